What follows belongs to an exercise in optimizing a design on an open flow for small area, a short achievable clock period and few clock cycles; a production flow would make more cautious choices. At most, simulation tests tie the RTL to the original design; equivalence was not proved. The runs stand in the order in which they began. Some may have run side by side, so a run need not build on the results above it, and the first need not be the original design. The series may have gaps, and a smaller design here may also do less where the tests do not look. Only the layout flow was run in run 2; the RTL was not checked for function there. Power and IR drop assume default switching activity.

[config.mk]
export PLATFORM = sky130hd
export DESIGN_NAME = mips32_pipe_core_p
export DESIGN_NICKNAME = mips32_pipe_core_p
export VERILOG_FILES = /design/flow/design.v
export SDC_FILE = /design/flow/constraint.sdc
export NUM_CORES = 4
export LEC_CHECK = 0
export CAP_MARGIN = 20
export CORE_MARGIN = 2
export CORE_UTILIZATION = 40
export SLEW_MARGIN = 20
[constraint.sdc]
create_clock -name core_clock -period 12.0 [get_ports {clock}]
set_input_delay 2.4000 -clock core_clock [delete_from_list [all_inputs] [get_ports {clock}]]
set_output_delay 2.4000 -clock core_clock [all_outputs]
set_load 0.01 [all_outputs]
[design.v]
`default_nettype none
module mips32_pipe_core_p #(
    parameter int XLEN       = 32,
    parameter int ADDR_W     = 10,
    parameter int RESET_PC   = 0,
    parameter int FORWARD_EN = 1,
    parameter int CNT_W      = 32
) (
    input  logic              clock,
    input  logic              reset,
    output logic [ADDR_W-1:0] imem_addr,
    input  logic [31:0]       imem_rdata,
    output logic [ADDR_W-1:0] dmem_addr,
    output logic [XLEN-1:0]   dmem_wdata,
    output logic              dmem_we,
    input  logic [XLEN-1:0]   dmem_rdata,
    output logic              halted,
    output logic [CNT_W-1:0]  retired
);
    localparam logic [5:0] c_OP_ADD   = 6'b000000, c_OP_SUB  = 6'b000001, c_OP_AND  = 6'b000010;
    localparam logic [5:0] c_OP_OR    = 6'b000100, c_OP_SLT  = 6'b000101, c_OP_MUL  = 6'b000110;
    localparam logic [5:0] c_OP_LW    = 6'b001000, c_OP_SW   = 6'b001001, c_OP_ADDI = 6'b001010;
    localparam logic [5:0] c_OP_SUBI  = 6'b001011, c_OP_SLTI = 6'b001100, c_OP_BNEQZ = 6'b001101;
    localparam logic [5:0] c_OP_BEQZ  = 6'b001110, c_OP_HLT  = 6'b111111;
    logic [XLEN-1:0]   r_rf [32];
    logic [ADDR_W-1:0] r_pc;
    logic              r_fetch_stop, r_halted;
    logic [CNT_W-1:0]  r_retired;
    logic              r_ifid_valid;
    logic [31:0]       r_ifid_ir;
    logic [ADDR_W-1:0] r_ifid_pc;
    logic              r_idex_valid, r_idex_we, r_idex_cnt;
    logic [5:0]        r_idex_op;
    logic [4:0]        r_idex_rs, r_idex_rt, r_idex_dst;
    logic [XLEN-1:0]   r_idex_a, r_idex_b, r_idex_imm;
    logic [ADDR_W-1:0] r_idex_npc;
    logic              r_exmem_valid, r_exmem_we, r_exmem_cnt;
    logic [5:0]        r_exmem_op;
    logic [4:0]        r_exmem_dst;
    logic [XLEN-1:0]   r_exmem_alu, r_exmem_sdata;
    logic              r_memwb_valid, r_memwb_we, r_memwb_cnt, r_memwb_hlt;
    logic [4:0]        r_memwb_dst;
    logic [XLEN-1:0]   r_memwb_wdata;
    logic [5:0]      w_op;
    logic [4:0]      w_rs, w_rt, w_rd, w_dst;
    logic            w_use_rs, w_use_rt, w_we, w_cnt;
    logic [XLEN-1:0] w_imm, w_rs_val, w_rt_val;
    logic            w_wb_wr, w_hit_ex, w_hit_mem, w_hit_wb, w_hazard, w_stall, w_id_hlt;
    assign w_op  = r_ifid_ir[31:26];
    assign w_rs  = r_ifid_ir[25:21];
    assign w_rt  = r_ifid_ir[20:16];
    assign w_rd  = r_ifid_ir[15:11];
    assign w_imm = XLEN'($signed(r_ifid_ir[15:0]));
    always_comb begin
        w_use_rs = 1'b0;
        w_use_rt = 1'b0;
        w_we     = 1'b0;
        w_cnt    = 1'b1;
        w_dst    = w_rd;
        case (w_op)
            c_OP_ADD, c_OP_SUB, c_OP_AND, c_OP_OR, c_OP_SLT, c_OP_MUL: begin
                w_use_rs = 1'b1;
                w_use_rt = 1'b1;
                w_we     = 1'b1;
            end
            c_OP_ADDI, c_OP_SUBI, c_OP_SLTI, c_OP_LW: begin
                w_use_rs = 1'b1;
                w_we     = 1'b1;
                w_dst    = w_rt;
            end
            c_OP_SW: begin
                w_use_rs = 1'b1;
                w_use_rt = 1'b1;
            end
            c_OP_BNEQZ, c_OP_BEQZ: w_use_rs = 1'b1;
            c_OP_HLT:              w_cnt    = 1'b1;
            default:               w_cnt    = 1'b0;
        endcase
        if (w_dst == 5'd0) w_we = 1'b0;
    end
    assign w_wb_wr  = r_memwb_valid && r_memwb_we;
    assign w_rs_val = (w_rs == 5'd0) ? '0 :
                      (w_wb_wr && r_memwb_dst == w_rs) ? r_memwb_wdata : r_rf[w_rs];
    assign w_rt_val = (w_rt == 5'd0) ? '0 :
                      (w_wb_wr && r_memwb_dst == w_rt) ? r_memwb_wdata : r_rf[w_rt];
    assign w_hit_ex  = r_idex_valid && r_idex_we &&
                       ((w_use_rs && w_rs == r_idex_dst) || (w_use_rt && w_rt == r_idex_dst));
    assign w_hit_mem = r_exmem_valid && r_exmem_we &&
                       ((w_use_rs && w_rs == r_exmem_dst) || (w_use_rt && w_rt == r_exmem_dst));
    assign w_hit_wb  = r_memwb_valid && r_memwb_we &&
                       ((w_use_rs && w_rs == r_memwb_dst) || (w_use_rt && w_rt == r_memwb_dst));
    assign w_hazard  = (FORWARD_EN != 0) ? (w_hit_ex && r_idex_op == c_OP_LW)
                                         : (w_hit_ex || w_hit_mem || w_hit_wb);
    logic            w_fa_mem, w_fa_wb, w_fb_mem, w_fb_wb, w_taken;
    logic [XLEN-1:0] w_ex_a, w_ex_b, w_alu;
    logic [ADDR_W-1:0] w_target;
    assign w_fa_mem = (FORWARD_EN != 0) && r_exmem_valid && r_exmem_we &&
                      r_exmem_op != c_OP_LW && r_exmem_dst == r_idex_rs;
    assign w_fa_wb  = (FORWARD_EN != 0) && w_wb_wr && r_memwb_dst == r_idex_rs;
    assign w_fb_mem = (FORWARD_EN != 0) && r_exmem_valid && r_exmem_we &&
                      r_exmem_op != c_OP_LW && r_exmem_dst == r_idex_rt;
    assign w_fb_wb  = (FORWARD_EN != 0) && w_wb_wr && r_memwb_dst == r_idex_rt;
    assign w_ex_a   = w_fa_mem ? r_exmem_alu : (w_fa_wb ? r_memwb_wdata : r_idex_a);
    assign w_ex_b   = w_fb_mem ? r_exmem_alu : (w_fb_wb ? r_memwb_wdata : r_idex_b);
    always_comb begin
        w_alu = '0;
        case (r_idex_op)
            c_OP_ADD:           w_alu = w_ex_a + w_ex_b;
            c_OP_SUB:           w_alu = w_ex_a - w_ex_b;
            c_OP_AND:           w_alu = w_ex_a & w_ex_b;
            c_OP_OR:            w_alu = w_ex_a | w_ex_b;
            c_OP_SLT:           w_alu = XLEN'($signed(w_ex_a) < $signed(w_ex_b));
            c_OP_MUL:           w_alu = w_ex_a * w_ex_b;
            c_OP_ADDI, c_OP_LW, c_OP_SW: w_alu = w_ex_a + r_idex_imm;
            c_OP_SUBI:          w_alu = w_ex_a - r_idex_imm;
            c_OP_SLTI:          w_alu = XLEN'($signed(w_ex_a) < $signed(r_idex_imm));
            default:            w_alu = '0;
        endcase
    end
    assign w_taken  = r_idex_valid && ((r_idex_op == c_OP_BEQZ  && w_ex_a == '0) ||
                                       (r_idex_op == c_OP_BNEQZ && w_ex_a != '0));
    assign w_target = r_idex_npc + ADDR_W'(r_idex_imm);
    assign w_stall  = r_ifid_valid && w_hazard && !w_taken;
    assign w_id_hlt = r_ifid_valid && w_op == c_OP_HLT && !w_taken;
    always_ff @(posedge clock) begin
        if (reset) begin
            r_pc          <= ADDR_W'(RESET_PC);
            r_fetch_stop  <= 1'b0;
            r_halted      <= 1'b0;
            r_retired     <= '0;
            r_ifid_valid  <= 1'b0;
            r_idex_valid  <= 1'b0;
            r_exmem_valid <= 1'b0;
            r_memwb_valid <= 1'b0;
            for (int i = 0; i < 32; i++) r_rf[i] <= '0;
        end else if (!r_halted) begin
            if (w_taken) begin
                r_pc         <= w_target;
                r_ifid_valid <= 1'b0;
            end else if (!w_stall) begin
                if (w_id_hlt || r_fetch_stop) begin
                    r_ifid_valid <= 1'b0;
                end else begin
                    r_ifid_valid <= 1'b1;
                    r_ifid_ir    <= imem_rdata;
                    r_ifid_pc    <= r_pc;
                    r_pc         <= r_pc + ADDR_W'(1);
                end
            end
            if (w_id_hlt) r_fetch_stop <= 1'b1;
            r_idex_valid <= r_ifid_valid && !w_taken && !w_stall;
            r_idex_op    <= w_op;
            r_idex_rs    <= w_rs;
            r_idex_rt    <= w_rt;
            r_idex_dst   <= w_dst;
            r_idex_we    <= w_we;
            r_idex_cnt   <= w_cnt;
            r_idex_a     <= w_rs_val;
            r_idex_b     <= w_rt_val;
            r_idex_imm   <= w_imm;
            r_idex_npc   <= r_ifid_pc + ADDR_W'(1);
            r_exmem_valid <= r_idex_valid;
            r_exmem_op    <= r_idex_op;
            r_exmem_dst   <= r_idex_dst;
            r_exmem_we    <= r_idex_we;
            r_exmem_cnt   <= r_idex_cnt;
            r_exmem_alu   <= w_alu;
            r_exmem_sdata <= w_ex_b;
            r_memwb_valid <= r_exmem_valid;
            r_memwb_dst   <= r_exmem_dst;
            r_memwb_we    <= r_exmem_we;
            r_memwb_cnt   <= r_exmem_cnt;
            r_memwb_hlt   <= r_exmem_op == c_OP_HLT;
            r_memwb_wdata <= (r_exmem_op == c_OP_LW) ? dmem_rdata : r_exmem_alu;
            if (w_wb_wr) r_rf[r_memwb_dst] <= r_memwb_wdata;
            if (r_memwb_valid && r_memwb_cnt && r_retired != '1) r_retired <= r_retired + CNT_W'(1);
            if (r_memwb_valid && r_memwb_hlt) r_halted <= 1'b1;
        end
    end
    assign imem_addr  = r_pc;
    assign dmem_addr  = ADDR_W'(r_exmem_alu);
    assign dmem_wdata = r_exmem_sdata;
    assign dmem_we    = r_exmem_valid && r_exmem_op == c_OP_SW && !r_halted && !reset;
    assign halted     = r_halted;
    assign retired    = r_retired;
endmodule
`default_nettype wire
[run.sh]
#!/bin/bash
# synth_recipe.tcl (not shown) runs the flow's synth.tcl, then flattens the netlist and writes it again
# the make line also repeats each setting of config.mk as NAME=value (left out here)
make -C /OpenROAD-flow-scripts/flow DESIGN_CONFIG=/design/flow/config.mk WORK_HOME=/design/flow/orfs CLKGATE_MAP_FILE= SYNTH_SCRIPT=/design/flow/synth_recipe.tcl finish
==> flow_summary.json, run 1 <==
{
  "outcome": "timing/DRC/antenna clean",
  "worst_setup_path_end_kind": "flop",
  "cts_buffer_depth": 3,
  "clockRootBuffer": "clkbuf_16",
  "timing.rr.end": "r_exmem_alu[30]",
  "async_reset_ff_share_pct": 0,
  "startpoint_type": "flop",
  "fin_cells": 10391,
  "cts_tree": "built",
  "holdPathStages": 0,
  "first_pass_iters": 6,
  "cts-hold-fix-buffers": 0,
  "cts_setup_buffers": 0,
  "die_w_um": 480,
  "yosys-top-cells-area": "edfxtp_1 (43%), mux4_2 (14%), fa_1 (9.1%), and2_1 (7.1%), ha_1 (4.1%)",
  "dominantRegCellSynth": "edfxtp_1",
  "worstReg2RegStart": "r_idex_rs[4]",
  "dp.cells": 10098,
  "grt_pass1_vias": 64599,
  "grt_pass1_wl_um": 487000,
  "routed_wl_um": 348700,
  "port_buffers": 151,
  "area_delta_synth_final_pct": 11.23,
  "p_int_mw": 16.19,
  "drc": 0,
  "r2r_cells": 30,
  "core-area_um2": 225100,
  "power_switching_mw": 15.14,
  "post-dp-hpwl_um": 229800,
  "hold_viol": 0,
  "grt_antenna_before_repair": 29,
  "power_leakage_nw": 38.53,
  "syn_area_um2": 90630,
  "dpl_cell_area_um2": 95710,
  "start_util_pct": 40.26,
  "grt_overflow": 0,
  "netSwitchingFraction_pct": 48.33,
  "ys_seq_elements": 1344,
  "die_area_um2": 230400,
  "cts.sinks": 1344,
  "fin_ws_ns": 0.8758,
  "yosysSeqAreaShare_pct": 44.00,
  "path_class": "flop to flop",
  "clk_pin_slew_worst_paths_ns": 0.06,
  "fin_worst_skew_ns": 0.06041,
  "die_h_um": 480,
  "path_common_cell": "fa_1",
  "tightest_slew_ns": 1.212,
  "final.period_utilization_pct": 92.70,
  "powerDensity_nw_per_um2": 310.8,
  "fmax_mhz": 89.89,
  "whs_endpoint": "r_idex_imm[4]",
  "drv_slew": 0,
  "period_minus_slack_ns": 11.12,
  "synth_enable_flop_cells": 1296,
  "crit_fanout": 17,
  "drtAntennaViolNets": 0,
  "place_ws_ns": 1.031,
  "h-tree-depth": 4,
  "required_ns": 12.54,
  "comb_power_share_pct": 66.8,
  "setup_violations": 0,
  "drv_cap": 0,
  "fin_hold_ws_ns": 0.4238,
  "clk_latency_ns": 0.85,
  "row_count": 174,
  "ys_types": 91,
  "relSlewSlack_pct": 18.34,
  "tns_ns": 0,
  "drive_gt1_share_pct": 16.94,
  "viasPerCell": 6.124,
  "syn-mean-instance-area_um2": 12.40,
  "rsz0062_at_grt": "no",
  "holdCritPathClass": "flop to flop",
  "cp.arrival_ns": 11.66,
  "peakVddDrop_v": 0.001178,
  "ios": 152,
  "yosysTopAreaCell": "edfxtp_1",
  "post_cts_resized": 0,
  "p_clk_share_pct": 15.2,
  "synth_top_area_share_pct": 42.94,
  "slowest_stage": "or4_1",
  "grt_usage_pct": 29.98,
  "critPathMaxStageDelay_ns": 0.79,
  "wl_per_cell_um": 33.56,
  "numCtsBuffers": 155,
  "vias": 63637,
  "synth_warnings": 1,
  "grt_max_degree": 109,
  "syn_inst": 7308,
  "power_frac_seq_pct": 18.0,
  "synth_fp_nets": 8081,
  "drt_iter0_drc": 8278,
  "design_area_um2": 100800,
  "r2r_setup_slack_ns": 0.88,
  "fin_nets": 8037,
  "place.gp.congestion": 0.9927,
  "hp-start": "r_ifid_ir[4]"
}
power by group through the flow:
| stage | combinational [mW] | clock (mW) | sequential [mW] |
|---|---|---|---|
| 6_report | 20.9 | 4.77 | 5.64 |
| 3_3_place_gp | 20.3 | 0 | 5.71 |
| 2_1_floorplan | 13.7 | 0 | 5.60 |
| 3_5_place_dp | 20.7 | 0 | 5.72 |
| 4_1_cts | 20.8 | 4.82 | 5.63 |
| 5_1_grt | 22.6 | 5.00 | 5.65 |
cell type report:
class | count | area, um2
sequential | 1344 | 39880
inverter | 510 | 1918
timing repair buffer | 380 | 3368
clock inverter | 93 | 975.9
antenna | 10 | 25.02
fill | 20401 | 124300
clock buffer | 189 | 4078
multi-input combinational | 4873 | 46820
tap | 2992 | 3744
critical path, delay by kind of cell, from the launching register on:
kind	cells	cell delay [ns]
adder cells (fa/ha/maj)	9	4.24
AO/OA/AOI/OAI	8	3.11
AND/OR/NAND/NOR	6	2.10
buffers and inverters	6	0.80
flip-flops	1	0.42
XOR/XNOR	1	0.18
synth_stat cells, types with 47 or more instances:
master and number:
ha_1 296, nand3_1 75, clkbuf_1 430, a21oi_1 188, fa_1 411, edfxtp_1 1296, xor2_1 86, a211oi_1 67
nand2_1 413, dfxtp_1 48, mux2i_1 157, mux2_2 67, buf_1 95, and2_1 1033, inv_1 480, mux4_2 546
nor3_1 57, xnor2_1 165, nor2_1 550, o21ai_0 155, o22ai_1 47
flip-flops by register name, summed over array words and instances (netlist names), 6 cells and up:
signal         cells
r_ifid_pc         10
r_idex_op          6
r_pc              10
r_exmem_alu       32
r_retired         32
r_exmem_sdata     32
r_memwb_wdata     32
r_idex_a          32
r_idex_imm        16
r_exmem_op         6
r_rf            1024
r_ifid_ir         32
r_idex_npc        10
r_idex_b          32
layout by cell type (no fill, tap or decap), types with 39 or more instances in the layout:
cell type        instances
edfxtp_1              1296
and2_1                1033
mux4_2                 546
nor2_1                 513
inv_1                  480
nand2_1                412
fa_1                   411
ha_1                   296
buf_4                  218
a21oi_1                188
xnor2_1                164
mux2i_1                157
clkbuf_16              156
o21ai_0                154
clkdlybuf4s50_1        150
xor2_1                  86
nand3_1                 73
a211oi_1                67
mux2_2                  67
nor3_1                  56
dfxtp_1                 48
o22ai_1                 46
a221oi_1                45
nor2_4                  39
per-stage QoR:
step	power [mW]	utilization (%)
3_3_place_gp	26.04	42.51
5_1_grt	33.23	44.77
4_1_cts	31.27	44.76
3_5_place_dp	26.38	42.52
2_1_floorplan	19.25	-
6_report	31.33	44.78
layer usage:
metal	GRT usage (%)	vias to the layer above	share of wire, %
met5	0	-	0.033
li1	-	26015	-
met1	36.89	32737	36
met4	18.84	18	7.4
met2	47.59	3923	46
met3	7.144	944	10
worst max path at each step:
| stage | to | from | depth (start not counted) |
|---|---|---|---|
| final | r_exmem_alu[30] | r_idex_rs[4] | 30 |
| after global routing | r_exmem_alu[30] | r_exmem_op[5] | 36 |
| after CTS | r_exmem_alu[30] | r_idex_rs[4] | 30 |
| after detailed placement | r_exmem_alu[30] | r_idex_rs[4] | 30 |
| after global placement | r_exmem_alu[30] | r_exmem_op[5] | 36 |
| after floorplan | dmem_we | reset | 4 |
logic make-up after synthesis:
logic type	synth area share [%]
buffers and inverters	4.730
xor gates and xnor gates	2.593
and+or+nand+nor	13.62
adders and majority gates	13.16
muxes	16.15
AOI/OAI and AO/OA	5.743
DFF	44.00
Testbench counts, summed over its fixed seeds: cycles 82,102.
--- run 2: outline of the changes from run 1 ---
design.v: 187 -> 1753 lines; modules unchanged: 0
  mips32_pipe_core_p: edited, 185 -> 1751 lines, shown in part
==> module mips32_pipe_core_p, changes in run 2, first 33 of 1839 lines <==
@@ -21,40 +21,42 @@
     localparam logic [5:0] c_OP_LW    = 6'b001000, c_OP_SW   = 6'b001001, c_OP_ADDI = 6'b001010;
     localparam logic [5:0] c_OP_SUBI  = 6'b001011, c_OP_SLTI = 6'b001100, c_OP_BNEQZ = 6'b001101;
     localparam logic [5:0] c_OP_BEQZ  = 6'b001110, c_OP_HLT  = 6'b111111;
-    logic [XLEN-1:0]   r_rf [32];
+    logic              r_rst;             
+    logic [31:0]       r_rf [1:31];
     logic [ADDR_W-1:0] r_pc;
-    logic              r_fetch_stop, r_halted;
+    logic              r_fetch_stop, r_halted, r_dwe;
     logic [CNT_W-1:0]  r_retired;
     logic              r_ifid_valid;
     logic [31:0]       r_ifid_ir;
-    logic [ADDR_W-1:0] r_ifid_pc;
-    logic              r_idex_valid, r_idex_we, r_idex_cnt;
-    logic [5:0]        r_idex_op;
-    logic [4:0]        r_idex_rs, r_idex_rt, r_idex_dst;
-    logic [XLEN-1:0]   r_idex_a, r_idex_b, r_idex_imm;
-    logic [ADDR_W-1:0] r_idex_npc;
-    logic              r_exmem_valid, r_exmem_we, r_exmem_cnt;
-    logic [5:0]        r_exmem_op;
+    logic              r_idex_valid, r_idex_we, r_idex_cnt, r_idex_late;
+    logic              r_idex_sw, r_idex_mul, r_idex_lw, r_idex_hlt, r_idex_br, r_idex_bnez;
+    logic              r_idex_fa_ex, r_idex_fa_wb, r_idex_fb_ex, r_idex_fb_wb, r_idex_uimm;
+    logic              r_idex_sub, r_idex_s_sum, r_idex_s_and, r_idex_s_or, r_idex_s_slt;
+    logic [4:0]        r_idex_dst;
+    logic [XLEN-1:0]   r_idex_a, r_idex_b;
+    logic [15:0]       r_idex_imm;
+    logic [ADDR_W-1:0] r_idex_target;
+    logic              r_exmem_valid, r_exmem_we, r_exmem_lw, r_exmem_mul;
     logic [4:0]        r_exmem_dst;
     logic [XLEN-1:0]   r_exmem_alu, r_exmem_sdata;
-    logic              r_memwb_valid, r_memwb_we, r_memwb_cnt, r_memwb_hlt;
==> run 2 against run 1 <==
Still clean on timing, DRC and antenna. Register-to-register slack improved by 5.1 ns. Combinational power decreased by 58%. Synthesized cell count decreased by 11%. First-iteration DRC count increased by 79%. Cell count decreased by 14%. Count of clock-buffer cells in the layout increased by 13. Via count increased by 2.4%. Sequential cell count increased by 67. Total power decreased by 36%. Highest routed layer unchanged.
==> flow_summary.json, run 2 <==
{
  "post-dp-hpwl_um": 195300,
  "post_cts_resized": 0,
  "synth-simple-area-share_pct": 7.492,
  "final.period_utilization_pct": 50.20,
  "port_buffers": 151,
  "peakVddDrop_v": 0.0006834,
  "die_w_um": 430.7,
  "syn_inst": 6521,
  "cts_setup_buffers": 0,
  "clk_pin_slew_worst_paths_ns": 0.06,
  "synth.most_common_cell": "edfxtp_1",
  "synthXorXnorAreaFrac_pct": 2.771,
  "finalPower_mw": 19.98,
  "drtAntennaViolNets": 0,
  "crit_fanout": 40,
  "syn_area_um2": 72830,
  "startpoint_type": "flop",
  "synth-compound-area-share_pct": 24.79,
  "path_class": "flop to flop",
  "dp.cells": 8683,
  "cts_tree": "built",
  "syn-mean-instance-area_um2": 11.17,
  "mostFrequentLayoutCell": "edfxtp_1",
  "dominantRegCellSynth": "edfxtp_1",
  "grt_pass1_vias": 60306,
  "required_ns": 12.68,
  "final_cell_mix": "edfxtp_1 (1,024), a21oi_1 (610), a22oi_1 (554)",
  "fin_worst_skew_ns": 0.07132,
  "ios": 152,
  "power_switching_mw": 8.504,
  "routed_wl_um": 340000,
  "yosys-top-cells-count": "edfxtp_1 (1,024), a21oi_1 (625), a22oi_1 (554)",
  "cts_buffer_depth": 3,
  "p_int_mw": 11.48,
  "synth_warnings": 34,
  "fin_cells": 8973,
  "p_clk_share_pct": 23.6,
  "period_minus_slack_ns": 6.024,
  "muxShareOfSynthArea_pct": 0.7164,
  "yosys-top-cells-area": "edfxtp_1 (42%), dfxtp_1 (11%), a22oi_1 (5.7%), fa_1 (5.3%), a21oi_1 (4.3%)",
  "clk_latency_ns": 0.83,
  "die_h_um": 430.7,
  "synth_fp_nets": 6881,
  "fin_hold_ws_ns": 0.3331,
  "largest_reg_flops": 992,
  "cts.sinks": 1411,
  "synthAdderAreaFrac_pct": 7.020,
  "tightest_slew_ns": 1.358,
  "die_area_um2": 185500,
  "multi_input_area_um2": 32100,
  "comb_power_share_pct": 44.4,
  "h-tree-depth": 4,
  "startpoint": "r_idex_fb_ex",
  "grt_antenna_before_repair": 14,
  "tns_ns": 0,
  "holdCritPathClass": "flop to flop",
  "async_reset_ff_share_pct": 0,
  "vias": 65184,
  "place.gp.congestion": 0.9878,
  "cp.arrival_ns": 6.70,
  "area_delta_synth_final_pct": 13.38,
  "first_pass_iters": 10,
  "netSwitchingFraction_pct": 42.56,
  "ys_seq_elements": 1411,
  "power_frac_seq_pct": 32.0,
  "drt_iter0_drc": 14853,
  "powerDensity_nw_per_um2": 242.0,
  "worst_setup_path_end_kind": "flop",
  "grt_usage_pct": 35.27,
  "largest-register": "r_rf",
  "synth_comb_area_leader": "compound AO/OA/AOI/OAI gates",
  "setup_violations": 0,
  "wl_per_cell_um": 37.89,
  "yosysTopAreaCell": "edfxtp_1",
  "power_leakage_nw": 29.06,
  "hp-start": "r_idex_lw",
  "drc": 0,
  "row_count": 156,
  "grt_max_degree": 84,
  "clockRootBuffer": "clkbuf_16",
  "cts-hold-fix-buffers": 0,
  "drv_cap": 0,
  "synth_top_area_share_pct": 42.22,
  "drive_gt1_share_pct": 10.39,
  "drv_slew": 0,
  "holdPathStages": 0,
  "grt_overflow": 0,
  "rsz0062_at_grt": "no",
  "core-area_um2": 180700,
  "outcome": "timing/DRC/antenna clean",
  "numCtsBuffers": 154,
  "seqCellArea_um2": 38510,
  "viasPerCell": 7.264,
  "yosysSeqAreaShare_pct": 52.86,
  "r2r_cells": 18,
  "worstReg2RegStart": "r_idex_fb_ex",
  "fmax_mhz": 166.0,
  "relSlewSlack_pct": 8.614,
  "start_util_pct": 40.29,
  "hold_viol": 0,
  "synth_enable_flop_cells": 1024,
  "ys_types": 82,
  "grt_pass1_wl_um": 465600,
  "fin_nets": 6829,
  "fillCellCount": 16376
}
run 2: cell types whose count changed in the layout (fill, tap and decap cells not counted), sizes merged, moves of 272 or more:
cell | previous run | this run
nor2 | 560 | 255
and2 | 1034 | 5
mux4 | 546 | 0
inv | 508 | 204
a22oi | 3 | 554
dfxtp | 48 | 387
a21oi | 197 | 653
edfxtp | 1296 | 1024
run 2: layout make-up:
type                            count  share of cell area, %
Antenna cell                       11                0.03333
Sequential cell                  1411                  46.63
Multi-Input combinational cell   4310                  38.87
Clock buffer                      202                  5.094
Clock inverter                     77                 0.8713
Inverter                          206                 0.9364
Tap cell                         2370                  3.591
Timing Repair Buffer              386                  3.967
run 2: metal layers:
layer | GRT usage, % | part of all wire, %
met1 | 42.71 | 34
met2 | 51.26 | 41
met3 | 14.15 | 16
met4 | 24.38 | 8.9
met5 | 0 | 0.041
run 2: kinds of logic (layout without fill, tap and decap cells):
family,count (synthesis),after routing
AOI/OAI and AO/OA,2636,2636
DFF,1411,1411
and+or+nand+nor,1102,1102
buffers and inverters,800,871
adders and majority gates,294,294
xor gates and xnor gates,228,228
muxes,50,50
other,0,11
run 2: worst max-delay path, cell delays in order (launching register included):
cell      delay, ns
dfxtp_1        0.30
buf_4          0.39
nor2_4         0.06
buf_4          0.32
a21oi_4        0.22
buf_4          0.41
inv_1          0.54
nand2_1        0.74
o221ai_1       0.23
a22oi_1        0.32
fa_1           0.52
fa_1           0.43
xnor2_1        0.19
xnor2_1        0.15
xnor2_1        0.17
xnor2_1        0.16
xnor2_1        0.15
xnor2_1        0.17
xnor3_1        0.34
run 2: power groups by stage:
stage                     Sequential, mW  Combinational [mW]  Clock (mW)
after CTS                           6.38                8.47        4.73
after global routing                6.44                9.39        4.92
after floorplan                     6.32                5.09           0
after global placement              6.47                8.28           0
final                               6.40                8.87        4.71
after detailed placement            6.48                8.41           0
run 2: per-stage QoR:
stage | area [um2] | setup slack (ns) | utilization (%)
5_1_grt | 82550 | 5.731 | 45.67
6_report | 82580 | 5.976 | 45.69
2_1_floorplan | 72830 | 7.488 | -
3_3_place_gp | 77530 | 6.193 | 42.90
4_1_cts | 82460 | 6.121 | 45.62
3_5_place_dp | 77530 | 6.134 | 42.90
run 2: final timing paths:
kind                              endpoint  slack, ns
worst max-delay path              r_mq31_0       5.98
worst min register to register  r_exmem_lw       0.33
worst max register to register    r_mq31_0       5.98
worst min-delay path            r_exmem_lw       0.33
## Run 3: large edit since run 2, in outline
design.v: 1753 -> 1843 lines; modules unchanged: 0
  mips32_pipe_core_p: edited, 1751 -> 1841 lines, shown in part
==> module mips32_pipe_core_p, changes in run 3, first 33 of 1568 lines <==
@@ -28,87 +28,119 @@
     logic [CNT_W-1:0]  r_retired;
     logic              r_ifid_valid;
     logic [31:0]       r_ifid_ir;
+    logic [ADDR_W-1:0] r_ifid_pc;
     logic              r_idex_valid, r_idex_we, r_idex_cnt, r_idex_late;
-    logic              r_idex_sw, r_idex_mul, r_idex_lw, r_idex_hlt, r_idex_br, r_idex_bnez;
-    logic              r_idex_fa_ex, r_idex_fa_wb, r_idex_fb_ex, r_idex_fb_wb, r_idex_uimm;
+    logic              r_idex_sw, r_idex_mul, r_idex_lw, r_idex_hlt, r_idex_slt;
+    logic              r_idex_fa_ex, r_idex_fa_wb, r_idex_fa_rf;
+    logic              r_idex_fb_exp, r_idex_fb_exn, r_idex_fb_wbp, r_idex_fb_wbn, r_idex_fb_rf;
     logic              r_idex_sub, r_idex_s_sum, r_idex_s_and, r_idex_s_or, r_idex_s_slt;
     logic [4:0]        r_idex_dst;
     logic [XLEN-1:0]   r_idex_a, r_idex_b;
-    logic [15:0]       r_idex_imm;
-    logic [ADDR_W-1:0] r_idex_target;
-    logic              r_exmem_valid, r_exmem_we, r_exmem_lw, r_exmem_mul;
+    logic [ADDR_W-1:0] r_idex_imm;
+    logic              r_exmem_valid, r_exmem_we, r_exmem_lw, r_exmem_mul, r_exmem_lw_or_mul;
     logic [4:0]        r_exmem_dst;
     logic [XLEN-1:0]   r_exmem_alu, r_exmem_sdata;
-    logic              r_memwb_we;
-    logic [4:0]        r_memwb_dst;
+    logic [31:1]       r_memwb_wen;       
     logic [XLEN-1:0]   r_memwb_wdata;
+    logic [31:1]       r_zf;              
+    logic              r_m_ex_rs, r_m_ex_rt, r_m_mem_rs, r_m_mem_rt, r_m_wb_rs, r_m_wb_rt;
     logic [5:0]      w_op;
     logic [4:0]      w_rs, w_rt, w_rd, w_dst;
-    logic            w_use_rs, w_use_rt, w_we, w_cnt, w_uimm, w_late;
-    logic [XLEN-1:0] w_rs_val, w_rt_val;
-    logic            w_stall, w_id_hlt, w_taken;
+    logic            w_we, w_cnt, w_uimm, w_late;
removed: run.sh
==> flow/run.sh (new file) <==
#!/bin/bash
# The standard layout (standard.sh), with two changes to how it is made:
#  - the timing repair steps aim for a setup margin (the clock period and
#    constraints stay the standard flow's);
#  - the port buffers are plain buffers instead of the library's pick.
set -euo pipefail
export SETUP_SLACK_MARGIN=8
export BUFFER_PORTS_ARGS="-buffer_cell sky130_fd_sc_hd__buf_2"
bash standard.sh > standard_flow.log 2>&1
==> standard.sh (new file) <==
#!/bin/bash
# synth_recipe.tcl (not shown) runs the flow's synth.tcl, then flattens the netlist and writes it again
# the make line also repeats each setting of config.mk as NAME=value (left out here)
make -C /OpenROAD-flow-scripts/flow DESIGN_CONFIG=/design/flow/config.mk WORK_HOME=/design/flow/orfs CLKGATE_MAP_FILE= SYNTH_SCRIPT=/design/flow/synth_recipe.tcl "${@:-finish}"
--- a/config.mk
+++ b/config.mk
@@ -8,4 +8,6 @@
 export CAP_MARGIN = 20
 export CORE_MARGIN = 2
 export CORE_UTILIZATION = 40
+export CTS_CLUSTER_SIZE = 30
+export PLACE_DENSITY = 0.5
 export SLEW_MARGIN = 20
==> run 3 against run 2 <==
Critical path depth shrank 8. Total power grew 22%. Register-to-register slack gained 1.8 ns. Synthesized cell count grew 4.7%. Non-clock buffer count grew 312. Cell count grew 8.8%. Hold slack gained 0.013 ns.
==> flow_summary.json, run 3 <==
{
  "path_class": "flop to flop",
  "holdCritPathClass": "flop to flop",
  "r2r_setup_slack_ns": 7.80,
  "cp_top_family": "adder cells",
  "drv_slew": 0,
  "ios": 152,
  "slowest_stage": "fa_2",
  "clk_pin_slew_worst_paths_ns": 0.06,
  "synth_warnings": 34,
  "grt_overflow": 0,
  "relSlewSlack_pct": 5.778,
  "ys_types": 78,
  "fmax_mhz": 237.9,
  "rsz0062_at_grt": "yes",
  "fin_worst_skew_ns": 0.05869,
  "peakVddDrop_v": 0.0004141,
  "power_leakage_nw": 33.63,
  "syn-mean-instance-area_um2": 11.21,
  "synth_top_area_share_pct": 41.77,
  "path_common_cell": "fa_1",
  "period_minus_slack_ns": 4.204,
  "largest_reg_flops": 992,
  "h-tree-depth": 4,
  "whs_endpoint": "r_exmem_mul",
  "synth.most_common_cell": "edfxtp_1",
  "cts_buffer_depth": 3,
  "yosysSeqAreaShare_pct": 52.60,
  "required_ns": 12.69,
  "crit_fanout": 6,
  "clockRootBuffer": "clkbuf_16",
  "final_cell_mix": "edfxtp_1 (1,065), a21oi_1 (436), buf_4 (418)",
  "drt_iter0_drc": 13194,
  "tightest_slew_ns": 1.410,
  "dominantRegCellSynth": "edfxtp_1",
  "die_w_um": 441.5,
  "cp.arrival_ns": 4.90,
  "drive_gt1_share_pct": 20.70,
  "viasPerCell": 7.183,
  "clk_latency_ns": 0.86,
  "setup_violations": 0,
  "core-area_um2": 190200,
  "cts.sinks": 1479,
  "async_reset_ff_share_pct": 0,
  "drv_cap": 0,
  "grt_antenna_before_repair": 29,
  "die_h_um": 441.5,
  "grt_max_degree": 58,
  "cp_num_buf_inv": 1,
  "routed_wl_um": 415700,
  "row_count": 160,
  "cp_cell_sequence": "mux2i_4 -> nand3_4 -> xnor2_1 -> and2_4 -> a221oi_4 -> fa_2 -> inv_1 -> fa_1 -> fa_1 -> fa_1",
  "numCtsBuffers": 163,
  "yosys-top-cells-area": "edfxtp_1 (42%), dfxtp_1 (11%), a221oi_1 (5.1%), fa_1 (5.0%), a22oi_1 (3.6%)",
  "die_area_um2": 194900,
  "syn_inst": 6830,
  "start_util_pct": 40.26,
  "final.period_utilization_pct": 35.03,
  "place.gp.congestion": 0.9448,
  "yosysTopAreaCell": "edfxtp_1",
  "holdPathStages": 0,
  "drtAntennaViolNets": 0,
  "port_buffers": 151,
  "drc": 0,
  "grt_pass1_vias": 64792,
  "worstReg2RegStart": "r_memwb_wdata[16]",
  "hold_viol": 0,
  "wl_per_cell_um": 42.59,
  "fin_hold_ws_ns": 0.3466,
  "area_delta_synth_final_pct": 20.76,
  "post-dp-hpwl_um": 243200,
  "startpoint_type": "flop",
  "synth_fp_nets": 7232,
  "critPathMaxStageDelay_ns": 0.64,
  "grt_pass1_wl_um": 550100,
  "cts_tree": "built",
  "grt_usage_pct": 40.93,
  "r2r_cells": 10,
  "timing.rr.end": "r_mq30_0",
  "yosys-top-cells-count": "edfxtp_1 (1,065), clkbuf_1 (495), a21oi_1 (461)",
  "powerDensity_nw_per_um2": 262.7,
  "mostFrequentLayoutCell": "edfxtp_1",
  "fin_nets": 7504,
  "largest-register": "r_rf",
  "tns_ns": 0,
  "ys_seq_elements": 1479,
  "synth_enable_flop_cells": 1065,
  "outcome": "timing/DRC/antenna clean",
  "fillCellCount": 17095,
  "first_pass_iters": 9,
  "syn_area_um2": 76560,
  "worst_setup_path_end_kind": "flop",
  "vias": 70102,
  "hp-start": "r_idex_mul"
}
[run 3: changes by cell type after synthesis, moves of 68 or more]
cell / previous run / this run
a221oi_1: 184 / 443
nand2_1: 257 / 401
a22oi_1: 554 / 365
nor2_1: 248 / 316
o22ai_1: 237 / 164
a22o_1: 223 / 309
a21oi_1: 625 / 461
[run 3: layout make-up]
| class | count | area (um2) | share of cell area, % |
|---|---|---|---|
| Antenna cell | 8 | 20.02 | 0.02165 |
| Sequential cell | 1479 | 40440 | 43.74 |
| Inverter | 255 | 1167 | 1.263 |
| Multi-Input combinational cell | 4501 | 35580 | 38.48 |
| Timing Repair Buffer | 698 | 6449 | 6.975 |
| Tap cell | 2511 | 3142 | 3.398 |
| Clock inverter | 107 | 1264 | 1.367 |
| Timing Repair inverter | 4 | 37.54 | 0.04060 |
| Clock buffer | 196 | 4358 | 4.713 |
[run 3: logic make-up after synthesis]
logic type | Yosys count | share of synthesized area, %
fa+ha+maj | 337 | 7.396
xor+xnor | 262 | 3.035
simple gates | 1297 | 8.109
flops | 1479 | 52.60
mux | 98 | 1.441
compound gates | 2497 | 23.07
buf+inv | 860 | 4.352
[run 3: where the power goes]
group,total [mW],leakage [nW],switching (mW),internal (mW)
sequential,6.91,14.5,0.545,6.36
combinational,12.1,16.5,7.58,4.48
clock,5.33,2.71,2.28,3.05
total,24.3,33.6,10.4,13.9
[run 3: worst max-delay path by stage]
| stage | from | to | slack (ns) | depth (start not counted) |
|---|---|---|---|---|
| 2_1_floorplan | r_idex_fb_wbn | r_mq30_0 | 7.98 | 14 |
| 3_3_place_gp | r_idex_fb_exp | r_mq30_0 | 6.38 | 13 |
| 3_5_place_dp | r_idex_fb_exp | r_mq30_0 | 6.34 | 13 |
| 4_1_cts | r_idex_fb_wbp | r_mq30_0 | 7.77 | 11 |
| 5_1_grt | r_idex_fa_wb | r_mq30_0 | 7.75 | 13 |
| 6_report | r_memwb_wdata[16] | r_mq30_0 | 7.80 | 10 |
[run 3: stage by stage]
| stage | worst slack, ns | area [um2] | util, % | power, mW | cells |
|---|---|---|---|---|---|
| 2_1_floorplan | 7.979 | 76820 | - | 12.91 | 6830 |
| 6_report | 7.796 | 92460 | 48.62 | 24.29 | 9759 |
| 3_3_place_gp | 6.377 | 80910 | 42.54 | 16.96 | 9161 |
| 4_1_cts | 7.774 | 89910 | 47.28 | 23.13 | 9610 |
| 5_1_grt | 7.748 | 92440 | 48.61 | 25.18 | 9752 |
| 3_5_place_dp | 6.337 | 80930 | 42.55 | 16.99 | 9161 |
[run 3: what timing repair did]
item,in CTS,in global routing
setup endpoints to repair,192,133
resized for setup,446,247
setup buffers,117,126
hold buffers,0,0
gates cloned,29,14
pin swaps,58,77
[run 3: layer usage]
metal	share of wire [%]	GRT usage (%)	vias up
met5	0.044	0	-
met4	10	32.34	28
met3	13	12.44	2026
met2	43	61.60	6341
met1	34	48.74	34381
li1	-	-	27326
Testbench counts for the RTL of run 3, summed over its fixed seeds: cycles 78,428.
==> run 4, diff against run 3 <==
--- a/flow/run.sh
+++ b/flow/run.sh
@@ -4,6 +4,6 @@
 #    constraints stay the standard flow's);
 #  - the port buffers are plain buffers instead of the library's pick.
 set -euo pipefail
-export SETUP_SLACK_MARGIN=8
+export SETUP_SLACK_MARGIN=7
 export BUFFER_PORTS_ARGS="-buffer_cell sky130_fd_sc_hd__buf_2"
 bash standard.sh > standard_flow.log 2>&1
==> run 4 against run 3 <==
Cell count is 3.0% lower. Sequential power hardly changed. Global-route usage is 1.3 points lower. Sequential cell count stayed put. First-iteration DRC count is 1.4% lower. Setup slack worse by 0.75 ns. Critical path depth is 2 higher. Synthesized cell count stayed put. Largest cell class unchanged. Sequential share of layout area is 2.8 points higher.
==> flow_summary.json, run 4 <==
{
  "yosys-top-cells-area": "edfxtp_1 (42%), dfxtp_1 (11%), a221oi_1 (5.1%), fa_1 (5.0%), a22oi_1 (3.6%)",
  "path_common_cell": "fa_1",
  "slowest_stage": "a221oi_1",
  "largest-register": "r_rf",
  "holdPathStages": 0,
  "grt_pass1_vias": 63506,
  "whs_endpoint": "r_exmem_mul",
  "peakVddDrop_v": 0.0003256,
  "fillCellCount": 17547,
  "drive_gt1_share_pct": 12.78,
  "vias": 67857,
  "mostFrequentLayoutCell": "edfxtp_1",
  "fin_worst_skew_ns": 0.06251,
  "cp_top_family": "adder cells",
  "synth_fp_nets": 7232,
  "timing.rr.end": "r_mq28_0",
  "start_util_pct": 40.26,
  "holdCritPathClass": "flop to flop",
  "die_w_um": 441.5,
  "crit_fanout": 14,
  "hp-start": "r_idex_mul",
  "syn-mean-instance-area_um2": 11.21,
  "drc": 0,
  "h-tree-depth": 4,
  "synth_comb_area_leader": "compound AO/OA/AOI/OAI gates",
  "core-area_um2": 190200,
  "syn_inst": 6830,
  "power_leakage_nw": 31.18,
  "cts.sinks": 1479,
  "muxShareOfSynthArea_pct": 1.441,
  "ys_seq_elements": 1479,
  "first_pass_iters": 11,
  "cp_cell_sequence": "mux2i_1 -> nand3_2 -> nor2_2 -> buf_4 -> nand2_1 -> o21ai_0 -> a21oi_1 -> a221oi_1 -> fa_1 -> inv_1 -> fa_1 -> fa_1",
  "synth-simple-area-share_pct": 8.109,
  "outcome": "timing/DRC/antenna clean",
  "fin_nets": 7217,
  "viasPerCell": 7.166,
  "largest_reg_flops": 992,
  "clk_pin_slew_worst_paths_ns": 0.06,
  "drv_slew": 0,
  "yosysTopAreaCell": "edfxtp_1",
  "async_reset_ff_share_pct": 0,
  "cp.depth": 12,
  "synth-compound-area-share_pct": 23.07,
  "cts_tree": "built",
  "design_area_um2": 86580,
  "syn_area_um2": 76560,
  "cts-hold-fix-buffers": 0,
  "path_class": "flop to flop",
  "drv_cap": 0,
  "grt_usage_pct": 39.63,
  "ios": 152,
  "synth.most_common_cell": "edfxtp_1",
  "drt_iter0_drc": 13004,
  "post-dp-hpwl_um": 242300,
  "yosys-top-cells-count": "edfxtp_1 (1,065), clkbuf_1 (495), a21oi_1 (461)",
  "synth_enable_flop_cells": 1065,
  "dpl_cell_area_um2": 80820,
  "grt_max_degree": 69,
  "dominantRegCellSynth": "edfxtp_1",
  "synth_top_area_share_pct": 41.77,
  "startpoint_type": "flop",
  "numCtsBuffers": 164,
  "relSlewSlack_pct": 13.09,
  "area_delta_synth_final_pct": 13.08,
  "synthAdderAreaFrac_pct": 7.396,
  "cp.arrival_ns": 5.64,
  "rsz0062_at_grt": "no",
  "worst_setup_path_end_kind": "flop",
  "hold_viol": 0,
  "die_h_um": 441.5,
  "r2r_setup_slack_ns": 7.05,
  "cts_buffer_depth": 3,
  "port_buffers": 151,
  "wl_per_cell_um": 41.96,
  "grt_pass1_wl_um": 534300,
  "grt_overflow": 0,
  "grt_antenna_before_repair": 23,
  "period_minus_slack_ns": 4.950,
  "final_cell_mix": "edfxtp_1 (1,065), a21oi_1 (461), a221oi_1 (441)",
  "required_ns": 12.69,
  "yosysSeqAreaShare_pct": 52.60,
  "powerDensity_nw_per_um2": 260.9,
  "setup_violations": 0,
  "cp_num_buf_inv": 2,
  "tns_ns": 0,
  "synth_warnings": 34,
  "synthXorXnorAreaFrac_pct": 3.035,
  "r2r_cells": 12,
  "place.gp.congestion": 0.9644,
  "worstReg2RegStart": "r_exmem_alu[16]",
  "row_count": 160,
  "critPathMaxStageDelay_ns": 0.76,
  "routed_wl_um": 397400,
  "fmax_mhz": 202.0,
  "clk_latency_ns": 0.85,
  "final.period_utilization_pct": 41.25,
  "drtAntennaViolNets": 0,
  "die_area_um2": 194900,
  "tightest_slew_ns": 1.290,
  "ys_types": 78,
  "clockRootBuffer": "clkbuf_16"
}
==> run 4: cells by family after synthesis <==
kind of cell	after synthesis
simple gates	1297
buf+inv	860
fa+ha+maj	337
compound gates	2497
flops	1479
mux	98
xor+xnor	262
==> run 4: per-stage QoR <==
step | power [mW] | hold slack, ns | setup WS [ns] | utilization [%] | cells
after global routing | 23.61 | 0.3536 | 7.006 | 45.52 | 9463
after CTS | 22.28 | 0.3496 | 6.961 | 45.37 | 9452
after global placement | 17.10 | 0.3381 | 6.476 | 42.46 | 9150
after detailed placement | 17.11 | 0.3408 | 6.641 | 42.50 | 9151
after floorplan | 12.88 | 0.3231 | 7.549 | - | 6830
final | 22.59 | 0.3463 | 7.050 | 45.53 | 9469
==> run 4: final cells by class <==
type / count / area (um2) / share of cell area, %
clock buffer: 200 / 4362 / 5.038
sequential: 1479 / 40320 / 46.57
timing repair buffer: 422 / 2848 / 3.289
inverter: 255 / 985.9 / 1.139
multi-input combinational: 4492 / 33870 / 39.12
clock inverter: 100 / 1020 / 1.178
timing repair inverter: 1 / 5.005 / 0.005781
tap: 2511 / 3142 / 3.629
antenna: 9 / 22.52 / 0.02601
==> run 4: worst max path at each step <==
| stage | start | slack (ns) | end |
|---|---|---|---|
| finish | r_exmem_alu[16] | 7.05 | r_mq28_0 |
| global route | r_exmem_alu[1] | 7.01 | r_mq27_0 |
| CTS | r_idex_fb_exp | 6.96 | r_mq30_0 |
| detailed placement | r_exmem_alu[16] | 6.64 | r_mq30_0 |
| global placement | r_exmem_alu[16] | 6.48 | r_mq30_0 |
| floorplan | r_idex_fb_wbp | 7.55 | r_pc[1] |
==> run 4: power breakdown <==
part	internal, mW	switching (mW)
registers	6.36	0.529
clock network	2.89	2.24
logic	3.66	6.93
total	12.9	9.69
==> run 4: per-layer routing <==
metal	GRT usage (%)	vias up	routed length, um
met4	28.58	30	35360
met2	60.09	5837	173400
met5	0	-	203
met1	48.16	33567	140400
li1	-	26706	-
met3	11.59	1717	48020
==> run 4: what timing repair did <==
action / CTS / global route
setup buffers: 0 / 6
gates cloned: 1 / 1
pin swaps: 0 / 1
setup endpoints to repair: 29 / 41
resized for setup: 18 / 44
==> run 5, diff against run 4 <==
--- a/design.v
+++ b/design.v
@@ -30,6 +30,7 @@
     logic              r_ifid_valid;
     logic [31:0]       r_ifid_ir;
     logic [ADDR_W-1:0] r_ifid_pc;
+    logic              r_ifid_pred;       
     logic              r_idex_valid, r_idex_we, r_idex_cnt, r_idex_late;
     logic              r_idex_sw, r_idex_mul, r_idex_lw, r_idex_hlt, r_idex_slt;
     logic              r_idex_fa_ex, r_idex_fa_wb, r_idex_fa_rf;
@@ -141,9 +142,21 @@
     assign w_rs_zero = w_ex_rs ? w_z_ex : w_mem_rs ? (r_exmem_alu == '0) : r_m_wb_rs ? w_z_wb : w_z_rf;
     logic [ADDR_W-1:0] w_target;
     assign w_target  = r_ifid_pc + r_ifid_ir[ADDR_W-1:0] + ADDR_W'(1);
-    assign w_taken   = r_ifid_valid && w_br && !w_stall && (w_rs_zero ^ (w_op == c_OP_BNEQZ));
+    logic              w_redirect;
+    logic [ADDR_W-1:0] w_redirect_pc;
+    assign w_taken       = w_rs_zero ^ (w_op == c_OP_BNEQZ);
+    assign w_redirect    = r_ifid_valid && w_br && !w_stall && (w_taken != r_ifid_pred);
+    assign w_redirect_pc = w_taken ? w_target : r_ifid_pc + ADDR_W'(1);
+    logic              w_f_pred;
+    logic [ADDR_W-1:0] w_f_target;
+    assign w_f_pred   = (w_n_op == c_OP_BEQZ || w_n_op == c_OP_BNEQZ) &&
+                        ((w_n_rs == 5'd0) ? (w_n_op == c_OP_BEQZ) : imem_rdata[ADDR_W-1]);
+    assign w_f_target = r_pc + imem_rdata[ADDR_W-1:0] + ADDR_W'(1);
     logic [XLEN-1:0] w_mul;
     logic w_bo0, w_bt0, w_bn0;
+    logic w_boex0, w_btex0;
+    logic w_bowb0, w_btwb0;
+    logic w_borf0, w_btrf0;
     logic w_pp0_0;
     logic w_pp0_1;
     logic w_pp0_2;
@@ -177,6 +190,9 @@
     logic w_pp0_30;
     logic w_pp0_31;
     logic w_bo1, w_bt1, w_bn1;
+    logic w_boex1, w_btex1;
+    logic w_bowb1, w_btwb1;
+    logic w_borf1, w_btrf1;
     logic w_pp1_0;
     logic w_pp1_1;
     logic w_pp1_2;
@@ -208,6 +224,9 @@
     logic w_pp1_28;
     logic w_pp1_29;
     logic w_bo2, w_bt2, w_bn2;
+    logic w_boex2, w_btex2;
+    logic w_bowb2, w_btwb2;
+    logic w_borf2, w_btrf2;
     logic w_pp2_0;
     logic w_pp2_1;
     logic w_pp2_2;
@@ -237,6 +256,9 @@
     logic w_pp2_26;
     logic w_pp2_27;
     logic w_bo3, w_bt3, w_bn3;
+    logic w_boex3, w_btex3;
+    logic w_bowb3, w_btwb3;
+    logic w_borf3, w_btrf3;
     logic w_pp3_0;
     logic w_pp3_1;
     logic w_pp3_2;
@@ -264,6 +286,9 @@
     logic w_pp3_24;
     logic w_pp3_25;
     logic w_bo4, w_bt4, w_bn4;
+    logic w_boex4, w_btex4;
+    logic w_bowb4, w_btwb4;
+    logic w_borf4, w_btrf4;
     logic w_pp4_0;
     logic w_pp4_1;
     logic w_pp4_2;
@@ -289,6 +314,9 @@
     logic w_pp4_22;
     logic w_pp4_23;
     logic w_bo5, w_bt5, w_bn5;
+    logic w_boex5, w_btex5;
+    logic w_bowb5, w_btwb5;
+    logic w_borf5, w_btrf5;
     logic w_pp5_0;
     logic w_pp5_1;
     logic w_pp5_2;
@@ -312,6 +340,9 @@
     logic w_pp5_20;
     logic w_pp5_21;
     logic w_bo6, w_bt6, w_bn6;
+    logic w_boex6, w_btex6;
+    logic w_bowb6, w_btwb6;
+    logic w_borf6, w_btrf6;
     logic w_pp6_0;
     logic w_pp6_1;
     logic w_pp6_2;
@@ -333,6 +364,9 @@
     logic w_pp6_18;
     logic w_pp6_19;
     logic w_bo7, w_bt7, w_bn7;
+    logic w_boex7, w_btex7;
+    logic w_bowb7, w_btwb7;
+    logic w_borf7, w_btrf7;
     logic w_pp7_0;
     logic w_pp7_1;
     logic w_pp7_2;
@@ -352,6 +386,9 @@
     logic w_pp7_16;
     logic w_pp7_17;
     logic w_bo8, w_bt8, w_bn8;
+    logic w_boex8, w_btex8;
+    logic w_bowb8, w_btwb8;
+    logic w_borf8, w_btrf8;
     logic w_pp8_0;
     logic w_pp8_1;
     logic w_pp8_2;
@@ -369,6 +406,9 @@
     logic w_pp8_14;
     logic w_pp8_15;
     logic w_bo9, w_bt9, w_bn9;
+    logic w_boex9, w_btex9;
+    logic w_bowb9, w_btwb9;
+    logic w_borf9, w_btrf9;
     logic w_pp9_0;
     logic w_pp9_1;
     logic w_pp9_2;
@@ -384,6 +424,9 @@
     logic w_pp9_12;
     logic w_pp9_13;
     logic w_bo10, w_bt10, w_bn10;
+    logic w_boex10, w_btex10;
+    logic w_bowb10, w_btwb10;
+    logic w_borf10, w_btrf10;
     logic w_pp10_0;
     logic w_pp10_1;
     logic w_pp10_2;
@@ -397,6 +440,9 @@
     logic w_pp10_10;
     logic w_pp10_11;
     logic w_bo11, w_bt11, w_bn11;
+    logic w_boex11, w_btex11;
+    logic w_bowb11, w_btwb11;
+    logic w_borf11, w_btrf11;
     logic w_pp11_0;
     logic w_pp11_1;
     logic w_pp11_2;
@@ -408,6 +454,9 @@
     logic w_pp11_8;
     logic w_pp11_9;
     logic w_bo12, w_bt12, w_bn12;
+    logic w_boex12, w_btex12;
+    logic w_bowb12, w_btwb12;
+    logic w_borf12, w_btrf12;
     logic w_pp12_0;
     logic w_pp12_1;
     logic w_pp12_2;
@@ -417,6 +466,9 @@
     logic w_pp12_6;
     logic w_pp12_7;
     logic w_bo13, w_bt13, w_bn13;
+    logic w_boex13, w_btex13;
+    logic w_bowb13, w_btwb13;
+    logic w_borf13, w_btrf13;
     logic w_pp13_0;
     logic w_pp13_1;
     logic w_pp13_2;
@@ -424,11 +476,17 @@
     logic w_pp13_4;
     logic w_pp13_5;
     logic w_bo14, w_bt14, w_bn14;
+    logic w_boex14, w_btex14;
+    logic w_bowb14, w_btwb14;
+    logic w_borf14, w_btrf14;
     logic w_pp14_0;
     logic w_pp14_1;
     logic w_pp14_2;
     logic w_pp14_3;
     logic w_bo15, w_bt15, w_bn15;
+    logic w_boex15, w_btex15;
+    logic w_bowb15, w_btwb15;
+    logic w_borf15, w_btrf15;
     logic w_pp15_0;
     logic w_pp15_1;
     logic w_s1, w_c2;
@@ -815,9 +873,15 @@
     logic w_x478;
     logic w_x479;
     logic w_x480;
-    assign w_bo0 = w_ex_b[0] ^ 1'b0;
-    assign w_bt0 = (w_ex_b[1] & ~w_ex_b[0] & ~1'b0) | (~w_ex_b[1] & w_ex_b[0] & 1'b0);
-    assign w_bn0 = w_ex_b[1];
+    assign w_boex0 = r_exmem_alu[0] ^ 1'b0;
+    assign w_btex0 = (r_exmem_alu[1] & ~r_exmem_alu[0] & ~1'b0) | (~r_exmem_alu[1] & r_exmem_alu[0] & 1'b0);
+    assign w_bowb0 = r_memwb_wdata[0] ^ 1'b0;
+    assign w_btwb0 = (r_memwb_wdata[1] & ~r_memwb_wdata[0] & ~1'b0) | (~r_memwb_wdata[1] & r_memwb_wdata[0] & 1'b0);
+    assign w_borf0 = r_idex_b[0] ^ 1'b0;
+    assign w_btrf0 = (r_idex_b[1] & ~r_idex_b[0] & ~1'b0) | (~r_idex_b[1] & r_idex_b[0] & 1'b0);
+    assign w_bo0 = (r_idex_fb_exp & w_boex0) | (r_idex_fb_wbp & w_bowb0) | (r_idex_fb_rf & w_borf0);
+    assign w_bt0 = (r_idex_fb_exp & w_btex0) | (r_idex_fb_wbp & w_btwb0) | (r_idex_fb_rf & w_btrf0);
+    assign w_bn0 = (r_idex_fb_exp & r_exmem_alu[1]) | (r_idex_fb_wbp & r_memwb_wdata[1]) | (r_idex_fb_rf & r_idex_b[1]);
     assign w_pp0_0 = (w_bo0 & w_ex_a[0]) ^ w_bn0;
     assign w_pp0_1 = ((w_bo0 & w_ex_a[1]) | (w_bt0 & w_ex_a[0])) ^ w_bn0;
     assign w_pp0_2 = ((w_bo0 & w_ex_a[2]) | (w_bt0 & w_ex_a[1])) ^ w_bn0;
@@ -850,9 +914,15 @@
     assign w_pp0_29 = ((w_bo0 & w_ex_a[29]) | (w_bt0 & w_ex_a[28])) ^ w_bn0;
     assign w_pp0_30 = ((w_bo0 & w_ex_a[30]) | (w_bt0 & w_ex_a[29])) ^ w_bn0;
     assign w_pp0_31 = ((w_bo0 & w_ex_a[31]) | (w_bt0 & w_ex_a[30])) ^ w_bn0;
-    assign w_bo1 = w_ex_b[2] ^ w_ex_b[1];
-    assign w_bt1 = (w_ex_b[3] & ~w_ex_b[2] & ~w_ex_b[1]) | (~w_ex_b[3] & w_ex_b[2] & w_ex_b[1]);
-    assign w_bn1 = w_ex_b[3];
+    assign w_boex1 = r_exmem_alu[2] ^ r_exmem_alu[1];
+    assign w_btex1 = (r_exmem_alu[3] & ~r_exmem_alu[2] & ~r_exmem_alu[1]) | (~r_exmem_alu[3] & r_exmem_alu[2] & r_exmem_alu[1]);
+    assign w_bowb1 = r_memwb_wdata[2] ^ r_memwb_wdata[1];
+    assign w_btwb1 = (r_memwb_wdata[3] & ~r_memwb_wdata[2] & ~r_memwb_wdata[1]) | (~r_memwb_wdata[3] & r_memwb_wdata[2] & r_memwb_wdata[1]);
+    assign w_borf1 = r_idex_b[2] ^ r_idex_b[1];
+    assign w_btrf1 = (r_idex_b[3] & ~r_idex_b[2] & ~r_idex_b[1]) | (~r_idex_b[3] & r_idex_b[2] & r_idex_b[1]);
+    assign w_bo1 = (r_idex_fb_exp & w_boex1) | (r_idex_fb_wbp & w_bowb1) | (r_idex_fb_rf & w_borf1);
+    assign w_bt1 = (r_idex_fb_exp & w_btex1) | (r_idex_fb_wbp & w_btwb1) | (r_idex_fb_rf & w_btrf1);
+    assign w_bn1 = (r_idex_fb_exp & r_exmem_alu[3]) | (r_idex_fb_wbp & r_memwb_wdata[3]) | (r_idex_fb_rf & r_idex_b[3]);
     assign w_pp1_0 = (w_bo1 & w_ex_a[0]) ^ w_bn1;
     assign w_pp1_1 = ((w_bo1 & w_ex_a[1]) | (w_bt1 & w_ex_a[0])) ^ w_bn1;
     assign w_pp1_2 = ((w_bo1 & w_ex_a[2]) | (w_bt1 & w_ex_a[1])) ^ w_bn1;
@@ -883,9 +953,15 @@
     assign w_pp1_27 = ((w_bo1 & w_ex_a[27]) | (w_bt1 & w_ex_a[26])) ^ w_bn1;
     assign w_pp1_28 = ((w_bo1 & w_ex_a[28]) | (w_bt1 & w_ex_a[27])) ^ w_bn1;
     assign w_pp1_29 = ((w_bo1 & w_ex_a[29]) | (w_bt1 & w_ex_a[28])) ^ w_bn1;
-    assign w_bo2 = w_ex_b[4] ^ w_ex_b[3];
-    assign w_bt2 = (w_ex_b[5] & ~w_ex_b[4] & ~w_ex_b[3]) | (~w_ex_b[5] & w_ex_b[4] & w_ex_b[3]);
-    assign w_bn2 = w_ex_b[5];
+    assign w_boex2 = r_exmem_alu[4] ^ r_exmem_alu[3];
+    assign w_btex2 = (r_exmem_alu[5] & ~r_exmem_alu[4] & ~r_exmem_alu[3]) | (~r_exmem_alu[5] & r_exmem_alu[4] & r_exmem_alu[3]);
+    assign w_bowb2 = r_memwb_wdata[4] ^ r_memwb_wdata[3];
+    assign w_btwb2 = (r_memwb_wdata[5] & ~r_memwb_wdata[4] & ~r_memwb_wdata[3]) | (~r_memwb_wdata[5] & r_memwb_wdata[4] & r_memwb_wdata[3]);
+    assign w_borf2 = r_idex_b[4] ^ r_idex_b[3];
+    assign w_btrf2 = (r_idex_b[5] & ~r_idex_b[4] & ~r_idex_b[3]) | (~r_idex_b[5] & r_idex_b[4] & r_idex_b[3]);
+    assign w_bo2 = (r_idex_fb_exp & w_boex2) | (r_idex_fb_wbp & w_bowb2) | (r_idex_fb_rf & w_borf2);
+    assign w_bt2 = (r_idex_fb_exp & w_btex2) | (r_idex_fb_wbp & w_btwb2) | (r_idex_fb_rf & w_btrf2);
+    assign w_bn2 = (r_idex_fb_exp & r_exmem_alu[5]) | (r_idex_fb_wbp & r_memwb_wdata[5]) | (r_idex_fb_rf & r_idex_b[5]);
     assign w_pp2_0 = (w_bo2 & w_ex_a[0]) ^ w_bn2;
     assign w_pp2_1 = ((w_bo2 & w_ex_a[1]) | (w_bt2 & w_ex_a[0])) ^ w_bn2;
     assign w_pp2_2 = ((w_bo2 & w_ex_a[2]) | (w_bt2 & w_ex_a[1])) ^ w_bn2;
@@ -914,9 +990,15 @@
     assign w_pp2_25 = ((w_bo2 & w_ex_a[25]) | (w_bt2 & w_ex_a[24])) ^ w_bn2;
     assign w_pp2_26 = ((w_bo2 & w_ex_a[26]) | (w_bt2 & w_ex_a[25])) ^ w_bn2;
     assign w_pp2_27 = ((w_bo2 & w_ex_a[27]) | (w_bt2 & w_ex_a[26])) ^ w_bn2;
-    assign w_bo3 = w_ex_b[6] ^ w_ex_b[5];
-    assign w_bt3 = (w_ex_b[7] & ~w_ex_b[6] & ~w_ex_b[5]) | (~w_ex_b[7] & w_ex_b[6] & w_ex_b[5]);
-    assign w_bn3 = w_ex_b[7];
+    assign w_boex3 = r_exmem_alu[6] ^ r_exmem_alu[5];
+    assign w_btex3 = (r_exmem_alu[7] & ~r_exmem_alu[6] & ~r_exmem_alu[5]) | (~r_exmem_alu[7] & r_exmem_alu[6] & r_exmem_alu[5]);
+    assign w_bowb3 = r_memwb_wdata[6] ^ r_memwb_wdata[5];
+    assign w_btwb3 = (r_memwb_wdata[7] & ~r_memwb_wdata[6] & ~r_memwb_wdata[5]) | (~r_memwb_wdata[7] & r_memwb_wdata[6] & r_memwb_wdata[5]);
+    assign w_borf3 = r_idex_b[6] ^ r_idex_b[5];
+    assign w_btrf3 = (r_idex_b[7] & ~r_idex_b[6] & ~r_idex_b[5]) | (~r_idex_b[7] & r_idex_b[6] & r_idex_b[5]);
+    assign w_bo3 = (r_idex_fb_exp & w_boex3) | (r_idex_fb_wbp & w_bowb3) | (r_idex_fb_rf & w_borf3);
+    assign w_bt3 = (r_idex_fb_exp & w_btex3) | (r_idex_fb_wbp & w_btwb3) | (r_idex_fb_rf & w_btrf3);
+    assign w_bn3 = (r_idex_fb_exp & r_exmem_alu[7]) | (r_idex_fb_wbp & r_memwb_wdata[7]) | (r_idex_fb_rf & r_idex_b[7]);
     assign w_pp3_0 = (w_bo3 & w_ex_a[0]) ^ w_bn3;
     assign w_pp3_1 = ((w_bo3 & w_ex_a[1]) | (w_bt3 & w_ex_a[0])) ^ w_bn3;
     assign w_pp3_2 = ((w_bo3 & w_ex_a[2]) | (w_bt3 & w_ex_a[1])) ^ w_bn3;
@@ -943,9 +1025,15 @@
     assign w_pp3_23 = ((w_bo3 & w_ex_a[23]) | (w_bt3 & w_ex_a[22])) ^ w_bn3;
     assign w_pp3_24 = ((w_bo3 & w_ex_a[24]) | (w_bt3 & w_ex_a[23])) ^ w_bn3;
     assign w_pp3_25 = ((w_bo3 & w_ex_a[25]) | (w_bt3 & w_ex_a[24])) ^ w_bn3;
-    assign w_bo4 = w_ex_b[8] ^ w_ex_b[7];
-    assign w_bt4 = (w_ex_b[9] & ~w_ex_b[8] & ~w_ex_b[7]) | (~w_ex_b[9] & w_ex_b[8] & w_ex_b[7]);
-    assign w_bn4 = w_ex_b[9];
+    assign w_boex4 = r_exmem_alu[8] ^ r_exmem_alu[7];
+    assign w_btex4 = (r_exmem_alu[9] & ~r_exmem_alu[8] & ~r_exmem_alu[7]) | (~r_exmem_alu[9] & r_exmem_alu[8] & r_exmem_alu[7]);
+    assign w_bowb4 = r_memwb_wdata[8] ^ r_memwb_wdata[7];
+    assign w_btwb4 = (r_memwb_wdata[9] & ~r_memwb_wdata[8] & ~r_memwb_wdata[7]) | (~r_memwb_wdata[9] & r_memwb_wdata[8] & r_memwb_wdata[7]);
+    assign w_borf4 = r_idex_b[8] ^ r_idex_b[7];
+    assign w_btrf4 = (r_idex_b[9] & ~r_idex_b[8] & ~r_idex_b[7]) | (~r_idex_b[9] & r_idex_b[8] & r_idex_b[7]);
+    assign w_bo4 = (r_idex_fb_exp & w_boex4) | (r_idex_fb_wbp & w_bowb4) | (r_idex_fb_rf & w_borf4);
+    assign w_bt4 = (r_idex_fb_exp & w_btex4) | (r_idex_fb_wbp & w_btwb4) | (r_idex_fb_rf & w_btrf4);
+    assign w_bn4 = (r_idex_fb_exp & r_exmem_alu[9]) | (r_idex_fb_wbp & r_memwb_wdata[9]) | (r_idex_fb_rf & r_idex_b[9]);
     assign w_pp4_0 = (w_bo4 & w_ex_a[0]) ^ w_bn4;
     assign w_pp4_1 = ((w_bo4 & w_ex_a[1]) | (w_bt4 & w_ex_a[0])) ^ w_bn4;
     assign w_pp4_2 = ((w_bo4 & w_ex_a[2]) | (w_bt4 & w_ex_a[1])) ^ w_bn4;
@@ -970,9 +1058,15 @@
     assign w_pp4_21 = ((w_bo4 & w_ex_a[21]) | (w_bt4 & w_ex_a[20])) ^ w_bn4;
     assign w_pp4_22 = ((w_bo4 & w_ex_a[22]) | (w_bt4 & w_ex_a[21])) ^ w_bn4;
     assign w_pp4_23 = ((w_bo4 & w_ex_a[23]) | (w_bt4 & w_ex_a[22])) ^ w_bn4;
-    assign w_bo5 = w_ex_b[10] ^ w_ex_b[9];
-    assign w_bt5 = (w_ex_b[11] & ~w_ex_b[10] & ~w_ex_b[9]) | (~w_ex_b[11] & w_ex_b[10] & w_ex_b[9]);
-    assign w_bn5 = w_ex_b[11];
+    assign w_boex5 = r_exmem_alu[10] ^ r_exmem_alu[9];
+    assign w_btex5 = (r_exmem_alu[11] & ~r_exmem_alu[10] & ~r_exmem_alu[9]) | (~r_exmem_alu[11] & r_exmem_alu[10] & r_exmem_alu[9]);
+    assign w_bowb5 = r_memwb_wdata[10] ^ r_memwb_wdata[9];
+    assign w_btwb5 = (r_memwb_wdata[11] & ~r_memwb_wdata[10] & ~r_memwb_wdata[9]) | (~r_memwb_wdata[11] & r_memwb_wdata[10] & r_memwb_wdata[9]);
+    assign w_borf5 = r_idex_b[10] ^ r_idex_b[9];
+    assign w_btrf5 = (r_idex_b[11] & ~r_idex_b[10] & ~r_idex_b[9]) | (~r_idex_b[11] & r_idex_b[10] & r_idex_b[9]);
+    assign w_bo5 = (r_idex_fb_exp & w_boex5) | (r_idex_fb_wbp & w_bowb5) | (r_idex_fb_rf & w_borf5);
+    assign w_bt5 = (r_idex_fb_exp & w_btex5) | (r_idex_fb_wbp & w_btwb5) | (r_idex_fb_rf & w_btrf5);
+    assign w_bn5 = (r_idex_fb_exp & r_exmem_alu[11]) | (r_idex_fb_wbp & r_memwb_wdata[11]) | (r_idex_fb_rf & r_idex_b[11]);
     assign w_pp5_0 = (w_bo5 & w_ex_a[0]) ^ w_bn5;
     assign w_pp5_1 = ((w_bo5 & w_ex_a[1]) | (w_bt5 & w_ex_a[0])) ^ w_bn5;
     assign w_pp5_2 = ((w_bo5 & w_ex_a[2]) | (w_bt5 & w_ex_a[1])) ^ w_bn5;
@@ -995,9 +1089,15 @@
     assign w_pp5_19 = ((w_bo5 & w_ex_a[19]) | (w_bt5 & w_ex_a[18])) ^ w_bn5;
     assign w_pp5_20 = ((w_bo5 & w_ex_a[20]) | (w_bt5 & w_ex_a[19])) ^ w_bn5;
     assign w_pp5_21 = ((w_bo5 & w_ex_a[21]) | (w_bt5 & w_ex_a[20])) ^ w_bn5;
-    assign w_bo6 = w_ex_b[12] ^ w_ex_b[11];
-    assign w_bt6 = (w_ex_b[13] & ~w_ex_b[12] & ~w_ex_b[11]) | (~w_ex_b[13] & w_ex_b[12] & w_ex_b[11]);
-    assign w_bn6 = w_ex_b[13];
+    assign w_boex6 = r_exmem_alu[12] ^ r_exmem_alu[11];
+    assign w_btex6 = (r_exmem_alu[13] & ~r_exmem_alu[12] & ~r_exmem_alu[11]) | (~r_exmem_alu[13] & r_exmem_alu[12] & r_exmem_alu[11]);
+    assign w_bowb6 = r_memwb_wdata[12] ^ r_memwb_wdata[11];
+    assign w_btwb6 = (r_memwb_wdata[13] & ~r_memwb_wdata[12] & ~r_memwb_wdata[11]) | (~r_memwb_wdata[13] & r_memwb_wdata[12] & r_memwb_wdata[11]);
+    assign w_borf6 = r_idex_b[12] ^ r_idex_b[11];
+    assign w_btrf6 = (r_idex_b[13] & ~r_idex_b[12] & ~r_idex_b[11]) | (~r_idex_b[13] & r_idex_b[12] & r_idex_b[11]);
+    assign w_bo6 = (r_idex_fb_exp & w_boex6) | (r_idex_fb_wbp & w_bowb6) | (r_idex_fb_rf & w_borf6);
+    assign w_bt6 = (r_idex_fb_exp & w_btex6) | (r_idex_fb_wbp & w_btwb6) | (r_idex_fb_rf & w_btrf6);
+    assign w_bn6 = (r_idex_fb_exp & r_exmem_alu[13]) | (r_idex_fb_wbp & r_memwb_wdata[13]) | (r_idex_fb_rf & r_idex_b[13]);
     assign w_pp6_0 = (w_bo6 & w_ex_a[0]) ^ w_bn6;
     assign w_pp6_1 = ((w_bo6 & w_ex_a[1]) | (w_bt6 & w_ex_a[0])) ^ w_bn6;
     assign w_pp6_2 = ((w_bo6 & w_ex_a[2]) | (w_bt6 & w_ex_a[1])) ^ w_bn6;
@@ -1018,9 +1118,15 @@
     assign w_pp6_17 = ((w_bo6 & w_ex_a[17]) | (w_bt6 & w_ex_a[16])) ^ w_bn6;
     assign w_pp6_18 = ((w_bo6 & w_ex_a[18]) | (w_bt6 & w_ex_a[17])) ^ w_bn6;
     assign w_pp6_19 = ((w_bo6 & w_ex_a[19]) | (w_bt6 & w_ex_a[18])) ^ w_bn6;
-    assign w_bo7 = w_ex_b[14] ^ w_ex_b[13];
-    assign w_bt7 = (w_ex_b[15] & ~w_ex_b[14] & ~w_ex_b[13]) | (~w_ex_b[15] & w_ex_b[14] & w_ex_b[13]);
-    assign w_bn7 = w_ex_b[15];
+    assign w_boex7 = r_exmem_alu[14] ^ r_exmem_alu[13];
+    assign w_btex7 = (r_exmem_alu[15] & ~r_exmem_alu[14] & ~r_exmem_alu[13]) | (~r_exmem_alu[15] & r_exmem_alu[14] & r_exmem_alu[13]);
+    assign w_bowb7 = r_memwb_wdata[14] ^ r_memwb_wdata[13];
+    assign w_btwb7 = (r_memwb_wdata[15] & ~r_memwb_wdata[14] & ~r_memwb_wdata[13]) | (~r_memwb_wdata[15] & r_memwb_wdata[14] & r_memwb_wdata[13]);
+    assign w_borf7 = r_idex_b[14] ^ r_idex_b[13];
+    assign w_btrf7 = (r_idex_b[15] & ~r_idex_b[14] & ~r_idex_b[13]) | (~r_idex_b[15] & r_idex_b[14] & r_idex_b[13]);
+    assign w_bo7 = (r_idex_fb_exp & w_boex7) | (r_idex_fb_wbp & w_bowb7) | (r_idex_fb_rf & w_borf7);
+    assign w_bt7 = (r_idex_fb_exp & w_btex7) | (r_idex_fb_wbp & w_btwb7) | (r_idex_fb_rf & w_btrf7);
+    assign w_bn7 = (r_idex_fb_exp & r_exmem_alu[15]) | (r_idex_fb_wbp & r_memwb_wdata[15]) | (r_idex_fb_rf & r_idex_b[15]);
     assign w_pp7_0 = (w_bo7 & w_ex_a[0]) ^ w_bn7;
     assign w_pp7_1 = ((w_bo7 & w_ex_a[1]) | (w_bt7 & w_ex_a[0])) ^ w_bn7;
     assign w_pp7_2 = ((w_bo7 & w_ex_a[2]) | (w_bt7 & w_ex_a[1])) ^ w_bn7;
@@ -1039,9 +1145,15 @@
     assign w_pp7_15 = ((w_bo7 & w_ex_a[15]) | (w_bt7 & w_ex_a[14])) ^ w_bn7;
     assign w_pp7_16 = ((w_bo7 & w_ex_a[16]) | (w_bt7 & w_ex_a[15])) ^ w_bn7;
     assign w_pp7_17 = ((w_bo7 & w_ex_a[17]) | (w_bt7 & w_ex_a[16])) ^ w_bn7;
-    assign w_bo8 = w_ex_b[16] ^ w_ex_b[15];
-    assign w_bt8 = (w_ex_b[17] & ~w_ex_b[16] & ~w_ex_b[15]) | (~w_ex_b[17] & w_ex_b[16] & w_ex_b[15]);
-    assign w_bn8 = w_ex_b[17];
+    assign w_boex8 = r_exmem_alu[16] ^ r_exmem_alu[15];
+    assign w_btex8 = (r_exmem_alu[17] & ~r_exmem_alu[16] & ~r_exmem_alu[15]) | (~r_exmem_alu[17] & r_exmem_alu[16] & r_exmem_alu[15]);
+    assign w_bowb8 = r_memwb_wdata[16] ^ r_memwb_wdata[15];
+    assign w_btwb8 = (r_memwb_wdata[17] & ~r_memwb_wdata[16] & ~r_memwb_wdata[15]) | (~r_memwb_wdata[17] & r_memwb_wdata[16] & r_memwb_wdata[15]);
+    assign w_borf8 = r_idex_b[16] ^ r_idex_b[15];
+    assign w_btrf8 = (r_idex_b[17] & ~r_idex_b[16] & ~r_idex_b[15]) | (~r_idex_b[17] & r_idex_b[16] & r_idex_b[15]);
+    assign w_bo8 = (r_idex_fb_exp & w_boex8) | (r_idex_fb_wbp & w_bowb8) | (r_idex_fb_rf & w_borf8);
+    assign w_bt8 = (r_idex_fb_exp & w_btex8) | (r_idex_fb_wbp & w_btwb8) | (r_idex_fb_rf & w_btrf8);
+    assign w_bn8 = (r_idex_fb_exp & r_exmem_alu[17]) | (r_idex_fb_wbp & r_memwb_wdata[17]) | (r_idex_fb_rf & r_idex_b[17]);
     assign w_pp8_0 = (w_bo8 & w_ex_a[0]) ^ w_bn8;
     assign w_pp8_1 = ((w_bo8 & w_ex_a[1]) | (w_bt8 & w_ex_a[0])) ^ w_bn8;
     assign w_pp8_2 = ((w_bo8 & w_ex_a[2]) | (w_bt8 & w_ex_a[1])) ^ w_bn8;
@@ -1058,9 +1170,15 @@
     assign w_pp8_13 = ((w_bo8 & w_ex_a[13]) | (w_bt8 & w_ex_a[12])) ^ w_bn8;
     assign w_pp8_14 = ((w_bo8 & w_ex_a[14]) | (w_bt8 & w_ex_a[13])) ^ w_bn8;
     assign w_pp8_15 = ((w_bo8 & w_ex_a[15]) | (w_bt8 & w_ex_a[14])) ^ w_bn8;
-    assign w_bo9 = w_ex_b[18] ^ w_ex_b[17];
-    assign w_bt9 = (w_ex_b[19] & ~w_ex_b[18] & ~w_ex_b[17]) | (~w_ex_b[19] & w_ex_b[18] & w_ex_b[17]);
-    assign w_bn9 = w_ex_b[19];
+    assign w_boex9 = r_exmem_alu[18] ^ r_exmem_alu[17];
+    assign w_btex9 = (r_exmem_alu[19] & ~r_exmem_alu[18] & ~r_exmem_alu[17]) | (~r_exmem_alu[19] & r_exmem_alu[18] & r_exmem_alu[17]);
+    assign w_bowb9 = r_memwb_wdata[18] ^ r_memwb_wdata[17];
+    assign w_btwb9 = (r_memwb_wdata[19] & ~r_memwb_wdata[18] & ~r_memwb_wdata[17]) | (~r_memwb_wdata[19] & r_memwb_wdata[18] & r_memwb_wdata[17]);
+    assign w_borf9 = r_idex_b[18] ^ r_idex_b[17];
+    assign w_btrf9 = (r_idex_b[19] & ~r_idex_b[18] & ~r_idex_b[17]) | (~r_idex_b[19] & r_idex_b[18] & r_idex_b[17]);
+    assign w_bo9 = (r_idex_fb_exp & w_boex9) | (r_idex_fb_wbp & w_bowb9) | (r_idex_fb_rf & w_borf9);
+    assign w_bt9 = (r_idex_fb_exp & w_btex9) | (r_idex_fb_wbp & w_btwb9) | (r_idex_fb_rf & w_btrf9);
+    assign w_bn9 = (r_idex_fb_exp & r_exmem_alu[19]) | (r_idex_fb_wbp & r_memwb_wdata[19]) | (r_idex_fb_rf & r_idex_b[19]);
     assign w_pp9_0 = (w_bo9 & w_ex_a[0]) ^ w_bn9;
     assign w_pp9_1 = ((w_bo9 & w_ex_a[1]) | (w_bt9 & w_ex_a[0])) ^ w_bn9;
     assign w_pp9_2 = ((w_bo9 & w_ex_a[2]) | (w_bt9 & w_ex_a[1])) ^ w_bn9;
@@ -1075,9 +1193,15 @@
     assign w_pp9_11 = ((w_bo9 & w_ex_a[11]) | (w_bt9 & w_ex_a[10])) ^ w_bn9;
     assign w_pp9_12 = ((w_bo9 & w_ex_a[12]) | (w_bt9 & w_ex_a[11])) ^ w_bn9;
     assign w_pp9_13 = ((w_bo9 & w_ex_a[13]) | (w_bt9 & w_ex_a[12])) ^ w_bn9;
-    assign w_bo10 = w_ex_b[20] ^ w_ex_b[19];
-    assign w_bt10 = (w_ex_b[21] & ~w_ex_b[20] & ~w_ex_b[19]) | (~w_ex_b[21] & w_ex_b[20] & w_ex_b[19]);
-    assign w_bn10 = w_ex_b[21];
+    assign w_boex10 = r_exmem_alu[20] ^ r_exmem_alu[19];
+    assign w_btex10 = (r_exmem_alu[21] & ~r_exmem_alu[20] & ~r_exmem_alu[19]) | (~r_exmem_alu[21] & r_exmem_alu[20] & r_exmem_alu[19]);
+    assign w_bowb10 = r_memwb_wdata[20] ^ r_memwb_wdata[19];
+    assign w_btwb10 = (r_memwb_wdata[21] & ~r_memwb_wdata[20] & ~r_memwb_wdata[19]) | (~r_memwb_wdata[21] & r_memwb_wdata[20] & r_memwb_wdata[19]);
+    assign w_borf10 = r_idex_b[20] ^ r_idex_b[19];
+    assign w_btrf10 = (r_idex_b[21] & ~r_idex_b[20] & ~r_idex_b[19]) | (~r_idex_b[21] & r_idex_b[20] & r_idex_b[19]);
+    assign w_bo10 = (r_idex_fb_exp & w_boex10) | (r_idex_fb_wbp & w_bowb10) | (r_idex_fb_rf & w_borf10);
+    assign w_bt10 = (r_idex_fb_exp & w_btex10) | (r_idex_fb_wbp & w_btwb10) | (r_idex_fb_rf & w_btrf10);
+    assign w_bn10 = (r_idex_fb_exp & r_exmem_alu[21]) | (r_idex_fb_wbp & r_memwb_wdata[21]) | (r_idex_fb_rf & r_idex_b[21]);
     assign w_pp10_0 = (w_bo10 & w_ex_a[0]) ^ w_bn10;
     assign w_pp10_1 = ((w_bo10 & w_ex_a[1]) | (w_bt10 & w_ex_a[0])) ^ w_bn10;
     assign w_pp10_2 = ((w_bo10 & w_ex_a[2]) | (w_bt10 & w_ex_a[1])) ^ w_bn10;
@@ -1090,9 +1214,15 @@
     assign w_pp10_9 = ((w_bo10 & w_ex_a[9]) | (w_bt10 & w_ex_a[8])) ^ w_bn10;
     assign w_pp10_10 = ((w_bo10 & w_ex_a[10]) | (w_bt10 & w_ex_a[9])) ^ w_bn10;
     assign w_pp10_11 = ((w_bo10 & w_ex_a[11]) | (w_bt10 & w_ex_a[10])) ^ w_bn10;
-    assign w_bo11 = w_ex_b[22] ^ w_ex_b[21];
-    assign w_bt11 = (w_ex_b[23] & ~w_ex_b[22] & ~w_ex_b[21]) | (~w_ex_b[23] & w_ex_b[22] & w_ex_b[21]);
-    assign w_bn11 = w_ex_b[23];
+    assign w_boex11 = r_exmem_alu[22] ^ r_exmem_alu[21];
+    assign w_btex11 = (r_exmem_alu[23] & ~r_exmem_alu[22] & ~r_exmem_alu[21]) | (~r_exmem_alu[23] & r_exmem_alu[22] & r_exmem_alu[21]);
+    assign w_bowb11 = r_memwb_wdata[22] ^ r_memwb_wdata[21];
+    assign w_btwb11 = (r_memwb_wdata[23] & ~r_memwb_wdata[22] & ~r_memwb_wdata[21]) | (~r_memwb_wdata[23] & r_memwb_wdata[22] & r_memwb_wdata[21]);
+    assign w_borf11 = r_idex_b[22] ^ r_idex_b[21];
+    assign w_btrf11 = (r_idex_b[23] & ~r_idex_b[22] & ~r_idex_b[21]) | (~r_idex_b[23] & r_idex_b[22] & r_idex_b[21]);
+    assign w_bo11 = (r_idex_fb_exp & w_boex11) | (r_idex_fb_wbp & w_bowb11) | (r_idex_fb_rf & w_borf11);
+    assign w_bt11 = (r_idex_fb_exp & w_btex11) | (r_idex_fb_wbp & w_btwb11) | (r_idex_fb_rf & w_btrf11);
+    assign w_bn11 = (r_idex_fb_exp & r_exmem_alu[23]) | (r_idex_fb_wbp & r_memwb_wdata[23]) | (r_idex_fb_rf & r_idex_b[23]);
     assign w_pp11_0 = (w_bo11 & w_ex_a[0]) ^ w_bn11;
     assign w_pp11_1 = ((w_bo11 & w_ex_a[1]) | (w_bt11 & w_ex_a[0])) ^ w_bn11;
     assign w_pp11_2 = ((w_bo11 & w_ex_a[2]) | (w_bt11 & w_ex_a[1])) ^ w_bn11;
@@ -1103,9 +1233,15 @@
     assign w_pp11_7 = ((w_bo11 & w_ex_a[7]) | (w_bt11 & w_ex_a[6])) ^ w_bn11;
     assign w_pp11_8 = ((w_bo11 & w_ex_a[8]) | (w_bt11 & w_ex_a[7])) ^ w_bn11;
     assign w_pp11_9 = ((w_bo11 & w_ex_a[9]) | (w_bt11 & w_ex_a[8])) ^ w_bn11;
-    assign w_bo12 = w_ex_b[24] ^ w_ex_b[23];
-    assign w_bt12 = (w_ex_b[25] & ~w_ex_b[24] & ~w_ex_b[23]) | (~w_ex_b[25] & w_ex_b[24] & w_ex_b[23]);
-    assign w_bn12 = w_ex_b[25];
+    assign w_boex12 = r_exmem_alu[24] ^ r_exmem_alu[23];
+    assign w_btex12 = (r_exmem_alu[25] & ~r_exmem_alu[24] & ~r_exmem_alu[23]) | (~r_exmem_alu[25] & r_exmem_alu[24] & r_exmem_alu[23]);
+    assign w_bowb12 = r_memwb_wdata[24] ^ r_memwb_wdata[23];
+    assign w_btwb12 = (r_memwb_wdata[25] & ~r_memwb_wdata[24] & ~r_memwb_wdata[23]) | (~r_memwb_wdata[25] & r_memwb_wdata[24] & r_memwb_wdata[23]);
+    assign w_borf12 = r_idex_b[24] ^ r_idex_b[23];
+    assign w_btrf12 = (r_idex_b[25] & ~r_idex_b[24] & ~r_idex_b[23]) | (~r_idex_b[25] & r_idex_b[24] & r_idex_b[23]);
+    assign w_bo12 = (r_idex_fb_exp & w_boex12) | (r_idex_fb_wbp & w_bowb12) | (r_idex_fb_rf & w_borf12);
+    assign w_bt12 = (r_idex_fb_exp & w_btex12) | (r_idex_fb_wbp & w_btwb12) | (r_idex_fb_rf & w_btrf12);
+    assign w_bn12 = (r_idex_fb_exp & r_exmem_alu[25]) | (r_idex_fb_wbp & r_memwb_wdata[25]) | (r_idex_fb_rf & r_idex_b[25]);
     assign w_pp12_0 = (w_bo12 & w_ex_a[0]) ^ w_bn12;
     assign w_pp12_1 = ((w_bo12 & w_ex_a[1]) | (w_bt12 & w_ex_a[0])) ^ w_bn12;
     assign w_pp12_2 = ((w_bo12 & w_ex_a[2]) | (w_bt12 & w_ex_a[1])) ^ w_bn12;
@@ -1114,25 +1250,43 @@
     assign w_pp12_5 = ((w_bo12 & w_ex_a[5]) | (w_bt12 & w_ex_a[4])) ^ w_bn12;
     assign w_pp12_6 = ((w_bo12 & w_ex_a[6]) | (w_bt12 & w_ex_a[5])) ^ w_bn12;
     assign w_pp12_7 = ((w_bo12 & w_ex_a[7]) | (w_bt12 & w_ex_a[6])) ^ w_bn12;
-    assign w_bo13 = w_ex_b[26] ^ w_ex_b[25];
-    assign w_bt13 = (w_ex_b[27] & ~w_ex_b[26] & ~w_ex_b[25]) | (~w_ex_b[27] & w_ex_b[26] & w_ex_b[25]);
-    assign w_bn13 = w_ex_b[27];
+    assign w_boex13 = r_exmem_alu[26] ^ r_exmem_alu[25];
+    assign w_btex13 = (r_exmem_alu[27] & ~r_exmem_alu[26] & ~r_exmem_alu[25]) | (~r_exmem_alu[27] & r_exmem_alu[26] & r_exmem_alu[25]);
+    assign w_bowb13 = r_memwb_wdata[26] ^ r_memwb_wdata[25];
+    assign w_btwb13 = (r_memwb_wdata[27] & ~r_memwb_wdata[26] & ~r_memwb_wdata[25]) | (~r_memwb_wdata[27] & r_memwb_wdata[26] & r_memwb_wdata[25]);
+    assign w_borf13 = r_idex_b[26] ^ r_idex_b[25];
+    assign w_btrf13 = (r_idex_b[27] & ~r_idex_b[26] & ~r_idex_b[25]) | (~r_idex_b[27] & r_idex_b[26] & r_idex_b[25]);
+    assign w_bo13 = (r_idex_fb_exp & w_boex13) | (r_idex_fb_wbp & w_bowb13) | (r_idex_fb_rf & w_borf13);
+    assign w_bt13 = (r_idex_fb_exp & w_btex13) | (r_idex_fb_wbp & w_btwb13) | (r_idex_fb_rf & w_btrf13);
+    assign w_bn13 = (r_idex_fb_exp & r_exmem_alu[27]) | (r_idex_fb_wbp & r_memwb_wdata[27]) | (r_idex_fb_rf & r_idex_b[27]);
     assign w_pp13_0 = (w_bo13 & w_ex_a[0]) ^ w_bn13;
     assign w_pp13_1 = ((w_bo13 & w_ex_a[1]) | (w_bt13 & w_ex_a[0])) ^ w_bn13;
     assign w_pp13_2 = ((w_bo13 & w_ex_a[2]) | (w_bt13 & w_ex_a[1])) ^ w_bn13;
     assign w_pp13_3 = ((w_bo13 & w_ex_a[3]) | (w_bt13 & w_ex_a[2])) ^ w_bn13;
     assign w_pp13_4 = ((w_bo13 & w_ex_a[4]) | (w_bt13 & w_ex_a[3])) ^ w_bn13;
     assign w_pp13_5 = ((w_bo13 & w_ex_a[5]) | (w_bt13 & w_ex_a[4])) ^ w_bn13;
-    assign w_bo14 = w_ex_b[28] ^ w_ex_b[27];
-    assign w_bt14 = (w_ex_b[29] & ~w_ex_b[28] & ~w_ex_b[27]) | (~w_ex_b[29] & w_ex_b[28] & w_ex_b[27]);
-    assign w_bn14 = w_ex_b[29];
+    assign w_boex14 = r_exmem_alu[28] ^ r_exmem_alu[27];
+    assign w_btex14 = (r_exmem_alu[29] & ~r_exmem_alu[28] & ~r_exmem_alu[27]) | (~r_exmem_alu[29] & r_exmem_alu[28] & r_exmem_alu[27]);
+    assign w_bowb14 = r_memwb_wdata[28] ^ r_memwb_wdata[27];
+    assign w_btwb14 = (r_memwb_wdata[29] & ~r_memwb_wdata[28] & ~r_memwb_wdata[27]) | (~r_memwb_wdata[29] & r_memwb_wdata[28] & r_memwb_wdata[27]);
+    assign w_borf14 = r_idex_b[28] ^ r_idex_b[27];
+    assign w_btrf14 = (r_idex_b[29] & ~r_idex_b[28] & ~r_idex_b[27]) | (~r_idex_b[29] & r_idex_b[28] & r_idex_b[27]);
+    assign w_bo14 = (r_idex_fb_exp & w_boex14) | (r_idex_fb_wbp & w_bowb14) | (r_idex_fb_rf & w_borf14);
+    assign w_bt14 = (r_idex_fb_exp & w_btex14) | (r_idex_fb_wbp & w_btwb14) | (r_idex_fb_rf & w_btrf14);
+    assign w_bn14 = (r_idex_fb_exp & r_exmem_alu[29]) | (r_idex_fb_wbp & r_memwb_wdata[29]) | (r_idex_fb_rf & r_idex_b[29]);
     assign w_pp14_0 = (w_bo14 & w_ex_a[0]) ^ w_bn14;
     assign w_pp14_1 = ((w_bo14 & w_ex_a[1]) | (w_bt14 & w_ex_a[0])) ^ w_bn14;
     assign w_pp14_2 = ((w_bo14 & w_ex_a[2]) | (w_bt14 & w_ex_a[1])) ^ w_bn14;
     assign w_pp14_3 = ((w_bo14 & w_ex_a[3]) | (w_bt14 & w_ex_a[2])) ^ w_bn14;
-    assign w_bo15 = w_ex_b[30] ^ w_ex_b[29];
-    assign w_bt15 = (w_ex_b[31] & ~w_ex_b[30] & ~w_ex_b[29]) | (~w_ex_b[31] & w_ex_b[30] & w_ex_b[29]);
-    assign w_bn15 = w_ex_b[31];
+    assign w_boex15 = r_exmem_alu[30] ^ r_exmem_alu[29];
+    assign w_btex15 = (r_exmem_alu[31] & ~r_exmem_alu[30] & ~r_exmem_alu[29]) | (~r_exmem_alu[31] & r_exmem_alu[30] & r_exmem_alu[29]);
+    assign w_bowb15 = r_memwb_wdata[30] ^ r_memwb_wdata[29];
+    assign w_btwb15 = (r_memwb_wdata[31] & ~r_memwb_wdata[30] & ~r_memwb_wdata[29]) | (~r_memwb_wdata[31] & r_memwb_wdata[30] & r_memwb_wdata[29]);
+    assign w_borf15 = r_idex_b[30] ^ r_idex_b[29];
+    assign w_btrf15 = (r_idex_b[31] & ~r_idex_b[30] & ~r_idex_b[29]) | (~r_idex_b[31] & r_idex_b[30] & r_idex_b[29]);
+    assign w_bo15 = (r_idex_fb_exp & w_boex15) | (r_idex_fb_wbp & w_bowb15) | (r_idex_fb_rf & w_borf15);
+    assign w_bt15 = (r_idex_fb_exp & w_btex15) | (r_idex_fb_wbp & w_btwb15) | (r_idex_fb_rf & w_btrf15);
+    assign w_bn15 = (r_idex_fb_exp & r_exmem_alu[31]) | (r_idex_fb_wbp & r_memwb_wdata[31]) | (r_idex_fb_rf & r_idex_b[31]);
     assign w_pp15_0 = (w_bo15 & w_ex_a[0]) ^ w_bn15;
     assign w_pp15_1 = ((w_bo15 & w_ex_a[1]) | (w_bt15 & w_ex_a[0])) ^ w_bn15;
     assign w_s1 = w_pp0_24 ^ w_pp1_22;
@@ -1756,18 +1910,19 @@
             r_ifid_valid <= 1'b0;
             r_fetch_stop <= 1'b0;
         end else begin
-            if (w_taken) begin
-                r_pc         <= w_target;
+            if (w_redirect) begin
+                r_pc         <= w_redirect_pc;
                 r_ifid_valid <= 1'b0;
             end else if (!w_stall) begin
-                r_pc         <= r_pc + ADDR_W'(1);
+                r_pc         <= w_f_pred ? w_f_target : r_pc + ADDR_W'(1);
                 r_ifid_valid <= !(w_id_hlt || r_fetch_stop);
             end
             if (w_id_hlt) r_fetch_stop <= 1'b1;
         end
         if (!w_stall) begin
-            r_ifid_ir <= imem_rdata;
-            r_ifid_pc <= r_pc;
+            r_ifid_ir   <= imem_rdata;
+            r_ifid_pc   <= r_pc;
+            r_ifid_pred <= w_f_pred;
         end
         if (w_stall) begin
             r_m_ex_rs  <= 1'b0;
--- a/flow/run.sh
+++ b/flow/run.sh
@@ -4,6 +4,6 @@
 #    constraints stay the standard flow's);
 #  - the port buffers are plain buffers instead of the library's pick.
 set -euo pipefail
-export SETUP_SLACK_MARGIN=7
+export SETUP_SLACK_MARGIN=8
 export BUFFER_PORTS_ARGS="-buffer_cell sky130_fd_sc_hd__buf_2"
 bash standard.sh > standard_flow.log 2>&1
--- a/config.mk
+++ b/config.mk
@@ -7,7 +7,8 @@
 export LEC_CHECK = 0
 export CAP_MARGIN = 20
 export CORE_MARGIN = 2
-export CORE_UTILIZATION = 40
-export CTS_CLUSTER_SIZE = 30
-export PLACE_DENSITY = 0.5
+export CORE_UTILIZATION = 55
+export CTS_CLUSTER_DIAMETER = 250
+export CTS_CLUSTER_SIZE = 20
+export PLACE_DENSITY = 0.65
 export SLEW_MARGIN = 20
==> run 5 against run 4 <==
Still clean. Clock power shrank 39%. First-iteration DRC count grew 13%. Count of clock-buffer cells in the layout shrank 67. Critical path depth shrank 4. Setup slack gained 0.67 ns. Largest power group unchanged.
==> flow_summary.json, run 5 <==
{
  "outcome": "timing/DRC/antenna clean",
  "synth_top_area_share_pct": 42.00,
  "grt_use_met3_pct": 21.24,
  "clk_latency_ns": 0.80,
  "grt_antenna_before_repair": 19,
  "power_leakage_nw": 31.42,
  "cp_num_buf_inv": 2,
  "yosysTopAreaCell": "edfxtp_1",
  "fin_nets": 7146,
  "seqCellArea_um2": 40560,
  "relSlewSlack_pct": 18.68,
  "crit_fanout": 20,
  "drc": 0,
  "startpoint_type": "flop",
  "fin_util_pct": 62.11,
  "largest-register": "r_rf",
  "tns_ns": 0,
  "first_pass_iters": 15,
  "start_util_pct": 55.43,
  "async_reset_ff_share_pct": 0,
  "fin_worst_skew_ns": 0.07601,
  "yosysSeqAreaShare_pct": 53.01,
  "die_area_um2": 141600,
  "core-area_um2": 137500,
  "slowest_stage": "nor2_4",
  "syn_inst": 6649,
  "synth.most_common_cell": "edfxtp_1",
  "cts.sinks": 1485,
  "drv_slew": 0,
  "grt_pass1_vias": 60788,
  "cp.arrival_ns": 4.87,
  "synth_enable_flop_cells": 1066,
  "period_minus_slack_ns": 4.282,
  "path_class": "flop to flop",
  "wl_per_cell_um": 39.94,
  "place.gp.congestion": 1.019,
  "drtAntennaViolNets": 0,
  "h-tree-depth": 3,
  "vias": 65774,
  "yosys-top-cells-count": "edfxtp_1 (1,066), a22oi_1 (853), nand2_1 (556)",
  "grt_overflow": 0,
  "rsz0062_at_grt": "yes",
  "ys_types": 92,
  "area_delta_synth_final_pct": 12.05,
  "fmax_mhz": 233.5,
  "cp_top_family": "simple AND/OR/NAND/NOR gates",
  "synth_warnings": 34,
  "grt_pass1_wl_um": 462100,
  "grt.busiest_layer": "met2",
  "setup_violations": 0,
  "port_buffers": 151,
  "yosys-top-cells-area": "edfxtp_1 (42%), dfxtp_1 (11%), a22oi_1 (8.4%), fa_1 (5.1%), xnor2_1 (4.4%)",
  "cts_buffer_depth": 3,
  "syn_area_um2": 76210,
  "drv_cap": 0,
  "final_cell_mix": "edfxtp_1 (1,066), a22oi_1 (831), nand2_1 (530)",
  "ios": 152,
  "final.period_utilization_pct": 35.69,
  "ys_seq_elements": 1485,
  "met2_usage_pct": 65.31,
  "fin_ws_ns": 7.718,
  "clockRootBuffer": "clkbuf_16",
  "hold_viol": 0,
  "grtUsageMet1_pct": 56.36,
  "clk_pin_slew_worst_paths_ns": 0.09,
  "largest_reg_flops": 992,
  "peakVddDrop_v": 0.0004448,
  "holdCritPathClass": "flop to flop",
  "required_ns": 12.59,
  "routed_wl_um": 342900,
  "numCtsBuffers": 84,
  "finalPower_mw": 21.21,
  "critPathMaxStageDelay_ns": 0.98,
  "cp_cell_sequence": "buf_4 -> nand2_1 -> nor2_4 -> buf_4 -> a22oi_1 -> nand4_1 -> nor3_1 -> o21ai_0",
  "viasPerCell": 7.662,
  "die_w_um": 376.3,
  "place_ws_ns": 6.546,
  "mostFrequentLayoutCell": "edfxtp_1",
  "multi_input_area_um2": 34930,
  "grt_max_degree": 67,
  "post-dp-hpwl_um": 193300,
  "drive_gt1_share_pct": 15.66,
  "drt_iter0_drc": 14724,
  "tightest_slew_ns": 1.220,
  "die_h_um": 376.3,
  "row_count": 136,
  "powerDensity_nw_per_um2": 248.3,
  "syn-mean-instance-area_um2": 11.46,
  "synth_fp_nets": 7068,
  "grt_usage_pct": 46.50,
  "worst_setup_path_end_kind": "flop",
  "fillCellCount": 10870,
  "cts_tree": "built",
  "path_common_cell": "buf_4",
  "dominantRegCellSynth": "edfxtp_1"
}
-- run 5: changes by cell type in the layout (fill, tap and decap cells not counted), moves of 85 or more --
cell      before  now
a22oi_1      365  831
nand2_1      395  530
nor2_1       243  155
xor2_1        71  156
o22ai_1      161   22
o21ai_0      366  210
a221oi_1     441  161
a21oi_1      461  163
a22o_1       309   95
xnor2_1      182  373
-- run 5: cell families after synthesis --
family,count (synthesis),synth area share (%)
adder cells (fa/ha/maj),353,7.706
buffers and inverters,806,4.057
multiplexers,90,1.330
flip-flops,1485,53.01
XOR/XNOR,549,6.309
AO/OA/AOI/OAI,1886,18.08
AND/OR/NAND/NOR,1480,9.510
-- run 5: report_power, final --
part / internal [mW] / switching, mW
Clock: 1.36 / 1.77
Sequential: 6.42 / 0.555
Combinational: 4.46 / 6.65
Total: 12.2 / 8.97
-- run 5: through the flow --
stage	cells	area, um2	hold WS (ns)
global route	8575	85370	0.3539
finish	8585	85400	0.3426
floorplan	6649	76420	0.3231
detailed placement	8277	79420	0.3324
global placement	8277	79420	0.3287
CTS	8493	83630	0.3423
-- run 5: final cells by class --
type	instances	share of cell area [%]
Tap cell	1794	2.628
Sequential cell	1485	47.50
Multi-Input combinational cell	4367	40.90
Clock buffer	133	2.727
Clock inverter	6	0.1714
Antenna cell	11	0.03223
Timing Repair inverter	1	0.01026
Inverter	289	1.322
Timing Repair Buffer	499	4.706
-- run 5: path summary, 6_finish.rpt --
| path | start | endpoint | slack (ns) | cells after the start |
|---|---|---|---|---|
| setup / recovery | r_ifid_ir[25] | r_idex_a[8] | 7.72 | 8 |
| hold / removal | r_idex_mul | r_exmem_mul | 0.34 | 0 |
| setup reg to reg | r_ifid_ir[25] | r_idex_a[8] | 7.72 | 8 |
| hold reg to reg | r_idex_mul | r_exmem_mul | 0.34 | 0 |
-- run 5: what timing repair did --
action / in CTS / in global routing
pin swaps: 35 / 107
cloned: 17 / 8
resized for setup: 222 / 218
setup buffers: 60 / 73
hold buffers: 0 / 0
setup endpoints to repair: 107 / 81
-- run 5: layer usage --
layer,part of all wire [%],up-vias
li1,-,25331
met1,33,31444
met2,40,6774
met3,17,2205
met4,9.9,20
met5,0.049,-
Testbench counts for the RTL of run 5, summed over its fixed seeds: cycles 76,994.
==> run 6, diff against run 5 <==
--- a/config.mk
+++ b/config.mk
@@ -7,8 +7,8 @@
 export LEC_CHECK = 0
 export CAP_MARGIN = 20
 export CORE_MARGIN = 2
-export CORE_UTILIZATION = 55
+export CORE_UTILIZATION = 48
 export CTS_CLUSTER_DIAMETER = 250
 export CTS_CLUSTER_SIZE = 20
-export PLACE_DENSITY = 0.65
+export PLACE_DENSITY = 0.6
 export SLEW_MARGIN = 20
==> run 6 against run 5 <==
Still clean on timing, DRC and antenna. Hold slack got worse by 0.0010 ns. Die area rose by 14%. Clock power about the same. Sequential cell count is the same. Non-clock buffer count rose by 9. Fmax up 1.6%. Setup slack improved by 0.067 ns. Sequential share of layout area shrank 0.076 points. Combinational power fell by 4%. Largest cell class unchanged. Highest routed layer unchanged.
==> flow_summary.json, run 6 <==
{
  "cts_tree": "built",
  "h-tree-depth": 3,
  "synthAdderAreaFrac_pct": 7.706,
  "synth_warnings": 34,
  "cts_buffer_depth": 3,
  "grt_pass1_vias": 60326,
  "cts.sinks": 1485,
  "cts-hold-fix-buffers": 0,
  "fin_worst_skew_ns": 0.07757,
  "syn-mean-instance-area_um2": 11.46,
  "startpoint": "r_exmem_alu[22]",
  "worstReg2RegStart": "r_exmem_alu[22]",
  "power_leakage_nw": 31.40,
  "vias": 64871,
  "grt_antenna_before_repair": 15,
  "outcome": "timing/DRC/antenna clean",
  "grt_usage_pct": 41.15,
  "ys_types": 92,
  "synth_fp_nets": 7068,
  "grt_overflow": 0,
  "hp-start": "r_idex_lw",
  "yosys-top-cells-area": "edfxtp_1 (42%), dfxtp_1 (11%), a22oi_1 (8.4%), fa_1 (5.1%), xnor2_1 (4.4%)",
  "yosys-top-cells-count": "edfxtp_1 (1,066), a22oi_1 (853), nand2_1 (556)",
  "synth-simple-area-share_pct": 9.510,
  "die_w_um": 402.5,
  "viasPerCell": 7.321,
  "relSlewSlack_pct": 15.48,
  "async_reset_ff_share_pct": 0,
  "synth-compound-area-share_pct": 18.08,
  "post-dp-hpwl_um": 199100,
  "row_count": 146,
  "drc": 0,
  "start_util_pct": 48.23,
  "clk_latency_ns": 0.79,
  "port_buffers": 151,
  "clockRootBuffer": "clkbuf_16",
  "holdCritPathClass": "flop to flop",
  "period_minus_slack_ns": 4.215,
  "startpoint_type": "flop",
  "numCtsBuffers": 84,
  "synthXorXnorAreaFrac_pct": 6.309,
  "fin_cells": 8861,
  "cp.arrival_ns": 4.83,
  "path_class": "flop to flop",
  "clk_pin_slew_worst_paths_ns": 0.09,
  "yosysSeqAreaShare_pct": 53.01,
  "rsz0062_at_grt": "yes",
  "grt_max_degree": 65,
  "final.period_utilization_pct": 35.13,
  "syn_inst": 6649,
  "hold_viol": 0,
  "dominantRegCellSynth": "edfxtp_1",
  "yosysTopAreaCell": "edfxtp_1",
  "finalPower_mw": 20.76,
  "tightest_slew_ns": 1.254,
  "ios": 152,
  "routed_wl_um": 345500,
  "mostFrequentLayoutCell": "edfxtp_1",
  "drtAntennaViolNets": 0,
  "crit_fanout": 7,
  "setup_violations": 0,
  "worst_setup_path_end_kind": "flop",
  "dp.cells": 8576,
  "peakVddDrop_v": 0.0003096,
  "fmax_mhz": 237.2,
  "final_cell_mix": "edfxtp_1 (1,066), a22oi_1 (837), nand2_1 (541)",
  "wl_per_cell_um": 38.99,
  "area_delta_synth_final_pct": 12.17,
  "die_h_um": 402.5,
  "drt_iter0_drc": 14025,
  "synth_comb_area_leader": "compound AO/OA/AOI/OAI gates",
  "powerDensity_nw_per_um2": 242.8,
  "synth_top_area_share_pct": 42.00,
  "core-area_um2": 158000,
  "largest_reg_flops": 992,
  "syn_area_um2": 76210,
  "muxShareOfSynthArea_pct": 1.330,
  "place.gp.congestion": 0.9725,
  "grt_pass1_wl_um": 471200,
  "synth_enable_flop_cells": 1066,
  "drv_slew": 0,
  "largest-register": "r_rf",
  "r2r_setup_slack_ns": 7.78,
  "fin_nets": 7148,
  "first_pass_iters": 13,
  "fin_util_pct": 54.10,
  "drive_gt1_share_pct": 15.07,
  "drv_cap": 0,
  "required_ns": 12.61,
  "tns_ns": 0,
  "synth.most_common_cell": "edfxtp_1",
  "ys_seq_elements": 1485,
  "die_area_um2": 162000
}
[run 6: cell counts after synthesis]
Identical to the previous run, type by type.
[run 6: layout make-up]
| class | instances | area [um2] |
|---|---|---|
| fillers | 13472 | 72530 |
| repair inverters | 1 | 8.758 |
| inverters | 289 | 1130 |
| diodes | 7 | 17.52 |
| flip-flops and latches | 1485 | 40540 |
| well taps | 2072 | 2592 |
| repair buffers | 508 | 4133 |
| multi-input cells | 4360 | 34590 |
| clock buffers | 133 | 2307 |
| clock inverters | 6 | 166.4 |
[run 6: kinds of logic after synthesis]
logic type,count (synthesis)
AO/OA/AOI/OAI,1886
flip-flops,1485
AND/OR/NAND/NOR,1480
buffers and inverters,806
XOR/XNOR,549
adder cells (fa/ha/maj),353
multiplexers,90
[run 6: where the power goes]
group | internal, mW | leakage [nW] | switching (mW) | total, mW
Clock | 1.35 | 1.17 | 1.78 | 3.13
Sequential | 6.42 | 14.5 | 0.540 | 6.96
Combinational | 4.30 | 15.7 | 6.36 | 10.7
Total | 12.1 | 31.4 | 8.69 | 20.8
[run 6: final timing paths]
check,endpoint,cells after the start
setup reg to reg,r_pc[5],13
hold reg to reg,r_exmem_lw,0
setup / recovery,r_pc[5],13
hold / removal,r_exmem_lw,0
[run 6: worst max-delay path: stages (launching register included)]
cell and delay (ns):
dfxtp_2 0.63, mux2i_1 0.34, and4_1 0.43, inv_1 0.22, ha_1 0.39, nor4b_2 0.30, and4_1 0.24, nand4b_1 0.13
o311a_1 0.18, and2_4 0.19, o311a_4 0.35, mux2_4 0.38, a221oi_2 0.23, nor2_1 0.07
[run 6: per-stage QoR]
step,hold WS (ns),cell area [um2],worst slack [ns]
floorplan,0.3231,76420,7.712
global placement,0.3310,79920,6.931
detailed placement,0.3336,79930,6.867
CTS,0.3381,83970,7.890
global route,0.3431,85470,7.763
finish,0.3416,85490,7.785
[run 6: metal layers]
| metal | GRT usage, % | up-vias | part of all wire [%] |
|---|---|---|---|
| li1 | - | 25341 | - |
| met1 | 51.29 | 31409 | 34 |
| met2 | 59.36 | 6384 | 41 |
| met3 | 16.44 | 1721 | 16 |
| met4 | 26.22 | 16 | 8.5 |
| met5 | 0.1487 | - | 0.071 |
[run 6: repair_timing]
action,4_1_cts,5_1_grt
setup endpoints to repair,123,82
hold endpoints to repair,0,0
setup buffers,58,63
cloned,14,3
gates resized for setup,192,199
pin swaps,24,77
==> run 7, diff against run 6 <==
--- a/design.v
+++ b/design.v
@@ -32,7 +32,9 @@
     logic [ADDR_W-1:0] r_ifid_pc;
     logic              r_ifid_pred;       
     logic              r_idex_valid, r_idex_we, r_idex_cnt, r_idex_late;
-    logic              r_idex_sw, r_idex_mul, r_idex_lw, r_idex_hlt, r_idex_slt;
+    logic              r_idex_sw, r_idex_mul, r_idex_lw, r_idex_hlt;
+    logic              r_idex_lbr, r_idex_bnez, r_idex_pred;   
+    logic [ADDR_W-1:0] r_idex_alt;                            
     logic              r_idex_fa_ex, r_idex_fa_wb, r_idex_fa_rf;
     logic              r_idex_fb_exp, r_idex_fb_exn, r_idex_fb_wbp, r_idex_fb_wbn, r_idex_fb_rf;
     logic              r_idex_sub, r_idex_s_sum, r_idex_s_and, r_idex_s_or, r_idex_s_slt;
@@ -107,8 +109,7 @@
     assign w_br     = w_op == c_OP_BEQZ || w_op == c_OP_BNEQZ;
     assign w_stall  = r_ifid_valid &&
                       ((r_idex_late && (w_ex_rs || w_ex_rt)) ||
-                       (w_br && ((r_idex_slt && w_ex_rs) ||
-                                 (r_exmem_lw_or_mul && w_mem_rs))));
+                       1'b0);
     assign w_id_hlt = r_ifid_valid && w_op == c_OP_HLT;
     logic w_fb_ex, w_fb_wb;
     assign w_fb_ex = w_ex_rt;
@@ -121,37 +122,40 @@
     assign w_ex_b = ({XLEN{r_idex_fb_exp}} & r_exmem_alu) | ({XLEN{r_idex_fb_exn}} & ~r_exmem_alu) |
                     ({XLEN{r_idex_fb_wbp}} & r_memwb_wdata) | ({XLEN{r_idex_fb_wbn}} & ~r_memwb_wdata) |
                     ({XLEN{r_idex_fb_rf}} & r_idex_b);
-    assign w_sum  = w_ex_a + w_ex_b + XLEN'(r_idex_sub);
+    logic [XLEN:0] w_sum_x;
+    assign w_sum_x = {w_ex_a, 1'b1} + {w_ex_b, r_idex_sub};
+    assign w_sum   = w_sum_x[XLEN:1];
     assign w_lt   = (w_ex_a[XLEN-1] == w_ex_b[XLEN-1]) ? w_ex_a[XLEN-1] : w_sum[XLEN-1];
     assign w_alu  = ({XLEN{r_idex_s_sum}} & w_sum) |
                     ({XLEN{r_idex_s_and}} & (w_ex_a & w_ex_b)) |
                     ({XLEN{r_idex_s_or}}  & (w_ex_a | w_ex_b)) |
                     {{(XLEN-1){1'b0}}, r_idex_s_slt & w_lt};
     assign w_saddr = w_ex_a[ADDR_W-1:0] + r_idex_imm;
-    logic            w_zsum, w_zand, w_zor, w_z_ex, w_rs_zero;
-    logic [XLEN-1:0] w_zp, w_zk;
-    assign w_zp   = w_ex_a ^ w_ex_b;
-    assign w_zk   = {w_ex_a[XLEN-2:0] | w_ex_b[XLEN-2:0], r_idex_sub};
-    assign w_zsum = (w_zp == w_zk);
-    assign w_zand = (w_ex_a & w_ex_b) == '0;
-    assign w_zor  = (w_ex_a | w_ex_b) == '0;
-    assign w_z_ex = (r_idex_s_sum && w_zsum) || (r_idex_s_and && w_zand) || (r_idex_s_or && w_zor);
-    logic w_z_wb, w_z_rf;
+    logic w_z_mem, w_z_wb, w_z_rf, w_rs_zero, w_br_late;
+    assign w_z_mem   = r_exmem_alu == '0;
     assign w_z_wb    = r_memwb_wdata == '0;
     assign w_z_rf    = (w_rs == 5'd0) ? 1'b1 : r_zf[w_rs];
-    assign w_rs_zero = w_ex_rs ? w_z_ex : w_mem_rs ? (r_exmem_alu == '0) : r_m_wb_rs ? w_z_wb : w_z_rf;
+    assign w_rs_zero = w_mem_rs ? w_z_mem : r_m_wb_rs ? w_z_wb : w_z_rf;
+    assign w_br_late = w_ex_rs || (r_exmem_lw_or_mul && w_mem_rs);
+    logic w_taken_ex, w_redirect_ex;
+    assign w_taken_ex    = (r_idex_fa_ex ? w_z_mem : w_z_wb) ^ r_idex_bnez;
+    assign w_redirect_ex = r_idex_valid && r_idex_lbr && (w_taken_ex != r_idex_pred);
     logic [ADDR_W-1:0] w_target;
-    assign w_target  = r_ifid_pc + r_ifid_ir[ADDR_W-1:0] + ADDR_W'(1);
+    logic [ADDR_W:0]   w_target_x;
+    assign w_target_x = {r_ifid_pc, 1'b1} + {r_ifid_ir[ADDR_W-1:0], 1'b1};
+    assign w_target   = w_target_x[ADDR_W:1];
     logic              w_redirect;
     logic [ADDR_W-1:0] w_redirect_pc;
     assign w_taken       = w_rs_zero ^ (w_op == c_OP_BNEQZ);
-    assign w_redirect    = r_ifid_valid && w_br && !w_stall && (w_taken != r_ifid_pred);
+    assign w_redirect    = r_ifid_valid && w_br && !w_br_late && !w_stall && (w_taken != r_ifid_pred);
     assign w_redirect_pc = w_taken ? w_target : r_ifid_pc + ADDR_W'(1);
     logic              w_f_pred;
     logic [ADDR_W-1:0] w_f_target;
     assign w_f_pred   = (w_n_op == c_OP_BEQZ || w_n_op == c_OP_BNEQZ) &&
                         ((w_n_rs == 5'd0) ? (w_n_op == c_OP_BEQZ) : imem_rdata[ADDR_W-1]);
-    assign w_f_target = r_pc + imem_rdata[ADDR_W-1:0] + ADDR_W'(1);
+    logic [ADDR_W:0]   w_f_target_x;
+    assign w_f_target_x = {r_pc, 1'b1} + {imem_rdata[ADDR_W-1:0], 1'b1};
+    assign w_f_target   = w_f_target_x[ADDR_W:1];
     logic [XLEN-1:0] w_mul;
     logic w_bo0, w_bt0, w_bn0;
     logic w_boex0, w_btex0;
@@ -1910,14 +1914,17 @@
             r_ifid_valid <= 1'b0;
             r_fetch_stop <= 1'b0;
         end else begin
-            if (w_redirect) begin
+            if (w_redirect_ex) begin
+                r_pc         <= r_idex_alt;
+                r_ifid_valid <= 1'b0;
+            end else if (w_redirect) begin
                 r_pc         <= w_redirect_pc;
                 r_ifid_valid <= 1'b0;
             end else if (!w_stall) begin
                 r_pc         <= w_f_pred ? w_f_target : r_pc + ADDR_W'(1);
                 r_ifid_valid <= !(w_id_hlt || r_fetch_stop);
             end
-            if (w_id_hlt) r_fetch_stop <= 1'b1;
+            if (w_id_hlt && !w_redirect_ex) r_fetch_stop <= 1'b1;
         end
         if (!w_stall) begin
             r_ifid_ir   <= imem_rdata;
@@ -1939,7 +1946,7 @@
             r_m_wb_rs  <= w_n_use_rs && r_exmem_valid && r_exmem_we && r_exmem_dst == w_n_rs;
             r_m_wb_rt  <= w_n_use_rt && r_exmem_valid && r_exmem_we && r_exmem_dst == w_n_rt;
         end
-        r_idex_valid  <= !reset && r_ifid_valid && !w_stall;
+        r_idex_valid  <= !reset && r_ifid_valid && !w_stall && !w_redirect_ex;
         r_idex_we     <= w_we;
         r_idex_cnt    <= w_cnt;
         r_idex_late   <= w_late && w_we;
@@ -1947,7 +1954,10 @@
         r_idex_lw     <= w_op == c_OP_LW;
         r_idex_mul    <= w_op == c_OP_MUL;
         r_idex_hlt    <= w_op == c_OP_HLT;
-        r_idex_slt    <= w_op == c_OP_SLT || w_op == c_OP_SLTI;
+        r_idex_lbr    <= w_br && w_br_late;
+        r_idex_bnez   <= w_op == c_OP_BNEQZ;
+        r_idex_pred   <= r_ifid_pred;
+        r_idex_alt    <= r_ifid_pred ? r_ifid_pc + ADDR_W'(1) : w_target;
         r_idex_sub    <= w_sub;
         r_idex_s_sum  <= w_op == c_OP_ADD || w_op == c_OP_SUB || w_op == c_OP_ADDI ||
                          w_op == c_OP_SUBI || w_op == c_OP_LW;
==> run 7 against run 6 <==
Still clean on timing, DRC and antenna. Area after synthesis decreased by 0.76%. Die area shrank 0.75%. Via count is 2.9% lower. Critical path type unchanged. Highest routed layer unchanged.
==> flow_summary.json, run 7 <==
{
  "outcome": "timing/DRC/antenna clean",
  "rsz0062_at_grt": "yes",
  "clk_latency_ns": 0.79,
  "dominantRegCellSynth": "edfxtp_1",
  "relSlewSlack_pct": 13.90,
  "grt_antenna_before_repair": 16,
  "grt_max_degree": 63,
  "place.gp.congestion": 0.9879,
  "period_minus_slack_ns": 4.134,
  "path_class": "flop to flop",
  "hold_viol": 0,
  "drtAntennaViolNets": 0,
  "yosysTopAreaCell": "edfxtp_1",
  "cp_cell_sequence": "buf_4 -> ha_1 -> nand2_1 -> nor2_4 -> buf_4 -> buf_4 -> a22o_1 -> a221oi_1 -> nand4_1 -> a2111oi_1 -> o21ai_0",
  "synth_warnings": 34,
  "final_cell_mix": "edfxtp_1 (1,066), a22oi_1 (622), xnor2_1 (375)",
  "critPathMaxStageDelay_ns": 0.95,
  "largest-register": "r_rf",
  "syn_area_um2": 75640,
  "hp-start": "r_idex_lw",
  "cts_tree": "built",
  "numCtsBuffers": 84,
  "fin_nets": 6791,
  "cp.arrival_ns": 4.69,
  "worst_setup_path_end_kind": "flop",
  "slowest_stage": "a2111oi_1",
  "die_area_um2": 160800,
  "whs_endpoint": "r_exmem_lw",
  "wl_per_cell_um": 39.43,
  "drv_cap": 0,
  "core-area_um2": 156400,
  "vias": 62972,
  "fin_cells": 8471,
  "routed_wl_um": 334000,
  "power_leakage_nw": 30.27,
  "grt_pass1_vias": 58898,
  "synth_enable_flop_cells": 1066,
  "viasPerCell": 7.434,
  "syn-mean-instance-area_um2": 11.87,
  "yosys-top-cells-area": "edfxtp_1 (42%), dfxtp_1 (11%), a22oi_1 (6.2%), fa_1 (5.1%), xnor2_1 (4.4%)",
  "holdCritPathClass": "flop to flop",
  "grt_usage_pct": 39.91,
  "synth_fp_nets": 6792,
  "final.period_utilization_pct": 34.45,
  "synth.most_common_cell": "edfxtp_1",
  "area_delta_synth_final_pct": 10.08,
  "ios": 152,
  "cts_buffer_depth": 3,
  "port_buffers": 151,
  "r2r_cells": 11,
  "setup_violations": 0,
  "syn_inst": 6374,
  "crit_fanout": 18,
  "startpoint_type": "flop",
  "yosys-top-cells-count": "edfxtp_1 (1,066), a22oi_1 (623), clkbuf_1 (441)",
  "drt_iter0_drc": 12705,
  "post-dp-hpwl_um": 190900,
  "clk_pin_slew_worst_paths_ns": 0.09,
  "fin_worst_skew_ns": 0.07528,
  "die_w_um": 401.0,
  "grt_overflow": 0,
  "fillCellCount": 13370,
  "start_util_pct": 48.36,
  "ys_seq_elements": 1498,
  "ys_types": 84,
  "dp.cells": 8303,
  "clockRootBuffer": "clkbuf_16",
  "path_common_cell": "buf_4",
  "powerDensity_nw_per_um2": 246.0,
  "worstReg2RegStart": "r_ifid_ir[21]",
  "cp_top_family": "compound AO/OA/AOI/OAI gates",
  "mostFrequentLayoutCell": "edfxtp_1",
  "r2r_setup_slack_ns": 7.87,
  "holdPathStages": 0,
  "fmax_mhz": 241.9,
  "timing.rr.end": "r_idex_a[3]",
  "h-tree-depth": 3,
  "drv_slew": 0,
  "tns_ns": 0,
  "cp_num_buf_inv": 3,
  "peakVddDrop_v": 0.0002614,
  "largest_reg_flops": 992,
  "required_ns": 12.56,
  "die_h_um": 401.0,
  "drive_gt1_share_pct": 13.18,
  "first_pass_iters": 13,
  "async_reset_ff_share_pct": 0,
  "yosysSeqAreaShare_pct": 53.76,
  "tightest_slew_ns": 1.259,
  "cts.sinks": 1498,
  "grt_pass1_wl_um": 456000,
  "synth_top_area_share_pct": 42.32,
  "row_count": 145,
  "drc": 0
}
==> run 7: cell count changes in the layout (fill, tap and decap cells not counted), moves of 21 or more <==
| cell | previous run | this run |
|---|---|---|
| inv_1 | 274 | 305 |
| nand2_1 | 541 | 348 |
| mux2i_1 | 78 | 56 |
| a22oi_1 | 837 | 622 |
| o21ai_0 | 213 | 185 |
| buf_4 | 292 | 236 |
| a221oi_1 | 161 | 305 |
| a22o_1 | 95 | 297 |
| clkbuf_1 | 48 | 24 |
| a21oi_1 | 164 | 127 |
| nand3_1 | 113 | 87 |
| nor3_1 | 83 | 36 |
| ha_1 | 132 | 153 |
| nand4_1 | 146 | 172 |
==> run 7: repair_timing <==
| action | in CTS | in global routing |
|---|---|---|
| pin swaps | 13 | 41 |
| setup buffers | 16 | 21 |
| endpoints found under the setup margin | 102 | 75 |
| hold buffers | 0 | 0 |
| resized for setup | 113 | 144 |
| cloned | 0 | 3 |
==> run 7: cell type report <==
cell class | count | area [um2] | share of cell area (%)
inverter | 319 | 1230 | 1.477
timing repair buffer | 415 | 3013 | 3.619
clock inverter | 6 | 133.9 | 0.1608
antenna | 10 | 25.02 | 0.03006
multi-input combinational | 4055 | 33250 | 39.93
sequential | 1498 | 40790 | 49.00
tap | 2058 | 2575 | 3.093
clock buffer | 110 | 2242 | 2.693
==> run 7: cells by family after synthesis <==
family          after synthesis  share of synthesized area (%)
compound gates             1926                          19.30
xor+xnor                    532                          6.200
fa+ha+maj                   352                          7.739
buf+inv                     821                          4.136
flops                      1498                          53.76
mux                          70                          1.077
simple gates               1175                          7.792
==> run 7: worst max-delay path by stage <==
stage                     from                 to  cells past startpoint
2_1_floorplan    imem_rdata[0]            r_pc[8]                     14
3_3_place_gp    imem_rdata[23]            r_pc[9]                     12
3_5_place_dp    imem_rdata[23]            r_pc[5]                     11
4_1_cts        r_exmem_alu[11]           r_mq30_0                     12
5_1_grt                r_mq6_2  r_memwb_wdata[29]                     14
6_report         r_ifid_ir[21]        r_idex_a[3]                     11
==> run 7: metal layers <==
layer	share of wire [%]	vias up	track usage [%]
li1	-	24409	-
met1	35	30671	50.20
met2	41	6081	57.55
met3	16	1788	16.10
met4	8.1	23	24.12
met5	0.092	-	0.3866
==> run 7: per-stage QoR <==
stage          util [%]  hold slack (ns)  instance area, um2  setup WS, ns  power [mW]
2_1_floorplan         -           0.3231               75770         7.576       13.35
3_3_place_gp      50.81           0.3353               79460         6.818       16.56
3_5_place_dp      50.82           0.3348               79470         6.853       16.72
4_1_cts           52.68           0.3469               82380         8.000       20.00
5_1_grt           53.22           0.3587               83240         7.948       21.59
6_report          53.24           0.3465               83260         7.866       20.48
==> run 7: worst reg2reg max path, stage by stage (launching register included) <==
cell and delay [ns]:
edfxtp_1 0.49, buf_4 0.24, ha_1 0.26, nand2_1 0.33, nor2_4 0.05, buf_4 0.33
buf_4 0.40, a22o_1 0.32, a221oi_1 0.22, nand4_1 0.17, a2111oi_1 0.95, o21ai_0 0.18
==> run 7: report_power, final <==
part / total [mW] / internal (mW) / switching (mW)
combinational: 10.3 / 4.04 / 6.25
clock: 3.11 / 1.33 / 1.78
sequential: 7.09 / 6.53 / 0.562
total: 20.5 / 11.9 / 8.59
Testbench counts for the RTL of run 7, summed over its fixed seeds: cycles 77,687.
==> run 8, diff against run 7 <==
--- a/flow/run.sh
+++ b/flow/run.sh
@@ -4,6 +4,6 @@
 #    constraints stay the standard flow's);
 #  - the port buffers are plain buffers instead of the library's pick.
 set -euo pipefail
-export SETUP_SLACK_MARGIN=8
+export SETUP_SLACK_MARGIN=8.25
 export BUFFER_PORTS_ARGS="-buffer_cell sky130_fd_sc_hd__buf_2"
 bash standard.sh > standard_flow.log 2>&1
==> run 8 against run 7 <==
Synthesized cell count unchanged. Non-clock buffer count grew 146. First-iteration DRC count is 4.4% higher. Critical path depth up 2. Setup slack gained 0.25 ns. Still clean on timing, DRC and antenna. Critical endpoint is now r_pc[9]. Design area rose by 3.4%. Hold slack got worse by 0.0021 ns. Clock skew shrank 0.014 ns. Cell count rose by 1.8%. Fmax grew 6.3%.
==> flow_summary.json, run 8 <==
{
  "yosys-top-cells-area": "edfxtp_1 (42%), dfxtp_1 (11%), a22oi_1 (6.2%), fa_1 (5.1%), xnor2_1 (4.4%)",
  "synth_fp_nets": 6792,
  "wl_per_cell_um": 39.43,
  "synth.most_common_cell": "edfxtp_1",
  "area_delta_synth_final_pct": 13.86,
  "grt_usage_pct": 40.46,
  "largest-register": "r_rf",
  "drc": 0,
  "final.period_utilization_pct": 32.40,
  "clk_latency_ns": 0.79,
  "rsz0062_at_grt": "yes",
  "routed_wl_um": 339800,
  "drt_iter0_drc": 13264,
  "startpoint_type": "primary input",
  "synth_top_area_share_pct": 42.32,
  "viasPerCell": 7.408,
  "drv_slew": 0,
  "synthAdderAreaFrac_pct": 7.739,
  "holdCritPathClass": "flop to flop",
  "final_cell_mix": "edfxtp_1 (1,066), a22oi_1 (604), xnor2_1 (363)",
  "grt_max_degree": 67,
  "period_minus_slack_ns": 3.887,
  "setup_violations": 0,
  "drive_gt1_share_pct": 17.98,
  "muxShareOfSynthArea_pct": 1.077,
  "port_buffers": 151,
  "syn_area_um2": 75640,
  "grt_antenna_before_repair": 16,
  "ios": 152,
  "dominantRegCellSynth": "edfxtp_1",
  "multi_input_area_um2": 34250,
  "synth_warnings": 34,
  "row_count": 145,
  "tightest_slew_ns": 1.242,
  "die_w_um": 401.0,
  "drtAntennaViolNets": 0,
  "required_ns": 12.65,
  "ys_seq_elements": 1498,
  "core-area_um2": 156400,
  "post-dp-hpwl_um": 189700,
  "largest_reg_flops": 992,
  "ys_types": 84,
  "design_area_um2": 86120,
  "first_pass_iters": 12,
  "die_area_um2": 160800,
  "power_leakage_nw": 31.45,
  "place.gp.congestion": 0.9916,
  "synthXorXnorAreaFrac_pct": 6.200,
  "peakVddDrop_v": 0.0003930,
  "fmax_mhz": 257.2,
  "fin_nets": 6940,
  "worst_setup_path_end_kind": "flop",
  "syn-mean-instance-area_um2": 11.87,
  "dpl_cell_area_um2": 79510,
  "start_util_pct": 48.36,
  "mostFrequentLayoutCell": "edfxtp_1",
  "vias": 63861,
  "clk_pin_slew_worst_paths_ns": 0.10,
  "yosysSeqAreaShare_pct": 53.76,
  "seqCellArea_um2": 40900,
  "cts_buffer_depth": 3,
  "grt_overflow": 0,
  "fillCellCount": 13112,
  "grt_pass1_vias": 59919,
  "powerDensity_nw_per_um2": 251.6,
  "crit_fanout": 6,
  "synth-compound-area-share_pct": 19.30,
  "hold_viol": 0,
  "grt_pass1_wl_um": 462300,
  "yosys-top-cells-count": "edfxtp_1 (1,066), a22oi_1 (623), clkbuf_1 (441)",
  "synth_comb_area_leader": "compound AO/OA/AOI/OAI gates",
  "drv_cap": 0,
  "path_class": "primary input to flop",
  "synth_enable_flop_cells": 1066,
  "h-tree-depth": 3,
  "async_reset_ff_share_pct": 0,
  "outcome": "timing/DRC/antenna clean",
  "relSlewSlack_pct": 17.21,
  "numCtsBuffers": 84,
  "fin_worst_skew_ns": 0.06135,
  "syn_inst": 6374,
  "tns_ns": 0,
  "clockRootBuffer": "clkbuf_16",
  "die_h_um": 401.0,
  "cts.sinks": 1498,
  "synth-simple-area-share_pct": 7.792,
  "cp.arrival_ns": 4.54,
  "cts_tree": "built",
  "yosysTopAreaCell": "edfxtp_1"
}
## run 8: cell counts after synthesis
Identical to the previous run, type by type.
## run 8: worst max-delay path: stages
cell,delay [ns]
buf_8,0.10
or4_4,0.55
o21ai_2,0.12
o21ai_1,0.08
and2_4,0.15
o2111ai_4,0.19
buf_12,0.16
buf_8,0.12
nor4b_1,0.05
o21ai_1,0.15
nand4_1,0.11
a221oi_2,0.28
a2111oi_2,0.06
## run 8: where the power goes
group	leakage [nW]	switching [mW]	total, mW	internal (mW)
sequential	14.7	0.552	7.08	6.53
clock	1.15	1.78	3.11	1.33
combinational	15.7	6.78	11.5	4.71
total	31.4	9.11	21.7	12.6
## run 8: metrics by stage
stage                     utilization (%)  hold slack [ns]  setup slack [ns]  total power [mW]  std cells
after floorplan                         -           0.3231             7.576             13.36       6374
after global placement              50.82           0.3289             6.845             16.56       8297
after detailed placement            50.84           0.3329             6.891             16.68       8298
after CTS                           53.61           0.3425             8.058             20.39       8495
after global routing                55.05           0.3464             8.015             22.82       8613
final                               55.07           0.3444             8.113             21.67       8620
## run 8: final timing paths
path / from / end / slack, ns / cells after the start
setup / recovery: imem_rdata[24] / r_pc[9] / 8.11 / 13
hold / removal: r_idex_lw / r_exmem_lw / 0.34 / 0
setup reg to reg: r_idex_fb_wbp / r_mq29_0 / 8.11 / 12
hold reg to reg: r_idex_lw / r_exmem_lw / 0.34 / 0
## run 8: cells by family (layout without fill, tap and decap cells)
group                    after synthesis  count (layout)
adder cells (fa/ha/maj)              352             352
AO/OA/AOI/OAI                       1926            1927
AND/OR/NAND/NOR                     1175            1175
XOR/XNOR                             532             532
multiplexers                          70              70
other                                  0               9
flip-flops                          1498            1498
buffers and inverters                821             999
## run 8: area by class of cell
type                            instances  share of cell area (%)
Tap cell                             2058                   2.990
Antenna cell                            9                 0.02615
Sequential cell                      1498                   47.49
Clock inverter                          6                  0.1671
Timing Repair inverter                  2                 0.01889
Multi-Input combinational cell       4056                   39.77
Clock buffer                          111                   2.608
Inverter                              319                   1.479
Timing Repair Buffer                  561                   5.447
## run 8: timing repair
action                     4_1_cts  5_1_grt
setup endpoints to repair      183      121
gates resized for setup        309      259
gates cloned                     5       10
pin swaps                       64      114
hold buffers                     0        0
setup buffers                   75      105
## run 8: metal layers
| layer | track usage [%] | vias up | routed length [um] |
|---|---|---|---|
| li1 | - | 24714 | - |
| met1 | 50.67 | 30880 | 116200 |
| met2 | 58.45 | 6367 | 139500 |
| met3 | 15.78 | 1873 | 55120 |
| met4 | 25.50 | 27 | 28660 |
| met5 | 1.070 | - | 414 |
==> run 9, diff against run 8 <==
--- a/design.v
+++ b/design.v
@@ -43,8 +43,10 @@
     logic [ADDR_W-1:0] r_idex_imm;
     logic              r_exmem_valid, r_exmem_we, r_exmem_lw, r_exmem_mul, r_exmem_lw_or_mul;
     logic [4:0]        r_exmem_dst;
-    logic [XLEN-1:0]   r_exmem_alu, r_exmem_sdata;
-    logic [31:1]       r_memwb_wen;       
+    logic [XLEN-1:0]   r_exmem_alu;       
+    logic [ADDR_W-1:0] r_exmem_addr;      
+    logic              r_memwb_we;
+    logic [4:0]        r_memwb_dst;
     logic [XLEN-1:0]   r_memwb_wdata;
     logic [31:1]       r_zf;              
     logic              r_m_ex_rs, r_m_ex_rt, r_m_mem_rs, r_m_mem_rt, r_m_wb_rs, r_m_wb_rt;
@@ -129,6 +131,7 @@
     assign w_alu  = ({XLEN{r_idex_s_sum}} & w_sum) |
                     ({XLEN{r_idex_s_and}} & (w_ex_a & w_ex_b)) |
                     ({XLEN{r_idex_s_or}}  & (w_ex_a | w_ex_b)) |
+                    ({XLEN{r_idex_sw}}    & w_ex_b) |
                     {{(XLEN-1){1'b0}}, r_idex_s_slt & w_lt};
     assign w_saddr = w_ex_a[ADDR_W-1:0] + r_idex_imm;
     logic w_z_mem, w_z_wb, w_z_rf, w_rs_zero, w_br_late;
@@ -1983,13 +1986,13 @@
         r_exmem_lw    <= r_idex_lw;
         r_exmem_mul   <= r_idex_mul;
         r_exmem_lw_or_mul <= r_idex_lw || r_idex_mul;
-        r_exmem_alu   <= r_idex_sw ? XLEN'(w_saddr) : w_alu;
-        r_exmem_sdata <= w_ex_b;
-        for (int i = 1; i < 32; i++)
-            r_memwb_wen[i] <= reset || (r_exmem_valid && r_exmem_we && r_exmem_dst == 5'(i));
+        r_exmem_alu   <= w_alu;
+        r_exmem_addr  <= r_idex_sw ? w_saddr : w_sum[ADDR_W-1:0];
+        r_memwb_we    <= !reset && r_exmem_valid && r_exmem_we;
+        r_memwb_dst   <= r_exmem_dst;
         r_memwb_wdata <= r_exmem_lw ? dmem_rdata : (r_exmem_mul ? w_mul : r_exmem_alu);
         for (int i = 1; i < 32; i++)
-            if (r_memwb_wen[i]) begin
+            if (r_rst || (r_memwb_we && r_memwb_dst == 5'(i))) begin
                 r_rf[i] <= w_wb_data;
                 r_zf[i] <= w_wb_data == '0;
             end
@@ -1999,8 +2002,8 @@
         else if (r_idex_valid && r_idex_hlt) r_halted <= 1'b1;
     end
     assign imem_addr  = r_pc;
-    assign dmem_addr  = ADDR_W'(r_exmem_alu);
-    assign dmem_wdata = r_exmem_sdata;
+    assign dmem_addr  = r_exmem_addr;
+    assign dmem_wdata = r_exmem_alu;
     assign dmem_we    = r_dwe;
     assign halted     = r_halted;
     assign retired    = r_retired;
--- a/flow/run.sh
+++ b/flow/run.sh
@@ -4,6 +4,6 @@
 #    constraints stay the standard flow's);
 #  - the port buffers are plain buffers instead of the library's pick.
 set -euo pipefail
-export SETUP_SLACK_MARGIN=8.25
+export SETUP_SLACK_MARGIN=8
 export BUFFER_PORTS_ARGS="-buffer_cell sky130_fd_sc_hd__buf_2"
 bash standard.sh > standard_flow.log 2>&1
==> run 9 against run 8 <==
Non-clock buffer count down 121. First-iteration DRC count is 3.5% higher. Register-to-register slack worse by 0.31 ns. Critical path depth is 4 lower. Critical path type is now flop to flop. Highest routed layer unchanged.
==> flow_summary.json, run 9 <==
{
  "cp.arrival_ns": 4.82,
  "first_pass_iters": 15,
  "tightest_slew_ns": 1.383,
  "tns_ns": 0,
  "multi_input_area_um2": 33540,
  "dominantRegCellSynth": "edfxtp_1",
  "post-dp-hpwl_um": 192300,
  "ys_seq_elements": 1451,
  "synth_top_area_share_pct": 42.64,
  "die_h_um": 399.5,
  "setup_violations": 0,
  "fillCellCount": 13412,
  "grt_pass1_vias": 59291,
  "numCtsBuffers": 82,
  "port_buffers": 151,
  "grt_overflow": 0,
  "drtAntennaViolNets": 0,
  "cts.sinks": 1451,
  "wl_met2_um": 138600,
  "yosysTopAreaCell": "edfxtp_1",
  "outcome": "timing/DRC/antenna clean",
  "core-area_um2": 155800,
  "grt_pass1_wl_um": 457300,
  "yosysSeqAreaShare_pct": 52.90,
  "viasPerCell": 7.428,
  "row_count": 145,
  "ys_types": 88,
  "period_minus_slack_ns": 4.202,
  "drc": 0,
  "clk_pin_slew_worst_paths_ns": 0.10,
  "drv_slew": 0,
  "hold_viol": 0,
  "syn_inst": 6415,
  "largest_reg_flops": 992,
  "wirelength_met1_um": 114800,
  "syn_area_um2": 75080,
  "fmax_mhz": 238.0,
  "synth-simple-area-share_pct": 7.969,
  "drive_gt1_share_pct": 13.00,
  "peakVddDrop_v": 0.0003436,
  "place.gp.congestion": 0.9705,
  "required_ns": 12.61,
  "drt_iter0_drc": 13724,
  "synth-compound-area-share_pct": 20.01,
  "worst_setup_path_end_kind": "flop",
  "grt_max_degree": 64,
  "muxShareOfSynthArea_pct": 0.7549,
  "grt_usage_pct": 40.66,
  "fin_nets": 6858,
  "area_delta_synth_final_pct": 10.23,
  "die_area_um2": 159600,
  "final.period_utilization_pct": 35.02,
  "syn-mean-instance-area_um2": 11.70,
  "synth.most_common_cell": "edfxtp_1",
  "wl_per_cell_um": 39.42,
  "cp_cell_sequence": "or2_2 -> nor2_4 -> buf_4 -> a22o_1 -> a221oi_1 -> nand4_1 -> o221ai_1 -> a31oi_1 -> xnor2_1",
  "slowest_stage": "nor2_4",
  "cts_tree": "built",
  "async_reset_ff_share_pct": 0,
  "clk_latency_ns": 0.73,
  "fin_ws_ns": 7.798,
  "final_cell_mix": "edfxtp_1 (1,066), a22oi_1 (561), xnor2_1 (377)",
  "fin_worst_skew_ns": 0.02973,
  "clockRootBuffer": "clkbuf_16",
  "crit_fanout": 18,
  "yosys-top-cells-count": "edfxtp_1 (1,066), a22oi_1 (563), clkbuf_1 (444)",
  "synthXorXnorAreaFrac_pct": 6.224,
  "powerDensity_nw_per_um2": 252.5,
  "synth_warnings": 34,
  "drv_cap": 0,
  "route.met3.wl_um": 53530,
  "synth_fp_nets": 6833,
  "routed_wl_um": 336300,
  "highest_layer": "met5",
  "critPathMaxStageDelay_ns": 0.81,
  "start_util_pct": 48.18,
  "rsz0062_at_grt": "yes",
  "die_w_um": 399.5,
  "fin_hold_ws_ns": 0.3481,
  "relSlewSlack_pct": 6.855,
  "path_class": "flop to flop",
  "holdCritPathClass": "flop to flop",
  "power_leakage_nw": 30.46,
  "cp_num_buf_inv": 1,
  "vias": 63365,
  "yosys-top-cells-area": "edfxtp_1 (43%), dfxtp_1 (10%), a22oi_1 (5.6%), fa_1 (5.1%), xnor2_1 (4.4%)",
  "largest-register": "r_rf",
  "cp_top_family": "simple AND/OR/NAND/NOR gates",
  "cts_buffer_depth": 3,
  "seqCellArea_um2": 39800,
  "grt_antenna_before_repair": 19,
  "synth_comb_area_leader": "compound AO/OA/AOI/OAI gates",
  "place_ws_ns": 6.738,
  "synthAdderAreaFrac_pct": 7.796,
  "startpoint_type": "flop",
  "mostFrequentLayoutCell": "edfxtp_1",
  "synth_enable_flop_cells": 1066,
  "ios": 152,
  "h-tree-depth": 3
}
==> run 9: cell type report <==
type                            count  area share, %
Timing Repair Buffer              440          3.878
Multi-Input combinational cell   4104          40.53
Sequential cell                  1451          48.09
Clock buffer                      106          2.588
Antenna cell                        5        0.01512
Clock inverter                      6         0.1028
Tap cell                         2058          3.111
Inverter                          361          1.684
==> run 9: logic make-up after synthesis <==
group,after synthesis
DFF,1451
buffers and inverters,862
AOI/OAI and AO/OA,1964
muxes,48
and+or+nand+nor,1206
xor gates and xnor gates,532
adders and majority gates,352
==> run 9: routing by layer <==
metal,track usage (%),vias up
li1,-,24643
met1,50.48,30724
met2,59.24,6136
met3,15.49,1830
met4,26.25,32
met5,0.1816,-
==> run 9: power by group <==
group          internal (mW)  switching (mW)
logic                   4.30            6.71
clock network           1.26            1.71
registers               6.36           0.544
==> run 9: what timing repair did <==
action / CTS / global route
gates resized for setup: 90 / 147
setup buffers: 22 / 50
cloned: 2 / 4
hold buffers: 0 / 0
pin swaps: 13 / 60
setup endpoints to repair: 123 / 80
==> run 9: path summary, 6_finish.rpt <==
path,slack [ns],endpoint,depth (start not counted),startpoint
max reg2reg,7.80,r_idex_b[21],9,r_ifid_ir[20]
min,0.35,r_exmem_lw,0,r_idex_lw
max,7.80,r_idex_b[21],9,r_ifid_ir[20]
min reg2reg,0.35,r_exmem_lw,0,r_idex_lw
==> run 9: metrics by stage <==
stage	cells	util (%)	total power, mW	instance area [um2]
2_1_floorplan	6415	-	13.58	75180
4_1_cts	8472	52.45	20.30	81740
5_1_grt	8526	53.10	22.03	82750
3_5_place_dp	8336	50.72	17.22	79040
6_report	8531	53.11	20.90	82760
3_3_place_gp	8336	50.71	17.06	79020
==> run 9: worst reg2reg max path, cell delays in order, from the launching register on <==
cell	delay [ns]
edfxtp_1	0.65
or2_2	0.58
nor2_4	0.81
buf_4	0.62
a22o_1	0.27
a221oi_1	0.05
nand4_1	0.14
o221ai_1	0.44
a31oi_1	0.44
xnor2_1	0.09
Testbench counts for the RTL of run 9, summed over its fixed seeds: cycles 77,687.
==> run 10, diff against run 9 <==
--- a/flow/run.sh
+++ b/flow/run.sh
@@ -4,6 +4,6 @@
 #    constraints stay the standard flow's);
 #  - the port buffers are plain buffers instead of the library's pick.
 set -euo pipefail
-export SETUP_SLACK_MARGIN=8
+export SETUP_SLACK_MARGIN=8.15
 export BUFFER_PORTS_ARGS="-buffer_cell sky130_fd_sc_hd__buf_2"
 bash standard.sh > standard_flow.log 2>&1
==> run 10 against run 9 <==
Largest cell class unchanged. Setup slack improved by 0.18 ns. Non-clock buffer count rose by 111. Critical endpoint is now r_exmem_alu[28]. Count of clock-buffer cells in the layout fell by 6. Critical path depth rose by 6. Area after synthesis did not move. Die area did not move. Hold slack got worse by 0.0040 ns.
==> flow_summary.json, run 10 <==
{
  "drt_iter0_drc": 13380,
  "powerDensity_nw_per_um2": 256.8,
  "drtAntennaViolNets": 0,
  "fin_cells": 8648,
  "comb_power_share_pct": 54.4,
  "holdCritPathClass": "flop to flop",
  "cp_cell_sequence": "inv_1 -> buf_12 -> o21ai_0 -> a221oi_1 -> o21ai_0 -> ha_1 -> inv_1 -> nor2_1 -> o221ai_2 -> a31oi_2 -> nand3b_1 -> a31oi_4 -> buf_4 -> nor3b_1 -> or3_1",
  "setup_violations": 0,
  "cts_tree": "built",
  "fillCellCount": 13240,
  "crit_fanout": 32,
  "grt_max_degree": 64,
  "startpoint": "r_idex_fb_wbn",
  "core-area_um2": 155800,
  "tns_ns": 0,
  "power_leakage_nw": 31.28,
  "ys_types": 88,
  "tightest_slew_ns": 1.207,
  "finalPower_mw": 21.76,
  "drv_cap": 0,
  "syn-mean-instance-area_um2": 11.70,
  "design_area_um2": 84750,
  "mostFrequentLayoutCell": "edfxtp_1",
  "largest_reg_flops": 992,
  "cts-hold-fix-buffers": 0,
  "grtUsageMet1_pct": 51.38,
  "path_class": "flop to flop",
  "ios": 152,
  "cts_buffer_depth": 3,
  "worst_setup_path_end_kind": "flop",
  "hp-start": "r_idex_lw",
  "grt_usage_pct": 41.25,
  "cp_top_family": "compound AO/OA/AOI/OAI gates",
  "slowest_stage": "a221oi_1",
  "wl_per_cell_um": 39.53,
  "fin_worst_skew_ns": 0.06380,
  "area_delta_synth_final_pct": 12.88,
  "p_clk_share_pct": 13.9,
  "cp_num_buf_inv": 4,
  "rsz0062_at_grt": "yes",
  "fmax_mhz": 248.5,
  "dominantRegCellSynth": "edfxtp_1",
  "h-tree-depth": 3,
  "power_frac_seq_pct": 31.7,
  "grt_use_met3_pct": 16.20,
  "clockRootBuffer": "clkbuf_16",
  "required_ns": 12.66,
  "yosysTopAreaCell": "edfxtp_1",
  "synth_enable_flop_cells": 1066,
  "dp.cells": 8345,
  "period_minus_slack_ns": 4.024,
  "vias": 64332,
  "die_area_um2": 159600,
  "largest-register": "r_rf",
  "outcome": "timing/DRC/antenna clean",
  "peakVddDrop_v": 0.0003940,
  "routed_wl_um": 341900,
  "final.period_utilization_pct": 33.53,
  "hold_viol": 0,
  "ys_seq_elements": 1451,
  "power_switching_mw": 9.318,
  "grt_pass1_vias": 59684,
  "post-dp-hpwl_um": 192700,
  "netSwitchingFraction_pct": 42.81,
  "worstReg2RegStart": "r_idex_fb_wbn",
  "die_w_um": 399.5,
  "yosysSeqAreaShare_pct": 52.90,
  "dpl_cell_area_um2": 79110,
  "clk_pin_slew_worst_paths_ns": 0.10,
  "synth.most_common_cell": "edfxtp_1",
  "cts.sinks": 1451,
  "met2_usage_pct": 59.40,
  "drv_slew": 0,
  "place.gp.congestion": 0.9780,
  "yosys-top-cells-count": "edfxtp_1 (1,066), a22oi_1 (563), clkbuf_1 (444)",
  "grt.busiest_layer": "met2",
  "grt_pass1_wl_um": 462800,
  "viasPerCell": 7.439,
  "cp.arrival_ns": 4.68,
  "row_count": 145,
  "final_cell_mix": "edfxtp_1 (1,066), a22oi_1 (546), nand2_1 (371)",
  "syn_area_um2": 75080,
  "startpoint_type": "flop",
  "syn_inst": 6415,
  "async_reset_ff_share_pct": 0,
  "fin_util_pct": 54.38,
  "first_pass_iters": 13,
  "numCtsBuffers": 82,
  "start_util_pct": 48.18,
  "drc": 0,
  "die_h_um": 399.5,
  "p_int_mw": 12.45,
  "critPathMaxStageDelay_ns": 0.75,
  "yosys-top-cells-area": "edfxtp_1 (43%), dfxtp_1 (10%), a22oi_1 (5.6%), fa_1 (5.1%), xnor2_1 (4.4%)",
  "grt_overflow": 0,
  "port_buffers": 151,
  "synth_fp_nets": 6833,
  "relSlewSlack_pct": 18.67,
  "grt_antenna_before_repair": 17,
  "drive_gt1_share_pct": 16.33,
  "synth_warnings": 34,
  "synth_top_area_share_pct": 42.64,
  "clk_latency_ns": 0.78,
  "fin_nets": 6971
}
-- run 10: cell families after synthesis --
kind of cell / share of synthesized area [%]
AOI/OAI and AO/OA: 20.01
DFF: 52.90
and+or+nand+nor: 7.969
buffers and inverters: 4.341
xor gates and xnor gates: 6.224
adders and majority gates: 7.796
muxes: 0.7549
-- run 10: final timing paths --
path,endpoint,slack (ns),depth (start not counted)
worst max-delay path,r_exmem_alu[28],7.98,15
worst min-delay path,r_exmem_lw,0.34,0
worst max register to register,r_exmem_alu[28],7.98,15
worst min register to register,r_exmem_lw,0.34,0
-- run 10: timing repair --
action | CTS | global route
gates resized for setup | 222 | 255
setup endpoints to repair | 170 | 105
gates cloned | 5 | 9
endpoints found under the hold margin | 0 | 0
setup buffers | 89 | 79
pin swaps | 44 | 95
-- run 10: final cells by class --
cell class | count | area [um2] | area share [%]
Antenna cell | 14 | 35.03 | 0.04134
Timing Repair inverter | 1 | 11.26 | 0.01329
Clock buffer | 100 | 2141 | 2.526
Sequential cell | 1451 | 39940 | 47.13
Multi-Input combinational cell | 4105 | 34080 | 40.21
Clock inverter | 7 | 160.2 | 0.1890
Timing Repair Buffer | 551 | 4392 | 5.182
Tap cell | 2058 | 2575 | 3.038
Inverter | 361 | 1416 | 1.671
-- run 10: worst reg2reg max path: cells and delay by family, from the launching register on --
family,cells,cell delay [ns]
DFF,1,0.31
buffers and inverters,4,0.54
and+or+nand+nor,4,0.90
AOI/OAI and AO/OA,6,1.75
adders and majority gates,1,0.41
-- run 10: power by group through the flow --
stage | clock network [mW] | logic (mW) | registers [mW]
final | 3.02 | 11.8 | 6.89
after global placement | 0 | 10.2 | 6.97
after detailed placement | 0 | 10.3 | 6.98
after global routing | 3.17 | 12.8 | 6.94
after floorplan | 0 | 6.85 | 6.74
after CTS | 3.01 | 10.9 | 6.86
-- run 10: routing by layer --
metal | share of wire, % | routed length (um)
met1 | 34 | 116400
met3 | 16 | 55090
met2 | 41 | 140500
met5 | 0.093 | 319
met4 | 8.7 | 29610
-- run 10: stage by stage --
stage	hold WS (ns)	worst slack, ns
final	0.3441	7.976
after global placement	0.3333	6.652
after detailed placement	0.3311	6.748
after CTS	0.3448	8.069
after floorplan	0.3231	7.615
after global routing	0.3545	7.984
==> run 11, diff against run 10 <==
--- a/flow/run.sh
+++ b/flow/run.sh
@@ -4,6 +4,6 @@
 #    constraints stay the standard flow's);
 #  - the port buffers are plain buffers instead of the library's pick.
 set -euo pipefail
-export SETUP_SLACK_MARGIN=8.15
+export SETUP_SLACK_MARGIN=8.25
 export BUFFER_PORTS_ARGS="-buffer_cell sky130_fd_sc_hd__buf_2"
 bash standard.sh > standard_flow.log 2>&1
==> run 11 against run 10 <==
Cell count is 0.74% higher. Still clean. Highest routed layer unchanged. Sequential share of layout area is 0.76 points lower. Sequential cell count stayed put. Count of clock-buffer cells in the layout is 10 higher. Combinational power hardly changed. Area after synthesis stayed put. Die area stayed put. Fmax is 1.5% higher. Hold slack better by 0.0035 ns.
==> flow_summary.json, run 11 <==
{
  "vias": 64461,
  "rsz0062_at_grt": "yes",
  "wl_per_cell_um": 39.56,
  "r2r_cells": 10,
  "crit_path_end": "r_idex_b[5]",
  "cts_tree": "built",
  "first_pass_iters": 11,
  "yosysTopAreaCell": "edfxtp_1",
  "numCtsBuffers": 82,
  "drive_gt1_share_pct": 18.30,
  "post-dp-hpwl_um": 192500,
  "drv_cap": 0,
  "cts-hold-fix-buffers": 0,
  "grt_pass1_wl_um": 464500,
  "grt_pass1_vias": 60314,
  "drc": 0,
  "yosys-top-cells-count": "edfxtp_1 (1,066), a22oi_1 (563), clkbuf_1 (444)",
  "timing.rr.end": "r_idex_b[5]",
  "fin_nets": 7035,
  "grt_usage_pct": 41.44,
  "viasPerCell": 7.399,
  "dominantRegCellSynth": "edfxtp_1",
  "syn_area_um2": 75080,
  "r2r_setup_slack_ns": 8.03,
  "place.gp.congestion": 0.9775,
  "yosys-top-cells-area": "edfxtp_1 (43%), dfxtp_1 (10%), a22oi_1 (5.6%), fa_1 (5.1%), xnor2_1 (4.4%)",
  "hold_viol": 0,
  "relSlewSlack_pct": 21.88,
  "area_delta_synth_final_pct": 14.88,
  "cp_num_buf_inv": 1,
  "period_minus_slack_ns": 3.965,
  "power_leakage_nw": 31.95,
  "cp.arrival_ns": 4.65,
  "peakVddDrop_v": 0.0004343,
  "largest_reg_flops": 992,
  "grt_antenna_before_repair": 24,
  "startpoint": "r_ifid_ir[19]",
  "crit_fanout": 32,
  "mostFrequentLayoutCell": "edfxtp_1",
  "row_count": 145,
  "yosysSeqAreaShare_pct": 52.90,
  "cp_cell_sequence": "nand3b_1 -> nor2_4 -> buf_4 -> a22o_1 -> a221oi_1 -> nand3_1 -> nor4_1 -> o211ai_1 -> o21ai_0 -> xnor2_1",
  "largest-register": "r_rf",
  "ys_seq_elements": 1451,
  "drv_slew": 0,
  "worst_setup_path_end_kind": "flop",
  "drt_iter0_drc": 13406,
  "synth.most_common_cell": "edfxtp_1",
  "final.period_utilization_pct": 33.04,
  "critPathMaxStageDelay_ns": 0.94,
  "cts.sinks": 1451,
  "finalPower_mw": 22.03,
  "ys_types": 88,
  "synth_fp_nets": 6833,
  "cts_buffer_depth": 3,
  "synth_top_area_share_pct": 42.64,
  "clk_latency_ns": 0.78,
  "outcome": "timing/DRC/antenna clean",
  "syn_inst": 6415,
  "slowest_stage": "nor4_1",
  "drtAntennaViolNets": 0,
  "synth_warnings": 34,
  "die_h_um": 399.5,
  "fin_worst_skew_ns": 0.06351,
  "synth_enable_flop_cells": 1066,
  "fmax_mhz": 252.2,
  "final_cell_mix": "edfxtp_1 (1,066), a22oi_1 (542), xnor2_1 (369)",
  "startpoint_type": "flop",
  "holdCritPathClass": "flop to flop",
  "grt_max_degree": 64,
  "grt_overflow": 0,
  "die_w_um": 399.5,
  "powerDensity_nw_per_um2": 255.5,
  "required_ns": 12.68,
  "async_reset_ff_share_pct": 0,
  "tns_ns": 0,
  "die_area_um2": 159600,
  "routed_wl_um": 344700,
  "fin_hold_ws_ns": 0.3476,
  "cp.depth": 10,
  "worstReg2RegStart": "r_ifid_ir[19]",
  "syn-mean-instance-area_um2": 11.70,
  "tightest_slew_ns": 1.166,
  "setup_violations": 0,
  "cp_top_family": "simple AND/OR/NAND/NOR gates",
  "path_class": "flop to flop",
  "ios": 152,
  "clk_pin_slew_worst_paths_ns": 0.09,
  "core-area_um2": 155800,
  "place_ws_ns": 6.701,
  "clockRootBuffer": "clkbuf_16",
  "port_buffers": 151,
  "h-tree-depth": 3,
  "start_util_pct": 48.18,
  "fin_ws_ns": 8.035
}
==> run 11: cell counts after synthesis <==
No cell type changed its count.
==> run 11: per-layer routing <==
layer / vias up / GRT usage (%) / part of all wire, %
met5: - / 1.846 / 0.20
met4: 36 / 26.18 / 8.6
met3: 1846 / 16.97 / 16
met2: 6346 / 59.99 / 41
met1: 31198 / 51.08 / 34
li1: 25035 / - / -
==> run 11: through the flow <==
stage          std cells  utilization (%)  area (um2)
5_1_grt             8710            55.34       86250
3_5_place_dp        8336            50.73       79060
6_report            8712            55.35       86250
4_1_cts             8602            53.85       83920
3_3_place_gp        8336            50.72       79040
2_1_floorplan       6415                -       75310
==> run 11: area by class of cell <==
| type | instances | area [um2] |
|---|---|---|
| Fill cell | 13133 | 69590 |
| Sequential cell | 1451 | 39990 |
| Multi-Input combinational cell | 4105 | 34490 |
| Timing Repair Buffer | 615 | 5400 |
| Tap cell | 2058 | 2575 |
| Clock buffer | 110 | 2178 |
| Inverter | 361 | 1435 |
| Clock inverter | 7 | 160.2 |
| Timing Repair inverter | 1 | 11.26 |
| Antenna cell | 4 | 10.01 |
==> run 11: what timing repair did <==
| item | 4_1_cts | 5_1_grt |
|---|---|---|
| endpoints found under the setup margin | 246 | 159 |
| setup buffers | 141 | 91 |
| cloned | 8 | 15 |
| pin swaps | 76 | 119 |
| gates resized for setup | 360 | 328 |
==> run 11: how the worst min path moves through the flow <==
stage                       endpoint      start  slack, ns  cells past startpoint
after floorplan           r_exmem_lw  r_idex_lw       0.32                      0
after global placement    r_exmem_lw  r_idex_lw       0.33                      0
after detailed placement  r_exmem_lw  r_idex_lw       0.33                      0
after CTS                 r_exmem_lw  r_idex_lw       0.34                      0
after global routing      r_exmem_lw  r_idex_lw       0.36                      0
final                     r_exmem_lw  r_idex_lw       0.35                      0
==> run 11: kinds of logic after synthesis <==
group / after synthesis / share of synthesized area (%)
compound gates: 1964 / 20.01
flops: 1451 / 52.90
simple gates: 1206 / 7.969
buf+inv: 862 / 4.341
xor+xnor: 532 / 6.224
fa+ha+maj: 352 / 7.796
mux: 48 / 0.7549
==> run 11: power breakdown <==
part / internal, mW / switching (mW)
Combinational: 5.00 / 7.15
Clock: 1.29 / 1.75
Sequential: 6.36 / 0.496
==> run 12, diff against run 11 <==
--- a/design.v
+++ b/design.v
@@ -43,10 +43,8 @@
     logic [ADDR_W-1:0] r_idex_imm;
     logic              r_exmem_valid, r_exmem_we, r_exmem_lw, r_exmem_mul, r_exmem_lw_or_mul;
     logic [4:0]        r_exmem_dst;
-    logic [XLEN-1:0]   r_exmem_alu;       
-    logic [ADDR_W-1:0] r_exmem_addr;      
-    logic              r_memwb_we;
-    logic [4:0]        r_memwb_dst;
+    logic [XLEN-1:0]   r_exmem_alu, r_exmem_sdata;
+    logic [31:1]       r_memwb_wen;       
     logic [XLEN-1:0]   r_memwb_wdata;
     logic [31:1]       r_zf;              
     logic              r_m_ex_rs, r_m_ex_rt, r_m_mem_rs, r_m_mem_rt, r_m_wb_rs, r_m_wb_rt;
@@ -131,7 +129,6 @@
     assign w_alu  = ({XLEN{r_idex_s_sum}} & w_sum) |
                     ({XLEN{r_idex_s_and}} & (w_ex_a & w_ex_b)) |
                     ({XLEN{r_idex_s_or}}  & (w_ex_a | w_ex_b)) |
-                    ({XLEN{r_idex_sw}}    & w_ex_b) |
                     {{(XLEN-1){1'b0}}, r_idex_s_slt & w_lt};
     assign w_saddr = w_ex_a[ADDR_W-1:0] + r_idex_imm;
     logic w_z_mem, w_z_wb, w_z_rf, w_rs_zero, w_br_late;
@@ -1986,13 +1983,13 @@
         r_exmem_lw    <= r_idex_lw;
         r_exmem_mul   <= r_idex_mul;
         r_exmem_lw_or_mul <= r_idex_lw || r_idex_mul;
-        r_exmem_alu   <= w_alu;
-        r_exmem_addr  <= r_idex_sw ? w_saddr : w_sum[ADDR_W-1:0];
-        r_memwb_we    <= !reset && r_exmem_valid && r_exmem_we;
-        r_memwb_dst   <= r_exmem_dst;
+        r_exmem_alu   <= r_idex_sw ? XLEN'(w_saddr) : w_alu;
+        r_exmem_sdata <= w_ex_b;
+        for (int i = 1; i < 32; i++)
+            r_memwb_wen[i] <= reset || (r_exmem_valid && r_exmem_we && r_exmem_dst == 5'(i));
         r_memwb_wdata <= r_exmem_lw ? dmem_rdata : (r_exmem_mul ? w_mul : r_exmem_alu);
         for (int i = 1; i < 32; i++)
-            if (r_rst || (r_memwb_we && r_memwb_dst == 5'(i))) begin
+            if (r_memwb_wen[i]) begin
                 r_rf[i] <= w_wb_data;
                 r_zf[i] <= w_wb_data == '0;
             end
@@ -2002,8 +1999,8 @@
         else if (r_idex_valid && r_idex_hlt) r_halted <= 1'b1;
     end
     assign imem_addr  = r_pc;
-    assign dmem_addr  = r_exmem_addr;
-    assign dmem_wdata = r_exmem_alu;
+    assign dmem_addr  = ADDR_W'(r_exmem_alu);
+    assign dmem_wdata = r_exmem_sdata;
     assign dmem_we    = r_dwe;
     assign halted     = r_halted;
     assign retired    = r_retired;
--- a/flow/run.sh
+++ b/flow/run.sh
@@ -4,6 +4,6 @@
 #    constraints stay the standard flow's);
 #  - the port buffers are plain buffers instead of the library's pick.
 set -euo pipefail
-export SETUP_SLACK_MARGIN=8.25
+export SETUP_SLACK_MARGIN=8.35
 export BUFFER_PORTS_ARGS="-buffer_cell sky130_fd_sc_hd__buf_2"
 bash standard.sh > standard_flow.log 2>&1
==> run 12 against run 11 <==
Still clean. Count of clock-buffer cells in the layout rose by 20. Register-to-register slack got worse by 0.02 ns. Sequential cell count rose by 47. Sequential power rose by 3.6%. Combinational power barely moved. First-iteration DRC count rose by 0.20%. Design area rose by 1.7%. Cell count rose by 0.25%. Largest power group unchanged.
==> flow_summary.json, run 12 <==
{
  "outcome": "timing/DRC/antenna clean",
  "synth_enable_flop_cells": 1066,
  "cp.arrival_ns": 4.64,
  "relSlewSlack_pct": 19.06,
  "core-area_um2": 156400,
  "cts_buffer_depth": 3,
  "path_class": "flop to flop",
  "yosys-top-cells-area": "edfxtp_1 (42%), dfxtp_1 (11%), a22oi_1 (6.2%), fa_1 (5.1%), xnor2_1 (4.4%)",
  "worst_setup_path_end_kind": "flop",
  "die_w_um": 401.0,
  "grt_overflow": 0,
  "die_h_um": 401.0,
  "fin_ws_ns": 8.016,
  "dominantRegCellSynth": "edfxtp_1",
  "hold_viol": 0,
  "fmax_mhz": 251.0,
  "vias": 64883,
  "start_util_pct": 48.36,
  "final_cell_mix": "edfxtp_1 (1,066), a22oi_1 (585), buf_4 (406)",
  "yosys-top-cells-count": "edfxtp_1 (1,066), a22oi_1 (623), clkbuf_1 (441)",
  "yosysTopAreaCell": "edfxtp_1",
  "grt_max_degree": 63,
  "powerDensity_nw_per_um2": 257.4,
  "design_area_um2": 87710,
  "fin_worst_skew_ns": 0.08125,
  "routed_wl_um": 344300,
  "wl_per_cell_um": 39.42,
  "viasPerCell": 7.429,
  "setup_violations": 0,
  "grt_pass1_vias": 60523,
  "drv_cap": 0,
  "ios": 152,
  "clockRootBuffer": "clkbuf_16",
  "syn-mean-instance-area_um2": 11.87,
  "ys_seq_elements": 1498,
  "drive_gt1_share_pct": 20.12,
  "largest_reg_flops": 992,
  "yosysSeqAreaShare_pct": 53.76,
  "tns_ns": 0,
  "drt_iter0_drc": 13433,
  "first_pass_iters": 10,
  "startpoint_type": "flop",
  "grt_pass1_wl_um": 470000,
  "largest-register": "r_rf",
  "place.gp.congestion": 0.9880,
  "ys_types": 84,
  "synth.most_common_cell": "edfxtp_1",
  "synth_top_area_share_pct": 42.32,
  "cts.sinks": 1498,
  "fin_nets": 7036,
  "clk_latency_ns": 0.78,
  "syn_inst": 6374,
  "place_ws_ns": 6.843,
  "finalPower_mw": 22.57,
  "mostFrequentLayoutCell": "edfxtp_1",
  "rsz0062_at_grt": "yes",
  "port_buffers": 151,
  "drtAntennaViolNets": 0,
  "syn_area_um2": 75640,
  "drv_slew": 0,
  "row_count": 145,
  "grt_antenna_before_repair": 29,
  "peakVddDrop_v": 0.0003515,
  "final.period_utilization_pct": 33.20,
  "period_minus_slack_ns": 3.984,
  "synth_fp_nets": 6792,
  "dpl_cell_area_um2": 79630,
  "holdCritPathClass": "flop to flop",
  "die_area_um2": 160800,
  "crit_fanout": 5,
  "synth_warnings": 34,
  "fillCellCount": 12950,
  "cts-hold-fix-buffers": 0,
  "clk_pin_slew_worst_paths_ns": 0.09,
  "drc": 0,
  "h-tree-depth": 3,
  "grt_usage_pct": 41.14,
  "tightest_slew_ns": 1.201,
  "async_reset_ff_share_pct": 0,
  "power_leakage_nw": 32.19,
  "area_delta_synth_final_pct": 15.96,
  "numCtsBuffers": 84,
  "post-dp-hpwl_um": 197000,
  "cts_tree": "built",
  "fin_hold_ws_ns": 0.3530,
  "required_ns": 12.66
}
## run 12: changes by cell type in the layout (fill, tap and decap cells not counted), moves of 22 or more
cell,delta
buf_4,+42
o221ai_1,-25
a221oi_1,-37
o21ai_0,-22
nand2b_1,+30
buf_2,-33
buf_6,+37
a22oi_1,+43
nand2_1,-38
a22o_1,-33
inv_1,-41
o22ai_1,+24
nor3_1,-30
dfxtp_2,+57
## run 12: stage by stage
step	std cells	util (%)
2_1_floorplan	6374	-
3_3_place_gp	8311	50.91
3_5_place_dp	8311	50.92
4_1_cts	8641	54.87
5_1_grt	8729	56.08
6_report	8734	56.08
## run 12: worst paths after layout
| path | from | to | slack (ns) | depth (start not counted) |
|---|---|---|---|---|
| max | r_mq14_0 | r_memwb_wdata[31] | 8.02 | 13 |
| min | r_idex_mul | r_exmem_mul | 0.35 | 0 |
| max reg2reg | r_mq14_0 | r_memwb_wdata[31] | 8.02 | 13 |
| min reg2reg | r_idex_mul | r_exmem_mul | 0.35 | 0 |
## run 12: area by class of cell
cell class,count,area (um2),area share (%)
tap,2058,2575,2.936
sequential,1498,40950,46.69
clock inverter,7,142.6,0.1626
timing repair buffer,657,5944,6.778
clock buffer,130,2275,2.593
inverter,319,1280,1.459
antenna,7,17.52,0.01997
timing repair inverter,2,27.53,0.03138
multi-input combinational,4056,34500,39.33
## run 12: per-layer routing
metal	track usage, %	part of all wire, %
met2	59.52	41
met3	15.77	16
met1	51.68	34
met5	0.9515	0.12
met4	25.81	8.6
## run 12: cell families (layout without fill, tap and decap cells)
| family | Yosys count | after routing | synth area share (%) |
|---|---|---|---|
| xor gates and xnor gates | 532 | 532 | 6.200 |
| buffers and inverters | 821 | 1115 | 4.136 |
| muxes | 70 | 70 | 1.077 |
| AOI/OAI and AO/OA | 1926 | 1927 | 19.30 |
| adders and majority gates | 352 | 352 | 7.739 |
| other | 0 | 7 | 0 |
| and+or+nand+nor | 1175 | 1175 | 7.792 |
| DFF | 1498 | 1498 | 53.76 |
## run 12: timing repair
| action | in CTS | in global routing |
|---|---|---|
| setup buffers | 178 | 81 |
| resized for setup | 489 | 258 |
| endpoints found under the hold margin | 0 | 0 |
| setup endpoints to repair | 222 | 170 |
| cloned | 15 | 5 |
| pin swaps | 115 | 140 |
## run 12: power by group
group / leakage [nW] / internal [mW] / switching (mW)
Clock: 1.15 / 1.33 / 1.79
Combinational: 16.4 / 5.21 / 7.14
Sequential: 14.7 / 6.53 / 0.573
## run 12: critical path, stage by stage (launching register included)
cell and delay (ns):
dfxtp_1 0.33, fa_1 0.56, fa_1 0.42, ha_1 0.37
a21o_1 0.21, a21o_1 0.22, a21oi_4 0.23, o21ai_0 0.17
o21ba_4 0.29, o211ai_1 0.21, nand4_1 0.22, a31oi_2 0.14
or4_1 0.49, nand3_1 0.07
Testbench counts for the RTL of run 12, summed over its fixed seeds: cycles 77,687.

port drivers added, routing unchanged:
Ports are ideal in the flow. The routed layouts listed here were re-timed in OpenROAD.
Step 1: set_driving_cell puts a clkbuf_16 on clock and a buf_2 on each other input, an assumption about the parent block.
Step 2 times the ports against the registers' clock, not the clock port: input delays grow and output delays shrink by t, the midpoint of the rising clock arrivals with the driver on.
a / b / c = ideal / step 1 / step 2; a / b = the first two.
run	t (ns)	setup slack, ns	worst setup path at the end	worst register clock-pin slew, ns	worst data-port slew with drivers (ns)
run 1	0.904	0.876 / 0.876 / 0.876	register to register	0.08 / 0.08	0.09
run 2	0.878	5.976 / 5.976 / 5.976	register to register	0.07 / 0.07	0.11
run 3	0.920	7.796 / 7.796 / 7.796	register to register	0.07 / 0.07	0.08
run 4	0.907	7.050 / 7.050 / 7.050	register to register	0.07 / 0.07	0.06
run 5	0.838	7.718 / 7.718 / 7.181	input to register	0.11 / 0.11	0.08
run 6	0.830	7.785 / 7.785 / 7.149	input to register	0.11 / 0.11	0.05
run 7	0.828	7.866 / 7.866 / 7.256	input to register	0.11 / 0.11	0.09
run 8	0.841	8.113 / 8.114 / 7.313	input to register	0.10 / 0.10	0.10
run 9	0.802	7.798 / 7.798 / 7.300	input to register	0.10 / 0.10	0.10
run 10	0.825	7.976 / 7.976 / 7.327	input to register	0.10 / 0.10	0.07
run 11	0.831	8.035 / 8.035 / 7.349	input to register	0.11 / 0.11	0.08
run 12	0.824	8.016 / 8.016 / 7.357	input to register	0.11 / 0.11	0.09
After both steps setup and hold are still met in every run listed. For run 8, which loses most, drivers alone change the setup slack by +0.001 ns; drivers and shift together by -0.800 ns.
